This is an optimization exercise on Yosys and OpenROAD, whose aim is small area, a short achievable clock period and few clock cycles per item, not a production implementation. In this exercise RTL edits were held to simulation tests only and were not proved equivalent to the original. Order is by start time. A run may have started before the one above it ended, and the first run may already hold edits. Not every run is shown, and edits may drop behaviour that the tests do not exercise.

**flow/run.sh**
```bash
#!/bin/bash
# synth_recipe.tcl (not shown) runs the flow's synth.tcl, then flattens the netlist and writes it again
# the make line also repeats each setting of config.mk as NAME=value (left out here)
make -C /OpenROAD-flow-scripts/flow DESIGN_CONFIG=/design/flow/config.mk WORK_HOME=/design/flow/orfs CLKGATE_MAP_FILE= SYNTH_SCRIPT=/design/flow/synth_recipe.tcl finish
```
**flow/config.mk**
```make
export PLATFORM = sky130hd
export DESIGN_NAME = fir_mac_seq
export DESIGN_NICKNAME = fir_mac_seq
export VERILOG_FILES = /design/flow/design.v
export SDC_FILE = /design/flow/constraint.sdc
export NUM_CORES = 4
export LEC_CHECK = 0
export CAP_MARGIN = 20
export CORE_MARGIN = 2
export CORE_UTILIZATION = 40
export SLEW_MARGIN = 20
```
**flow/constraint.sdc**
```tcl
create_clock -name core_clock -period 11.0 [get_ports {clk}]
set_input_delay 2.2000 -clock core_clock [delete_from_list [all_inputs] [get_ports {clk}]]
set_output_delay 2.2000 -clock core_clock [all_outputs]
set_load 0.01 [all_outputs]
```
**flow/design.v**
```verilog
module fir_mac_seq #(
  parameter int DW    = 16,
  parameter int CW    = 16,
  parameter int TAPS  = 8,
  parameter int SHIFT = 15
) (
  input  logic                      clk,
  input  logic                      reset,
  input  logic                      in_valid,
  output logic                      in_ready,
  input  logic [DW-1:0]             x_in,
  input  logic                      mode,
  input  logic                      coef_we,
  input  logic                      coef_sel,
  input  logic [$clog2(TAPS)-1:0]   coef_addr,
  input  logic [CW-1:0]             coef_data,
  output logic                      coef_err,
  output logic                      out_valid,
  input  logic                      out_ready,
  output logic [DW-1:0]             y_out,
  output logic                      out_sat
);
  localparam int AW   = $clog2(TAPS);
  localparam int PW   = DW + CW;
  localparam int ACCW = DW + CW + AW;
  localparam int SW   = ACCW + 1;
  localparam logic signed [SW-1:0] RND  = {{(SW-1){1'b0}}, 1'b1} << (SHIFT - 1);
  localparam logic signed [SW-1:0] MAXV = {{(SW-DW+1){1'b0}}, {(DW-1){1'b1}}};
  localparam logic signed [SW-1:0] MINV = {{(SW-DW+1){1'b1}}, {(DW-1){1'b0}}};
  typedef enum logic [1:0] {S_IDLE, S_MAC, S_OUT} state_t;
  state_t                 r_state, w_state_next;
  logic signed [DW-1:0]   r_dly  [TAPS];
  logic signed [CW-1:0]   r_coef [2][TAPS];
  logic signed [ACCW-1:0] r_acc;
  logic [AW-1:0]          r_idx;
  logic                   r_mode;
  logic [DW-1:0]          r_y;
  logic                   r_sat;
  logic                   r_coef_err;
  logic                   w_accept, w_last, w_addr_ok, w_coef_ok, w_coef_bad;
  logic signed [PW-1:0]   w_dx, w_cx, w_prod;
  logic signed [ACCW-1:0] w_acc_next;
  logic signed [SW-1:0]   w_sum, w_shr;
  logic                   w_hi, w_lo;
  logic [DW-1:0]          w_y;
  assign w_accept   = in_valid && in_ready;
  assign w_last     = (r_idx == AW'(TAPS - 1));
  assign w_addr_ok  = (int'(coef_addr) < TAPS);
  assign w_coef_ok  = coef_we && in_ready && w_addr_ok;
  assign w_coef_bad = coef_we && !w_coef_ok;
  assign w_dx       = $signed({{CW{r_dly[r_idx][DW-1]}}, r_dly[r_idx]});
  assign w_cx       = $signed({{DW{r_coef[r_mode][r_idx][CW-1]}}, r_coef[r_mode][r_idx]});
  assign w_prod     = w_dx * w_cx;
  assign w_acc_next = r_acc + $signed({{AW{w_prod[PW-1]}}, w_prod});
  assign w_sum = $signed({w_acc_next[ACCW-1], w_acc_next}) + RND;
  assign w_shr = w_sum >>> SHIFT;
  assign w_hi  = (w_shr > MAXV);
  assign w_lo  = (w_shr < MINV);
  assign w_y   = w_hi ? MAXV[DW-1:0] : (w_lo ? MINV[DW-1:0] : w_shr[DW-1:0]);
  always_ff @(posedge clk or posedge reset) begin
    if (reset) r_state <= S_IDLE;
    else       r_state <= w_state_next;
  end
  always_comb begin
    w_state_next = r_state;
    case (r_state)
      S_IDLE:  if (in_valid)  w_state_next = S_MAC;
      S_MAC:   if (w_last)    w_state_next = S_OUT;
      S_OUT:   if (out_ready) w_state_next = S_IDLE;
      default:                w_state_next = S_IDLE;
    endcase
  end
  always_comb begin
    in_ready  = (r_state == S_IDLE);
    out_valid = (r_state == S_OUT);
  end
  always_ff @(posedge clk or posedge reset) begin
    if (reset) begin
      for (int i = 0; i < TAPS; i++) begin
        r_dly[i]     <= '0;
        r_coef[0][i] <= '0;
        r_coef[1][i] <= '0;
      end
      r_acc      <= '0;
      r_idx      <= '0;
      r_mode     <= 1'b0;
      r_y        <= '0;
      r_sat      <= 1'b0;
      r_coef_err <= 1'b0;
    end else begin
      r_coef_err <= w_coef_bad;
      if (w_coef_ok) r_coef[coef_sel][coef_addr] <= coef_data;
      if (w_accept) begin
        r_dly[0] <= x_in;
        for (int i = 1; i < TAPS; i++) r_dly[i] <= r_dly[i-1];
        r_mode <= mode;
        r_acc  <= '0;
        r_idx  <= '0;
      end else if (r_state == S_MAC) begin
        r_acc <= w_acc_next;
        r_idx <= r_idx + AW'(1);
        if (w_last) begin
          r_y   <= w_y;
          r_sat <= w_hi | w_lo;
        end
      end
    end
  end
  assign y_out    = r_y;
  assign out_sat  = r_sat;
  assign coef_err = r_coef_err;
endmodule
```
==> impl_metrics.ini, run 1 <==
[global_routing]
grt_pass1_wl_um = 139000
track_usage = 0.218
grt_overflow = 0
grt_max_degree = 179
antenna_found_initial = 2
grt_pass1_vias = 24100

[synth]
synth-seq-area-share = 0.351
yosysWarnings = 3
synth-edff-count = 0
synth-main-ff-cell = dfrtp_1
synth_area_per_cell_um2 = 11.1
synthCells = 2854
synth-seq-cells = 443
async_flop_share = 1.00
syn_area_mm2 = 0.0316
yosysUniqueCellTypes = 92

[outcome]
status = timing/DRC/antenna clean

[die]
dieArea_mm2 = 0.0812
die_y_um = 285
core-area_mm2 = 0.0786
initial_core_util = 0.402
die_width_um = 285
rows = 103
ioPinCount = 62

[route]
drt-total-wl_um = 85300
ant_nets = 0
num_vias = 21900
wire_per_inst_um = 21.4
drc = 0
avgViaCountPerCell = 5.50
drt-pass1-iter-count = 6
dr.first_iter.drc_count = 1745

[setup_path]
worstSetupStartpointType = flop
crit_start = r_mode
cp_num_buf_inv = 5
r2r-end = r_y[1]
slowest_stage = and2_1
r2r_start = r_mode
crit_type = flop to flop
cp_num_cells = 29
worstSetupEndpoint = r_y[1]
cp_data_arrival_time_ps = 10840
crit_path_end_kind = flop
r2r_slack_ps = 700
max_stage_delay_ps = 920
crit_fanout = 20
critPathRequiredTime_ps = 11550
cpLargestDelayFamily = adder cells
cpMostUsedCell = fa_1
rr_worst_depth = 29

[worst_hold_path]
hold_path.class = flop to flop

[placement]
hpwl_um = 61100
port_buffers = 61
gp_congestion = 0.906

[timing]
rsz0062_at_grt = false
tightestPinTransition_ps = 1140
fin_setup_tns_ps = 0
fmax_mhz = 97.1
slew_viol_final = 0
fin_crit_sh = 0.936
slew_headroom = 0.235
post-route-min-period_ps = 10300
skew_ps = 41.9
final_hold_viol_count = 0
setup_viol = 0
whs_ps = 504

[layout]
nets = 3353
layout-drive-gt1-share = 0.222
area_growth_pct = 12.4
multi_input_area_mm2 = 0.0186
ff_latch_area_mm2 = 0.0111
nFillCells = 7280

[clock_tree]
cts_tree = done
cts_sinks = 443
hold_buffers = 0
htree_levels = 2
cts_buffer_depth = 3
clock_latency_ps = 650
clk_pin_slew_worst_paths_ps = 60
ctsRootBufferMaster = clkbuf_16
numCtsBuffers = 53
cts_resized = 0
postCtsSetupRepairBufs = 0

[job]
drv_cap = 0
area by class of cell:
class                   count  share of cell area
diodes                      1           0.0000705
inverters                 371              0.0394
well taps                1050              0.0370
multi-input cells        1887               0.523
repair buffers            134              0.0335
clock buffers              72              0.0428
flip-flops and latches    443               0.312
clock inverters            25              0.0117
worst min path at each step:
| stage | endpoint | cells after the start | startpoint | slack (ps) |
|---|---|---|---|---|
| after floorplan | r_coef[15][0] | 1 | r_coef[15][0] | 470 |
| after global placement | r_coef[13][13] | 1 | r_coef[13][13] | 480 |
| after detailed placement | r_coef[10][13] | 1 | r_coef[10][13] | 490 |
| after CTS | r_coef[6][1] | 1 | r_coef[6][1] | 510 |
| after global routing | r_coef[2][2] | 1 | r_coef[2][2] | 520 |
| final | r_acc[0] | 2 | r_acc[0] | 500 |
registers in the layout, summed over array words and instances, names as in the netlist:
signal	count
r_coef	256
r_dly	128
r_acc	35
r_y	16
r_idx	3
r_state	2
r_coef_err	1
r_mode	1
r_sat	1
tightest hold or removal path, cell delays in order, from the launching register on:
cell and delay, ps:
dfrtp_1 350, nand3_1 70, nand2_1 60
synthesized netlist by cell type (all sizes together), types with 3 or more instances:
| master | number | area, um2 |
|---|---|---|
| a22o | 33 | 289 |
| fa | 311 | 6230 |
| a21boi | 3 | 26.3 |
| nor3 | 15 | 75.1 |
| nand2b | 14 | 87.6 |
| clkbuf | 127 | 479 |
| nor2b | 13 | 81.3 |
| a221oi | 40 | 350 |
| nand3 | 65 | 325 |
| o2111ai | 6 | 70.1 |
| and3b | 4 | 35.0 |
| nand4 | 31 | 209 |
| buf | 26 | 129 |
| a21o | 14 | 105 |
| o211ai | 12 | 95.1 |
| ha | 110 | 1380 |
| inv | 371 | 1390 |
| a31o | 3 | 26.3 |
| dfrtp | 443 | 11100 |
| nor2 | 219 | 845 |
| a222oi | 20 | 200 |
| mux2i | 7 | 70.1 |
| xnor2 | 33 | 304 |
| or2 | 15 | 93.8 |
| a211oi | 6 | 62.6 |
| o21a | 18 | 135 |
| and2 | 16 | 103 |
| a31oi | 4 | 25.0 |
| o31ai | 3 | 22.5 |
| a221o | 5 | 50.1 |
| a21oi | 40 | 204 |
| a41oi | 6 | 52.6 |
| nand2 | 196 | 736 |
| o22a | 18 | 158 |
| and4 | 6 | 55.1 |
| a22oi | 27 | 203 |
| o311a | 3 | 41.3 |
| and3 | 14 | 88.8 |
| o21ai | 90 | 462 |
| mux2 | 420 | 4730 |
| xor2 | 9 | 78.8 |
| or3 | 7 | 53.8 |
metrics by stage:
stage / instance area, um2 / setup WS, ps / instances / util
2_1_floorplan: 31600 / 1960 / 2854 / -
3_3_place_gp: 33500 / 1140 / 3885 / 0.427
3_5_place_dp: 33500 / 876 / 3885 / 0.427
4_1_cts: 35500 / 864 / 3982 / 0.451
5_1_grt: 35500 / 221 / 3983 / 0.451
6_report: 35500 / 703 / 3983 / 0.451
cell families after synthesis:
family / share of synthesized area
muxes: 0.152
DFF: 0.351
and+or+nand+nor: 0.0920
xor gates and xnor gates: 0.0121
AOI/OAI and AO/OA: 0.0887
adders and majority gates: 0.241
buffers and inverters: 0.0634
routing by layer:
| layer | routed length, um | track usage |
|---|---|---|
| met2 | 40800 | 0.361 |
| met5 | 13 | 0 |
| met3 | 4410 | 0.0293 |
| met1 | 37500 | 0.298 |
| met4 | 2610 | 0.0643 |
placed cells by master, fill, tap and decap left out, drive strengths merged, types with 20 or more instances in the layout:
master	instances
mux2	420
o21ai	90
ha	110
fa	311
dfrtp	443
inv	374
xnor2	33
a22o	33
a222oi	20
clkbuf	72
nand3	65
a22oi	27
a21oi	40
nand4	31
a221oi	40
nand2	196
nor2	219
clkdlybuf4s50	61
buf	73
Testbench counts, summed over its fixed seeds: cycles 20,480, items 2,048.
Power of run 1 is left out: the tool's default activity adds up to more than one toggle a clock period on the data nets, which glitch-free logic cannot reach.
## Run 2: large edit since run 1, in outline
flow/design.v: 112 -> 6135 lines; modules unchanged: 0
  fir_mac_seq: edited, 112 -> 6116 lines, shown in part
  fir_fa: new, 4 lines
  fir_ha: new, 4 lines
  fir_ppbit: new, 5 lines
  fir_ao22: new, 3 lines
  fir_xor2: new, 3 lines
==> module fir_mac_seq as of run 2, first 49 of 6116 lines <==
module fir_mac_seq #(
  parameter int DW    = 16,
  parameter int CW    = 16,
  parameter int TAPS  = 8,
  parameter int SHIFT = 15
) (
  input  logic                      clk,
  input  logic                      reset,
  input  logic                      in_valid,
  output logic                      in_ready,
  input  logic [DW-1:0]             x_in,
  input  logic                      mode,
  input  logic                      coef_we,
  input  logic                      coef_sel,
  input  logic [$clog2(TAPS)-1:0]   coef_addr,
  input  logic [CW-1:0]             coef_data,
  output logic                      coef_err,
  output logic                      out_valid,
  input  logic                      out_ready,
  output logic [DW-1:0]             y_out,
  output logic                      out_sat
);
  logic [15:0] dly  [8];
  logic [15:0] cf0  [8];
  logic [15:0] cf1  [8];
  logic [7:0]  dv;             
  logic [7:0]  cv0, cv1;       
  logic [7:0]  sl0, sl1;       
  logic        accept;
  logic        rdy, err;
  logic [2:0]  owed;           
  logic [2:0]  pv;           
  logic [7:0]  dvn;
  assign accept   = in_valid & rdy;
  assign dvn      = accept ? {dv[6:0], 1'b1} : dv;
  assign in_ready = rdy;
  assign coef_err = err;
  always_ff @(posedge clk) begin
    if (accept) begin
      dly[0] <= x_in;
      for (int k = 1; k < 8; k++) dly[k] <= dly[k-1];
    end
    if (coef_we && rdy && !coef_sel) cf0[coef_addr] <= coef_data;
    if (coef_we && rdy &&  coef_sel) cf1[coef_addr] <= coef_data;
    for (int k = 0; k < 8; k++) begin
      sl1[k] <=  mode & dvn[k] & (cv1[k] | (coef_we && rdy &&  coef_sel && coef_addr == 3'(k)));
      sl0[k] <= ~mode & dvn[k] & (cv0[k] | (coef_we && rdy && !coef_sel && coef_addr == 3'(k)));
    end
  end
==> module fir_fa as of run 2 <==
module fir_fa (input logic a, b, c, output logic s, co);
  assign s  = a ^ b ^ c;
  assign co = (a & b) | (a & c) | (b & c);
endmodule
==> module fir_ha as of run 2 <==
module fir_ha (input logic a, b, output logic s, co);
  assign s  = a ^ b;
  assign co = a & b;
endmodule
==> module fir_ppbit as of run 2 <==
module fir_ppbit (input logic on, tw, ng, xa, xb, output logic pp);
  logic t;
  fir_ao22 u_sel (.a1(on), .a2(xa), .b1(tw), .b2(xb), .y(t));
  fir_xor2 u_neg (.a(t), .b(ng), .y(pp));
endmodule
==> module fir_ao22 as of run 2 <==
module fir_ao22 (input logic a1, a2, b1, b2, output logic y);
  assign y = (a1 & a2) | (b1 & b2);
endmodule
==> module fir_xor2 as of run 2 <==
module fir_xor2 (input logic a, b, output logic y);
  assign y = a ^ b;
endmodule
--- a/flow/config.mk
+++ b/flow/config.mk
@@ -7,5 +7,7 @@
 export LEC_CHECK = 0
 export CAP_MARGIN = 20
 export CORE_MARGIN = 2
-export CORE_UTILIZATION = 40
+export CORE_UTILIZATION = 55
 export SLEW_MARGIN = 20
+export SYNTH_HIERARCHICAL = 1
+export SYNTH_MINIMUM_KEEP_SIZE = 0
==> impl_metrics.ini, run 2 <==
[clock_tree]
numCtsBuffers = 133
postCtsSetupRepairBufs = 0
hold_buffers = 0
cts_sinks = 1140
cts_buffer_depth = 3
ctsRootBufferMaster = clkbuf_16
cts_tree = done
clock_latency_ps = 810
htree_levels = 4
clk_pin_slew_worst_paths_ps = 60
cts_resized = 0

[synth]
yosysWarnings = 8
synthCells = 5487
synth_top_area_cell = fa_1
synth.top_cells.by_count = 1216 x a22o_1, 1150 x xor2_1, 1094 x fa_1
synth_area_per_cell_um2 = 13.8
synth-seq-cells = 1140
synthTopCellsByArea = fa_1 29%, edfxtp_1 19%, dfxtp_1 17%, a22o_1 14%, xor2_1 13%
synth-edff-count = 469
syn_area_mm2 = 0.0758
synth-main-ff-cell = dfxtp_1
yosysMostFrequentCell = a22o_1
async_flop_share = 0.0316
yosysUniqueCellTypes = 73
synth-seq-area-share = 0.365
synthDominantCellAreaShare = 0.289

[global_routing]
grt_pass1_wl_um = 365000
grt_pass1_vias = 51000
grt_overflow = 0
grt_max_degree = 76
antenna_found_initial = 3
track_usage = 0.362

[route]
avgViaCountPerCell = 6.35
drt-pass1-iter-count = 8
ant_nets = 0
dr.first_iter.drc_count = 5483
wire_per_inst_um = 32.2
num_vias = 49900
drc = 0
drt-total-wl_um = 253000

[job]
drv_cap = 0

[timing]
fin_setup_tns_ps = 0
skew_ps = 50.3
setup_viol = 0
final_hold_viol_count = 0
fin_crit_sh = 0.433
slew_viol_final = 0
rsz0062_at_grt = false
slew_headroom = 0.178
tightestPinTransition_ps = 1230
post-route-min-period_ps = 4770
fmax_mhz = 210

[die]
ioPinCount = 62
core-area_mm2 = 0.137
rows = 136
initial_core_util = 0.553
dieArea_mm2 = 0.141
die_y_um = 375
die_width_um = 375

[setup_path]
r2r_slack_ps = 6230
crit_path_end_kind = flop
critPathRequiredTime_ps = 11490
worstSetupStartpointType = flop
max_stage_delay_ps = 960
cpMostUsedCell = nand3_1
path_cells = ha_1 > nand3_1 > a221oi_1 > a311oi_1 > nor4_1 > o2111ai_1 > o211ai_1 > nand3_1 > o21ai_4 > buf_4 > a31oi_1
slowest_stage = nor4_1
crit_fanout = 75
crit_type = flop to flop
cp_data_arrival_time_ps = 5250

[placement]
hpwl_um = 199000
port_buffers = 61
gp_congestion = 0.970

[layout]
layout_commonest_cell = a22o_1
layout_common_cells = 1216 x a22o_1, 1137 x xor2_1, 1094 x fa_1, 635 x dfxtp_1, 469 x edfxtp_1
layout-drive-gt1-share = 0.0931
area_growth_pct = 12.6
nFillCells = 10700
nets = 7154
top_regs = cf0 x128, cf1 x128, dly x128

[outcome]
status = timing/DRC/antenna clean

[worst_hold_path]
hold_path.class = flop to flop
==> run 2: final cells by class <==
class                      count  area (um2)  area share
clock inverter                74         906      0.0106
tap                         1794        2240      0.0263
sequential                  1140       27700       0.324
antenna                        2        5.00   0.0000586
timing repair buffer         325        2580      0.0303
clock buffer                 173        3660      0.0429
multi-input combinational   4255       48000       0.562
inverter                      93         354     0.00415
==> run 2: metal layers <==
metal / routed length [um] / vias up / part of all wire / GRT usage
met4: 6830 / 0 / 0.027 / 0.0996
met3: 27800 / 424 / 0.11 / 0.103
met2: 114000 / 2531 / 0.45 / 0.554
met5: 0 / - / 0 / 0
li1: - / 20900 / - / -
met1: 105000 / 26100 / 0.41 / 0.507
==> run 2: per-module statistics from Yosys (local to each module, per instance), excerpt <==
module,cells inside,area (um2)
fir_fa,1,20.0
fir_mac_seq,2187,34500
fir_ao22,1,8.76
fir_ha,1,12.5
fir_xor2,1,8.76
==> run 2: worst max-delay path: cells and delay by family (launching register included) <==
family | cells | cell delay [ps]
compound gates | 6 | 2000
simple gates | 3 | 1240
buf+inv | 1 | 590
flops | 1 | 300
fa+ha+maj | 1 | 260
==> run 2: per-stage QoR <==
stage | area, um2 | hold WS, ps | setup slack [ps] | instances | utilization
after floorplan | 76100 | 310 | 4860 | 5558 | -
after CTS | 85400 | 326 | 6240 | 7853 | 0.623
final | 85400 | 324 | 6230 | 7856 | 0.623
after global routing | 85400 | 340 | 6130 | 7854 | 0.623
after global placement | 80800 | 318 | 5660 | 7606 | 0.589
after detailed placement | 80800 | 313 | 5620 | 7606 | 0.589
==> run 2: path summary, 6_finish.rpt <==
check | endpoint | cells past startpoint | startpoint
min in group asynchronous | pv[0] | 2 | reset
min | r2_552 | 0 | r1_15
max in group asynchronous | cv0[7] | 3 | reset
min reg2reg | r2_552 | 0 | r1_15
max | fq[0][2] | 11 | r2_553
max reg2reg | fq[0][2] | 11 | r2_553
==> run 2: logic make-up (layout without fill, tap and decap cells) <==
kind of cell | after synthesis | in the layout | synth area share
XOR/XNOR | 1161 | 1161 | 0.134
AO/OA/AOI/OAI | 1468 | 1468 | 0.163
flip-flops | 1140 | 1140 | 0.365
other | 2 | 75 | 0.0000990
multiplexers | 11 | 11 | 0.00150
adder cells (fa/ha/maj) | 1164 | 1164 | 0.300
AND/OR/NAND/NOR | 378 | 378 | 0.0269
buffers and inverters | 163 | 665 | 0.00884
Testbench counts for the RTL of run 2, summed over its fixed seeds: cycles 2,080, items 2,048.
Power of run 2 is left out for the same reason.
## Run 3: large edit since run 2, in outline
flow/design.v: 6135 -> 5501 lines; modules unchanged: 5
  fir_mac_seq: edited, 6116 -> 5463 lines, shown in part
  fir_sat: new, 7 lines
  fir_fa1: new, 4 lines
  fir_ppbit0: new, 5 lines
  fir_and2: new, 3 lines
==> module fir_mac_seq, changes in run 3, first 51 of 4576 lines <==
@@ -20,24 +20,25 @@
   output logic [DW-1:0]             y_out,
   output logic                      out_sat
 );
-  logic [15:0] dly  [8];
+  logic [23:0] dly  [8];
   logic [15:0] cf0  [8];
   logic [15:0] cf1  [8];
   logic [7:0]  dv;             
   logic [7:0]  cv0, cv1;       
   logic [7:0]  sl0, sl1;       
   logic        accept;
-  logic        rdy, err;
+  logic        rdy, busy, err;    
   logic [2:0]  owed;           
-  logic [2:0]  pv;           
+  logic [3:0]  pv;           
   logic [7:0]  dvn;
   assign accept   = in_valid & rdy;
   assign dvn      = accept ? {dv[6:0], 1'b1} : dv;
-  assign in_ready = rdy;
+  assign rdy      = owed < 3'(6);    
+  assign in_ready = ~busy;
   assign coef_err = err;
   always_ff @(posedge clk) begin
     if (accept) begin
-      dly[0] <= x_in;
+      dly[0] <= xenc;
       for (int k = 1; k < 8; k++) dly[k] <= dly[k-1];
     end
     if (coef_we && rdy && !coef_sel) cf0[coef_addr] <= coef_data;
@@ -62,6 +63,31 @@
       end
     end
   end
+  logic [23:0] xenc;
+  assign xenc[0] = x_in[0] ^ 1'b0;
+  assign xenc[8] = (x_in[1] & ~x_in[0] & ~1'b0) | (~x_in[1] & x_in[0] & 1'b0);
+  assign xenc[16] = x_in[1];
+  assign xenc[1] = x_in[2] ^ x_in[1];
+  assign xenc[9] = (x_in[3] & ~x_in[2] & ~x_in[1]) | (~x_in[3] & x_in[2] & x_in[1]);
+  assign xenc[17] = x_in[3];
+  assign xenc[2] = x_in[4] ^ x_in[3];
+  assign xenc[10] = (x_in[5] & ~x_in[4] & ~x_in[3]) | (~x_in[5] & x_in[4] & x_in[3]);
+  assign xenc[18] = x_in[5];
+  assign xenc[3] = x_in[6] ^ x_in[5];
+  assign xenc[11] = (x_in[7] & ~x_in[6] & ~x_in[5]) | (~x_in[7] & x_in[6] & x_in[5]);
+  assign xenc[19] = x_in[7];
+  assign xenc[4] = x_in[8] ^ x_in[7];
+  assign xenc[12] = (x_in[9] & ~x_in[8] & ~x_in[7]) | (~x_in[9] & x_in[8] & x_in[7]);
+  assign xenc[20] = x_in[9];
==> module fir_sat as of run 3 <==
module fir_sat (input logic [34:0] a, b, output logic [16:0] y);
  logic [34:0] sum;
  logic        sat;
  assign sum = a + b;
  assign sat = ~(&sum[34:30] | ~|sum[34:30]);
  assign y   = {sat, sat ? (sum[34] ? 16'h8000 : 16'h7fff) : sum[30:15]};
endmodule
==> module fir_fa1 as of run 3 <==
module fir_fa1 (input logic a, b, output logic s, co);
  assign s  = ~(a ^ b);
  assign co = a | b;
endmodule
==> module fir_ppbit0 as of run 3 <==
module fir_ppbit0 (input logic on, ng, xa, output logic pp);
  logic t;
  fir_and2 u_sel (.a(on), .b(xa), .y(t));
  fir_xor2 u_neg (.a(t), .b(ng), .y(pp));
endmodule
==> module fir_and2 as of run 3 <==
module fir_and2 (input logic a, b, output logic y);
  assign y = a & b;
endmodule
removed: flow/run.sh
==> flow/flow/run.sh (new file) <==
#!/bin/bash
set -euo pipefail
knobs='SETUP_SLACK_MARGIN=7.5 "BUFFER_PORTS_ARGS=-buffer_cell sky130_fd_sc_hd__buf_2" "CTS_ARGS=-sink_clustering_enable -repair_clock_nets -dont_use_dummy_load"'
sed "s|\"\${@:-finish}\"|$knobs \"\${@:-finish}\"|" standard.sh > standard_tuned.sh
grep -q 'SETUP_SLACK_MARGIN=7.5' standard_tuned.sh
bash standard_tuned.sh finish > flow.log 2>&1
==> flow/standard.sh (new file) <==
#!/bin/bash
# synth_recipe.tcl (not shown) runs the flow's synth.tcl, then flattens the netlist and writes it again
# the make line also repeats each setting of config.mk as NAME=value (left out here)
make -C /OpenROAD-flow-scripts/flow DESIGN_CONFIG=/design/flow/config.mk WORK_HOME=/design/flow/orfs CLKGATE_MAP_FILE= SYNTH_SCRIPT=/design/flow/synth_recipe.tcl "${@:-finish}"
==> impl_metrics.ini, run 3 <==
[synth]
synth_top_area_cell = fa_1
yosysWarnings = 8
synth-seq-cells = 994
async_flop_share = 0.0372
synth-main-ff-cell = edfxtp_1
synth-seq-area-share = 0.353
yosysMostFrequentCell = a22o_1
synthTopCellsByArea = fa_1 30%, edfxtp_1 23%, a22o_1 14%, xor2_1 13%, dfxtp_1 11%
synth.top_cells.by_count = 1152 x a22o_1, 1104 x xor2_1, 1086 x fa_1
synthDominantCellAreaShare = 0.300
syn_area_mm2 = 0.0725
synth_area_per_cell_um2 = 14.2
yosysUniqueCellTypes = 81
synth-edff-count = 550
synthCells = 5117

[die]
die_y_um = 367
rows = 133
ioPinCount = 62
dieArea_mm2 = 0.135
die_width_um = 367
initial_core_util = 0.553
core-area_mm2 = 0.131

[clock_tree]
cts_sinks = 994
cts_buffer_depth = 3
hold_buffers = 0
htree_levels = 3
clk_pin_slew_worst_paths_ps = 60
ctsRootBufferMaster = clkbuf_16
cts_tree = done
clock_latency_ps = 780
numCtsBuffers = 113

[timing]
tightestPinTransition_ps = 1100
skew_ps = 128
fmax_mhz = 262
final_hold_viol_count = 0
rsz0062_at_grt = true
fin_setup_tns_ps = 0
setup_viol = 0
post-route-min-period_ps = 3820
slew_headroom = 0.264
slew_viol_final = 0
fin_crit_sh = 0.347

[layout]
layout_commonest_cell = a22o_1
largest_register_ffs = 192
layout_common_cells = 1056 x a22o_1, 1024 x xor2_1, 742 x fa_1, 550 x edfxtp_1, 375 x dfxtp_1
nFillCells = 9913
top_regs = dly x192, cf0 x128, cf1 x128
nets = 6825
top_register = dly
layout-drive-gt1-share = 0.225
area_growth_pct = 16.4

[global_routing]
grt_pass1_vias = 50400
antenna_found_initial = 17
grt_pass1_wl_um = 404000
track_usage = 0.432
grt_overflow = 0
grt_max_degree = 119

[setup_path]
critPathRequiredTime_ps = 11590
worstSetupStartpointType = flop
crit_fanout = 8
crit_type = flop to flop
cp_data_arrival_time_ps = 4410
r2r_slack_ps = 7180
crit_path_end_kind = flop

[route]
drt-total-wl_um = 310000
wl_met2_um = 128000
drt-pass1-iter-count = 5
num_vias = 51300
wirelength_met1_um = 110000
dr.first_iter.drc_count = 6868
route.met3.wl_um = 49000
drc = 0
highest_layer = met5
ant_nets = 0
wire_per_inst_um = 42.0
avgViaCountPerCell = 6.95

[worst_hold_path]
hold_path.class = flop to flop

[placement]
port_buffers = 61
gp_congestion = 1.05
hpwl_um = 212000

[job]
drv_cap = 0

[outcome]
status = timing/DRC/antenna clean
## run 3: cell types whose count changed in the layout (fill, tap and decap cells not counted), sizes merged, moves of 58 or more
cell	change
clkdlybuf4s50	-58
a31oi	-67
edfxtp	+81
dfxtp	-228
and2	+65
conb	-70
clkbuf	-59
nor2	-70
buf	+144
mux2	+65
## run 3: timing repair
| item | in CTS | in global routing |
|---|---|---|
| setup endpoints to repair | 471 | 165 |
| resized for setup | 444 | 288 |
| setup buffers | 145 | 83 |
| pin swaps | 66 | 142 |
| cloned | 15 | 22 |
## run 3: path summary, 6_finish.rpt
kind / start / endpoint / cells after the start
max: cf0[1][4] / r1_27 / 7
min: r1_306 / r2_372 / 0
max reg2reg: cf0[1][4] / r1_27 / 7
min reg2reg: r1_306 / r2_372 / 0
max in group asynchronous: reset / ov / 2
min in group asynchronous: reset / dv[5] / 2
## run 3: cells by family after synthesis
kind of cell	after synthesis	synth area share
AO/OA/AOI/OAI	1293	0.153
adder cells (fa/ha/maj)	1159	0.313
XOR/XNOR	1111	0.134
flip-flops	994	0.353
AND/OR/NAND/NOR	295	0.0227
buffers and inverters	187	0.0110
multiplexers	76	0.0131
other	2	0.000104
## run 3: worst max-delay path: stages (launching register included)
cell and delay [ps]:
edfxtp_1 740, a22o_4 470, a22o_1 240, xor2_1 160, fa_1 490, fa_2 470
fa_1 620, fa_1 440
## run 3: metrics by stage
step / area, um2 / hold slack (ps) / setup WS [ps] / util / instances
final: 84400 / 325 / 7180 / 0.643 / 7381
after floorplan: 72900 / 310 / 7040 / - / 5118
after global placement: 76000 / 313 / 6290 / 0.580 / 6999
after detailed placement: 76000 / 312 / 6280 / 0.580 / 6999
after CTS: 82000 / 325 / 7410 / 0.626 / 7272
after global routing: 84300 / 328 / 7200 / 0.643 / 7377
## run 3: layer usage
layer | GRT usage | up-vias
li1 | - | 19600
met1 | 0.555 | 26600
met2 | 0.620 | 4073
met3 | 0.210 | 991
met4 | 0.190 | 22
met5 | 0.00677 | -
## run 3: cell type report
cell class,count,area (um2),share of cell area
well taps,1755,2200,0.0260
repair buffers,412,3790,0.0450
clock buffers,113,2830,0.0335
inverters,130,490,0.00581
flip-flops and latches,994,25700,0.304
multi-input cells,3973,49300,0.585
diodes,4,10.0,0.000119
## run 3: modules after synthesis (local to each module, per instance), excerpt
module,area (um2),flip-flops and latches,cells inside,copies in the design
fir_ha,12.5,0,1,23
fir_fa1,27.5,0,5,9
fir_and2,6.26,0,1,64
fir_xor2,8.76,0,1,1088
fir_mac_seq,29400,994,1519,1
fir_fa,20.0,0,1,1085
fir_ao22,8.76,0,1,1024
fir_sat,1930,0,269,1
Testbench counts for the RTL of run 3, summed over its fixed seeds: cycles 2,088, items 2,048.
Power of run 3 is left out for the same reason.
==> inputs of run 4 (changes only) <==
==> flow/flow/run.sh (replaced) <==
#!/bin/bash
set -euo pipefail
knobs='SETUP_SLACK_MARGIN=7.2 "BUFFER_PORTS_ARGS=-buffer_cell sky130_fd_sc_hd__buf_2" "CTS_ARGS=-sink_clustering_enable -repair_clock_nets -dont_use_dummy_load"'
sed "s|\"\${@:-finish}\"|$knobs \"\${@:-finish}\"|" standard.sh > standard_tuned.sh
grep -q 'SETUP_SLACK_MARGIN=7.2' standard_tuned.sh
bash standard_tuned.sh finish > flow.log 2>&1
==> impl_metrics.ini, run 4 <==
[outcome]
status = timing/DRC/antenna clean

[global_routing]
grt_pass1_vias = 48300
grt_pass1_wl_um = 378000
grt_max_degree = 61
grt_overflow = 0
track_usage = 0.400
antenna_found_initial = 19

[timing]
tightestPinTransition_ps = 1170
setup_viol = 0
fin_setup_tns_ps = 0
post-route-min-period_ps = 3810
fin_crit_sh = 0.346
slew_viol_final = 0
final_hold_viol_count = 0
fmax_mhz = 263
rsz0062_at_grt = true
slew_headroom = 0.218
skew_ps = 105

[clock_tree]
cts_tree = done
clk_pin_slew_worst_paths_ps = 60
clock_latency_ps = 780
htree_levels = 3
numCtsBuffers = 112
cts_buffer_depth = 3
ctsRootBufferMaster = clkbuf_16
cts_sinks = 994

[setup_path]
crit_start = dly[0][2]
crit_fanout = 18
crit_path_end_kind = flop
slowest_stage = edfxtp_1
cp_data_arrival_time_ps = 4370
path_cells = a22o_1 > xor2_1 > fa_1 > fa_1 > fa_1 > fa_1
r2r_start = dly[0][2]
worstSetupStartpointType = flop
cpMostUsedCell = fa_1
critPathRequiredTime_ps = 11560
max_stage_delay_ps = 960
crit_type = flop to flop

[synth]
async_flop_share = 0.0372
yosysWarnings = 8
synth-seq-cells = 994
synth-seq-area-share = 0.353
synth_area_per_cell_um2 = 14.2
yosysUniqueCellTypes = 81
synthCells = 5117
synth_top_area_cell = fa_1
synthDominantCellAreaShare = 0.300
syn_area_mm2 = 0.0725
synth-main-ff-cell = edfxtp_1
synthTopCellsByArea = fa_1 30%, edfxtp_1 23%, a22o_1 14%, xor2_1 13%, dfxtp_1 11%
synth.top_cells.by_count = 1152 x a22o_1, 1104 x xor2_1, 1086 x fa_1
synth-edff-count = 550
yosysMostFrequentCell = a22o_1

[die]
rows = 133
dieArea_mm2 = 0.135
initial_core_util = 0.553
ioPinCount = 62
core-area_mm2 = 0.131
die_y_um = 367
die_width_um = 367

[layout]
layout_common_cells = 1102 x xor2_1, 1081 x fa_1, 1043 x a22o_1, 550 x edfxtp_1, 391 x dfxtp_1
nets = 6601
final_cells = 7154
top_regs = dly x192, cf0 x128, cf1 x128
layout_commonest_cell = xor2_1
largest_register_ffs = 192
layout-drive-gt1-share = 0.108
top_register = dly
area_growth_pct = 10.4

[route]
wire_per_inst_um = 37.7
avgViaCountPerCell = 6.73
ant_nets = 0
dr.first_iter.drc_count = 5632
drc = 0
drt-pass1-iter-count = 5
drt-total-wl_um = 270000
num_vias = 48200

[placement]
gp_congestion = 1.01
dp_cells = 6988
hpwl_um = 210000
port_buffers = 61

[worst_hold_path]
hp-start = r1_5
hold_path.class = flop to flop

[job]
drv_cap = 0
[run 4: cell types whose count changed in the layout (fill, tap and decap cells not counted), moves of 9 or more]
cell     previous run  this run
buf_12             53        21
buf_4             266       135
a22o_1           1056      1043
mux2_4             45        28
xor2_2             77         4
buf_6              25         6
dfxtp_2            11         2
dfxtp_1           375       391
nor2_1             13        26
fa_1              742      1081
a22o_4            118        95
mux2_1              0        10
xor2_1           1024      1102
fa_2              344         5
[run 4: final timing paths]
path	to	slack, ps	cells after the start
hold reg to reg	r2_310	330	0
min in group asynchronous	owed[2]	1620	2
setup reg to reg	r1_121	7190	6
hold / removal	r2_310	330	0
max in group asynchronous	ov	8780	2
setup / recovery	r1_121	7190	6
[run 4: final cells by class]
type,instances,area [um2]
Fill cell,10400,51100
Sequential cell,994,25600
Multi-Input combinational cell,3938,47100
Antenna cell,1,2.50
Timing Repair Buffer,224,1830
Clock buffer,112,2800
Tap cell,1755,2200
Inverter,130,489
[run 4: kinds of logic (layout without fill, tap and decap cells)]
family                   after synthesis  after routing  synth area share
AO/OA/AOI/OAI                       1293           1293             0.153
XOR/XNOR                            1111           1111             0.134
adder cells (fa/ha/maj)             1159           1159             0.313
buffers and inverters                187            466            0.0110
flip-flops                           994            994             0.353
multiplexers                          76             76            0.0131
other                                  2              4          0.000104
AND/OR/NAND/NOR                      295            296            0.0227
[run 4: Yosys stat by module (local to each module, per instance), excerpt]
module | area (um2) | flops+latches | copies in the design
fir_and2 | 6.26 | 0 | 64
fir_fa | 20.0 | 0 | 1085
fir_fa1 | 27.5 | 0 | 9
fir_ao22 | 8.76 | 0 | 1024
fir_xor2 | 8.76 | 0 | 1088
fir_mac_seq | 29400 | 994 | 1
fir_ha | 12.5 | 0 | 23
fir_sat | 1930 | 0 | 1
[run 4: repair_timing]
| item | in CTS | in global routing |
|---|---|---|
| setup buffers | 7 | 43 |
| pin swaps | 0 | 5 |
| resized for setup | 163 | 85 |
| cloned | 1 | 0 |
| hold buffers | 0 | 0 |
| setup endpoints to repair | 359 | 135 |
[run 4: metrics by stage]
stage                     worst slack [ps]  instance area (um2)  hold slack, ps  utilization
final                                 7190                80000             326        0.610
after global routing                  7170                80000             334        0.610
after CTS                             7090                78900             327        0.602
after detailed placement              5940                75600             314        0.576
after global placement                5930                75600             312        0.576
after floorplan                       7040                72600             310            -
[run 4: routing by layer]
| layer | share of wire | up-vias | track usage |
|---|---|---|---|
| met3 | 0.15 | 583 | 0.180 |
| met2 | 0.43 | 3140 | 0.584 |
| met1 | 0.39 | 25300 | 0.545 |
| li1 | - | 19100 | - |
| met4 | 0.031 | 20 | 0.0990 |
| met5 | 0.00061 | - | 0 |
[run 4: worst max-delay path: cells and delay by family (launching register included)]
kind	cells	cell delay [ps]
flip-flops	1	960
XOR/XNOR	1	90
AO/OA/AOI/OAI	1	280
adder cells (fa/ha/maj)	4	2320
Power of run 4 is left out for the same reason.
==> inputs of run 5 (changes only) <==
==> flow/flow/run.sh (replaced) <==
#!/bin/bash
set -euo pipefail
knobs='SETUP_SLACK_MARGIN=7.5 "BUFFER_PORTS_ARGS=-buffer_cell sky130_fd_sc_hd__buf_2" "CTS_ARGS=-sink_clustering_enable -repair_clock_nets -dont_use_dummy_load"'
sed "s|\"\${@:-finish}\"|$knobs \"\${@:-finish}\"|" standard.sh > standard_tuned.sh
grep -q 'SETUP_SLACK_MARGIN=7.5' standard_tuned.sh
bash standard_tuned.sh finish > flow.log 2>&1
--- a/flow/config.mk
+++ b/flow/config.mk
@@ -7,7 +7,7 @@
 export LEC_CHECK = 0
 export CAP_MARGIN = 20
 export CORE_MARGIN = 2
-export CORE_UTILIZATION = 55
+export CORE_UTILIZATION = 65
 export SLEW_MARGIN = 20
 export SYNTH_HIERARCHICAL = 1
 export SYNTH_MINIMUM_KEEP_SIZE = 0
==> impl_metrics.ini, run 5 <==
[synth]
synth_top_area_cell = fa_1
yosysUniqueCellTypes = 81
synthDominantCellAreaShare = 0.300
synth.top_cells.by_count = 1152 x a22o_1, 1104 x xor2_1, 1086 x fa_1
synth-edff-count = 550
synthTopCellsByArea = fa_1 30%, edfxtp_1 23%, a22o_1 14%, xor2_1 13%, dfxtp_1 11%
synth-seq-cells = 994
yosysWarnings = 8
async_flop_share = 0.0372
syn_area_mm2 = 0.0725
synth-seq-area-share = 0.353
synthCells = 5117
synth_area_per_cell_um2 = 14.2
yosysMostFrequentCell = a22o_1
synth-main-ff-cell = edfxtp_1

[worst_hold_path]
hp-start = r1_1
hold_end = r2_308
hold_path.class = flop to flop
min_path_cells = 0

[die]
die_width_um = 338
initial_core_util = 0.655
die_y_um = 338
dieArea_mm2 = 0.114
core-area_mm2 = 0.111
rows = 122
ioPinCount = 62

[layout]
layout_commonest_cell = a22o_1
nets = 6798
layout_common_cells = 1059 x a22o_1, 1051 x xor2_1, 832 x fa_1, 550 x edfxtp_1, 385 x dfxtp_1
area_growth_pct = 14.8
top_register = dly
top_regs = dly x192, cf0 x128, cf1 x128
largest_register_ffs = 192
final_area_mm2 = 0.0832
layout-drive-gt1-share = 0.198

[route]
dr.first_iter.drc_count = 8523
wl_met2_um = 120000
drt-pass1-iter-count = 8
ant_nets = 0
wirelength_met1_um = 95500
drt-total-wl_um = 299000
drc = 0
avgViaCountPerCell = 7.48
num_vias = 53100
wire_per_inst_um = 42.1
route.met3.wl_um = 56100
highest_layer = met5

[timing]
fin_ws_ps = 6970
slew_headroom = 0.301
tightestPinTransition_ps = 1050
fin_setup_tns_ps = 0
skew_ps = 94.2
rsz0062_at_grt = true
final_hold_viol_count = 0
slew_viol_final = 0
post-route-min-period_ps = 4030
fin_crit_sh = 0.366
setup_viol = 0
fmax_mhz = 248

[setup_path]
r2r_start = cf0[0][8]
r2r-end = r1_216
rr_worst_depth = 7
cpMostUsedCell = fa_1
max_stage_delay_ps = 1010
cp_num_buf_inv = 1
cp_data_arrival_time_ps = 4580
slowest_stage = edfxtp_1
crit_fanout = 6
path_cells = a22o_4 > buf_12 > a22o_1 > xor2_1 > fa_1 > fa_1 > fa_1
crit_type = flop to flop
critPathRequiredTime_ps = 11550
worstSetupStartpointType = flop
cpLargestDelayFamily = adder cells
r2r_slack_ps = 6970
crit_path_end_kind = flop

[clock_tree]
htree_levels = 3
clk_pin_slew_worst_paths_ps = 70
ctsRootBufferMaster = clkbuf_16
cts_buffer_depth = 3
numCtsBuffers = 107
cts_tree = done
cts_sinks = 994
clock_latency_ps = 740

[global_routing]
grt_overflow = 0
grt_pass1_vias = 51000
antenna_found_initial = 30
grt_pass1_wl_um = 382000
track_usage = 0.485
grt_max_degree = 79

[placement]
placed_cell_area_mm2 = 0.0756
hpwl_um = 201000
place_ws_ps = 6360
gp_congestion = 1.06
port_buffers = 61

[outcome]
status = timing/DRC/antenna clean

[job]
drv_cap = 0
## run 5: cell counts after synthesis
No cell type changed its count.
## run 5: through the flow
| stage | cells | utilization | hold WS, ps |
|---|---|---|---|
| 2_1_floorplan | 5118 | - | 310 |
| 3_3_place_gp | 6729 | 0.683 | 311 |
| 3_5_place_dp | 6729 | 0.683 | 314 |
| 4_1_cts | 6907 | 0.724 | 311 |
| 5_1_grt | 7086 | 0.751 | 315 |
| 6_report | 7102 | 0.751 | 319 |
## run 5: kinds of logic (layout without fill, tap and decap cells)
logic type / count (synthesis) / count (layout) / synth area share
flip-flops: 994 / 994 / 0.353
adder cells (fa/ha/maj): 1159 / 1159 / 0.313
AO/OA/AOI/OAI: 1293 / 1315 / 0.153
buffers and inverters: 187 / 642 / 0.0110
other: 2 / 22 / 0.000104
AND/OR/NAND/NOR: 295 / 295 / 0.0227
XOR/XNOR: 1111 / 1111 / 0.134
multiplexers: 76 / 76 / 0.0131
## run 5: per-module statistics from Yosys (local to each module, per instance), excerpt
module / flip-flops and latches / cells inside
fir_ao22: 0 / 1
fir_mac_seq: 994 / 1519
fir_and2: 0 / 1
fir_sat: 0 / 269
fir_fa1: 0 / 5
fir_xor2: 0 / 1
fir_fa: 0 / 1
## run 5: worst max-delay path by stage
| stage | startpoint | end | slack, ps | cells past startpoint |
|---|---|---|---|---|
| CTS | sl1[1] | r1_90 | 7440 | 8 |
| detailed placement | in_valid | dly[0][18] | 6360 | 4 |
| floorplan | in_valid | busy | 7040 | 7 |
| global placement | in_valid | dly[0][18] | 6410 | 4 |
| finish | cf0[0][8] | r1_216 | 6970 | 7 |
| global route | cf0[0][8] | r1_246 | 7080 | 8 |
## run 5: what timing repair did
| action | 4_1_cts | 5_1_grt |
|---|---|---|
| endpoints found under the setup margin | 406 | 248 |
| pin swaps | 25 | 109 |
| cloned | 8 | 14 |
| setup buffers | 63 | 162 |
| resized for setup | 277 | 311 |
| hold buffers | 0 | 0 |
## run 5: cell type report
class,count,area [um2]
antenna,19,47.5
clock buffer,107,2680
fill,6803,27500
inverter,130,490
multi-input combinational,3959,48700
sequential,994,25700
tap,1488,1860
timing repair buffer,405,3740
## run 5: worst register-to-register path, delay by kind of cell, from the launching register on
| family | cells | cell delay [ps] |
|---|---|---|
| buffers and inverters | 1 | 170 |
| adder cells (fa/ha/maj) | 3 | 1950 |
| XOR/XNOR | 1 | 180 |
| flip-flops | 1 | 1010 |
| AO/OA/AOI/OAI | 2 | 540 |
## run 5: per-layer routing
layer | vias to the layer above | GRT usage
met5 | - | 0.0494
met4 | 56 | 0.241
met3 | 1529 | 0.284
met2 | 5235 | 0.689
met1 | 26700 | 0.583
li1 | 19600 | -
Power of run 5 is left out for the same reason.
==> inputs of run 6 (changes only) <==
==> flow/flow/run.sh (replaced) <==
#!/bin/bash
set -euo pipefail
knobs='SETUP_SLACK_MARGIN=7.3 "BUFFER_PORTS_ARGS=-buffer_cell sky130_fd_sc_hd__buf_2" "CTS_ARGS=-sink_clustering_enable -repair_clock_nets -dont_use_dummy_load"'
sed "s|\"\${@:-finish}\"|$knobs \"\${@:-finish}\"|" standard.sh > standard_tuned.sh
grep -q 'SETUP_SLACK_MARGIN=7.3' standard_tuned.sh
bash standard_tuned.sh finish > flow.log 2>&1
--- a/flow/config.mk
+++ b/flow/config.mk
@@ -7,7 +7,7 @@
 export LEC_CHECK = 0
 export CAP_MARGIN = 20
 export CORE_MARGIN = 2
-export CORE_UTILIZATION = 65
+export CORE_UTILIZATION = 60
 export SLEW_MARGIN = 20
 export SYNTH_HIERARCHICAL = 1
 export SYNTH_MINIMUM_KEEP_SIZE = 0
==> impl_metrics.ini, run 6 <==
[setup_path]
crit_fanout = 17
slowest_stage = fa_1
cp_data_arrival_time_ps = 4370
path_cells = a22o_4 > a22o_1 > xor2_1 > fa_1 > fa_1 > fa_1 > fa_1
cp_num_buf_inv = 0
crit_path_end_kind = flop
critPathRequiredTime_ps = 11600
max_stage_delay_ps = 650
worstSetupStartpointType = flop
cpMostUsedCell = fa_1
cpLargestDelayFamily = adder cells
crit_type = flop to flop

[clock_tree]
hold_buffers = 0
cts_sinks = 994
numCtsBuffers = 110
ctsRootBufferMaster = clkbuf_16
cts_buffer_depth = 3
cts_tree = done
clock_latency_ps = 750
htree_levels = 3
clk_pin_slew_worst_paths_ps = 60

[layout]
area_growth_pct = 9.50
layout_commonest_cell = xor2_1
top_register = dly
nets = 6553
final_util = 0.662
layout-drive-gt1-share = 0.106
top_regs = dly x192, cf0 x128, cf1 x128
largest_register_ffs = 192
layout_common_cells = 1100 x xor2_1, 1063 x fa_1, 1040 x a22o_1, 550 x edfxtp_1, 389 x dfxtp_1
final_area_mm2 = 0.0794

[timing]
final_hold_viol_count = 0
setup_viol = 0
skew_ps = 93.1
post-route-min-period_ps = 3770
fin_crit_sh = 0.342
rsz0062_at_grt = true
tightestPinTransition_ps = 1110
fmax_mhz = 266
slew_viol_final = 0
fin_setup_tns_ps = 0
slew_headroom = 0.259

[synth]
synthDominantCellAreaShare = 0.300
synth_top_area_cell = fa_1
synthTopCellsByArea = fa_1 30%, edfxtp_1 23%, a22o_1 14%, xor2_1 13%, dfxtp_1 11%
synth-main-ff-cell = edfxtp_1
yosysMostFrequentCell = a22o_1
yosysWarnings = 8
yosysUniqueCellTypes = 81
synth.top_cells.by_count = 1152 x a22o_1, 1104 x xor2_1, 1086 x fa_1
synthCells = 5117
synth_area_per_cell_um2 = 14.2
syn_area_mm2 = 0.0725
async_flop_share = 0.0372
synth-edff-count = 550
synth-seq-cells = 994
synth-seq-area-share = 0.353

[die]
ioPinCount = 62
die_width_um = 352
core-area_mm2 = 0.120
rows = 127
initial_core_util = 0.605
die_y_um = 352
dieArea_mm2 = 0.124

[route]
drt-pass1-iter-count = 8
avgViaCountPerCell = 6.82
wire_per_inst_um = 36.4
drt-total-wl_um = 253000
ant_nets = 0
dr.first_iter.drc_count = 6121
num_vias = 47500
drc = 0

[worst_hold_path]
hold_path.class = flop to flop

[global_routing]
met3_usage = 0.214
grt_pass1_wl_um = 357000
busiest_layer = met2
antenna_found_initial = 17
met1_usage = 0.529
track_usage = 0.412
grt_max_degree = 111
grt_util_met2 = 0.615
grt_overflow = 0
grt_pass1_vias = 48100

[outcome]
status = timing/DRC/antenna clean

[placement]
placed_cell_area_mm2 = 0.0753
hpwl_um = 198000
port_buffers = 61
gp_congestion = 1.05

[job]
drv_cap = 0
run 6: logic make-up (layout without fill, tap and decap cells):
family | after synthesis | after routing | share of synthesized area
AO/OA/AOI/OAI | 1293 | 1295 | 0.153
other | 2 | 6 | 0.000104
multiplexers | 76 | 76 | 0.0131
AND/OR/NAND/NOR | 295 | 296 | 0.0227
buffers and inverters | 187 | 416 | 0.0110
adder cells (fa/ha/maj) | 1159 | 1159 | 0.313
flip-flops | 994 | 994 | 0.353
XOR/XNOR | 1111 | 1111 | 0.134
run 6: through the flow:
stage          cells  setup slack (ps)  hold WS [ps]
3_3_place_gp    6828              5860           314
5_1_grt         6962              7280           304
3_5_place_dp    6828              5810           315
4_1_cts         6949              7290           304
2_1_floorplan   5118              6990           310
6_report        6965              7230           322
run 6: what timing repair did:
| item | CTS | global route |
|---|---|---|
| pin swaps | 1 | 5 |
| setup buffers | 10 | 9 |
| setup endpoints to repair | 405 | 65 |
| gates resized for setup | 204 | 66 |
| gates cloned | 1 | 2 |
run 6: per-module statistics from Yosys (local to each module, per instance), a selection:
module | cells inside | flip-flops and latches
fir_mac_seq | 1519 | 994
fir_sat | 269 | 0
fir_fa1 | 5 | 0
fir_fa | 1 | 0
fir_ao22 | 1 | 0
fir_xor2 | 1 | 0
fir_and2 | 1 | 0
run 6: path summary, 6_finish.rpt:
kind                        start     end  slack, ps  cells past startpoint
min in group asynchronous   reset    busy       1600                      2
min reg2reg                r1_306  r2_372        320                      0
max                        sl1[0]   r1_63       7230                      7
min                        r1_306  r2_372        320                      0
max in group asynchronous   reset      ov       8860                      2
max reg2reg                sl1[0]   r1_63       7230                      7
run 6: final cells by class:
type                            count  area [um2]
Fill cell                        8971       40500
Clock buffer                      110        2750
Timing Repair Buffer              176        1260
Multi-Input combinational cell   3940       47200
Sequential cell                   994       25700
Tap cell                         1612        2020
Inverter                          130         489
Antenna cell                        3        7.51
run 6: per-layer routing:
layer,part of all wire,wire length (um)
met5,0.0010,252
met4,0.037,9290
met2,0.43,110000
met3,0.16,40900
met1,0.37,92700
Power of run 6 is left out for the same reason.
==> inputs of run 7 (changes only) <==
--- a/flow/design.v
+++ b/flow/design.v
@@ -171,7 +171,7 @@
   assign cs0 = ({16{sl1[0]}} & cf1[0]) | ({16{sl0[0]}} & cf0[0]);
   assign on0 = dly[0][7:0];
   assign tw0 = dly[0][15:8];
-  assign ng0 = dly[0][23:16];
+  assign ng0 = dly[0][23:16] & {8{dv[0]}};
   wire [16:0] xa0 = {cs0[15], cs0};
   wire [16:0] xb0 = {cs0, 1'b0};
   fir_ppbit0 upp0_0_0 (.on(on0[0]), .ng(ng0[0]), .xa(xa0[0]), .pp(pp0_0[0]));
@@ -313,7 +313,7 @@
   assign cs1 = ({16{sl1[1]}} & cf1[1]) | ({16{sl0[1]}} & cf0[1]);
   assign on1 = dly[1][7:0];
   assign tw1 = dly[1][15:8];
-  assign ng1 = dly[1][23:16];
+  assign ng1 = dly[1][23:16] & {8{dv[1]}};
   wire [16:0] xa1 = {cs1[15], cs1};
   wire [16:0] xb1 = {cs1, 1'b0};
   fir_ppbit0 upp1_0_0 (.on(on1[0]), .ng(ng1[0]), .xa(xa1[0]), .pp(pp1_0[0]));
@@ -455,7 +455,7 @@
   assign cs2 = ({16{sl1[2]}} & cf1[2]) | ({16{sl0[2]}} & cf0[2]);
   assign on2 = dly[2][7:0];
   assign tw2 = dly[2][15:8];
-  assign ng2 = dly[2][23:16];
+  assign ng2 = dly[2][23:16] & {8{dv[2]}};
   wire [16:0] xa2 = {cs2[15], cs2};
   wire [16:0] xb2 = {cs2, 1'b0};
   fir_ppbit0 upp2_0_0 (.on(on2[0]), .ng(ng2[0]), .xa(xa2[0]), .pp(pp2_0[0]));
@@ -597,7 +597,7 @@
   assign cs3 = ({16{sl1[3]}} & cf1[3]) | ({16{sl0[3]}} & cf0[3]);
   assign on3 = dly[3][7:0];
   assign tw3 = dly[3][15:8];
-  assign ng3 = dly[3][23:16];
+  assign ng3 = dly[3][23:16] & {8{dv[3]}};
   wire [16:0] xa3 = {cs3[15], cs3};
   wire [16:0] xb3 = {cs3, 1'b0};
   fir_ppbit0 upp3_0_0 (.on(on3[0]), .ng(ng3[0]), .xa(xa3[0]), .pp(pp3_0[0]));
@@ -739,7 +739,7 @@
   assign cs4 = ({16{sl1[4]}} & cf1[4]) | ({16{sl0[4]}} & cf0[4]);
   assign on4 = dly[4][7:0];
   assign tw4 = dly[4][15:8];
-  assign ng4 = dly[4][23:16];
+  assign ng4 = dly[4][23:16] & {8{dv[4]}};
   wire [16:0] xa4 = {cs4[15], cs4};
   wire [16:0] xb4 = {cs4, 1'b0};
   fir_ppbit0 upp4_0_0 (.on(on4[0]), .ng(ng4[0]), .xa(xa4[0]), .pp(pp4_0[0]));
@@ -881,7 +881,7 @@
   assign cs5 = ({16{sl1[5]}} & cf1[5]) | ({16{sl0[5]}} & cf0[5]);
   assign on5 = dly[5][7:0];
   assign tw5 = dly[5][15:8];
-  assign ng5 = dly[5][23:16];
+  assign ng5 = dly[5][23:16] & {8{dv[5]}};
   wire [16:0] xa5 = {cs5[15], cs5};
   wire [16:0] xb5 = {cs5, 1'b0};
   fir_ppbit0 upp5_0_0 (.on(on5[0]), .ng(ng5[0]), .xa(xa5[0]), .pp(pp5_0[0]));
@@ -1023,7 +1023,7 @@
   assign cs6 = ({16{sl1[6]}} & cf1[6]) | ({16{sl0[6]}} & cf0[6]);
   assign on6 = dly[6][7:0];
   assign tw6 = dly[6][15:8];
-  assign ng6 = dly[6][23:16];
+  assign ng6 = dly[6][23:16] & {8{dv[6]}};
   wire [16:0] xa6 = {cs6[15], cs6};
   wire [16:0] xb6 = {cs6, 1'b0};
   fir_ppbit0 upp6_0_0 (.on(on6[0]), .ng(ng6[0]), .xa(xa6[0]), .pp(pp6_0[0]));
@@ -1165,7 +1165,7 @@
   assign cs7 = ({16{sl1[7]}} & cf1[7]) | ({16{sl0[7]}} & cf0[7]);
   assign on7 = dly[7][7:0];
   assign tw7 = dly[7][15:8];
-  assign ng7 = dly[7][23:16];
+  assign ng7 = dly[7][23:16] & {8{dv[7]}};
   wire [16:0] xa7 = {cs7[15], cs7};
   wire [16:0] xb7 = {cs7, 1'b0};
   fir_ppbit0 upp7_0_0 (.on(on7[0]), .ng(ng7[0]), .xa(xa7[0]), .pp(pp7_0[0]));
==> flow/flow/run.sh (replaced) <==
#!/bin/bash
set -euo pipefail
knobs='SETUP_SLACK_MARGIN=7.2 "BUFFER_PORTS_ARGS=-buffer_cell sky130_fd_sc_hd__buf_2" "CTS_ARGS=-sink_clustering_enable -repair_clock_nets -dont_use_dummy_load"'
sed "s|\"\${@:-finish}\"|$knobs \"\${@:-finish}\"|" standard.sh > standard_tuned.sh
grep -q 'SETUP_SLACK_MARGIN=7.2' standard_tuned.sh
bash standard_tuned.sh finish > flow.log 2>&1
--- a/flow/config.mk
+++ b/flow/config.mk
@@ -7,7 +7,7 @@
 export LEC_CHECK = 0
 export CAP_MARGIN = 20
 export CORE_MARGIN = 2
-export CORE_UTILIZATION = 60
+export CORE_UTILIZATION = 55
 export SLEW_MARGIN = 20
 export SYNTH_HIERARCHICAL = 1
 export SYNTH_MINIMUM_KEEP_SIZE = 0
==> impl_metrics.ini, run 7 <==
[timing]
fin_crit_sh = 0.350
final_hold_viol_count = 0
fmax_mhz = 260
tightestPinTransition_ps = 1320
slew_viol_final = 0
rsz0062_at_grt = true
slew_headroom = 0.118
skew_ps = 82.1
fin_setup_tns_ps = 0
post-route-min-period_ps = 3850
setup_viol = 0

[layout]
layout-drive-gt1-share = 0.105
top_regs = dly x192, cf0 x128, cf1 x128
top_register = dly
largest_register_ffs = 192
layout_commonest_cell = xor2_1
nets = 6637
layout_common_cells = 1102 x xor2_1, 1070 x fa_1, 1056 x a22o_1, 550 x edfxtp_1, 390 x dfxtp_1
area_growth_pct = 9.43

[job]
drv_cap = 0

[global_routing]
antenna_found_initial = 12
grt_pass1_wl_um = 392000
grt_pass1_vias = 49200
grt_overflow = 0
grt_max_degree = 122
track_usage = 0.416

[route]
num_vias = 48800
wire_per_inst_um = 39.2
drc = 0
avgViaCountPerCell = 6.78
dr.first_iter.drc_count = 6354
ant_nets = 0
drt-total-wl_um = 282000
drt-pass1-iter-count = 6

[placement]
gp_congestion = 1.06
hpwl_um = 217000
port_buffers = 61

[synth]
synth_top_area_cell = fa_1
syn_area_mm2 = 0.0729
synth-main-ff-cell = edfxtp_1
synthTopCellsByArea = fa_1 30%, edfxtp_1 23%, a22o_1 14%, xor2_1 13%, dfxtp_1 11%
synthCells = 5181
async_flop_share = 0.0372
synth-seq-area-share = 0.351
synthDominantCellAreaShare = 0.298
synth-seq-cells = 994
yosysUniqueCellTypes = 81
synth.top_cells.by_count = 1152 x a22o_1, 1104 x xor2_1, 1086 x fa_1
yosysMostFrequentCell = a22o_1
synth-edff-count = 550
yosysWarnings = 8
synth_area_per_cell_um2 = 14.1

[clock_tree]
htree_levels = 3
cts_buffer_depth = 3
clock_latency_ps = 750
cts_sinks = 994
ctsRootBufferMaster = clkbuf_16
hold_buffers = 0
clk_pin_slew_worst_paths_ps = 70
cts_tree = done
numCtsBuffers = 112

[die]
ioPinCount = 62
dieArea_mm2 = 0.135
initial_core_util = 0.554
rows = 133
core-area_mm2 = 0.131
die_y_um = 368
die_width_um = 368

[setup_path]
crit_type = flop to flop
path_cells = buf_4 > and2_1 > buf_6 > fa_2 > fa_1 > fa_1 > fa_1 > fa_1
slowest_stage = fa_1
worstSetupStartpointType = flop
cp_data_arrival_time_ps = 4470
max_stage_delay_ps = 860
r2r_slack_ps = 7150
cpMostUsedCell = fa_1
crit_path_end_kind = flop
critPathRequiredTime_ps = 11620
crit_fanout = 18

[outcome]
status = timing/DRC/antenna clean

[worst_hold_path]
hold_path.class = flop to flop
==> run 7: kinds of logic after synthesis <==
logic type	count (synthesis)	share of synthesized area
mux	76	0.0130
fa+ha+maj	1159	0.311
compound gates	1293	0.152
simple gates	359	0.0281
buf+inv	187	0.0110
other cells	2	0.000103
flops	994	0.351
xor+xnor	1111	0.134
==> run 7: critical path: cells and delay by family (launching register included) <==
family,cells,cell delay (ps)
adders and majority gates,5,2660
DFF,1,480
buffers and inverters,2,400
and+or+nand+nor,1,160
==> run 7: metal layers <==
layer	global-route usage	vias to the layer above	wire (um)
met5	0.0299	-	923
met4	0.110	24	9140
met3	0.213	619	44400
met2	0.606	3399	120000
met1	0.547	25500	108000
li1	-	19300	-
==> run 7: final cells by class <==
cell class,count,area [um2]
Timing Repair Buffer,196,1410
Multi-Input combinational cell,4002,47200
Clock buffer,112,2800
Sequential cell,994,25600
Antenna cell,9,22.5
Tap cell,1755,2200
Fill cell,10400,51700
Inverter,130,488
==> run 7: what timing repair did <==
action | in CTS | in global routing
gates cloned | 0 | 1
resized for setup | 179 | 55
pin swaps | 0 | 3
setup endpoints to repair | 260 | 140
setup buffers | 0 | 11
==> run 7: through the flow <==
step                      utilization  instances  hold slack [ps]  area, um2  setup WS (ps)
after global placement          0.579       7065              312      76100           6510
after CTS                       0.604       7177              325      79400           7200
final                           0.607       7198              323      79700           7150
after detailed placement        0.579       7065              316      76100           6500
after global routing            0.606       7189              322      79700           7120
after floorplan                     -       5182              310      73000           7040
==> run 7: worst paths after layout <==
check | cells after the start | start | end
max reg2reg | 8 | dv[1] | r1_139
max | 8 | dv[1] | r1_139
min in group asynchronous | 2 | reset | fn[0]
min reg2reg | 0 | r1_1 | r2_308
min | 0 | r1_1 | r2_308
max in group asynchronous | 2 | reset | dv[5]
==> run 7: per-module statistics from Yosys (local to each module, per instance), a selection <==
module	copies in the design	cells	cell area [um2]	flip-flops and latches
fir_fa1	9	5	27.5	0
fir_mac_seq	1	1583	29800	994
fir_fa	1085	1	20.0	0
fir_ha	23	1	12.5	0
fir_sat	1	269	1930	0
fir_xor2	1088	1	8.76	0
fir_and2	64	1	6.26	0
fir_ao22	1024	1	8.76	0
Testbench counts for the RTL of run 7, summed over its fixed seeds: cycles 2,088, items 2,048.
Power of run 7 is left out for the same reason.
==> inputs of run 8 (changes only) <==
==> flow/flow/run.sh (replaced) <==
#!/bin/bash
set -euo pipefail
knobs='SETUP_SLACK_MARGIN=7.0 "BUFFER_PORTS_ARGS=-buffer_cell sky130_fd_sc_hd__buf_2" "CTS_ARGS=-sink_clustering_enable -repair_clock_nets -dont_use_dummy_load"'
sed "s|\"\${@:-finish}\"|$knobs \"\${@:-finish}\"|" standard.sh > standard_tuned.sh
grep -q 'SETUP_SLACK_MARGIN=7.0' standard_tuned.sh
bash standard_tuned.sh finish > flow.log 2>&1
==> impl_metrics.ini, run 8 <==
[route]
num_vias = 48500
ant_nets = 0
drt-total-wl_um = 276000
wirelength_met1_um = 106000
drc = 0
drt-pass1-iter-count = 6
highest_layer = met5
dr.first_iter.drc_count = 5484
route.met3.wl_um = 43200
wl_met2_um = 118000
wire_per_inst_um = 38.4
avgViaCountPerCell = 6.74

[synth]
synth-seq-cells = 994
synth_adder_area_share = 0.311
synth_top_area_cell = fa_1
yosysUniqueCellTypes = 81
yosysMostFrequentCell = a22o_1
synth_simple_gate_area_share = 0.0281
synthDominantCellAreaShare = 0.298
synth-main-ff-cell = edfxtp_1
synth_area_per_cell_um2 = 14.1
synthCells = 5181
synth-seq-area-share = 0.351
async_flop_share = 0.0372
synthMuxAreaShare = 0.0130
synth-xor-area-share = 0.134
synthTopCellsByArea = fa_1 30%, edfxtp_1 23%, a22o_1 14%, xor2_1 13%, dfxtp_1 11%
yosysWarnings = 8
synth_comb_area_leader = adder cells
syn_area_mm2 = 0.0729
synth_compound_area_frac = 0.152
synth.top_cells.by_count = 1152 x a22o_1, 1104 x xor2_1, 1086 x fa_1
synth-edff-count = 550

[layout]
largest_register_ffs = 192
layout_commonest_cell = xor2_1
area_growth_pct = 9.00
top_regs = dly x192, cf0 x128, cf1 x128
top_register = dly
layout-drive-gt1-share = 0.0989
final_util = 0.604
layout_common_cells = 1104 x xor2_1, 1086 x fa_1, 1053 x a22o_1, 550 x edfxtp_1, 391 x dfxtp_1
nets = 6622

[placement]
gp_congestion = 1.05
hpwl_um = 214000
place_ws_ps = 5960
port_buffers = 61

[clock_tree]
cts_tree = done
ctsRootBufferMaster = clkbuf_16
cts_buffer_depth = 3
cts_sinks = 994
clock_latency_ps = 780
hold_buffers = 0
clk_pin_slew_worst_paths_ps = 60
postCtsSetupRepairBufs = 0
htree_levels = 3
numCtsBuffers = 111

[global_routing]
antenna_found_initial = 19
grt_pass1_vias = 49000
grt_pass1_wl_um = 386000
grt_overflow = 0
track_usage = 0.409
grt_max_degree = 65

[setup_path]
crit_type = flop to flop
crit_fanout = 18
crit_path_end_kind = flop
cpMostUsedCell = fa_1
critPathRequiredTime_ps = 11570
max_stage_delay_ps = 740
cp_data_arrival_time_ps = 4600
worstSetupStartpointType = flop
slowest_stage = fa_1
path_cells = and2_1 > buf_4 > fa_1 > fa_1 > fa_1 > fa_1 > fa_1

[die]
initial_core_util = 0.554
die_width_um = 368
rows = 133
die_y_um = 368
core-area_mm2 = 0.131
dieArea_mm2 = 0.135
ioPinCount = 62

[timing]
slew_headroom = 0.267
whs_ps = 325
final_hold_viol_count = 0
rsz0062_at_grt = true
skew_ps = 101
slew_viol_final = 0
fin_crit_sh = 0.366
fin_ws_ps = 6970
fin_setup_tns_ps = 0
tightestPinTransition_ps = 1100
post-route-min-period_ps = 4030
setup_viol = 0
fmax_mhz = 248

[outcome]
status = timing/DRC/antenna clean

[job]
drv_cap = 0

[worst_hold_path]
hold_path.class = flop to flop
[run 8: cell counts after synthesis]
Identical to the previous run, type by type.
[run 8: logic make-up after synthesis]
group | after synthesis
adders and majority gates | 1159
other | 2
muxes | 76
buffers and inverters | 187
and+or+nand+nor | 359
xor gates and xnor gates | 1111
DFF | 994
AOI/OAI and AO/OA | 1293
[run 8: worst max-delay path: cells and delay by family (launching register included)]
family        cells  cell delay (ps)
fa+ha+maj         5             2780
buf+inv           1              240
flops             1              580
simple gates      1              180
[run 8: final timing paths]
kind / startpoint / end / slack, ps / cells past startpoint
worst max-delay path: dv[4] / r1_139 / 6970 / 7
worst min-delay path: r1_0 / r2_307 / 330 / 0
worst max register to register: dv[4] / r1_139 / 6970 / 7
worst min register to register: r1_0 / r2_307 / 330 / 0
max in group asynchronous: reset / dv[4] / 8690 / 2
min in group asynchronous: reset / dv[7] / 1640 / 2
[run 8: through the flow]
stage,instance area [um2],instances
after floorplan,72900,5182
after global placement,76000,7061
after detailed placement,76100,7062
after CTS,79200,7174
after global routing,79400,7174
final,79400,7187
[run 8: per-module statistics from Yosys (local to each module, per instance), a selection]
module	area [um2]	cells inside
fir_ao22	8.76	1
fir_sat	1930	269
fir_and2	6.26	1
fir_fa1	27.5	5
fir_ha	12.5	1
fir_fa	20.0	1
fir_xor2	8.76	1
fir_mac_seq	29800	1583
[run 8: final cells by class]
cell class	count	area, um2
Clock buffer	111	2780
Inverter	130	488
Fill cell	10500	52000
Timing Repair Buffer	183	1280
Multi-Input combinational cell	4001	47000
Antenna cell	13	32.5
Tap cell	1755	2200
Sequential cell	994	25600
[run 8: what timing repair did]
item                       4_1_cts  5_1_grt
pin swaps                        0        1
gates resized for setup        149       36
setup endpoints to repair      242       66
gates cloned                     1        0
[run 8: per-layer routing]
layer / vias up / track usage
li1: 19200 / -
met1: 25400 / 0.530
met2: 3266 / 0.602
met3: 565 / 0.211
met4: 24 / 0.114
met5: - / 0.0171
Power of run 8 is left out for the same reason.
==> inputs of run 9 (changes only) <==
==> flow/flow/run.sh (replaced) <==
#!/bin/bash
set -euo pipefail
knobs='SETUP_SLACK_MARGIN=7.3 "BUFFER_PORTS_ARGS=-buffer_cell sky130_fd_sc_hd__buf_2" "CTS_ARGS=-sink_clustering_enable -repair_clock_nets -dont_use_dummy_load"'
sed "s|\"\${@:-finish}\"|$knobs \"\${@:-finish}\"|" standard.sh > standard_tuned.sh
grep -q 'SETUP_SLACK_MARGIN=7.3' standard_tuned.sh
bash standard_tuned.sh finish > flow.log 2>&1
--- a/flow/config.mk
+++ b/flow/config.mk
@@ -7,7 +7,7 @@
 export LEC_CHECK = 0
 export CAP_MARGIN = 20
 export CORE_MARGIN = 2
-export CORE_UTILIZATION = 55
+export CORE_UTILIZATION = 60
 export SLEW_MARGIN = 20
 export SYNTH_HIERARCHICAL = 1
 export SYNTH_MINIMUM_KEEP_SIZE = 0
==> impl_metrics.ini, run 9 <==
[route]
num_vias = 49300
dr.first_iter.drc_count = 6362
ant_nets = 0
wire_per_inst_um = 38.7
drt-total-wl_um = 275000
drt-pass1-iter-count = 8
drc = 0
avgViaCountPerCell = 6.96

[global_routing]
track_usage = 0.440
grt_pass1_vias = 49600
grt_overflow = 0
grt_pass1_wl_um = 383000
antenna_found_initial = 22
grt_max_degree = 142

[timing]
fin_setup_tns_ps = 0
fmax_mhz = 266
slew_headroom = 0.265
slew_viol_final = 0
skew_ps = 77.2
fin_crit_sh = 0.341
tightestPinTransition_ps = 1100
setup_viol = 0
final_hold_viol_count = 0
rsz0062_at_grt = true
post-route-min-period_ps = 3750

[layout]
largest_register_ffs = 192
layout_common_cells = 1102 x xor2_1, 1055 x fa_1, 1051 x a22o_1, 550 x edfxtp_1, 387 x dfxtp_1
top_register = dly
layout-drive-gt1-share = 0.116
nFillCells = 8813
nets = 6671
final_util = 0.669
final_cells = 7090
layout_commonest_cell = xor2_1
area_growth_pct = 10.2
top_regs = dly x192, cf0 x128, cf1 x128

[placement]
dp_cells = 6898
gp_congestion = 1.07
hpwl_um = 213000
port_buffers = 61

[clock_tree]
cts_buffer_depth = 3
cts_tree = done
clock_latency_ps = 750
numCtsBuffers = 112
hold_buffers = 0
ctsRootBufferMaster = clkbuf_16
clk_pin_slew_worst_paths_ps = 70
htree_levels = 3
cts_sinks = 994

[setup_path]
cp_data_arrival_time_ps = 4330
cpLargestDelayFamily = adder cells
worstSetupStartpointType = flop
cpMostUsedCell = fa_1
crit_fanout = 18
crit_type = flop to flop
critPathRequiredTime_ps = 11580
max_stage_delay_ps = 610
slowest_stage = fa_1
path_cells = and2_1 > buf_6 > fa_1 > fa_1 > fa_1 > fa_1 > fa_1
cp_num_buf_inv = 1
crit_path_end_kind = flop

[synth]
synth-main-ff-cell = edfxtp_1
synth_top_area_cell = fa_1
synth-edff-count = 550
yosysWarnings = 8
yosysUniqueCellTypes = 81
async_flop_share = 0.0372
synthDominantCellAreaShare = 0.298
yosysMostFrequentCell = a22o_1
synthTopCellsByArea = fa_1 30%, edfxtp_1 23%, a22o_1 14%, xor2_1 13%, dfxtp_1 11%
syn_area_mm2 = 0.0729
synth.top_cells.by_count = 1152 x a22o_1, 1104 x xor2_1, 1086 x fa_1
synth_area_per_cell_um2 = 14.1
synthCells = 5181
synth-seq-cells = 994
synth-seq-area-share = 0.351

[die]
rows = 127
initial_core_util = 0.607
core-area_mm2 = 0.120
die_width_um = 353
die_y_um = 353
dieArea_mm2 = 0.124
ioPinCount = 62

[worst_hold_path]
hold_path.class = flop to flop

[job]
drv_cap = 0

[outcome]
status = timing/DRC/antenna clean
## run 9: cell families (layout without fill, tap and decap cells)
logic type      count (synthesis)  count (layout)  share of synthesized area
other cells                     2              13                   0.000103
fa+ha+maj                    1159            1159                      0.311
mux                            76              76                     0.0130
simple gates                  359             359                     0.0281
compound gates               1293            1294                      0.152
buf+inv                       187             472                     0.0110
flops                         994             994                      0.351
xor+xnor                     1111            1111                      0.134
## run 9: per-stage QoR
| step | hold WS, ps | setup WS, ps | instance area (um2) |
|---|---|---|---|
| 2_1_floorplan | 310 | 6990 | 73000 |
| 3_3_place_gp | 311 | 6480 | 75800 |
| 3_5_place_dp | 313 | 6440 | 75800 |
| 4_1_cts | 324 | 7240 | 79400 |
| 5_1_grt | 333 | 7240 | 80300 |
| 6_report | 324 | 7250 | 80300 |
## run 9: routing by layer
layer | up-vias | share of wire | GRT usage
met4 | 30 | 0.041 | 0.142
met2 | 3677 | 0.43 | 0.643
met3 | 729 | 0.17 | 0.248
met1 | 25600 | 0.36 | 0.553
met5 | - | 0.0025 | 0.0277
li1 | 19300 | - | -
## run 9: area by class of cell
cell class / instances / area (um2) / share of cell area
Timing Repair Buffer: 230 / 1800 / 0.0224
Multi-Input combinational cell: 4002 / 47500 / 0.592
Clock buffer: 112 / 2800 / 0.0349
Inverter: 130 / 489 / 0.00609
Antenna cell: 10 / 25.0 / 0.000312
Sequential cell: 994 / 25700 / 0.320
Tap cell: 1612 / 2020 / 0.0251
## run 9: final timing paths
path | from | to | slack (ps) | cells past startpoint
worst min-delay path | r1_2 | r2_309 | 320 | 0
worst min register to register | r1_2 | r2_309 | 320 | 0
worst max-delay path | dv[2] | r1_63 | 7250 | 7
worst max register to register | dv[2] | r1_63 | 7250 | 7
min in group asynchronous | reset | pv[1] | 1610 | 2
max in group asynchronous | reset | dv[5] | 8830 | 2
## run 9: what timing repair did
| item | 4_1_cts | 5_1_grt |
|---|---|---|
| resized for setup | 233 | 93 |
| pin swaps | 2 | 2 |
| setup buffers | 10 | 59 |
| gates cloned | 1 | 0 |
| endpoints found under the setup margin | 381 | 69 |
## run 9: modules after synthesis (local to each module, per instance), a selection
module / copies in the design / flops+latches / cells
fir_fa: 1085 / 0 / 1
fir_ha: 23 / 0 / 1
fir_mac_seq: 1 / 994 / 1583
fir_ao22: 1024 / 0 / 1
fir_xor2: 1088 / 0 / 1
fir_fa1: 9 / 0 / 5
fir_and2: 64 / 0 / 1
Power of run 9 is left out for the same reason.
## Run 10: large edit since run 9, in outline
flow/design.v: 5501 -> 5549 lines; modules unchanged: 9
  fir_mac_seq: edited, 5463 -> 5511 lines, shown in part
==> module fir_mac_seq, changes in run 10, first 89 of 2859 lines <==
@@ -3845,30 +3845,30 @@
   logic r1_304;
   logic r1_305;
   logic r1_306;
-  logic r2_307;
-  logic r2_308;
-  logic r2_309;
-  logic r2_310;
-  logic r2_311;
-  logic r2_312;
-  logic r2_313;
-  logic r2_314;
-  logic r2_315;
-  logic r2_316;
-  logic r2_317;
-  logic r2_318;
-  logic r2_319;
-  logic r2_320;
-  logic r2_321;
-  logic r2_322;
-  logic r2_323;
-  logic r2_324;
-  logic r2_325;
-  logic r2_326;
-  logic r2_327;
-  logic r2_328;
-  logic r2_329;
-  logic r2_330;
+  logic r1_307;
+  logic r1_308;
+  logic r1_309;
+  logic r1_310;
+  logic r1_311;
+  logic r1_312;
+  logic r1_313;
+  logic r1_314;
+  logic r1_315;
+  logic r1_316;
+  logic r1_317;
+  logic r1_318;
+  logic r1_319;
+  logic r1_320;
+  logic r1_321;
+  logic r1_322;
+  logic r1_323;
+  logic r1_324;
+  logic r1_325;
+  logic r1_326;
+  logic r1_327;
+  logic r1_328;
+  logic r1_329;
+  logic r1_330;
   logic r2_331;
   logic r2_332;
   logic r2_333;
@@ -3912,6 +3912,30 @@
   logic r2_371;
   logic r2_372;
   logic r2_373;
+  logic r2_374;
+  logic r2_375;
+  logic r2_376;
+  logic r2_377;
+  logic r2_378;
+  logic r2_379;
+  logic r2_380;
+  logic r2_381;
+  logic r2_382;
+  logic r2_383;
+  logic r2_384;
+  logic r2_385;
+  logic r2_386;
+  logic r2_387;
+  logic r2_388;
+  logic r2_389;
+  logic r2_390;
+  logic r2_391;
+  logic r2_392;
+  logic r2_393;
+  logic r2_394;
+  logic r2_395;
+  logic r2_396;
+  logic r2_397;
   fir_fa us1 (.a(ng0[0]), .b(ng1[0]), .c(ng2[0]), .s(s1), .co(c2));
   fir_fa us3 (.a(ng3[0]), .b(ng4[0]), .c(ng5[0]), .s(s3), .co(c4));
   fir_fa us5 (.a(ng6[0]), .b(ng7[0]), .c(s1), .s(s5), .co(c6));
@@ -4017,755 +4041,730 @@
   fir_fa us205 (.a(s189), .b(c148), .c(c150), .s(s205), .co(c206));
   fir_fa us207 (.a(s191), .b(s193), .c(s195), .s(s207), .co(c208));
==> impl_metrics.ini, run 10 <==
[outcome]
status = timing/DRC/antenna clean

[route]
dr.first_iter.drc_count = 6972
ant_nets = 0
avgViaCountPerCell = 7.01
drt-pass1-iter-count = 9
wire_per_inst_um = 39.1
num_vias = 50000
drc = 0
drt-total-wl_um = 279000

[layout]
layout_commonest_cell = xor2_1
top_regs = dly x192, cf0 x128, cf1 x128
largest_register_ffs = 192
nets = 6692
area_growth_pct = 9.78
layout_common_cells = 1103 x xor2_1, 1075 x a22o_1, 1063 x fa_1, 550 x edfxtp_1, 404 x dfxtp_1
top_register = dly
layout-drive-gt1-share = 0.111

[synth]
synth-seq-area-share = 0.355
synthDominantCellAreaShare = 0.296
synthTopCellsByArea = fa_1 30%, edfxtp_1 23%, a22o_1 14%, xor2_1 13%, dfxtp_1 12%
synth.top_cells.by_count = 1152 x a22o_1, 1104 x xor2_1, 1086 x fa_1
synth-seq-cells = 1018
yosysWarnings = 8
syn_area_mm2 = 0.0734
yosysUniqueCellTypes = 81
synth_top_area_cell = fa_1
yosysMostFrequentCell = a22o_1
synth-edff-count = 550
async_flop_share = 0.0363
synth-main-ff-cell = edfxtp_1
synthCells = 5205
synth_area_per_cell_um2 = 14.1

[timing]
fmax_mhz = 262
skew_ps = 98.2
slew_viol_final = 0
final_hold_viol_count = 0
fin_setup_tns_ps = 0
rsz0062_at_grt = true
post-route-min-period_ps = 3820
setup_viol = 0
fin_crit_sh = 0.347
slew_headroom = 0.157
tightestPinTransition_ps = 1260

[global_routing]
grt_pass1_wl_um = 387000
grt_max_degree = 134
track_usage = 0.443
grt_overflow = 0
grt_pass1_vias = 49900
antenna_found_initial = 19

[clock_tree]
clock_latency_ps = 770
numCtsBuffers = 111
cts_buffer_depth = 3
clk_pin_slew_worst_paths_ps = 60
hold_buffers = 0
ctsRootBufferMaster = clkbuf_16
cts_sinks = 1018
htree_levels = 3
cts_tree = done

[setup_path]
critPathRequiredTime_ps = 11580
crit_type = flop to flop
crit_fanout = 8
cp_data_arrival_time_ps = 4390
r2r_start = dv[2]
crit_path_end_kind = flop
worstSetupStartpointType = flop
crit_start = dv[2]

[worst_hold_path]
hp-start = r1_2
hold_path.class = flop to flop

[placement]
hpwl_um = 213000
gp_congestion = 1.09
port_buffers = 61

[job]
drv_cap = 0

[die]
initial_core_util = 0.603
die_y_um = 354
die_width_um = 354
ioPinCount = 62
dieArea_mm2 = 0.125
core-area_mm2 = 0.122
rows = 128
==> run 10: worst paths after layout <==
kind | slack [ps] | cells after the start | to
setup / recovery | 7180 | 6 | r1_150
hold / removal | 330 | 0 | r2_333
setup reg to reg | 7180 | 6 | r1_150
hold reg to reg | 330 | 0 | r2_333
max in group asynchronous | 8750 | 2 | dv[4]
min in group asynchronous | 1590 | 2 | pv[0]
==> run 10: stage by stage <==
stage	hold slack, ps	setup slack [ps]	utilization	cell area [um2]	cells
after CTS	327	7260	0.657	79900	7096
after global placement	312	6510	0.630	76600	6979
after detailed placement	314	6490	0.630	76600	6980
after global routing	335	7230	0.662	80500	7129
final	328	7180	0.662	80500	7139
after floorplan	310	6990	-	73500	5206
==> run 10: area by class of cell <==
| cell class | instances | area, um2 |
|---|---|---|
| Multi-Input combinational cell | 4002 | 47300 |
| Fill cell | 8908 | 41000 |
| Sequential cell | 1018 | 26100 |
| Clock buffer | 111 | 2780 |
| Tap cell | 1625 | 2030 |
| Timing Repair Buffer | 228 | 1770 |
| Inverter | 130 | 489 |
| Antenna cell | 25 | 62.6 |
==> run 10: repair_timing <==
item | 4_1_cts | 5_1_grt
resized for setup | 165 | 93
pin swaps | 1 | 7
gates cloned | 0 | 1
setup buffers | 5 | 16
endpoints found under the setup margin | 372 | 97
==> run 10: cell families (layout without fill, tap and decap cells) <==
group / count (synthesis) / count (layout) / share of synthesized area
other cells: 2 / 28 / 0.000102
xor+xnor: 1111 / 1111 / 0.133
simple gates: 359 / 359 / 0.0279
compound gates: 1293 / 1294 / 0.151
mux: 76 / 76 / 0.0130
flops: 1018 / 1018 / 0.355
fa+ha+maj: 1159 / 1159 / 0.309
buf+inv: 187 / 469 / 0.0109
==> run 10: per-module statistics from Yosys (local to each module, per instance), a selection <==
module | copies in the design | cell area [um2] | flip-flops and latches | cells
fir_fa1 | 9 | 27.5 | 0 | 5
fir_ao22 | 1024 | 8.76 | 0 | 1
fir_sat | 1 | 1930 | 0 | 269
fir_ha | 23 | 12.5 | 0 | 1
fir_fa | 1085 | 20.0 | 0 | 1
fir_mac_seq | 1 | 30300 | 1018 | 1607
fir_and2 | 64 | 6.26 | 0 | 1
fir_xor2 | 1088 | 8.76 | 0 | 1
==> run 10: critical path: stages (launching register included) <==
cell,delay (ps)
dfrtp_1,440
and2_1,550
fa_1,620
fa_1,440
fa_1,450
fa_1,650
fa_1,490
==> run 10: layer usage <==
metal	global-route usage	up-vias	share of wire
met5	0.0457	-	0.0028
met4	0.136	32	0.048
met3	0.255	802	0.17
met2	0.646	3858	0.42
met1	0.555	25900	0.36
li1	-	19400	-
Testbench counts for the RTL of run 10, summed over its fixed seeds: cycles 2,088, items 2,048.
Power of run 10 is left out for the same reason.
==> inputs of run 11 (changes only) <==
--- a/flow/design.v
+++ b/flow/design.v
@@ -5098,362 +5098,362 @@
     r1_329 <= c1656;
     r1_330 <= c1658;
   end
-  fir_ha us1659 (.a(r1_3), .b(r1_4), .s(s1659), .co(c1660));
-  fir_fa us1661 (.a(r1_6), .b(r1_7), .c(r1_8), .s(s1661), .co(c1662));
-  fir_ha us1663 (.a(r1_9), .b(c1660), .s(s1663), .co(c1664));
-  fir_fa us1665 (.a(r1_10), .b(r1_11), .c(r1_12), .s(s1665), .co(c1666));
-  fir_fa us1667 (.a(r1_13), .b(r1_14), .c(c1662), .s(s1667), .co(c1668));
-  fir_ha us1669 (.a(c1664), .b(s1665), .s(s1669), .co(c1670));
-  fir_fa us1671 (.a(r1_15), .b(r1_16), .c(r1_17), .s(s1671), .co(c1672));
-  fir_fa us1673 (.a(r1_18), .b(r1_19), .c(r1_20), .s(s1673), .co(c1674));
-  fir_fa us1675 (.a(c1666), .b(s1671), .c(s1673), .s(s1675), .co(c1676));
-  fir_ha us1677 (.a(c1670), .b(c1668), .s(s1677), .co(c1678));
-  fir_fa us1679 (.a(r1_21), .b(r1_22), .c(r1_23), .s(s1679), .co(c1680));
-  fir_fa us1681 (.a(r1_24), .b(r1_25), .c(r1_26), .s(s1681), .co(c1682));
-  fir_fa us1683 (.a(r1_27), .b(r1_28), .c(r1_29), .s(s1683), .co(c1684));
-  fir_fa us1685 (.a(c1672), .b(c1674), .c(s1679), .s(s1685), .co(c1686));
-  fir_fa us1687 (.a(s1681), .b(s1683), .c(c1676), .s(s1687), .co(c1688));
-  fir_ha us1689 (.a(s1685), .b(c1678), .s(s1689), .co(c1690));
-  fir_fa us1691 (.a(r1_30), .b(r1_31), .c(r1_32), .s(s1691), .co(c1692));
-  fir_fa us1693 (.a(r1_33), .b(r1_34), .c(r1_35), .s(s1693), .co(c1694));
-  fir_fa us1695 (.a(r1_36), .b(r1_37), .c(r1_38), .s(s1695), .co(c1696));
-  fir_fa us1697 (.a(c1680), .b(c1682), .c(c1684), .s(s1697), .co(c1698));
-  fir_fa us1699 (.a(s1691), .b(s1693), .c(s1695), .s(s1699), .co(c1700));
-  fir_fa us1701 (.a(c1686), .b(s1697), .c(s1699), .s(s1701), .co(c1702));
-  fir_ha us1703 (.a(c1690), .b(c1688), .s(s1703), .co(c1704));
-  fir_fa us1705 (.a(r1_39), .b(r1_40), .c(r1_41), .s(s1705), .co(c1706));
-  fir_fa us1707 (.a(r1_42), .b(r1_43), .c(r1_44), .s(s1707), .co(c1708));
-  fir_fa us1709 (.a(r1_45), .b(r1_46), .c(r1_47), .s(s1709), .co(c1710));
-  fir_fa us1711 (.a(r1_48), .b(c1692), .c(c1694), .s(s1711), .co(c1712));
-  fir_fa us1713 (.a(c1696), .b(s1705), .c(s1707), .s(s1713), .co(c1714));
-  fir_fa us1715 (.a(s1709), .b(c1698), .c(s1711), .s(s1715), .co(c1716));
-  fir_fa us1717 (.a(c1700), .b(s1713), .c(s1715), .s(s1717), .co(c1718));
-  fir_ha us1719 (.a(c1702), .b(c1704), .s(s1719), .co(c1720));
-  fir_fa us1721 (.a(r1_49), .b(r1_50), .c(r1_51), .s(s1721), .co(c1722));
-  fir_fa us1723 (.a(r1_52), .b(r1_53), .c(r1_54), .s(s1723), .co(c1724));
-  fir_fa us1725 (.a(r1_55), .b(r1_56), .c(r1_57), .s(s1725), .co(c1726));
-  fir_fa us1727 (.a(r1_58), .b(r1_59), .c(c1706), .s(s1727), .co(c1728));
-  fir_fa us1729 (.a(c1708), .b(c1710), .c(s1721), .s(s1729), .co(c1730));
-  fir_fa us1731 (.a(s1723), .b(s1725), .c(c1712), .s(s1731), .co(c1732));
-  fir_fa us1733 (.a(s1727), .b(c1714), .c(s1729), .s(s1733), .co(c1734));
-  fir_fa us1735 (.a(s1731), .b(c1716), .c(s1733), .s(s1735), .co(c1736));
-  fir_ha us1737 (.a(c1718), .b(c1720), .s(s1737), .co(c1738));
-  fir_fa us1739 (.a(r1_60), .b(r1_61), .c(r1_62), .s(s1739), .co(c1740));
-  fir_fa us1741 (.a(r1_63), .b(r1_64), .c(r1_65), .s(s1741), .co(c1742));
-  fir_fa us1743 (.a(r1_66), .b(r1_67), .c(r1_68), .s(s1743), .co(c1744));
-  fir_fa us1745 (.a(r1_69), .b(r1_70), .c(r1_71), .s(s1745), .co(c1746));
-  fir_fa us1747 (.a(c1722), .b(c1724), .c(c1726), .s(s1747), .co(c1748));
-  fir_fa us1749 (.a(s1739), .b(s1741), .c(s1743), .s(s1749), .co(c1750));
-  fir_fa us1751 (.a(s1745), .b(c1728), .c(c1730), .s(s1751), .co(c1752));
-  fir_fa us1753 (.a(s1747), .b(s1749), .c(c1732), .s(s1753), .co(c1754));
-  fir_fa us1755 (.a(c1734), .b(s1751), .c(s1753), .s(s1755), .co(c1756));
-  fir_ha us1757 (.a(c1736), .b(c1738), .s(s1757), .co(c1758));
-  fir_fa us1759 (.a(r1_72), .b(r1_73), .c(r1_74), .s(s1759), .co(c1760));
-  fir_fa us1761 (.a(r1_75), .b(r1_76), .c(r1_77), .s(s1761), .co(c1762));
-  fir_fa us1763 (.a(r1_78), .b(r1_79), .c(r1_80), .s(s1763), .co(c1764));
-  fir_fa us1765 (.a(r1_81), .b(r1_82), .c(r1_83), .s(s1765), .co(c1766));
-  fir_fa us1767 (.a(r1_84), .b(c1740), .c(c1742), .s(s1767), .co(c1768));
-  fir_fa us1769 (.a(c1744), .b(c1746), .c(s1759), .s(s1769), .co(c1770));
-  fir_fa us1771 (.a(s1761), .b(s1763), .c(s1765), .s(s1771), .co(c1772));
-  fir_fa us1773 (.a(c1748), .b(s1767), .c(c1750), .s(s1773), .co(c1774));
-  fir_fa us1775 (.a(s1769), .b(s1771), .c(c1752), .s(s1775), .co(c1776));
-  fir_fa us1777 (.a(s1773), .b(c1754), .c(s1775), .s(s1777), .co(c1778));
-  fir_ha us1779 (.a(c1756), .b(s1777), .s(s1779), .co(c1780));
-  fir_fa us1781 (.a(r1_85), .b(r1_86), .c(r1_87), .s(s1781), .co(c1782));
-  fir_fa us1783 (.a(r1_88), .b(r1_89), .c(r1_90), .s(s1783), .co(c1784));
-  fir_fa us1785 (.a(r1_91), .b(r1_92), .c(r1_93), .s(s1785), .co(c1786));
-  fir_fa us1787 (.a(r1_94), .b(r1_95), .c(r1_96), .s(s1787), .co(c1788));
-  fir_fa us1789 (.a(r1_97), .b(r1_98), .c(c1760), .s(s1789), .co(c1790));
-  fir_fa us1791 (.a(c1762), .b(c1764), .c(c1766), .s(s1791), .co(c1792));
-  fir_fa us1793 (.a(s1781), .b(s1783), .c(s1785), .s(s1793), .co(c1794));
-  fir_fa us1795 (.a(s1787), .b(c1768), .c(s1789), .s(s1795), .co(c1796));
-  fir_fa us1797 (.a(c1770), .b(c1772), .c(s1791), .s(s1797), .co(c1798));
-  fir_fa us1799 (.a(s1793), .b(c1774), .c(s1795), .s(s1799), .co(c1800));
-  fir_fa us1801 (.a(s1797), .b(c1776), .c(s1799), .s(s1801), .co(c1802));
-  fir_ha us1803 (.a(c1778), .b(s1801), .s(s1803), .co(c1804));
-  fir_fa us1805 (.a(r1_99), .b(r1_100), .c(r1_101), .s(s1805), .co(c1806));
-  fir_fa us1807 (.a(r1_102), .b(r1_103), .c(r1_104), .s(s1807), .co(c1808));
-  fir_fa us1809 (.a(r1_105), .b(r1_106), .c(r1_107), .s(s1809), .co(c1810));
-  fir_fa us1811 (.a(r1_108), .b(r1_109), .c(r1_110), .s(s1811), .co(c1812));
-  fir_fa us1813 (.a(r1_111), .b(r1_112), .c(r1_113), .s(s1813), .co(c1814));
-  fir_fa us1815 (.a(r1_114), .b(r1_115), .c(c1782), .s(s1815), .co(c1816));
-  fir_fa us1817 (.a(c1784), .b(c1786), .c(c1788), .s(s1817), .co(c1818));
-  fir_fa us1819 (.a(s1805), .b(s1807), .c(s1809), .s(s1819), .co(c1820));
-  fir_fa us1821 (.a(s1811), .b(s1813), .c(c1790), .s(s1821), .co(c1822));
-  fir_fa us1823 (.a(c1792), .b(s1815), .c(c1794), .s(s1823), .co(c1824));
-  fir_fa us1825 (.a(s1817), .b(s1819), .c(c1796), .s(s1825), .co(c1826));
-  fir_fa us1827 (.a(s1821), .b(c1798), .c(s1823), .s(s1827), .co(c1828));
-  fir_fa us1829 (.a(s1825), .b(c1800), .c(s1827), .s(s1829), .co(c1830));
-  fir_ha us1831 (.a(c1802), .b(s1829), .s(s1831), .co(c1832));
-  fir_fa us1833 (.a(r1_116), .b(r1_117), .c(r1_118), .s(s1833), .co(c1834));
-  fir_fa us1835 (.a(r1_119), .b(r1_120), .c(r1_121), .s(s1835), .co(c1836));
-  fir_fa us1837 (.a(r1_122), .b(r1_123), .c(r1_124), .s(s1837), .co(c1838));
-  fir_fa us1839 (.a(r1_125), .b(r1_126), .c(r1_127), .s(s1839), .co(c1840));
-  fir_fa us1841 (.a(r1_128), .b(r1_129), .c(r1_130), .s(s1841), .co(c1842));
-  fir_fa us1843 (.a(r1_131), .b(c1806), .c(c1808), .s(s1843), .co(c1844));
-  fir_fa us1845 (.a(c1810), .b(c1812), .c(c1814), .s(s1845), .co(c1846));
-  fir_fa us1847 (.a(s1833), .b(s1835), .c(s1837), .s(s1847), .co(c1848));
-  fir_fa us1849 (.a(s1839), .b(s1841), .c(c1816), .s(s1849), .co(c1850));
-  fir_fa us1851 (.a(c1818), .b(s1843), .c(c1820), .s(s1851), .co(c1852));
-  fir_fa us1853 (.a(s1845), .b(s1847), .c(c1822), .s(s1853), .co(c1854));
-  fir_fa us1855 (.a(s1849), .b(c1824), .c(s1851), .s(s1855), .co(c1856));
-  fir_fa us1857 (.a(c1826), .b(s1853), .c(c1828), .s(s1857), .co(c1858));
-  fir_fa us1859 (.a(s1855), .b(c1830), .c(s1857), .s(s1859), .co(c1860));
-  fir_fa us1861 (.a(r1_132), .b(r1_133), .c(r1_134), .s(s1861), .co(c1862));
-  fir_fa us1863 (.a(r1_135), .b(r1_136), .c(r1_137), .s(s1863), .co(c1864));
-  fir_fa us1865 (.a(r1_138), .b(r1_139), .c(r1_140), .s(s1865), .co(c1866));
-  fir_fa us1867 (.a(r1_141), .b(r1_142), .c(r1_143), .s(s1867), .co(c1868));
-  fir_fa us1869 (.a(r1_144), .b(r1_145), .c(r1_146), .s(s1869), .co(c1870));
-  fir_fa us1871 (.a(r1_147), .b(r1_148), .c(r1_149), .s(s1871), .co(c1872));
-  fir_fa us1873 (.a(r1_150), .b(c1834), .c(c1836), .s(s1873), .co(c1874));
-  fir_fa us1875 (.a(c1838), .b(c1840), .c(c1842), .s(s1875), .co(c1876));
-  fir_fa us1877 (.a(s1861), .b(s1863), .c(s1865), .s(s1877), .co(c1878));
-  fir_fa us1879 (.a(s1867), .b(s1869), .c(s1871), .s(s1879), .co(c1880));
-  fir_fa us1881 (.a(c1844), .b(c1846), .c(s1873), .s(s1881), .co(c1882));
-  fir_fa us1883 (.a(c1848), .b(s1875), .c(s1877), .s(s1883), .co(c1884));
-  fir_fa us1885 (.a(s1879), .b(c1850), .c(c1852), .s(s1885), .co(c1886));
-  fir_fa us1887 (.a(s1881), .b(s1883), .c(c1854), .s(s1887), .co(c1888));
-  fir_fa us1889 (.a(s1885), .b(c1856), .c(s1887), .s(s1889), .co(c1890));
-  fir_ha us1891 (.a(c1858), .b(s1889), .s(s1891), .co(c1892));
-  fir_fa us1893 (.a(r1_151), .b(r1_152), .c(r1_153), .s(s1893), .co(c1894));
-  fir_fa us1895 (.a(r1_154), .b(r1_155), .c(r1_156), .s(s1895), .co(c1896));
-  fir_fa us1897 (.a(r1_157), .b(r1_158), .c(r1_159), .s(s1897), .co(c1898));
-  fir_fa us1899 (.a(r1_160), .b(r1_161), .c(r1_162), .s(s1899), .co(c1900));
-  fir_fa us1901 (.a(r1_163), .b(r1_164), .c(r1_165), .s(s1901), .co(c1902));
-  fir_fa us1903 (.a(r1_166), .b(r1_167), .c(r1_168), .s(s1903), .co(c1904));
-  fir_fa us1905 (.a(r1_169), .b(c1862), .c(c1864), .s(s1905), .co(c1906));
-  fir_fa us1907 (.a(c1866), .b(c1868), .c(c1870), .s(s1907), .co(c1908));
-  fir_fa us1909 (.a(c1872), .b(s1893), .c(s1895), .s(s1909), .co(c1910));
-  fir_fa us1911 (.a(s1897), .b(s1899), .c(s1901), .s(s1911), .co(c1912));
-  fir_fa us1913 (.a(s1903), .b(c1874), .c(c1876), .s(s1913), .co(c1914));
-  fir_fa us1915 (.a(s1905), .b(c1878), .c(c1880), .s(s1915), .co(c1916));
-  fir_fa us1917 (.a(s1907), .b(s1909), .c(s1911), .s(s1917), .co(c1918));
-  fir_fa us1919 (.a(c1882), .b(s1913), .c(c1884), .s(s1919), .co(c1920));
-  fir_fa us1921 (.a(s1915), .b(s1917), .c(c1886), .s(s1921), .co(c1922));
-  fir_fa us1923 (.a(s1919), .b(c1888), .c(s1921), .s(s1923), .co(c1924));
-  fir_ha us1925 (.a(c1890), .b(s1923), .s(s1925), .co(c1926));
-  fir_fa us1927 (.a(r1_170), .b(r1_171), .c(r1_172), .s(s1927), .co(c1928));
-  fir_fa us1929 (.a(r1_173), .b(r1_174), .c(r1_175), .s(s1929), .co(c1930));
-  fir_fa us1931 (.a(r1_176), .b(r1_177), .c(r1_178), .s(s1931), .co(c1932));
-  fir_fa us1933 (.a(r1_179), .b(r1_180), .c(r1_181), .s(s1933), .co(c1934));
-  fir_fa us1935 (.a(r1_182), .b(r1_183), .c(r1_184), .s(s1935), .co(c1936));
-  fir_fa us1937 (.a(r1_185), .b(r1_186), .c(r1_187), .s(s1937), .co(c1938));
-  fir_fa us1939 (.a(c1894), .b(c1896), .c(c1898), .s(s1939), .co(c1940));
-  fir_fa us1941 (.a(c1900), .b(c1902), .c(c1904), .s(s1941), .co(c1942));
-  fir_fa us1943 (.a(s1927), .b(s1929), .c(s1931), .s(s1943), .co(c1944));
-  fir_fa us1945 (.a(s1933), .b(s1935), .c(s1937), .s(s1945), .co(c1946));
-  fir_fa us1947 (.a(c1906), .b(c1908), .c(c1910), .s(s1947), .co(c1948));
-  fir_fa us1949 (.a(c1912), .b(s1939), .c(s1941), .s(s1949), .co(c1950));
-  fir_fa us1951 (.a(s1943), .b(s1945), .c(c1914), .s(s1951), .co(c1952));
-  fir_fa us1953 (.a(c1916), .b(s1947), .c(c1918), .s(s1953), .co(c1954));
-  fir_fa us1955 (.a(s1949), .b(s1951), .c(c1920), .s(s1955), .co(c1956));
-  fir_fa us1957 (.a(s1953), .b(c1922), .c(s1955), .s(s1957), .co(c1958));
-  fir_ha us1959 (.a(c1924), .b(s1957), .s(s1959), .co(c1960));
-  fir_fa us1961 (.a(r1_188), .b(r1_189), .c(r1_190), .s(s1961), .co(c1962));
-  fir_fa us1963 (.a(r1_191), .b(r1_192), .c(r1_193), .s(s1963), .co(c1964));
-  fir_fa us1965 (.a(r1_194), .b(r1_195), .c(r1_196), .s(s1965), .co(c1966));
-  fir_fa us1967 (.a(r1_197), .b(r1_198), .c(r1_199), .s(s1967), .co(c1968));
-  fir_fa us1969 (.a(r1_200), .b(r1_201), .c(r1_202), .s(s1969), .co(c1970));
-  fir_fa us1971 (.a(r1_203), .b(r1_204), .c(r1_205), .s(s1971), .co(c1972));
-  fir_fa us1973 (.a(c1928), .b(c1930), .c(c1932), .s(s1973), .co(c1974));
-  fir_fa us1975 (.a(c1934), .b(c1936), .c(c1938), .s(s1975), .co(c1976));
-  fir_fa us1977 (.a(s1961), .b(s1963), .c(s1965), .s(s1977), .co(c1978));
-  fir_fa us1979 (.a(s1967), .b(s1969), .c(s1971), .s(s1979), .co(c1980));
-  fir_fa us1981 (.a(c1940), .b(c1942), .c(c1944), .s(s1981), .co(c1982));
-  fir_fa us1983 (.a(c1946), .b(s1973), .c(s1975), .s(s1983), .co(c1984));
-  fir_fa us1985 (.a(s1977), .b(s1979), .c(c1948), .s(s1985), .co(c1986));
-  fir_fa us1987 (.a(c1950), .b(s1981), .c(s1983), .s(s1987), .co(c1988));
-  fir_fa us1989 (.a(c1952), .b(s1985), .c(c1954), .s(s1989), .co(c1990));
-  fir_fa us1991 (.a(s1987), .b(c1956), .c(s1989), .s(s1991), .co(c1992));
-  fir_ha us1993 (.a(c1958), .b(s1991), .s(s1993), .co(c1994));
-  fir_fa us1995 (.a(r1_206), .b(r1_207), .c(r1_208), .s(s1995), .co(c1996));
-  fir_fa us1997 (.a(r1_209), .b(r1_210), .c(r1_211), .s(s1997), .co(c1998));
-  fir_fa us1999 (.a(r1_212), .b(r1_213), .c(r1_214), .s(s1999), .co(c2000));
-  fir_fa us2001 (.a(r1_215), .b(r1_216), .c(r1_217), .s(s2001), .co(c2002));
-  fir_fa us2003 (.a(r1_218), .b(r1_219), .c(r1_220), .s(s2003), .co(c2004));
-  fir_fa us2005 (.a(r1_221), .b(r1_222), .c(c1962), .s(s2005), .co(c2006));
-  fir_fa us2007 (.a(c1964), .b(c1966), .c(c1968), .s(s2007), .co(c2008));
-  fir_fa us2009 (.a(c1970), .b(c1972), .c(s1995), .s(s2009), .co(c2010));
-  fir_fa us2011 (.a(s1997), .b(s1999), .c(s2001), .s(s2011), .co(c2012));
-  fir_fa us2013 (.a(s2003), .b(c1974), .c(c1976), .s(s2013), .co(c2014));
-  fir_fa us2015 (.a(s2005), .b(c1978), .c(c1980), .s(s2015), .co(c2016));
-  fir_fa us2017 (.a(s2007), .b(s2009), .c(s2011), .s(s2017), .co(c2018));
-  fir_fa us2019 (.a(c1982), .b(s2013), .c(c1984), .s(s2019), .co(c2020));
-  fir_fa us2021 (.a(s2015), .b(s2017), .c(c1986), .s(s2021), .co(c2022));
-  fir_fa us2023 (.a(c1988), .b(s2019), .c(s2021), .s(s2023), .co(c2024));
-  fir_fa us2025 (.a(c1990), .b(s2023), .c(c1992), .s(s2025), .co(c2026));
-  fir_fa us2027 (.a(r1_223), .b(r1_224), .c(r1_225), .s(s2027), .co(c2028));
-  fir_fa us2029 (.a(r1_226), .b(r1_227), .c(r1_228), .s(s2029), .co(c2030));
-  fir_fa us2031 (.a(r1_229), .b(r1_230), .c(r1_231), .s(s2031), .co(c2032));
-  fir_fa us2033 (.a(r1_232), .b(r1_233), .c(r1_234), .s(s2033), .co(c2034));
-  fir_fa us2035 (.a(r1_235), .b(r1_236), .c(r1_237), .s(s2035), .co(c2036));
-  fir_fa us2037 (.a(c1996), .b(c1998), .c(c2000), .s(s2037), .co(c2038));
-  fir_fa us2039 (.a(c2002), .b(c2004), .c(s2027), .s(s2039), .co(c2040));
-  fir_fa us2041 (.a(s2029), .b(s2031), .c(s2033), .s(s2041), .co(c2042));
-  fir_fa us2043 (.a(s2035), .b(c2006), .c(c2008), .s(s2043), .co(c2044));
-  fir_fa us2045 (.a(c2010), .b(c2012), .c(s2037), .s(s2045), .co(c2046));
-  fir_fa us2047 (.a(s2039), .b(s2041), .c(c2014), .s(s2047), .co(c2048));
-  fir_fa us2049 (.a(s2043), .b(c2016), .c(c2018), .s(s2049), .co(c2050));
-  fir_fa us2051 (.a(s2045), .b(s2047), .c(c2020), .s(s2051), .co(c2052));
-  fir_fa us2053 (.a(s2049), .b(c2022), .c(s2051), .s(s2053), .co(c2054));
-  fir_ha us2055 (.a(c2024), .b(s2053), .s(s2055), .co(c2056));
-  fir_fa us2057 (.a(r1_238), .b(r1_239), .c(r1_240), .s(s2057), .co(c2058));
-  fir_fa us2059 (.a(r1_241), .b(r1_242), .c(r1_243), .s(s2059), .co(c2060));
-  fir_fa us2061 (.a(r1_244), .b(r1_245), .c(r1_246), .s(s2061), .co(c2062));
-  fir_fa us2063 (.a(r1_247), .b(r1_248), .c(r1_249), .s(s2063), .co(c2064));
-  fir_fa us2065 (.a(r1_250), .b(c2028), .c(c2030), .s(s2065), .co(c2066));
-  fir_fa us2067 (.a(c2032), .b(c2034), .c(c2036), .s(s2067), .co(c2068));
-  fir_fa us2069 (.a(s2057), .b(s2059), .c(s2061), .s(s2069), .co(c2070));
-  fir_fa us2071 (.a(s2063), .b(c2038), .c(c2040), .s(s2071), .co(c2072));
-  fir_fa us2073 (.a(s2065), .b(c2042), .c(s2067), .s(s2073), .co(c2074));
-  fir_fa us2075 (.a(s2069), .b(c2044), .c(c2046), .s(s2075), .co(c2076));
-  fir_fa us2077 (.a(s2071), .b(s2073), .c(c2048), .s(s2077), .co(c2078));
-  fir_fa us2079 (.a(c2050), .b(s2075), .c(s2077), .s(s2079), .co(c2080));
-  fir_fa us2081 (.a(c2052), .b(s2079), .c(c2054), .s(s2081), .co(c2082));
-  fir_fa us2083 (.a(r1_251), .b(r1_252), .c(r1_253), .s(s2083), .co(c2084));
-  fir_fa us2085 (.a(r1_254), .b(r1_255), .c(r1_256), .s(s2085), .co(c2086));
-  fir_fa us2087 (.a(r1_257), .b(r1_258), .c(r1_259), .s(s2087), .co(c2088));
-  fir_fa us2089 (.a(r1_260), .b(r1_261), .c(r1_262), .s(s2089), .co(c2090));
-  fir_fa us2091 (.a(r1_263), .b(r1_264), .c(c2058), .s(s2091), .co(c2092));
-  fir_fa us2093 (.a(c2060), .b(c2062), .c(c2064), .s(s2093), .co(c2094));
-  fir_fa us2095 (.a(s2083), .b(s2085), .c(s2087), .s(s2095), .co(c2096));
-  fir_fa us2097 (.a(s2089), .b(c2066), .c(c2068), .s(s2097), .co(c2098));
-  fir_fa us2099 (.a(s2091), .b(c2070), .c(s2093), .s(s2099), .co(c2100));
-  fir_fa us2101 (.a(s2095), .b(c2072), .c(s2097), .s(s2101), .co(c2102));
-  fir_fa us2103 (.a(c2074), .b(s2099), .c(c2076), .s(s2103), .co(c2104));
-  fir_fa us2105 (.a(s2101), .b(c2078), .c(s2103), .s(s2105), .co(c2106));
-  fir_ha us2107 (.a(c2080), .b(s2105), .s(s2107), .co(c2108));
-  fir_fa us2109 (.a(r1_265), .b(r1_266), .c(r1_267), .s(s2109), .co(c2110));
-  fir_fa us2111 (.a(r1_268), .b(r1_269), .c(r1_270), .s(s2111), .co(c2112));
-  fir_fa us2113 (.a(r1_271), .b(r1_272), .c(r1_273), .s(s2113), .co(c2114));
-  fir_fa us2115 (.a(r1_274), .b(r1_275), .c(c2084), .s(s2115), .co(c2116));
-  fir_fa us2117 (.a(c2086), .b(c2088), .c(c2090), .s(s2117), .co(c2118));
-  fir_fa us2119 (.a(s2109), .b(s2111), .c(s2113), .s(s2119), .co(c2120));
-  fir_fa us2121 (.a(c2092), .b(c2094), .c(s2115), .s(s2121), .co(c2122));
-  fir_fa us2123 (.a(c2096), .b(s2117), .c(s2119), .s(s2123), .co(c2124));
-  fir_fa us2125 (.a(c2098), .b(c2100), .c(s2121), .s(s2125), .co(c2126));
-  fir_fa us2127 (.a(s2123), .b(c2102), .c(s2125), .s(s2127), .co(c2128));
-  fir_fa us2129 (.a(c2104), .b(s2127), .c(c2106), .s(s2129), .co(c2130));
-  fir_fa us2131 (.a(r1_276), .b(r1_277), .c(r1_278), .s(s2131), .co(c2132));
-  fir_fa us2133 (.a(r1_279), .b(r1_280), .c(r1_281), .s(s2133), .co(c2134));
-  fir_fa us2135 (.a(r1_282), .b(r1_283), .c(r1_284), .s(s2135), .co(c2136));
-  fir_fa us2137 (.a(r1_285), .b(c2110), .c(c2112), .s(s2137), .co(c2138));
-  fir_fa us2139 (.a(c2114), .b(s2131), .c(s2133), .s(s2139), .co(c2140));
-  fir_fa us2141 (.a(s2135), .b(c2116), .c(c2118), .s(s2141), .co(c2142));
-  fir_fa us2143 (.a(s2137), .b(c2120), .c(s2139), .s(s2143), .co(c2144));
-  fir_fa us2145 (.a(c2122), .b(s2141), .c(c2124), .s(s2145), .co(c2146));
-  fir_fa us2147 (.a(s2143), .b(c2126), .c(s2145), .s(s2147), .co(c2148));
-  fir_ha us2149 (.a(c2128), .b(s2147), .s(s2149), .co(c2150));
-  fir_fa us2151 (.a(r1_286), .b(r1_287), .c(r1_288), .s(s2151), .co(c2152));
-  fir_fa us2153 (.a(r1_289), .b(r1_290), .c(r1_291), .s(s2153), .co(c2154));
-  fir_fa us2155 (.a(r1_292), .b(r1_293), .c(r1_294), .s(s2155), .co(c2156));
-  fir_fa us2157 (.a(r1_295), .b(c2132), .c(c2134), .s(s2157), .co(c2158));
-  fir_fa us2159 (.a(c2136), .b(s2151), .c(s2153), .s(s2159), .co(c2160));
-  fir_fa us2161 (.a(s2155), .b(c2138), .c(c2140), .s(s2161), .co(c2162));
-  fir_fa us2163 (.a(s2157), .b(s2159), .c(c2142), .s(s2163), .co(c2164));
-  fir_fa us2165 (.a(s2161), .b(c2144), .c(s2163), .s(s2165), .co(c2166));
-  fir_fa us2167 (.a(c2146), .b(s2165), .c(c2148), .s(s2167), .co(c2168));
-  fir_fa us2169 (.a(r1_296), .b(r1_297), .c(r1_298), .s(s2169), .co(c2170));
-  fir_fa us2171 (.a(r1_299), .b(r1_300), .c(r1_301), .s(s2171), .co(c2172));
-  fir_fa us2173 (.a(r1_302), .b(r1_303), .c(c2152), .s(s2173), .co(c2174));
-  fir_fa us2175 (.a(c2154), .b(c2156), .c(s2169), .s(s2175), .co(c2176));
-  fir_fa us2177 (.a(s2171), .b(c2158), .c(s2173), .s(s2177), .co(c2178));
-  fir_fa us2179 (.a(c2160), .b(s2175), .c(c2162), .s(s2179), .co(c2180));
-  fir_fa us2181 (.a(s2177), .b(c2164), .c(s2179), .s(s2181), .co(c2182));
-  fir_ha us2183 (.a(c2166), .b(s2181), .s(s2183), .co(c2184));
-  fir_fa us2185 (.a(r1_304), .b(r1_305), .c(r1_306), .s(s2185), .co(c2186));
-  fir_fa us2187 (.a(r1_307), .b(r1_308), .c(r1_309), .s(s2187), .co(c2188));
-  fir_fa us2189 (.a(r1_310), .b(r1_311), .c(c2170), .s(s2189), .co(c2190));
-  fir_fa us2191 (.a(c2172), .b(s2185), .c(s2187), .s(s2191), .co(c2192));
-  fir_fa us2193 (.a(c2174), .b(s2189), .c(c2176), .s(s2193), .co(c2194));
-  fir_fa us2195 (.a(s2191), .b(c2178), .c(s2193), .s(s2195), .co(c2196));
-  fir_fa us2197 (.a(c2180), .b(s2195), .c(c2182), .s(s2197), .co(c2198));
-  fir_fa us2199 (.a(r1_312), .b(r1_313), .c(r1_314), .s(s2199), .co(c2200));
-  fir_fa us2201 (.a(r1_315), .b(r1_316), .c(r1_317), .s(s2201), .co(c2202));
-  fir_fa us2203 (.a(c2186), .b(c2188), .c(s2199), .s(s2203), .co(c2204));
-  fir_fa us2205 (.a(s2201), .b(c2190), .c(c2192), .s(s2205), .co(c2206));
-  fir_fa us2207 (.a(s2203), .b(c2194), .c(s2205), .s(s2207), .co(c2208));
-  fir_ha us2209 (.a(c2196), .b(s2207), .s(s2209), .co(c2210));
-  fir_fa us2211 (.a(r1_318), .b(r1_319), .c(r1_320), .s(s2211), .co(c2212));
-  fir_fa us2213 (.a(r1_321), .b(c2200), .c(c2202), .s(s2213), .co(c2214));
-  fir_fa us2215 (.a(s2211), .b(c2204), .c(s2213), .s(s2215), .co(c2216));
-  fir_fa us2217 (.a(c2206), .b(s2215), .c(c2208), .s(s2217), .co(c2218));
-  fir_fa us2219 (.a(r1_322), .b(r1_323), .c(r1_324), .s(s2219), .co(c2220));
-  fir_fa us2221 (.a(r1_325), .b(r1_326), .c(c2212), .s(s2221), .co(c2222));
-  fir_fa us2223 (.a(s2219), .b(c2214), .c(s2221), .s(s2223), .co(c2224));
-  fir_ha us2225 (.a(c2216), .b(s2223), .s(s2225), .co(c2226));
-  fir_fa us2227 (.a(r1_327), .b(r1_328), .c(c2220), .s(s2227), .co(c2228));
-  fir_fa us2229 (.a(c2222), .b(s2227), .c(c2224), .s(s2229), .co(c2230));
-  fir_fa1 us2231 (.a(r1_329), .b(r1_330), .s(s2231), .co(c2232));
-  fir_ha us2233 (.a(s2231), .b(c2228), .s(s2233), .co(c2234));
+  fir_ha us1659 (.a(r1_85), .b(r1_86), .s(s1659), .co(c1660));
+  fir_fa us1661 (.a(r1_99), .b(r1_100), .c(r1_101), .s(s1661), .co(c1662));
+  fir_fa us1663 (.a(r1_102), .b(r1_103), .c(r1_104), .s(s1663), .co(c1664));
+  fir_ha us1665 (.a(r1_105), .b(r1_106), .s(s1665), .co(c1666));
+  fir_fa us1667 (.a(r1_116), .b(r1_117), .c(r1_118), .s(s1667), .co(c1668));
+  fir_fa us1669 (.a(r1_119), .b(r1_120), .c(r1_121), .s(s1669), .co(c1670));
+  fir_fa us1671 (.a(r1_122), .b(r1_123), .c(r1_124), .s(s1671), .co(c1672));
+  fir_fa us1673 (.a(r1_132), .b(r1_133), .c(r1_134), .s(s1673), .co(c1674));
+  fir_fa us1675 (.a(r1_135), .b(r1_136), .c(r1_137), .s(s1675), .co(c1676));
+  fir_fa us1677 (.a(r1_138), .b(r1_139), .c(r1_140), .s(s1677), .co(c1678));
+  fir_fa us1679 (.a(r1_141), .b(r1_142), .c(r1_143), .s(s1679), .co(c1680));
+  fir_ha us1681 (.a(r1_144), .b(r1_145), .s(s1681), .co(c1682));
+  fir_fa us1683 (.a(r1_151), .b(r1_152), .c(r1_153), .s(s1683), .co(c1684));
+  fir_fa us1685 (.a(r1_154), .b(r1_155), .c(r1_156), .s(s1685), .co(c1686));
+  fir_fa us1687 (.a(r1_157), .b(r1_158), .c(r1_159), .s(s1687), .co(c1688));
+  fir_fa us1689 (.a(r1_160), .b(r1_161), .c(r1_162), .s(s1689), .co(c1690));
+  fir_fa us1691 (.a(r1_163), .b(r1_164), .c(r1_165), .s(s1691), .co(c1692));
+  fir_ha us1693 (.a(r1_166), .b(r1_167), .s(s1693), .co(c1694));
+  fir_fa us1695 (.a(r1_170), .b(r1_171), .c(r1_172), .s(s1695), .co(c1696));
+  fir_fa us1697 (.a(r1_173), .b(r1_174), .c(r1_175), .s(s1697), .co(c1698));
+  fir_fa us1699 (.a(r1_176), .b(r1_177), .c(r1_178), .s(s1699), .co(c1700));
+  fir_fa us1701 (.a(r1_179), .b(r1_180), .c(r1_181), .s(s1701), .co(c1702));
+  fir_fa us1703 (.a(r1_182), .b(r1_183), .c(r1_184), .s(s1703), .co(c1704));
+  fir_ha us1705 (.a(r1_185), .b(r1_186), .s(s1705), .co(c1706));
+  fir_fa us1707 (.a(r1_188), .b(r1_189), .c(r1_190), .s(s1707), .co(c1708));
+  fir_fa us1709 (.a(r1_191), .b(r1_192), .c(r1_193), .s(s1709), .co(c1710));
+  fir_fa us1711 (.a(r1_194), .b(r1_195), .c(r1_196), .s(s1711), .co(c1712));
+  fir_fa us1713 (.a(r1_197), .b(r1_198), .c(r1_199), .s(s1713), .co(c1714));
+  fir_fa us1715 (.a(r1_200), .b(r1_201), .c(r1_202), .s(s1715), .co(c1716));
+  fir_ha us1717 (.a(r1_203), .b(r1_204), .s(s1717), .co(c1718));
+  fir_fa us1719 (.a(r1_206), .b(r1_207), .c(r1_208), .s(s1719), .co(c1720));
+  fir_fa us1721 (.a(r1_209), .b(r1_210), .c(r1_211), .s(s1721), .co(c1722));
+  fir_fa us1723 (.a(r1_212), .b(r1_213), .c(r1_214), .s(s1723), .co(c1724));
+  fir_fa us1725 (.a(r1_215), .b(r1_216), .c(r1_217), .s(s1725), .co(c1726));
+  fir_fa us1727 (.a(r1_218), .b(r1_219), .c(r1_220), .s(s1727), .co(c1728));
+  fir_fa us1729 (.a(r1_223), .b(r1_224), .c(r1_225), .s(s1729), .co(c1730));
+  fir_fa us1731 (.a(r1_226), .b(r1_227), .c(r1_228), .s(s1731), .co(c1732));
+  fir_fa us1733 (.a(r1_229), .b(r1_230), .c(r1_231), .s(s1733), .co(c1734));
+  fir_ha us1735 (.a(r1_232), .b(r1_233), .s(s1735), .co(c1736));
+  fir_fa us1737 (.a(r1_238), .b(r1_239), .c(r1_240), .s(s1737), .co(c1738));
+  fir_fa us1739 (.a(r1_241), .b(r1_242), .c(r1_243), .s(s1739), .co(c1740));
+  fir_fa us1741 (.a(r1_251), .b(r1_252), .c(r1_253), .s(s1741), .co(c1742));
+  fir_ha us1743 (.a(r1_254), .b(r1_255), .s(s1743), .co(c1744));
+  fir_ha us1745 (.a(r1_39), .b(r1_40), .s(s1745), .co(c1746));
+  fir_fa us1747 (.a(r1_49), .b(r1_50), .c(r1_51), .s(s1747), .co(c1748));
+  fir_ha us1749 (.a(r1_52), .b(r1_53), .s(s1749), .co(c1750));
+  fir_fa us1751 (.a(r1_60), .b(r1_61), .c(r1_62), .s(s1751), .co(c1752));
+  fir_fa us1753 (.a(r1_63), .b(r1_64), .c(r1_65), .s(s1753), .co(c1754));
+  fir_ha us1755 (.a(r1_66), .b(r1_67), .s(s1755), .co(c1756));
+  fir_fa us1757 (.a(r1_72), .b(r1_73), .c(r1_74), .s(s1757), .co(c1758));
+  fir_fa us1759 (.a(r1_75), .b(r1_76), .c(r1_77), .s(s1759), .co(c1760));
+  fir_fa us1761 (.a(r1_78), .b(r1_79), .c(r1_80), .s(s1761), .co(c1762));
+  fir_ha us1763 (.a(r1_81), .b(r1_82), .s(s1763), .co(c1764));
+  fir_fa us1765 (.a(r1_87), .b(r1_88), .c(r1_89), .s(s1765), .co(c1766));
+  fir_fa us1767 (.a(r1_90), .b(r1_91), .c(r1_92), .s(s1767), .co(c1768));
+  fir_fa us1769 (.a(r1_93), .b(r1_94), .c(r1_95), .s(s1769), .co(c1770));
+  fir_fa us1771 (.a(r1_96), .b(r1_97), .c(r1_98), .s(s1771), .co(c1772));
+  fir_fa us1773 (.a(r1_107), .b(r1_108), .c(r1_109), .s(s1773), .co(c1774));
+  fir_fa us1775 (.a(r1_110), .b(r1_111), .c(r1_112), .s(s1775), .co(c1776));
+  fir_fa us1777 (.a(r1_113), .b(r1_114), .c(r1_115), .s(s1777), .co(c1778));
+  fir_fa us1779 (.a(c1660), .b(s1665), .c(s1661), .s(s1779), .co(c1780));
+  fir_fa us1781 (.a(r1_125), .b(r1_126), .c(r1_127), .s(s1781), .co(c1782));
+  fir_fa us1783 (.a(r1_128), .b(r1_129), .c(r1_130), .s(s1783), .co(c1784));
+  fir_fa us1785 (.a(r1_131), .b(c1666), .c(c1662), .s(s1785), .co(c1786));
+  fir_fa us1787 (.a(c1664), .b(s1667), .c(s1669), .s(s1787), .co(c1788));
+  fir_fa us1789 (.a(r1_146), .b(r1_147), .c(r1_148), .s(s1789), .co(c1790));
+  fir_fa us1791 (.a(r1_149), .b(r1_150), .c(s1681), .s(s1791), .co(c1792));
+  fir_fa us1793 (.a(c1668), .b(c1670), .c(c1672), .s(s1793), .co(c1794));
+  fir_fa us1795 (.a(s1673), .b(s1675), .c(s1677), .s(s1795), .co(c1796));
+  fir_fa us1797 (.a(r1_168), .b(r1_169), .c(c1682), .s(s1797), .co(c1798));
+  fir_fa us1799 (.a(s1693), .b(c1674), .c(c1676), .s(s1799), .co(c1800));
+  fir_fa us1801 (.a(c1678), .b(c1680), .c(s1683), .s(s1801), .co(c1802));
+  fir_fa us1803 (.a(s1685), .b(s1687), .c(s1689), .s(s1803), .co(c1804));
+  fir_fa us1805 (.a(r1_187), .b(c1694), .c(s1705), .s(s1805), .co(c1806));
+  fir_fa us1807 (.a(c1684), .b(c1686), .c(c1688), .s(s1807), .co(c1808));
+  fir_fa us1809 (.a(c1690), .b(c1692), .c(s1695), .s(s1809), .co(c1810));
+  fir_fa us1811 (.a(s1697), .b(s1699), .c(s1701), .s(s1811), .co(c1812));
+  fir_fa us1813 (.a(r1_205), .b(c1706), .c(s1717), .s(s1813), .co(c1814));
+  fir_fa us1815 (.a(c1696), .b(c1698), .c(c1700), .s(s1815), .co(c1816));
+  fir_fa us1817 (.a(c1702), .b(c1704), .c(s1707), .s(s1817), .co(c1818));
+  fir_fa us1819 (.a(s1709), .b(s1711), .c(s1713), .s(s1819), .co(c1820));
+  fir_fa us1821 (.a(r1_221), .b(r1_222), .c(c1718), .s(s1821), .co(c1822));
+  fir_fa us1823 (.a(c1708), .b(c1710), .c(c1712), .s(s1823), .co(c1824));
+  fir_fa us1825 (.a(c1714), .b(c1716), .c(s1719), .s(s1825), .co(c1826));
+  fir_fa us1827 (.a(s1721), .b(s1723), .c(s1725), .s(s1827), .co(c1828));
+  fir_fa us1829 (.a(r1_234), .b(r1_235), .c(r1_236), .s(s1829), .co(c1830));
+  fir_fa us1831 (.a(r1_237), .b(s1735), .c(c1720), .s(s1831), .co(c1832));
+  fir_fa us1833 (.a(c1722), .b(c1724), .c(c1726), .s(s1833), .co(c1834));
+  fir_fa us1835 (.a(c1728), .b(s1729), .c(s1731), .s(s1835), .co(c1836));
+  fir_fa us1837 (.a(r1_244), .b(r1_245), .c(r1_246), .s(s1837), .co(c1838));
+  fir_fa us1839 (.a(r1_247), .b(r1_248), .c(r1_249), .s(s1839), .co(c1840));
+  fir_fa us1841 (.a(r1_250), .b(c1736), .c(c1730), .s(s1841), .co(c1842));
+  fir_fa us1843 (.a(c1732), .b(c1734), .c(s1737), .s(s1843), .co(c1844));
+  fir_fa us1845 (.a(r1_256), .b(r1_257), .c(r1_258), .s(s1845), .co(c1846));
+  fir_fa us1847 (.a(r1_259), .b(r1_260), .c(r1_261), .s(s1847), .co(c1848));
+  fir_fa us1849 (.a(r1_262), .b(r1_263), .c(r1_264), .s(s1849), .co(c1850));
+  fir_fa us1851 (.a(s1743), .b(c1738), .c(c1740), .s(s1851), .co(c1852));
+  fir_fa us1853 (.a(r1_265), .b(r1_266), .c(r1_267), .s(s1853), .co(c1854));
+  fir_fa us1855 (.a(r1_268), .b(r1_269), .c(r1_270), .s(s1855), .co(c1856));
+  fir_fa us1857 (.a(r1_271), .b(r1_272), .c(r1_273), .s(s1857), .co(c1858));
+  fir_fa us1859 (.a(r1_274), .b(r1_275), .c(c1744), .s(s1859), .co(c1860));
+  fir_fa us1861 (.a(r1_276), .b(r1_277), .c(r1_278), .s(s1861), .co(c1862));
+  fir_fa us1863 (.a(r1_279), .b(r1_280), .c(r1_281), .s(s1863), .co(c1864));
+  fir_ha us1865 (.a(r1_282), .b(r1_283), .s(s1865), .co(c1866));
+  fir_fa us1867 (.a(r1_286), .b(r1_287), .c(r1_288), .s(s1867), .co(c1868));
+  fir_fa us1869 (.a(r1_289), .b(r1_290), .c(r1_291), .s(s1869), .co(c1870));
+  fir_ha us1871 (.a(r1_296), .b(r1_297), .s(s1871), .co(c1872));
+  fir_fa us1873 (.a(r1_21), .b(r1_22), .c(r1_23), .s(s1873), .co(c1874));
+  fir_ha us1875 (.a(r1_24), .b(r1_25), .s(s1875), .co(c1876));
+  fir_fa us1877 (.a(r1_30), .b(r1_31), .c(r1_32), .s(s1877), .co(c1878));
+  fir_fa us1879 (.a(r1_33), .b(r1_34), .c(r1_35), .s(s1879), .co(c1880));
+  fir_ha us1881 (.a(r1_36), .b(r1_37), .s(s1881), .co(c1882));
+  fir_fa us1883 (.a(r1_41), .b(r1_42), .c(r1_43), .s(s1883), .co(c1884));
+  fir_fa us1885 (.a(r1_44), .b(r1_45), .c(r1_46), .s(s1885), .co(c1886));
+  fir_fa us1887 (.a(r1_47), .b(r1_48), .c(s1745), .s(s1887), .co(c1888));
+  fir_fa us1889 (.a(r1_54), .b(r1_55), .c(r1_56), .s(s1889), .co(c1890));
+  fir_fa us1891 (.a(r1_57), .b(r1_58), .c(r1_59), .s(s1891), .co(c1892));
+  fir_fa us1893 (.a(c1746), .b(s1749), .c(s1747), .s(s1893), .co(c1894));
+  fir_fa us1895 (.a(r1_68), .b(r1_69), .c(r1_70), .s(s1895), .co(c1896));
+  fir_fa us1897 (.a(r1_71), .b(c1750), .c(s1755), .s(s1897), .co(c1898));
+  fir_fa us1899 (.a(c1748), .b(s1751), .c(s1753), .s(s1899), .co(c1900));
+  fir_fa us1901 (.a(r1_83), .b(r1_84), .c(c1756), .s(s1901), .co(c1902));
+  fir_fa us1903 (.a(s1763), .b(c1752), .c(c1754), .s(s1903), .co(c1904));
+  fir_fa us1905 (.a(s1757), .b(s1759), .c(s1761), .s(s1905), .co(c1906));
+  fir_fa us1907 (.a(c1764), .b(s1659), .c(c1758), .s(s1907), .co(c1908));
+  fir_fa us1909 (.a(c1760), .b(c1762), .c(s1765), .s(s1909), .co(c1910));
+  fir_fa us1911 (.a(s1767), .b(s1769), .c(s1771), .s(s1911), .co(c1912));
+  fir_fa us1913 (.a(c1766), .b(c1768), .c(c1770), .s(s1913), .co(c1914));
+  fir_fa us1915 (.a(c1772), .b(s1663), .c(s1773), .s(s1915), .co(c1916));
+  fir_fa us1917 (.a(s1775), .b(s1777), .c(s1779), .s(s1917), .co(c1918));
+  fir_fa us1919 (.a(c1774), .b(c1776), .c(c1778), .s(s1919), .co(c1920));
+  fir_fa us1921 (.a(s1671), .b(s1781), .c(s1783), .s(s1921), .co(c1922));
+  fir_fa us1923 (.a(s1785), .b(c1780), .c(s1787), .s(s1923), .co(c1924));
+  fir_fa us1925 (.a(c1782), .b(c1784), .c(s1679), .s(s1925), .co(c1926));
+  fir_fa us1927 (.a(s1789), .b(s1791), .c(c1786), .s(s1927), .co(c1928));
+  fir_fa us1929 (.a(c1788), .b(s1793), .c(s1795), .s(s1929), .co(c1930));
+  fir_fa us1931 (.a(c1790), .b(s1691), .c(c1792), .s(s1931), .co(c1932));
+  fir_fa us1933 (.a(s1797), .b(c1794), .c(s1799), .s(s1933), .co(c1934));
+  fir_fa us1935 (.a(c1796), .b(s1801), .c(s1803), .s(s1935), .co(c1936));
+  fir_fa us1937 (.a(s1703), .b(c1798), .c(s1805), .s(s1937), .co(c1938));
+  fir_fa us1939 (.a(c1800), .b(c1802), .c(c1804), .s(s1939), .co(c1940));
+  fir_fa us1941 (.a(s1807), .b(s1809), .c(s1811), .s(s1941), .co(c1942));
+  fir_fa us1943 (.a(s1715), .b(c1806), .c(s1813), .s(s1943), .co(c1944));
+  fir_fa us1945 (.a(c1808), .b(c1810), .c(c1812), .s(s1945), .co(c1946));
+  fir_fa us1947 (.a(s1815), .b(s1817), .c(s1819), .s(s1947), .co(c1948));
+  fir_fa us1949 (.a(s1727), .b(c1814), .c(s1821), .s(s1949), .co(c1950));
+  fir_fa us1951 (.a(c1816), .b(c1818), .c(c1820), .s(s1951), .co(c1952));
+  fir_fa us1953 (.a(s1823), .b(s1825), .c(s1827), .s(s1953), .co(c1954));
+  fir_fa us1955 (.a(s1733), .b(s1829), .c(c1822), .s(s1955), .co(c1956));
+  fir_fa us1957 (.a(c1824), .b(s1831), .c(c1826), .s(s1957), .co(c1958));
+  fir_fa us1959 (.a(c1828), .b(s1833), .c(s1835), .s(s1959), .co(c1960));
+  fir_fa us1961 (.a(c1830), .b(s1739), .c(s1837), .s(s1961), .co(c1962));
+  fir_fa us1963 (.a(s1839), .b(c1832), .c(c1834), .s(s1963), .co(c1964));
+  fir_fa us1965 (.a(s1841), .b(c1836), .c(s1843), .s(s1965), .co(c1966));
+  fir_fa us1967 (.a(c1838), .b(c1840), .c(s1741), .s(s1967), .co(c1968));
+  fir_fa us1969 (.a(s1845), .b(s1847), .c(s1849), .s(s1969), .co(c1970));
+  fir_fa us1971 (.a(c1842), .b(c1844), .c(s1851), .s(s1971), .co(c1972));
+  fir_fa us1973 (.a(c1846), .b(c1848), .c(c1850), .s(s1973), .co(c1974));
+  fir_fa us1975 (.a(c1742), .b(s1853), .c(s1855), .s(s1975), .co(c1976));
+  fir_fa us1977 (.a(s1857), .b(s1859), .c(c1852), .s(s1977), .co(c1978));
+  fir_fa us1979 (.a(r1_284), .b(r1_285), .c(s1865), .s(s1979), .co(c1980));
+  fir_fa us1981 (.a(c1854), .b(c1856), .c(c1858), .s(s1981), .co(c1982));
+  fir_fa us1983 (.a(s1861), .b(s1863), .c(c1860), .s(s1983), .co(c1984));
+  fir_fa us1985 (.a(r1_292), .b(r1_293), .c(r1_294), .s(s1985), .co(c1986));
+  fir_fa us1987 (.a(r1_295), .b(c1866), .c(c1862), .s(s1987), .co(c1988));
+  fir_fa us1989 (.a(c1864), .b(s1867), .c(s1869), .s(s1989), .co(c1990));
+  fir_fa us1991 (.a(r1_298), .b(r1_299), .c(r1_300), .s(s1991), .co(c1992));
+  fir_fa us1993 (.a(r1_301), .b(r1_302), .c(r1_303), .s(s1993), .co(c1994));
+  fir_fa us1995 (.a(s1871), .b(c1868), .c(c1870), .s(s1995), .co(c1996));
+  fir_fa us1997 (.a(r1_304), .b(r1_305), .c(r1_306), .s(s1997), .co(c1998));
+  fir_fa us1999 (.a(r1_307), .b(r1_308), .c(r1_309), .s(s1999), .co(c2000));
+  fir_fa us2001 (.a(r1_310), .b(r1_311), .c(c1872), .s(s2001), .co(c2002));
+  fir_fa us2003 (.a(r1_312), .b(r1_313), .c(r1_314), .s(s2003), .co(c2004));
+  fir_ha us2005 (.a(r1_315), .b(r1_316), .s(s2005), .co(c2006));
+  fir_ha us2007 (.a(r1_10), .b(r1_11), .s(s2007), .co(c2008));
+  fir_fa us2009 (.a(r1_15), .b(r1_16), .c(r1_17), .s(s2009), .co(c2010));
+  fir_ha us2011 (.a(r1_18), .b(r1_19), .s(s2011), .co(c2012));
+  fir_fa us2013 (.a(r1_26), .b(r1_27), .c(r1_28), .s(s2013), .co(c2014));
+  fir_fa us2015 (.a(r1_29), .b(s1875), .c(s1873), .s(s2015), .co(c2016));
+  fir_fa us2017 (.a(r1_38), .b(c1876), .c(s1881), .s(s2017), .co(c2018));
+  fir_fa us2019 (.a(c1874), .b(s1877), .c(s1879), .s(s2019), .co(c2020));
+  fir_fa us2021 (.a(c1882), .b(c1878), .c(c1880), .s(s2021), .co(c2022));
+  fir_fa us2023 (.a(s1883), .b(s1885), .c(s1887), .s(s2023), .co(c2024));
+  fir_fa us2025 (.a(c1884), .b(c1886), .c(s1889), .s(s2025), .co(c2026));
+  fir_fa us2027 (.a(s1891), .b(c1888), .c(s1893), .s(s2027), .co(c2028));
+  fir_fa us2029 (.a(c1890), .b(c1892), .c(s1895), .s(s2029), .co(c2030));
+  fir_fa us2031 (.a(s1897), .b(c1894), .c(s1899), .s(s2031), .co(c2032));
+  fir_fa us2033 (.a(c1896), .b(c1898), .c(s1901), .s(s2033), .co(c2034));
+  fir_fa us2035 (.a(c1900), .b(s1903), .c(s1905), .s(s2035), .co(c2036));
+  fir_fa us2037 (.a(c1902), .b(c1904), .c(s1907), .s(s2037), .co(c2038));
+  fir_fa us2039 (.a(c1906), .b(s1909), .c(s1911), .s(s2039), .co(c2040));
+  fir_fa us2041 (.a(c1908), .b(c1910), .c(c1912), .s(s2041), .co(c2042));
+  fir_fa us2043 (.a(s1913), .b(s1915), .c(s1917), .s(s2043), .co(c2044));
+  fir_fa us2045 (.a(c1914), .b(c1916), .c(s1919), .s(s2045), .co(c2046));
+  fir_fa us2047 (.a(s1921), .b(c1918), .c(s1923), .s(s2047), .co(c2048));
+  fir_fa us2049 (.a(c1920), .b(c1922), .c(s1925), .s(s2049), .co(c2050));
+  fir_fa us2051 (.a(s1927), .b(c1924), .c(s1929), .s(s2051), .co(c2052));
+  fir_fa us2053 (.a(c1926), .b(s1931), .c(c1928), .s(s2053), .co(c2054));
+  fir_fa us2055 (.a(s1933), .b(c1930), .c(s1935), .s(s2055), .co(c2056));
+  fir_fa us2057 (.a(c1932), .b(s1937), .c(c1934), .s(s2057), .co(c2058));
+  fir_fa us2059 (.a(s1939), .b(c1936), .c(s1941), .s(s2059), .co(c2060));
+  fir_fa us2061 (.a(c1938), .b(s1943), .c(c1940), .s(s2061), .co(c2062));
+  fir_fa us2063 (.a(s1945), .b(c1942), .c(s1947), .s(s2063), .co(c2064));
+  fir_fa us2065 (.a(c1944), .b(s1949), .c(c1946), .s(s2065), .co(c2066));
+  fir_fa us2067 (.a(s1951), .b(c1948), .c(s1953), .s(s2067), .co(c2068));
+  fir_fa us2069 (.a(s1955), .b(c1950), .c(c1952), .s(s2069), .co(c2070));
+  fir_fa us2071 (.a(s1957), .b(c1954), .c(s1959), .s(s2071), .co(c2072));
+  fir_fa us2073 (.a(c1956), .b(s1961), .c(c1958), .s(s2073), .co(c2074));
+  fir_fa us2075 (.a(s1963), .b(c1960), .c(s1965), .s(s2075), .co(c2076));
+  fir_fa us2077 (.a(c1962), .b(s1967), .c(s1969), .s(s2077), .co(c2078));
+  fir_fa us2079 (.a(c1964), .b(c1966), .c(s1971), .s(s2079), .co(c2080));
+  fir_fa us2081 (.a(c1968), .b(c1970), .c(s1973), .s(s2081), .co(c2082));
+  fir_fa us2083 (.a(s1975), .b(s1977), .c(c1972), .s(s2083), .co(c2084));
+  fir_fa us2085 (.a(s1979), .b(c1974), .c(c1976), .s(s2085), .co(c2086));
+  fir_fa us2087 (.a(s1981), .b(s1983), .c(c1978), .s(s2087), .co(c2088));
+  fir_fa us2089 (.a(s1985), .b(c1980), .c(c1982), .s(s2089), .co(c2090));
+  fir_fa us2091 (.a(s1987), .b(c1984), .c(s1989), .s(s2091), .co(c2092));
+  fir_fa us2093 (.a(c1986), .b(s1991), .c(s1993), .s(s2093), .co(c2094));
+  fir_fa us2095 (.a(c1988), .b(c1990), .c(s1995), .s(s2095), .co(c2096));
+  fir_fa us2097 (.a(c1992), .b(c1994), .c(s1997), .s(s2097), .co(c2098));
+  fir_fa us2099 (.a(s1999), .b(s2001), .c(c1996), .s(s2099), .co(c2100));
+  fir_fa us2101 (.a(r1_317), .b(s2005), .c(c1998), .s(s2101), .co(c2102));
+  fir_fa us2103 (.a(c2000), .b(s2003), .c(c2002), .s(s2103), .co(c2104));
+  fir_fa us2105 (.a(r1_318), .b(r1_319), .c(r1_320), .s(s2105), .co(c2106));
+  fir_fa us2107 (.a(r1_321), .b(c2006), .c(c2004), .s(s2107), .co(c2108));
+  fir_fa us2109 (.a(r1_322), .b(r1_323), .c(r1_324), .s(s2109), .co(c2110));
+  fir_ha us2111 (.a(r1_325), .b(r1_326), .s(s2111), .co(c2112));
+  fir_ha us2113 (.a(r1_6), .b(r1_7), .s(s2113), .co(c2114));
+  fir_fa us2115 (.a(r1_12), .b(r1_13), .c(r1_14), .s(s2115), .co(c2116));
+  fir_fa us2117 (.a(r1_20), .b(c2008), .c(s2011), .s(s2117), .co(c2118));
+  fir_fa us2119 (.a(c2012), .b(c2010), .c(s2013), .s(s2119), .co(c2120));
+  fir_fa us2121 (.a(c2014), .b(s2017), .c(c2016), .s(s2121), .co(c2122));
+  fir_fa us2123 (.a(c2018), .b(c2020), .c(s2021), .s(s2123), .co(c2124));
+  fir_fa us2125 (.a(c2022), .b(s2025), .c(c2024), .s(s2125), .co(c2126));
+  fir_fa us2127 (.a(c2026), .b(s2029), .c(c2028), .s(s2127), .co(c2128));
+  fir_fa us2129 (.a(c2030), .b(s2033), .c(c2032), .s(s2129), .co(c2130));
+  fir_fa us2131 (.a(c2034), .b(s2037), .c(c2036), .s(s2131), .co(c2132));
+  fir_fa us2133 (.a(c2038), .b(s2041), .c(c2040), .s(s2133), .co(c2134));
+  fir_fa us2135 (.a(c2042), .b(s2045), .c(c2044), .s(s2135), .co(c2136));
+  fir_fa us2137 (.a(c2046), .b(s2049), .c(c2048), .s(s2137), .co(c2138));
+  fir_fa us2139 (.a(c2050), .b(s2053), .c(c2052), .s(s2139), .co(c2140));
+  fir_fa us2141 (.a(c2054), .b(s2057), .c(c2056), .s(s2141), .co(c2142));
+  fir_fa us2143 (.a(c2058), .b(s2061), .c(c2060), .s(s2143), .co(c2144));
+  fir_fa us2145 (.a(c2062), .b(s2065), .c(c2064), .s(s2145), .co(c2146));
+  fir_fa us2147 (.a(c2066), .b(s2069), .c(c2068), .s(s2147), .co(c2148));
+  fir_fa us2149 (.a(c2070), .b(s2073), .c(c2072), .s(s2149), .co(c2150));
+  fir_fa us2151 (.a(s2077), .b(c2074), .c(c2076), .s(s2151), .co(c2152));
+  fir_fa us2153 (.a(c2078), .b(s2081), .c(c2080), .s(s2153), .co(c2154));
+  fir_fa us2155 (.a(c2082), .b(s2085), .c(s2087), .s(s2155), .co(c2156));
+  fir_fa us2157 (.a(c2086), .b(s2089), .c(s2091), .s(s2157), .co(c2158));
+  fir_fa us2159 (.a(s2093), .b(c2090), .c(c2092), .s(s2159), .co(c2160));
+  fir_fa us2161 (.a(c2094), .b(s2097), .c(s2099), .s(s2161), .co(c2162));
+  fir_fa us2163 (.a(s2101), .b(c2098), .c(s2103), .s(s2163), .co(c2164));
+  fir_fa us2165 (.a(s2105), .b(c2102), .c(s2107), .s(s2165), .co(c2166));
+  fir_fa us2167 (.a(s2111), .b(c2106), .c(s2109), .s(s2167), .co(c2168));
+  fir_fa us2169 (.a(r1_327), .b(r1_328), .c(c2112), .s(s2169), .co(c2170));
+  fir_ha us2171 (.a(1'b1), .b(r1_329), .s(s2171), .co(c2172));
+  fir_ha us2173 (.a(r1_3), .b(r1_4), .s(s2173), .co(c2174));
+  fir_fa us2175 (.a(r1_8), .b(r1_9), .c(s2113), .s(s2175), .co(c2176));
+  fir_fa us2177 (.a(c2114), .b(s2007), .c(s2115), .s(s2177), .co(c2178));
+  fir_fa us2179 (.a(c2116), .b(s2009), .c(s2117), .s(s2179), .co(c2180));
+  fir_fa us2181 (.a(c2118), .b(s2015), .c(s2119), .s(s2181), .co(c2182));
+  fir_fa us2183 (.a(c2120), .b(s2019), .c(s2121), .s(s2183), .co(c2184));
+  fir_fa us2185 (.a(s2023), .b(c2122), .c(s2123), .s(s2185), .co(c2186));
+  fir_fa us2187 (.a(c2124), .b(s2027), .c(s2125), .s(s2187), .co(c2188));
+  fir_fa us2189 (.a(s2031), .b(c2126), .c(s2127), .s(s2189), .co(c2190));
+  fir_fa us2191 (.a(s2035), .b(c2128), .c(s2129), .s(s2191), .co(c2192));
+  fir_fa us2193 (.a(s2039), .b(c2130), .c(s2131), .s(s2193), .co(c2194));
+  fir_fa us2195 (.a(c2132), .b(s2043), .c(s2133), .s(s2195), .co(c2196));
+  fir_fa us2197 (.a(c2134), .b(s2047), .c(s2135), .s(s2197), .co(c2198));
+  fir_fa us2199 (.a(s2051), .b(c2136), .c(s2137), .s(s2199), .co(c2200));
+  fir_fa us2201 (.a(s2055), .b(c2138), .c(s2139), .s(s2201), .co(c2202));
+  fir_fa us2203 (.a(s2059), .b(c2140), .c(s2141), .s(s2203), .co(c2204));
+  fir_fa us2205 (.a(s2063), .b(c2142), .c(s2143), .s(s2205), .co(c2206));
+  fir_fa us2207 (.a(s2067), .b(c2144), .c(s2145), .s(s2207), .co(c2208));
+  fir_fa us2209 (.a(s2071), .b(c2146), .c(s2147), .s(s2209), .co(c2210));
+  fir_fa us2211 (.a(s2075), .b(c2148), .c(s2149), .s(s2211), .co(c2212));
+  fir_fa us2213 (.a(s2079), .b(c2150), .c(s2151), .s(s2213), .co(c2214));
+  fir_fa us2215 (.a(s2083), .b(c2152), .c(s2153), .s(s2215), .co(c2216));
+  fir_fa us2217 (.a(c2084), .b(s2155), .c(c2154), .s(s2217), .co(c2218));
+  fir_fa us2219 (.a(c2088), .b(s2157), .c(c2156), .s(s2219), .co(c2220));
+  fir_fa us2221 (.a(s2095), .b(s2159), .c(c2158), .s(s2221), .co(c2222));
+  fir_fa us2223 (.a(c2096), .b(s2161), .c(c2160), .s(s2223), .co(c2224));
+  fir_fa us2225 (.a(c2100), .b(s2163), .c(c2162), .s(s2225), .co(c2226));
+  fir_fa us2227 (.a(c2104), .b(s2165), .c(c2164), .s(s2227), .co(c2228));
+  fir_fa us2229 (.a(c2108), .b(s2167), .c(c2166), .s(s2229), .co(c2230));
+  fir_fa us2231 (.a(c2110), .b(s2169), .c(c2168), .s(s2231), .co(c2232));
+  fir_fa us2233 (.a(r1_330), .b(s2171), .c(c2170), .s(s2233), .co(c2234));
   always_ff @(posedge clk) begin
     r2_331 <= r1_0;
     r2_332 <= r1_1;
     r2_333 <= r1_2;
     r2_334 <= r1_5;
-    r2_335 <= s1659;
-    r2_336 <= s1661;
-    r2_337 <= s1663;
-    r2_338 <= s1669;
-    r2_339 <= s1667;
-    r2_340 <= s1675;
-    r2_341 <= s1677;
-    r2_342 <= s1689;
-    r2_343 <= s1687;
-    r2_344 <= s1701;
-    r2_345 <= s1703;
-    r2_346 <= s1717;
-    r2_347 <= s1719;
-    r2_348 <= s1735;
-    r2_349 <= s1737;
-    r2_350 <= s1755;
-    r2_351 <= s1757;
-    r2_352 <= c1758;
-    r2_353 <= s1779;
-    r2_354 <= c1780;
-    r2_355 <= s1803;
-    r2_356 <= c1804;
-    r2_357 <= s1831;
-    r2_358 <= c1832;
-    r2_359 <= s1859;
-    r2_360 <= c1860;
-    r2_361 <= s1891;
-    r2_362 <= c1892;
-    r2_363 <= s1925;
-    r2_364 <= c1926;
-    r2_365 <= s1959;
-    r2_366 <= c1960;
-    r2_367 <= s1993;
-    r2_368 <= c1994;
-    r2_369 <= s2025;
-    r2_370 <= s2055;
-    r2_371 <= c2026;
-    r2_372 <= c2056;
-    r2_373 <= s2081;
-    r2_374 <= s2107;
-    r2_375 <= c2082;
-    r2_376 <= c2108;
-    r2_377 <= s2129;
-    r2_378 <= s2149;
-    r2_379 <= c2130;
-    r2_380 <= c2150;
-    r2_381 <= s2167;
-    r2_382 <= s2183;
-    r2_383 <= c2168;
-    r2_384 <= c2184;
-    r2_385 <= s2197;
-    r2_386 <= s2209;
-    r2_387 <= c2198;
-    r2_388 <= c2210;
-    r2_389 <= s2217;
-    r2_390 <= s2225;
-    r2_391 <= c2218;
-    r2_392 <= c2226;
-    r2_393 <= s2229;
-    r2_394 <= s2233;
-    r2_395 <= c2230;
-    r2_396 <= c2232;
-    r2_397 <= c2234;
+    r2_335 <= s2173;
+    r2_336 <= c2174;
+    r2_337 <= s2175;
+    r2_338 <= c2176;
+    r2_339 <= s2177;
+    r2_340 <= c2178;
+    r2_341 <= s2179;
+    r2_342 <= c2180;
+    r2_343 <= s2181;
+    r2_344 <= c2182;
+    r2_345 <= s2183;
+    r2_346 <= c2184;
+    r2_347 <= s2185;
+    r2_348 <= c2186;
+    r2_349 <= s2187;
+    r2_350 <= c2188;
+    r2_351 <= s2189;
+    r2_352 <= c2190;
+    r2_353 <= s2191;
+    r2_354 <= c2192;
+    r2_355 <= s2193;
+    r2_356 <= c2194;
+    r2_357 <= s2195;
+    r2_358 <= c2196;
+    r2_359 <= s2197;
+    r2_360 <= c2198;
+    r2_361 <= s2199;
+    r2_362 <= c2200;
+    r2_363 <= s2201;
+    r2_364 <= c2202;
+    r2_365 <= s2203;
+    r2_366 <= c2204;
+    r2_367 <= s2205;
+    r2_368 <= c2206;
+    r2_369 <= s2207;
+    r2_370 <= c2208;
+    r2_371 <= s2209;
+    r2_372 <= c2210;
+    r2_373 <= s2211;
+    r2_374 <= c2212;
+    r2_375 <= s2213;
+    r2_376 <= c2214;
+    r2_377 <= s2215;
+    r2_378 <= c2216;
+    r2_379 <= s2217;
+    r2_380 <= c2218;
+    r2_381 <= s2219;
+    r2_382 <= c2220;
+    r2_383 <= s2221;
+    r2_384 <= c2222;
+    r2_385 <= s2223;
+    r2_386 <= c2224;
+    r2_387 <= s2225;
+    r2_388 <= c2226;
+    r2_389 <= s2227;
+    r2_390 <= c2228;
+    r2_391 <= s2229;
+    r2_392 <= c2230;
+    r2_393 <= s2231;
+    r2_394 <= c2232;
+    r2_395 <= s2233;
+    r2_396 <= c2234;
+    r2_397 <= c2172;
   end
   logic [34:0] ra, rb;
   logic [16:0] res, resc;      
==> impl_metrics.ini, run 11 <==
[die]
ioPinCount = 62
initial_core_util = 0.603
rows = 128
die_y_um = 354
dieArea_mm2 = 0.125
die_width_um = 354
core-area_mm2 = 0.122

[synth]
yosysUniqueCellTypes = 81
yosysWarnings = 8
synthTopCellsByArea = fa_1 30%, edfxtp_1 23%, a22o_1 14%, xor2_1 13%, dfxtp_1 12%
synthDominantCellAreaShare = 0.297
synth-main-ff-cell = edfxtp_1
synth.top_cells.by_count = 1152 x a22o_1, 1104 x xor2_1, 1087 x fa_1
yosysMostFrequentCell = a22o_1
synth-edff-count = 550
synth-seq-cells = 1018
synth_area_per_cell_um2 = 14.1
synth-seq-area-share = 0.355
synth_top_area_cell = fa_1
synthCells = 5201
syn_area_mm2 = 0.0733
async_flop_share = 0.0363

[clock_tree]
ctsRootBufferMaster = clkbuf_16
hold_buffers = 0
numCtsBuffers = 112
clock_latency_ps = 750
clk_pin_slew_worst_paths_ps = 60
cts_sinks = 1018
htree_levels = 3
cts_tree = done
cts_buffer_depth = 3

[layout]
layout_common_cells = 1095 x xor2_1, 1073 x fa_1, 1067 x a22o_1, 550 x edfxtp_1, 415 x dfxtp_1
layout-drive-gt1-share = 0.109
top_register = dly
largest_register_ffs = 192
layout_commonest_cell = xor2_1
nets = 6683
top_regs = dly x192, cf0 x128, cf1 x128
area_growth_pct = 9.55

[setup_path]
cp_num_cells = 7
r2r_start = sl1[2]
slowest_stage = dfxtp_2
worstSetupStartpointType = flop
r2r-end = r1_84
r2r_slack_ps = 7260
crit_start = sl1[2]
cpLargestDelayFamily = adder cells
cp_num_buf_inv = 0
path_cells = a22o_2 > a22o_1 > xor2_1 > fa_1 > fa_1 > fa_1 > fa_1
cpMostUsedCell = fa_1
rr_worst_depth = 7
cp_data_arrival_time_ps = 4320
worstSetupEndpoint = r1_84
crit_fanout = 16
max_stage_delay_ps = 630
crit_type = flop to flop
crit_path_end_kind = flop
critPathRequiredTime_ps = 11580

[placement]
hpwl_um = 211000
gp_congestion = 1.06
port_buffers = 61

[timing]
tightestPinTransition_ps = 1120
fin_setup_tns_ps = 0
rsz0062_at_grt = true
slew_headroom = 0.254
final_hold_viol_count = 0
skew_ps = 85.0
post-route-min-period_ps = 3740
fin_crit_sh = 0.340
fmax_mhz = 267
slew_viol_final = 0
setup_viol = 0

[route]
drt-total-wl_um = 269000
wirelength_met1_um = 101000
drc = 0
dr.first_iter.drc_count = 6515
wl_met2_um = 117000
num_vias = 49000
route.met3.wl_um = 42000
drt-pass1-iter-count = 6
avgViaCountPerCell = 6.89
wire_per_inst_um = 37.8
ant_nets = 0
highest_layer = met5

[global_routing]
grt_max_degree = 67
antenna_found_initial = 17
grt_pass1_wl_um = 378000
track_usage = 0.430
grt_overflow = 0
grt_pass1_vias = 49400

[outcome]
status = timing/DRC/antenna clean

[job]
drv_cap = 0

[worst_hold_path]
hold_path.class = flop to flop
run 11: cell types whose count changed in the layout (fill, tap and decap cells not counted), moves of 7 or more:
| cell | delta |
|---|---|
| a22o_1 | -8 |
| a22o_2 | +19 |
| a22o_4 | -11 |
| buf_6 | -8 |
| dfxtp_1 | +11 |
| dfxtp_2 | -7 |
| diode_2 | -20 |
| fa_1 | +10 |
| fa_2 | -9 |
| xor2_1 | -8 |
| xor2_2 | +8 |
run 11: worst min-delay path by stage:
stage                     startpoint      to  slack, ps  depth (start not counted)
after CTS                       r1_1  r2_332        330                          0
final                           r1_1  r2_332        330                          0
after detailed placement        r1_1  r2_332        310                          0
after floorplan                 r1_0  r2_331        310                          0
after global routing            r1_1  r2_332        340                          0
after global placement          r1_0  r2_331        310                          0
run 11: cell type report:
class,instances,area (um2)
Timing Repair Buffer,221,1670
Inverter,126,473
Multi-Input combinational cell,4003,47200
Clock buffer,112,2800
Tap cell,1625,2030
Fill cell,8986,41200
Sequential cell,1018,26100
Antenna cell,5,12.5
run 11: logic make-up after synthesis:
family          count (synthesis)  share of synthesized area
flops                        1018                      0.355
other cells                     2                   0.000102
simple gates                  359                     0.0279
compound gates               1293                      0.151
mux                            76                     0.0130
xor+xnor                     1111                      0.133
fa+ha+maj                    1159                      0.309
buf+inv                       183                     0.0107
run 11: through the flow:
step | setup slack [ps] | utilization | hold slack [ps] | area [um2] | cells
2_1_floorplan | 6990 | - | 310 | 73500 | 5203
3_3_place_gp | 6250 | 0.630 | 315 | 76600 | 6976
3_5_place_dp | 6220 | 0.630 | 313 | 76600 | 6976
4_1_cts | 7260 | 0.657 | 326 | 79900 | 7089
5_1_grt | 7240 | 0.661 | 339 | 80300 | 7105
6_report | 7260 | 0.661 | 326 | 80400 | 7110
run 11: layer usage:
metal | global-route usage | vias to the layer above
met5 | 0 | -
met4 | 0.107 | 12
met3 | 0.209 | 537
met2 | 0.638 | 3315
met1 | 0.571 | 25800
li1 | - | 19400
run 11: per-module statistics from Yosys, one instance, submodules excluded, a selection:
module / cells inside / copies in the design / area, um2 / flip-flops and latches
fir_fa1: 5 / 8 / 27.5 / 0
fir_and2: 1 / 64 / 6.26 / 0
fir_sat: 269 / 1 / 1930 / 0
fir_xor2: 1 / 1088 / 8.76 / 0
fir_fa: 1 / 1086 / 20.0 / 0
fir_ha: 1 / 23 / 12.5 / 0
fir_ao22: 1 / 1024 / 8.76 / 0
run 11: timing repair:
action,in CTS,in global routing
endpoints found under the setup margin,388,106
setup buffers,0,14
pin swaps,0,4
cloned,1,1
gates resized for setup,164,61
Testbench counts for the RTL of run 11, summed over its fixed seeds: cycles 2,088, items 2,048.
Power of run 11 is left out for the same reason.

port drivers added, routing unchanged:
Ports are ideal in the flow. The routed layouts listed here were re-timed in OpenROAD.
Step 1, drivers: a clkbuf_16 drives clk and a buf_2 each remaining input, both assumed.
Step 2, shift: input delay + t, output delay - t, t = (earliest + latest rising clock arrival at the registers) / 2. This alone moves slack from input paths to output paths.
a / b / c = no drivers / after step 1 / after step 2; a / b = the first two.
run | shift t [ns] | slack for setup (ns) | worst setup path at the end | worst register clock-pin slew, ns
run 1 | 0.691 | 0.703 / 0.703 / 0.703 | register to register | 0.06 / 0.06
run 2 | 0.878 | 6.234 / 6.234 / 5.970 | input to register | 0.07 / 0.07
run 3 | 0.800 | 7.183 / 7.183 / 6.798 | input to register | 0.06 / 0.06
run 4 | 0.806 | 7.195 / 7.195 / 6.610 | input to register | 0.06 / 0.06
run 5 | 0.779 | 6.974 / 6.974 / 6.793 | input to register | 0.07 / 0.07
run 6 | 0.781 | 7.234 / 7.234 / 6.651 | input to register | 0.07 / 0.07
run 7 | 0.788 | 7.148 / 7.148 / 6.442 | input to register | 0.07 / 0.07
run 8 | 0.811 | 6.973 / 6.973 / 6.323 | input to register | 0.06 / 0.06
run 9 | 0.791 | 7.247 / 7.247 / 6.554 | input to register | 0.07 / 0.07
run 10 | 0.805 | 7.185 / 7.185 / 6.718 | input to register | 0.07 / 0.07
run 11 | 0.789 | 7.260 / 7.260 / 6.639 | input to register | 0.06 / 0.06
After both steps setup and hold are still met in every run listed. For run 7, which loses most, drivers alone change the setup slack by 0.000 ns; drivers and shift together by -0.706 ns.
